Context: an optimization exercise on an open-source flow, tuned for small area. The choices shown serve that exercise and are no tape-out recipe.
Where RTL was checked, it was by simulation tests only, not by an equivalence proof against the original.
Runs are listed by start time; runs that overlapped did not see each other's results, and the first one shown may already differ from the original design.
The series may have gaps, and a smaller design here may also do less where the tests do not look.
No functional check of the RTL was part of run 15.
No activity file was given, so power comes from the tool's default toggle rates. The clock port is modelled as an ideal driver; clocking choices that lean on that would not hold on a real chip.

==> flow/config.mk <==
export PLATFORM = sky130hd
export DESIGN_NAME = axis_pingpong_frame_buffer
export DESIGN_NICKNAME = axis_pingpong_frame_buffer
export VERILOG_FILES = /design/flow/design.v
export SDC_FILE = /design/flow/constraint.sdc
export NUM_CORES = 4
export LEC_CHECK = 0
export CAP_MARGIN = 20
export CORE_MARGIN = 2
export CORE_UTILIZATION = 45
export PLACE_DENSITY = 0.6
export SLEW_MARGIN = 20
==> flow/constraint.sdc <==
create_clock -name core_clock -period 5.0 [get_ports {i_clk}]
set_input_delay 1.0000 -clock core_clock [delete_from_list [all_inputs] [get_ports {i_clk}]]
set_output_delay 1.0000 -clock core_clock [all_outputs]
set_load 0.01 [all_outputs]
==> flow/design.v <==
module axis_pingpong_frame_buffer #(
   parameter int DATA_WIDTH = 32,
   parameter int FRAME_LEN  = 24,
   parameter int CNT_WIDTH  = 16
) (
   input  logic                         i_clk,
   input  logic                         i_rst,
   input  logic [DATA_WIDTH-1:0]        s_axis_tdata,
   input  logic                         s_axis_tvalid,
   output logic                         s_axis_tready,
   output logic [DATA_WIDTH-1:0]        m_axis_tdata,
   output logic                         m_axis_tvalid,
   input  logic                         m_axis_tready,
   output logic                         m_axis_tlast,
   output logic [1:0]                   o_bank_full,
   output logic [CNT_WIDTH-1:0]         o_frame_cnt
);
   localparam int               PTR_W    = (FRAME_LEN > 1) ? $clog2(FRAME_LEN) : 1;
   localparam logic [PTR_W-1:0] LAST_IDX = PTR_W'(FRAME_LEN - 1);
   typedef enum logic [1:0] {
      BANK_EMPTY   = 2'd0,
      BANK_FILLING = 2'd1,
      BANK_FULL    = 2'd2
   } bank_state_t;
   logic [DATA_WIDTH-1:0] mem_r [2][FRAME_LEN];
   bank_state_t [1:0]     bank_state_r;
   bank_state_t [1:0]     bank_state_s;
   logic [PTR_W-1:0]      last_idx_r   [2];
   logic                  wr_bank_r, wr_bank_s, rd_bank_r, rd_bank_s;
   logic [PTR_W-1:0]      wr_ptr_r, wr_ptr_s, rd_ptr_r, rd_ptr_s;
   logic                  s_tready_r, s_tready_s;
   logic [DATA_WIDTH-1:0] m_tdata_r;
   logic                  m_tvalid_r, m_tvalid_s, m_tlast_r, m_tlast_s;
   logic                  out_bank_r, out_bank_s;
   logic [1:0]            bank_full_r, bank_full_s;
   logic [CNT_WIDTH-1:0]  frame_cnt_r;
   logic                  in_tlast_s, wr_fire_s, wr_close_s;
   logic                  out_free_s, rd_load_s, rd_last_s, tlast_acc_s;
   assign in_tlast_s = 1'b0;
   assign wr_fire_s   = s_axis_tvalid & s_tready_r;
   assign wr_close_s  = wr_fire_s & ((wr_ptr_r == LAST_IDX) | in_tlast_s);
   assign out_free_s  = ~m_tvalid_r | m_axis_tready;
   assign tlast_acc_s = m_tvalid_r & m_axis_tready & m_tlast_r;
   assign rd_load_s   = out_free_s & (bank_state_r[rd_bank_r] == BANK_FULL);
   assign rd_last_s   = (rd_ptr_r == last_idx_r[rd_bank_r]);
   always_comb begin
      bank_state_s = bank_state_r;
      wr_bank_s    = wr_bank_r;
      wr_ptr_s     = wr_ptr_r;
      rd_bank_s    = rd_bank_r;
      rd_ptr_s     = rd_ptr_r;
      m_tvalid_s   = m_tvalid_r;
      m_tlast_s    = m_tlast_r;
      out_bank_s   = out_bank_r;
      if (wr_close_s) begin
         bank_state_s[wr_bank_r] = BANK_FULL;
         wr_ptr_s                = '0;
         wr_bank_s               = ~wr_bank_r;
      end else if (wr_fire_s) begin
         bank_state_s[wr_bank_r] = BANK_FILLING;
         wr_ptr_s                = wr_ptr_r + PTR_W'(1);
      end else begin
         wr_ptr_s = wr_ptr_r;
      end
      if (rd_load_s) begin
         m_tvalid_s = 1'b1;
         m_tlast_s  = rd_last_s;
         out_bank_s = rd_bank_r;
         if (rd_last_s) begin
            bank_state_s[rd_bank_r] = BANK_EMPTY;
            rd_ptr_s                = '0;
            rd_bank_s               = ~rd_bank_r;
         end else begin
            rd_ptr_s = rd_ptr_r + PTR_W'(1);
         end
      end else if (m_tvalid_r & m_axis_tready) begin
         m_tvalid_s = 1'b0;
         m_tlast_s  = 1'b0;
      end else begin
         m_tvalid_s = m_tvalid_r;
      end
      s_tready_s = (bank_state_s[wr_bank_s] != BANK_FULL);
      for (int b = 0; b < 2; b++) begin
         bank_full_s[b] = (bank_state_s[b] == BANK_FULL) |
                          (m_tvalid_s & m_tlast_s & (out_bank_s == 1'(b)));
      end
   end
   always_ff @(posedge i_clk) begin
      if (i_rst) begin
         bank_state_r[0] <= BANK_EMPTY;
         bank_state_r[1] <= BANK_EMPTY;
         last_idx_r[0]   <= LAST_IDX;
         last_idx_r[1]   <= LAST_IDX;
         wr_bank_r       <= 1'b0;
         rd_bank_r       <= 1'b0;
         wr_ptr_r        <= '0;
         rd_ptr_r        <= '0;
         s_tready_r      <= 1'b1;
         m_tdata_r       <= '0;
         m_tvalid_r      <= 1'b0;
         m_tlast_r       <= 1'b0;
         out_bank_r      <= 1'b0;
         bank_full_r     <= 2'b00;
         frame_cnt_r     <= '0;
      end else begin
         bank_state_r <= bank_state_s;
         wr_bank_r    <= wr_bank_s;
         rd_bank_r    <= rd_bank_s;
         wr_ptr_r     <= wr_ptr_s;
         rd_ptr_r     <= rd_ptr_s;
         s_tready_r   <= s_tready_s;
         m_tvalid_r   <= m_tvalid_s;
         m_tlast_r    <= m_tlast_s;
         out_bank_r   <= out_bank_s;
         bank_full_r  <= bank_full_s;
         if (wr_close_s) begin
            last_idx_r[wr_bank_r] <= wr_ptr_r;
         end
         if (rd_load_s) begin
            m_tdata_r <= mem_r[rd_bank_r][rd_ptr_r];
         end
         if (tlast_acc_s) begin
            frame_cnt_r <= frame_cnt_r + CNT_WIDTH'(1);
         end
      end
   end
   always_ff @(posedge i_clk) begin
      if (wr_fire_s) begin
         mem_r[wr_bank_r][wr_ptr_r] <= s_axis_tdata;
      end
   end
   assign s_axis_tready = s_tready_r;
   assign m_axis_tdata  = m_tdata_r;
   assign m_axis_tvalid = m_tvalid_r;
   assign m_axis_tlast  = m_tlast_r;
   assign o_bank_full   = bank_full_r;
   assign o_frame_cnt   = frame_cnt_r;
endmodule
==> flow/run.sh <==
#!/bin/bash
# synth_recipe.tcl (not shown) runs the flow's synth.tcl, then flattens the netlist and writes it again
# the make line also repeats each setting of config.mk as NAME=value (left out here)
make -C /OpenROAD-flow-scripts/flow DESIGN_CONFIG=/design/flow/config.mk WORK_HOME=/design/flow/orfs CLKGATE_MAP_FILE= SYNTH_SCRIPT=/design/flow/synth_recipe.tcl finish
==> summary.txt, run 1 <==
RSZ-0062 raised after global routing=false; Req. time, crit path=5670 ps; fmax=272.7 MHz; Final ANT Viol Nets=0; total gr overflow=0; post-synth cell types=51; Fill cells=10.38k; clock buffer depth=3; post-route clock period utilization=73.34%; routed wire length per instance=31.81 um; Worst Reg2Reg Path Length in Cells=8; DP Area=65,530 um^2; synth warn=1; Clock Skews=30.22 ps; max_cap viols=0; die area=139,800 um^2; DR vias/cell=6.064; Routed WL=156,200 um; Pre-Repair DR Iteration Count=5; asr flop ratio synth=0%; critical path peak fanout=17; synthesized area=61,580 um^2; Syn Inst Count=2,751; largest net degree at the start of global routing=112; critical path data arrival time=4340 ps; Final min period=3667 ps; DRC Markers=0; CTS tree=built; Final TNS setup=0 ps; # Post-CTS Setup Buffers=0; worst-skew pair later-pin latency=800 ps; # rows=135; CP max-delay cell=fa_2; Rel. slew slack=25.74%; Final #Nets=3,043; PD cells=385.2 nW/um^2; Total Routing Usage GR=22.53%; sequential share of the synthesized area=77.70%; Ports=89; pre-CTS setup slack=1181 ps; mean post-synth cell area=22.38 um^2; root buffer cell=clkbuf_16; share of cells above drive strength 1=28.04%; final hold vios=0; CP Cell Sequence=ha_2 > fa_2 > nand3b_1 > o22ai_1 > nor4_1 > buf_4 > o21ai_1 > nor2_1; final worst slack=1333 ps; Clk pin slew, worst setup/hold paths=60 ps; vias in the first global route=30.34k; first-pass GRT wire length=224,400 um; Hold Path Stages=2; Setup violations, final=0; Leak=21.11 nW; fin area=70,780 um^2; number of buffers created by CTS=164; # clock sinks=1,617; Die Width=373.9 um; commonest non-fill, non-tap cells in the layout=edfxtp_1 (1,546), mux4_2 (414), clkbuf_16 (167); Synth Flop Type=edfxtp_1; outcome=finished clean; number of flops mapped to enable cells by yosys=1,546; DRT iter0 DRCs=3,573; Placer Congestion=0.8422; CP max stage delay=890 ps; crit path launch type=flip-flop; Hold WC Path Type=flip-flop to flip-flop; initial antenna violation count=2; core area=135,600 um^2; Yosys reg bits=1,617; Crit Path Category=flip-flop to flip-flop; area grow syn2layout=14.94%; H-tree levels=4; crit end category=flip-flop; via count=29.78k; final max-slew violation count=0; die extent in y=373.9 um; HPWL after detailed placement=95,000 um; post_cts resized=0; measured slew at the worst slew-check pin=1114 ps; Min Hold Slack=508.6 ps; commonest non-fill, non-tap cell in the layout=edfxtp_1; port bufs=88; Starting Density=45.40%; worst vdd ir=0.0003408 V; CTS Hold Bufs=0
-- per-stage QoR --
step,instances,util [%],total power [mW]
2_1_floorplan,2755,-,15.28
3_3_place_gp,4610,48.27,15.63
3_5_place_dp,4613,48.31,15.66
4_1_cts,4908,52.17,27.48
5_1_grt,4909,52.18,28.02
6_report,4911,52.18,27.26
-- critical path: cells and delay by family (launching register included) --
kind	cells	cell delay [ps]
AOI/OAI and AO/OA	2	790
adders and majority gates	2	1110
buffers and inverters	1	180
DFF	1	390
and+or+nand+nor	3	1060
-- power breakdown --
part	switching, mW	internal (mW)	total (mW)
logic	0.369	0.106	0.474
registers	0.0177	14.9	14.9
clock network	5.12	6.78	11.9
-- flip-flops by register name, indices dropped and copies added (netlist names), 2 cells and up, named ones only --
signal and cells:
mem_r 1536, m_tdata_r 32, frame_cnt_r 16, last_idx_r 10, rd_ptr_r 5, wr_ptr_r 5
bank_state_r 4, bank_full_r 2
-- cells by family after synthesis --
logic type               Yosys count  synth area share (%)
AO/OA/AOI/OAI                    214                 2.262
adder cells (fa/ha/maj)            8                0.1869
flip-flops                      1617                 77.70
AND/OR/NAND/NOR                  264                 2.131
buffers and inverters            155                 1.359
other                              2               0.01220
multiplexers                     469                 16.04
XOR/XNOR                          22                0.3129
-- worst paths after layout --
path	from	endpoint	slack, ps
worst min register to register	frame_cnt_r[5]	frame_cnt_r[5]	510
worst max register to register	rd_bank_r	m_tdata_r[11]	1330
worst max-delay path	rd_bank_r	m_tdata_r[11]	1330
worst min-delay path	frame_cnt_r[5]	frame_cnt_r[5]	510
-- cell type report --
| cell class | count | area [um^2] | area share (%) |
|---|---|---|---|
| clock inverter | 87 | 823.3 | 1.163 |
| multi-input combinational | 983 | 13300 | 18.80 |
| tap | 1781 | 2228 | 3.148 |
| inverter | 5 | 18.77 | 0.02652 |
| clock buffer | 208 | 4403 | 6.221 |
| antenna | 2 | 5.005 | 0.007071 |
| timing repair buffer | 228 | 2137 | 3.019 |
| sequential | 1617 | 47860 | 67.62 |
-- metal layers --
| layer | track usage (%) | wire length [um] | up-vias |
|---|---|---|---|
| met5 | 0 | 0 | - |
| met4 | 7.669 | 5179 | 0 |
| met3 | 4.032 | 11280 | 225 |
| met2 | 37.10 | 77810 | 1303 |
| met1 | 30.50 | 61950 | 16080 |
| li1 | - | - | 12180 |
-- synth_stat cells (3+ instances only) --
cell	instances	area [um^2]
o22ai_1	83	519.3
buf_4	22	165.2
nor2b_1	18	112.6
o21ai_0	28	140.1
dfxtp_1	71	1421
and3_1	3	18.77
inv_1	5	18.77
a211oi_1	5	37.54
edfxtp_1	1546	46420
nor3_1	10	50.05
nand4_1	5	31.28
nand3b_1	11	82.58
a21o_1	4	30.03
a31oi_1	19	118.9
buf_6	10	112.6
a21oi_1	16	80.08
or3b_2	5	43.79
xnor2_1	13	113.9
a211o_1	15	131.4
clkbuf_1	38	142.6
or3_1	4	25.02
xor2_1	9	78.83
buf_2	69	345.3
buf_1	10	37.54
nand2b_1	6	37.54
o21ai_1	25	125.1
nor4_1	19	118.9
mux4_2	414	9324
nand2_1	41	153.9
or2_2	9	56.30
mux2i_1	55	550.5
ha_1	6	75.07
nand3_1	25	125.1
nor2_1	97	364.1
a211oi_2	12	150.1
==> run 2: changes to the inputs <==
==> flow/design.v (replaced) <==
module axis_pingpong_frame_buffer #(
   parameter int DATA_WIDTH = 32,
   parameter int FRAME_LEN  = 24,
   parameter int CNT_WIDTH  = 16
) (
   input  logic                         i_clk,
   input  logic                         i_rst,
   input  logic [DATA_WIDTH-1:0]        s_axis_tdata,
   input  logic                         s_axis_tvalid,
   output logic                         s_axis_tready,
   output logic [DATA_WIDTH-1:0]        m_axis_tdata,
   output logic                         m_axis_tvalid,
   input  logic                         m_axis_tready,
   output logic                         m_axis_tlast,
   output logic [1:0]                   o_bank_full,
   output logic [CNT_WIDTH-1:0]         o_frame_cnt
);
   localparam int               PTR_W    = (FRAME_LEN > 1) ? $clog2(FRAME_LEN) : 1;
   localparam logic [PTR_W-1:0] LAST_IDX = PTR_W'(FRAME_LEN - 1);
   logic [DATA_WIDTH-1:0] bank0_r [FRAME_LEN];
   logic [DATA_WIDTH-1:0] bank1_r [FRAME_LEN];
   logic [1:0]            full_r;
   logic                  wr_bank_r, rd_bank_r;
   logic [PTR_W-1:0]      wr_ptr_r, rd_ptr_r;
   logic                  s_tready_r;
   logic [DATA_WIDTH-1:0] m_tdata_r;
   logic                  m_tvalid_r, m_tlast_r;
   logic [1:0]            bank_full_r;
   logic [CNT_WIDTH-1:0]  frame_cnt_r;
   logic                  wr_fire_s, wr_close_s, out_free_s, rd_load_s, rd_last_s;
   logic                  tlast_acc_s, shift0_s, shift1_s;
   logic [1:0]            full_s;
   logic                  wr_bank_s, rd_bank_s, m_tvalid_s, m_tlast_s;
   assign wr_fire_s   = s_axis_tvalid & s_tready_r;
   assign wr_close_s  = wr_fire_s & (wr_ptr_r == LAST_IDX);
   assign out_free_s  = ~m_tvalid_r | m_axis_tready;
   assign rd_load_s   = out_free_s & full_r[rd_bank_r];
   assign rd_last_s   = (rd_ptr_r == LAST_IDX);
   assign tlast_acc_s = m_axis_tready & m_tlast_r;
   assign shift0_s = (wr_fire_s & ~wr_bank_r) | (rd_load_s & ~rd_bank_r);
   assign shift1_s = (wr_fire_s &  wr_bank_r) | (rd_load_s &  rd_bank_r);
   always_comb begin
      full_s    = full_r;
      wr_bank_s = wr_bank_r;
      rd_bank_s = rd_bank_r;
      if (wr_close_s) begin
         full_s[wr_bank_r] = 1'b1;
         wr_bank_s         = ~wr_bank_r;
      end
      if (rd_load_s & rd_last_s) begin
         full_s[rd_bank_r] = 1'b0;
         rd_bank_s         = ~rd_bank_r;
      end
      if (rd_load_s) begin
         m_tvalid_s = 1'b1;
         m_tlast_s  = rd_last_s;
      end else if (m_axis_tready) begin
         m_tvalid_s = 1'b0;
         m_tlast_s  = 1'b0;
      end else begin
         m_tvalid_s = m_tvalid_r;
         m_tlast_s  = m_tlast_r;
      end
   end
   always_ff @(posedge i_clk) begin
      if (i_rst) begin
         full_r      <= 2'b00;
         wr_bank_r   <= 1'b0;
         rd_bank_r   <= 1'b0;
         wr_ptr_r    <= '0;
         rd_ptr_r    <= '0;
         s_tready_r  <= 1'b1;
         m_tvalid_r  <= 1'b0;
         m_tlast_r   <= 1'b0;
         bank_full_r <= 2'b00;
         frame_cnt_r <= '0;
      end else begin
         full_r      <= full_s;
         wr_bank_r   <= wr_bank_s;
         rd_bank_r   <= rd_bank_s;
         m_tvalid_r  <= m_tvalid_s;
         m_tlast_r   <= m_tlast_s;
         s_tready_r  <= ~full_s[wr_bank_s];
         bank_full_r <= full_s | ({2{m_tlast_s}} & {~rd_bank_s, rd_bank_s});
         if (wr_close_s) begin
            wr_ptr_r <= '0;
         end else if (wr_fire_s) begin
            wr_ptr_r <= wr_ptr_r + PTR_W'(1);
         end
         if (rd_load_s) begin
            rd_ptr_r <= rd_last_s ? '0 : rd_ptr_r + PTR_W'(1);
         end
         if (tlast_acc_s) begin
            frame_cnt_r <= frame_cnt_r + CNT_WIDTH'(1);
         end
      end
   end
   always_ff @(posedge i_clk) begin
      if (rd_load_s) begin
         m_tdata_r <= rd_bank_r ? bank1_r[FRAME_LEN-1] : bank0_r[FRAME_LEN-1];
      end
   end
   always_ff @(posedge i_clk) begin
      if (shift0_s) begin
         bank0_r[0] <= s_axis_tdata;
         for (int i = 1; i < FRAME_LEN; i++) bank0_r[i] <= bank0_r[i-1];
      end
      if (shift1_s) begin
         bank1_r[0] <= s_axis_tdata;
         for (int i = 1; i < FRAME_LEN; i++) bank1_r[i] <= bank1_r[i-1];
      end
   end
   assign s_axis_tready = s_tready_r;
   assign m_axis_tdata  = m_tdata_r;
   assign m_axis_tvalid = m_tvalid_r;
   assign m_axis_tlast  = m_tlast_r;
   assign o_bank_full   = bank_full_r;
   assign o_frame_cnt   = frame_cnt_r;
endmodule
==> run 2 against run 1 <==
  * Core utilization grew 0.31 points
  * Synthesized area shrank 20%
  * Hold slack lost 110 ps
  * Largest power group unchanged
==> summary.txt, run 2 <==
outcome=finished clean (unchanged); HPWL after detailed placement=28,930 um (was 95,000 um); number of buffers created by CTS=155 (was 164); Internal Power=21.24 mW (was 21.76 mW); largest net degree at the start of global routing=163 (was 112); Crit Path Category=input pin to flip-flop (was flip-flop to flip-flop); Syn Inst Count=1,784 (was 2,751); Synth Flop Type=edfxtp_1 (unchanged); Final #Nets=2,091 (was 3,043); routed wire length per instance=15.62 um (was 31.81 um); core area=108,600 um^2 (was 135,600 um^2); fmax=325.9 MHz (was 272.7 MHz); final max-slew violation count=0 (unchanged); DRC Markers=0 (unchanged); critical path peak fanout=70 (was 17); largest cells by area after synthesis=edfxtp_1 (96%), dfxtp_1 (1.4%), mux2_2 (0.83%) (was edfxtp_1 (75%), mux4_2 (15%), dfxtp_1 (2.3%)); combinational power share=0.8% (was 1.7%); Clk pin slew, worst setup/hold paths=60 ps (about the same); synthesized area=49,080 um^2 (was 61,580 um^2); Min Hold Slack=397.5 ps (was 508.6 ps); top-area cell type share of the netlist area=95.94% (was 75.39%); Leak=18.31 nW (was 21.11 nW); Req. time, crit path=5360 ps (was 5670 ps); Final min period=3069 ps (was 3667 ps); vias in the first global route=16.59k (was 30.34k); worst vdd ir=0.0002482 V (was 0.0003408 V); Diodes inserted=0 (was 2); mean post-synth cell area=27.51 um^2 (was 22.38 um^2); Starting Density=45.21% (was 45.40%); biggest area consumer among synthesized cells=edfxtp_1 (unchanged); Final ANT Viol Nets=0 (unchanged); final worst slack=1931 ps (was 1333 ps); Die Width=334.2 um (was 373.9 um); total gr overflow=0 (unchanged); final hold vios=0 (unchanged); crit path launch type=input pin (was flip-flop); initial antenna violation count=5 (was 2); DR vias/cell=4.563 (was 6.064); Routed WL=56,110 um (was 156,200 um); pre-CTS setup slack=1148 ps (was 1181 ps); area grow syn2layout=16.10% (was 14.94%); switching power share of the total=19.00% (was 20.19%); first-pass GRT wire length=89,620 um (was 224,400 um); post-synth cell types=38 (was 51); top flop regs=bank0_r: 768 flops, bank1_r: 768 flops, m_tdata_r: 32 flops (was mem_r: 1536 flops, m_tdata_r: 32 flops, frame_cnt_r: 16 flops); die extent in y=334.2 um (was 373.9 um); CTS Hold Bufs=0 (unchanged); asr flop ratio synth=0% (unchanged); Ports=89 (unchanged); measured slew at the worst slew-check pin=1046 ps (was 1114 ps); Placer Congestion=0.6949 (was 0.8422); Fill cells=8,067 (was 10.38k); most common cell in the synthesized netlist=edfxtp_1 (unchanged); # clock sinks=1,603 (was 1,617); H-tree levels=4 (unchanged); Setup violations, final=0 (unchanged); commonest non-fill, non-tap cells in the layout=edfxtp_1 (1,568), clkbuf_16 (155), clkdlybuf4s50_1 (88) (was edfxtp_1 (1,546), mux4_2 (414), clkbuf_16 (167)); max_cap viols=0 (unchanged); Placed Instances=3,309 (was 4,613); Total Routing Usage GR=10.22% (was 22.53%); reg2reg setup slack=2040 ps (was 1330 ps); clock buffer depth=3 (unchanged); DRT iter0 DRCs=1,367 (was 3,573); synth warn=3 (was 1); Pre-Repair DR Iteration Count=4 (was 5); worst-skew pair later-pin latency=740 ps (was 800 ps); via count=16.39k (was 29.78k); port bufs=88 (unchanged); sequential share of power=57.7% (was 54.6%); Final TNS setup=0 ps (unchanged); PD cells=460.3 nW/um^2 (was 385.2 nW/um^2); # rows=121 (was 135); number of flops mapped to enable cells by yosys=1,568 (was 1,546); post_cts resized=0 (unchanged); Synth top cells by count=edfxtp_1 (1,568), mux2_2 (36), dfxtp_1 (35), nor2_1 (24) (was edfxtp_1 (1,546), mux4_2 (414), nor2_1 (97), o22ai_1 (83), dfxtp_1 (71)); sequential share of the synthesized area=97.37% (was 77.70%); clock share of power=41.6% (was 43.6%); CTS tree=built (unchanged); commonest non-fill, non-tap cell in the layout=edfxtp_1 (unchanged); critical path data arrival time=3430 ps (was 4340 ps); Hold WC Path Type=flip-flop to flip-flop (unchanged); post-route clock period utilization=61.37% (was 73.34%); root buffer cell=clkbuf_16 (unchanged); die area=111,700 um^2 (was 139,800 um^2); Clock Skews=27.16 ps (was 30.22 ps); Yosys reg bits=1,603 (was 1,617); fin cells=3,592 (was 4,911); RSZ-0062 raised after global routing=false (unchanged); crit end category=flip-flop (unchanged); # Post-CTS Setup Buffers=0 (unchanged); sw power=4.984 mW (was 5.504 mW); share of cells above drive strength 1=13.45% (was 28.04%); Rel. slew slack=29.97% (was 25.74%)
==> run 2: critical path, stage by stage <==
cell             delay [ps]
clkdlybuf4s50_1         620
nand2_8                  90
o21ai_4                 830
buf_4                   790
==> run 2: cell type report <==
| cell class | instances | area, um^2 | area share [%] |
|---|---|---|---|
| multi-input combinational | 169 | 1275 | 2.238 |
| sequential | 1603 | 47790 | 83.87 |
| timing repair buffer | 120 | 1296 | 2.275 |
| clock inverter | 90 | 818.3 | 1.436 |
| clock buffer | 193 | 4021 | 7.058 |
| tap | 1414 | 1769 | 3.105 |
| inverter | 3 | 11.26 | 0.01976 |
==> run 2: cells by family (layout without fill, tap and decap cells) <==
family / Yosys count / in the layout / share of synthesized area [%]
compound gates: 24 / 24 / 0.2754
xor+xnor: 14 / 14 / 0.2498
fa+ha+maj: 3 / 3 / 0.07649
buf+inv: 12 / 406 / 0.1300
flops: 1603 / 1603 / 97.37
mux: 40 / 40 / 0.9076
simple gates: 88 / 88 / 0.9943
==> run 2: power groups by stage <==
stage | clock [mW] | combinational, mW | sequential, mW
6_report | 10.9 | 0.200 | 15.1
3_5_place_dp | 0 | 0.205 | 15.4
3_3_place_gp | 0 | 0.194 | 15.4
4_1_cts | 11.3 | 0.205 | 15.1
2_1_floorplan | 0 | 0.107 | 15.5
5_1_grt | 11.8 | 0.222 | 15.2
==> run 2: path summary, 6_finish.rpt <==
path                        start         endpoint  depth (start not counted)
hold / removal    bank0_r[11][14]  bank0_r[12][14]                          0
setup / recovery    s_axis_tvalid   bank0_r[4][28]                          4
hold reg to reg   bank0_r[11][14]  bank0_r[12][14]                          0
setup reg to reg        rd_bank_r   bank1_r[9][29]                          3
==> run 2: through the flow <==
step / util (%) / power [mW] / instance area [um^2]
5_1_grt: 52.49 / 27.19 / 56980
3_5_place_dp: 48.03 / 15.62 / 52140
2_1_floorplan: - / 15.61 / 49120
4_1_cts: 52.49 / 26.63 / 56980
3_3_place_gp: 48.03 / 15.59 / 52140
6_report: 52.49 / 26.23 / 56980
==> run 2: per-layer routing <==
metal / part of all wire, % / global-route usage (%)
met1: 48 / 14.78
met2: 44 / 14.24
met3: 5.2 / 3.328
met4: 2.7 / 4.524
met5: 0.061 / 0
==> run 3: changes to the inputs <==
--- a/flow/config.mk
+++ b/flow/config.mk
@@ -8,5 +8,8 @@
 export CAP_MARGIN = 20
 export CORE_MARGIN = 2
 export CORE_UTILIZATION = 45
+export CTS_BUF_LIST = sky130_fd_sc_hd__clkbuf_16
+export CTS_CLUSTER_DIAMETER = 60
+export CTS_CLUSTER_SIZE = 32
 export PLACE_DENSITY = 0.6
 export SLEW_MARGIN = 20
==> run 3 against run 2 <==
  * Still clean
  * Design area decreased by 2.1%
  * Clock power shrank 17%
  * Via count fell by 1.5%
  * Synthesized cell count unchanged
  * Hold slack about the same
  * Register-to-register slack improved by 50 ps
  * Fmax decreased by 1.2%
  * Power shrank 7.4%
  * Setup slack got worse by 37 ps
  * Sequential power about the same
  * Count of clock-buffer cells in the layout down 88
==> summary.txt, run 3 <==
# rows=121 (unchanged); share of cells above drive strength 1=12.84% (was 13.45%); Starting Density=45.21% (unchanged); Total Routing Usage GR=9.783% (was 10.22%); routed wire length per instance=15.60 um (was 15.62 um); Leak=17.72 nW (was 18.31 nW); commonest non-fill, non-tap cells in the layout=edfxtp_1 (1,568), clkbuf_16 (105), clkdlybuf4s50_1 (88) (was edfxtp_1 (1,568), clkbuf_16 (155), clkdlybuf4s50_1 (88)); core area=108,600 um^2 (unchanged); # clock sinks=1,603 (unchanged); measured slew at the worst slew-check pin=1048 ps (was 1046 ps); max_cap viols=0 (unchanged); Synth top cells by count=edfxtp_1 (1,568), mux2_2 (36), dfxtp_1 (35), nor2_1 (24) (unchanged); sequential share of power=62.2% (was 57.7%); post_cts resized=0 (unchanged); post-route clock period utilization=62.12% (was 61.37%); Die Width=334.2 um (unchanged); largest cells by area after synthesis=edfxtp_1 (96%), dfxtp_1 (1.4%), mux2_2 (0.83%) (unchanged); vias in the first global route=15.93k (was 16.59k); CTS tree=built (unchanged); port bufs=88 (unchanged); crit path launch type=input pin (unchanged); top-area cell type share of the netlist area=95.94% (unchanged); largest net degree at the start of global routing=163 (unchanged); Final min period=3106 ps (was 3069 ps); pre-CTS setup slack=1148 ps (unchanged); worst-skew pair later-pin latency=690 ps (was 740 ps); first-pass GRT wire length=86,930 um (was 89,620 um); sw power=4.924 mW (was 4.984 mW); critical path peak fanout=70 (unchanged); Crit Path Category=input pin to flip-flop (unchanged); via count=16.15k (was 16.39k); Req. time, crit path=5310 ps (was 5360 ps); die extent in y=334.2 um (unchanged); die area=111,700 um^2 (unchanged); number of buffers created by CTS=104 (was 155); asr flop ratio synth=0% (unchanged); DRT iter0 DRCs=1,364 (was 1,367); DP Area=52,140 um^2 (unchanged); clock share of power=37.0% (was 41.6%); Setup violations, final=0 (unchanged); top flop regs=bank0_r: 768 flops, bank1_r: 768 flops, m_tdata_r: 32 flops (unchanged); Rel. slew slack=29.86% (was 29.97%); fmax=321.9 MHz (was 325.9 MHz); Hold WC Path Type=flip-flop to flip-flop (unchanged); Clock Skews=32.77 ps (was 27.16 ps); clock buffer depth=3 (unchanged); most common cell in the synthesized netlist=edfxtp_1 (unchanged); final hold vios=0 (unchanged); Ports=89 (unchanged); outcome=finished clean (unchanged); Clk pin slew, worst setup/hold paths=90 ps (was 60 ps); mean post-synth cell area=27.51 um^2 (unchanged); Pre-Repair DR Iteration Count=4 (unchanged); crit end category=flip-flop (unchanged); post-route total power=24.30 mW (was 26.23 mW); final worst slack=1894 ps (was 1931 ps); Yosys reg bits=1,603 (unchanged); # Post-CTS Setup Buffers=0 (unchanged); DRC Markers=0 (unchanged); synth warn=3 (unchanged); post-synth cell types=38 (unchanged); RSZ-0062 raised after global routing=false (unchanged); HPWL after detailed placement=28,930 um (unchanged); fin area=55,780 um^2 (was 56,980 um^2); Final ANT Viol Nets=0 (unchanged); CTS Hold Bufs=0 (unchanged); final max-slew violation count=0 (unchanged); synthesized area=49,080 um^2 (unchanged); root buffer cell=clkbuf_16 (unchanged); Internal Power=19.37 mW (was 21.24 mW); sequential share of the synthesized area=97.37% (unchanged); Routed WL=54,620 um (was 56,110 um); total gr overflow=0 (unchanged); PD cells=435.6 nW/um^2 (was 460.3 nW/um^2); H-tree levels=3 (was 4); worst vdd ir=0.0002963 V (was 0.0002482 V); Final TNS setup=0 ps (unchanged); fin util=51.39% (was 52.49%); combinational power share=0.8% (about the same); Final #Nets=2,040 (was 2,091); critical path data arrival time=3410 ps (was 3430 ps); Synth Flop Type=edfxtp_1 (unchanged); biggest area consumer among synthesized cells=edfxtp_1 (unchanged); number of flops mapped to enable cells by yosys=1,568 (unchanged); Syn Inst Count=1,784 (unchanged); DR vias/cell=4.612 (was 4.563); commonest non-fill, non-tap cell in the layout=edfxtp_1 (unchanged); Fill cells=8,175 (was 8,067); initial antenna violation count=5 (unchanged); area grow syn2layout=13.66% (was 16.10%); Diodes inserted=0 (unchanged); switching power share of the total=20.26% (was 19.00%); Placer Congestion=0.6949 (unchanged)
## run 3: logic make-up (layout without fill, tap and decap cells)
group | count (synthesis) | in the layout | synth area share, %
flip-flops | 1603 | 1603 | 97.37
AND/OR/NAND/NOR | 88 | 88 | 0.9943
multiplexers | 40 | 40 | 0.9076
AO/OA/AOI/OAI | 24 | 24 | 0.2754
XOR/XNOR | 14 | 14 | 0.2498
buffers and inverters | 12 | 316 | 0.1300
adder cells (fa/ha/maj) | 3 | 3 | 0.07649
## run 3: critical path: stages
cell and delay, ps:
clkdlybuf4s50_1 620, nand2_8 90, o21ai_4 830, buf_4 790
## run 3: through the flow
| step | hold WS, ps | cells |
|---|---|---|
| 4_1_cts | 391.0 | 3502 |
| 3_5_place_dp | 404.5 | 3309 |
| 3_3_place_gp | 400.2 | 3309 |
| 6_report | 397.7 | 3502 |
| 5_1_grt | 403.6 | 3502 |
| 2_1_floorplan | 400.3 | 1784 |
## run 3: per-layer routing
layer  GRT usage [%]  vias to the layer above  share of wire, %
li1                -                     7638                 -
met1           14.64                     8156                48
met4           3.920                        6               2.5
met3           2.331                       91               4.9
met2           13.94                      259                44
met5               0                        -             0.062
## run 3: power by group through the flow
stage                     clock network [mW]  logic, mW  registers (mW)
after floorplan                            0      0.107            15.5
after global routing                    9.83      0.222            15.1
after CTS                               9.36      0.205            15.1
after global placement                     0      0.194            15.4
final                                   9.00      0.199            15.1
after detailed placement                   0      0.205            15.4
## run 3: layout make-up
type | instances | area [um^2] | area share [%]
Timing Repair Buffer | 120 | 1296 | 2.324
Tap cell | 1414 | 1769 | 3.172
Inverter | 3 | 11.26 | 0.02019
Multi-Input combinational cell | 169 | 1275 | 2.286
Clock buffer | 105 | 2628 | 4.710
Sequential cell | 1603 | 47790 | 85.67
Clock inverter | 88 | 1017 | 1.824
## run 3: final timing paths
path             startpoint        endpoint  slack (ps)  cells past startpoint
max           s_axis_tvalid  bank0_r[4][25]        1890                      4
min          bank0_r[5][24]  bank0_r[6][24]         400                      0
max reg2reg       rd_bank_r  bank1_r[4][29]        2090                      3
min reg2reg  bank0_r[5][24]  bank0_r[6][24]         400                      0
==> run 4: changes to the inputs <==
--- a/flow/config.mk
+++ b/flow/config.mk
@@ -8,8 +8,8 @@
 export CAP_MARGIN = 20
 export CORE_MARGIN = 2
 export CORE_UTILIZATION = 45
-export CTS_BUF_LIST = sky130_fd_sc_hd__clkbuf_16
+export CTS_BUF_LIST = sky130_fd_sc_hd__clkbuf_8
 export CTS_CLUSTER_DIAMETER = 60
-export CTS_CLUSTER_SIZE = 32
+export CTS_CLUSTER_SIZE = 18
 export PLACE_DENSITY = 0.6
 export SLEW_MARGIN = 20
==> run 4 against run 3 <==
  * Final cell count shrank 1.1%
  * Non-clock buffer count unchanged
  * Core utilization down 1.6 points
  * Global-route usage is 0.080 points lower
  * Fmax increased by 2.2%
  * Power shrank 12%
  * Clock power fell by 33%
  * Via count fell by 1.3%
  * Design area fell by 3.2%
  * Sequential cell count unchanged
==> summary.txt, run 4 <==
Rel. slew slack=30.09% (was 29.86%); H-tree levels=3 (unchanged); Worst Reg2Reg Path Length in Cells=3 (unchanged); core area=108,600 um^2 (unchanged); Syn Inst Count=1,784 (unchanged); CTS Hold Bufs=0 (unchanged); Leak=16.96 nW (was 17.72 nW); crit path launch type=input pin (unchanged); initial antenna violation count=6 (was 5); Hold Path Stages=0 (unchanged); Die Width=334.2 um (unchanged); fmax=329.2 MHz (was 321.9 MHz); Crit Path Category=input pin to flip-flop (unchanged); final max-slew violation count=0 (unchanged); Synth Flop Type=edfxtp_1 (unchanged); CP max-delay cell=o21ai_4 (unchanged); simple logic cell fraction of the synthesized area=0.9943% (unchanged); crit end category=flip-flop (unchanged); vias in the first global route=15.82k (was 15.93k); commonest non-fill, non-tap cells in the layout=edfxtp_1 (1,568), clkbuf_8 (108), clkdlybuf4s50_1 (88) (was edfxtp_1 (1,568), clkbuf_16 (105), clkdlybuf4s50_1 (88)); biggest area consumer among synthesized cells=edfxtp_1 (unchanged); share of cells above drive strength 1=10.44% (was 12.84%); synthesized area=49,080 um^2 (unchanged); CP top delay family=buffers and inverters (unchanged); Setup violations, final=0 (unchanged); post-route clock period utilization=60.76% (was 62.12%); area grow syn2layout=10.08% (was 13.66%); total gr overflow=0 (unchanged); Total Routing Usage GR=9.703% (was 9.783%); Clk pin slew, worst setup/hold paths=100 ps (was 90 ps); Req. time, crit path=5390 ps (was 5310 ps); mean post-synth cell area=27.51 um^2 (unchanged); Final #Nets=2,043 (was 2,040); commonest non-fill, non-tap cell in the layout=edfxtp_1 (unchanged); Placer Congestion=0.6949 (unchanged); Yosys reg bits=1,603 (unchanged); DRC Markers=0 (unchanged); critical path peak fanout=70 (unchanged); Final TNS setup=0 ps (unchanged); most common cell in the synthesized netlist=edfxtp_1 (unchanged); Adder-Cell Fraction of Synth Area=0.07648% (unchanged); largest cells by area after synthesis=edfxtp_1 (96%), dfxtp_1 (1.4%), mux2_2 (0.83%) (unchanged); post-synth cell types=38 (unchanged); outcome=finished clean (unchanged); RSZ-0062 raised after global routing=false (unchanged); critical path data arrival time=3430 ps (was 3410 ps); CTS tree=built (unchanged); Starting Density=45.21% (unchanged); post_cts resized=0 (unchanged); Fill cells=8,338 (was 8,175); XOR/XNOR Fraction of Synth Area=0.2498% (unchanged); die area=111,700 um^2 (unchanged); Pre-Repair DR Iteration Count=5 (was 4); worst-skew pair later-pin latency=760 ps (was 690 ps); CP Cell Sequence=clkdlybuf4s50_1 > nand2_8 > o21ai_4 > buf_4 (unchanged); Final min period=3038 ps (was 3106 ps); # clock sinks=1,603 (unchanged); Compound-Gate Fraction of Synth Area=0.2753% (unchanged); number of flops mapped to enable cells by yosys=1,568 (unchanged); Routed WL=54,360 um (was 54,620 um); HPWL after detailed placement=28,930 um (unchanged); die extent in y=334.2 um (unchanged); routed wire length per instance=15.69 um (was 15.60 um); mux share of post-synthesis cell area=0.9076% (unchanged); measured slew at the worst slew-check pin=1045 ps (was 1048 ps); port bufs=88 (unchanged); first-pass GRT wire length=86,130 um (was 86,930 um); PD cells=394.4 nW/um^2 (was 435.6 nW/um^2); asr flop ratio synth=0% (unchanged); # Post-CTS Setup Buffers=0 (unchanged); root buffer cell=clkbuf_8 (was clkbuf_16); Ports=89 (unchanged); via count=15.93k (was 16.15k); fin area=54,020 um^2 (was 55,780 um^2); CP max stage delay=830 ps (about the same); # rows=121 (unchanged); number of buffers created by CTS=107 (was 104); Clock Skews=41.67 ps (was 32.77 ps); clock buffer depth=3 (unchanged); Final ANT Viol Nets=0 (unchanged); largest net degree at the start of global routing=163 (unchanged); synth warn=3 (unchanged); Hold WC Path Type=flip-flop to flip-flop (unchanged); Buf+Inv Stages, Crit Path=2 (unchanged); top flop regs=bank0_r: 768 flops, bank1_r: 768 flops, m_tdata_r: 32 flops (unchanged); Synth top cells by count=edfxtp_1 (1,568), mux2_2 (36), dfxtp_1 (35), nor2_1 (24) (unchanged); worst vdd ir=0.0002300 V (was 0.0002963 V); top-area cell type share of the netlist area=95.94% (unchanged); sequential share of the synthesized area=97.37% (unchanged); DP Area=52,140 um^2 (unchanged); largest family of logic cells by synthesized area=simple AND/OR/NAND/NOR gates (unchanged); DRT iter0 DRCs=1,273 (was 1,364); max_cap viols=0 (unchanged); DR vias/cell=4.600 (was 4.612); final hold vios=0 (unchanged); Worst path depth=4 (unchanged)
==> run 4: cell counts after synthesis <==
Identical to the previous run, type by type.
==> run 4: power breakdown <==
part	switching (mW)	internal (mW)	total, mW
Sequential	0.0860	15.0	15.1
Clock	3.79	2.21	6.00
Combinational	0.147	0.0527	0.200
Total	4.03	17.3	21.3
==> run 4: worst paths after layout <==
kind / start / endpoint / slack, ps
setup / recovery: s_axis_tvalid / bank0_r[4][25] / 1960
hold / removal: bank0_r[3][21] / bank0_r[4][21] / 400
setup reg to reg: rd_bank_r / bank1_r[0][31] / 2050
hold reg to reg: bank0_r[3][21] / bank0_r[4][21] / 400
==> run 4: area by class of cell <==
class | instances | area, um^2 | share of cell area [%]
clock buffers | 108 | 1486 | 2.751
multi-input cells | 169 | 1275 | 2.360
diodes | 1 | 2.502 | 0.004632
flip-flops and latches | 1603 | 47790 | 88.45
well taps | 1414 | 1769 | 3.275
repair buffers | 120 | 1296 | 2.399
inverters | 3 | 11.26 | 0.02084
clock inverters | 46 | 396.6 | 0.7342
==> run 4: layer usage <==
layer | up-vias | part of all wire (%) | GRT usage, %
met4 | 6 | 2.4 | 3.939
li1 | 7555 | - | -
met1 | 8038 | 49 | 14.54
met3 | 93 | 4.8 | 2.372
met5 | - | 0.063 | 0
met2 | 242 | 44 | 13.75
==> run 4: metrics by stage <==
| step | instances | setup slack (ps) | hold WS (ps) | util [%] | total power, mW |
|---|---|---|---|---|---|
| 4_1_cts | 3463 | 1946 | 394.4 | 49.77 | 21.65 |
| 3_5_place_dp | 3309 | 1148 | 404.5 | 48.03 | 15.62 |
| 2_1_floorplan | 1784 | -8934 | 400.3 | - | 15.61 |
| 3_3_place_gp | 3309 | 1250 | 400.2 | 48.03 | 15.59 |
| 6_report | 3464 | 1962 | 402.3 | 49.77 | 21.31 |
| 5_1_grt | 3464 | 1854 | 407.2 | 49.77 | 22.16 |
==> run 4: worst reg2reg max path: cells and delay by family (launching register included) <==
family	cells	cell delay, ps
DFF	1	1020
buffers and inverters	1	570
AOI/OAI and AO/OA	1	440
and+or+nand+nor	1	280
==> run 4: logic make-up (layout without fill, tap and decap cells) <==
kind of cell	count (synthesis)	after routing
multiplexers	40	40
adder cells (fa/ha/maj)	3	3
XOR/XNOR	14	14
buffers and inverters	12	277
flip-flops	1603	1603
AND/OR/NAND/NOR	88	88
AO/OA/AOI/OAI	24	24
other	0	1
==> run 5: changes to the inputs <==
--- a/flow/config.mk
+++ b/flow/config.mk
@@ -10,6 +10,6 @@
 export CORE_UTILIZATION = 45
 export CTS_BUF_LIST = sky130_fd_sc_hd__clkbuf_8
 export CTS_CLUSTER_DIAMETER = 60
-export CTS_CLUSTER_SIZE = 18
+export CTS_CLUSTER_SIZE = 20
 export PLACE_DENSITY = 0.6
 export SLEW_MARGIN = 20
==> run 5 against run 4 <==
  * Clock power grew 9.2%
  * Via count grew 0.56%
  * Fmax grew 0.44%
  * Power grew 2.6%
  * Design area grew 0.59%
  * Non-clock buffer count is the same
  * Count of clock-buffer cells in the layout shrank 3
  * First-iteration DRC count grew 1.3%
  * Routed wire length grew 0.73%
==> summary.txt, run 5 <==
outcome=finished clean (unchanged); Placer Congestion=0.6949 (unchanged); Worst Reg2Reg Path Length in Cells=3 (unchanged); measured slew at the worst slew-check pin=1066 ps (was 1045 ps); largest net degree at the start of global routing=163 (unchanged); die area=111,700 um^2 (unchanged); DP Area=52,140 um^2 (unchanged); Yosys reg bits=1,603 (unchanged); mean post-synth cell area=27.51 um^2 (unchanged); max_cap viols=0 (unchanged); Syn Inst Count=1,784 (unchanged); commonest non-fill, non-tap cell in the layout=edfxtp_1 (unchanged); Hold Path End=bank0_r[18][20] (was bank0_r[4][21]); first-pass GRT wire length=86,510 um (was 86,130 um); RSZ-0062 raised after global routing=false (unchanged); final hold vios=0 (unchanged); min-delay src=bank0_r[17][20] (was bank0_r[3][21]); area grow syn2layout=10.73% (was 10.08%); number of flops mapped to enable cells by yosys=1,568 (unchanged); multi-input combinational cell area=1275 um^2 (unchanged); top flop regs=bank0_r: 768 flops, bank1_r: 768 flops, m_tdata_r: 32 flops (unchanged); PD cells=402.1 nW/um^2 (was 394.4 nW/um^2); most common cell in the synthesized netlist=edfxtp_1 (unchanged); reg2reg setup slack=2080 ps (was 2050 ps); simple logic cell fraction of the synthesized area=0.9943% (unchanged); Worst Setup SP=s_axis_tvalid (unchanged); core area=108,600 um^2 (unchanged); CTS tree=built (unchanged); worst-skew pair later-pin latency=780 ps (was 760 ps); final max-slew violation count=0 (unchanged); post-route clock period utilization=60.49% (was 60.76%); HPWL after detailed placement=28,930 um (unchanged); biggest area consumer among synthesized cells=edfxtp_1 (unchanged); Synth top cells by count=edfxtp_1 (1,568), mux2_2 (36), dfxtp_1 (35), nor2_1 (24) (unchanged); asr flop ratio synth=0% (unchanged); Die Width=334.2 um (unchanged); die extent in y=334.2 um (unchanged); Clock Skews=38.22 ps (was 41.67 ps); Hold Path Stages=0 (unchanged); critical path peak fanout=70 (unchanged); crit path launch type=input pin (unchanged); Final ANT Viol Nets=0 (unchanged); # clock sinks=1,603 (unchanged); Leak=17.10 nW (was 16.96 nW); Crit Path Category=input pin to flip-flop (unchanged); Reg-to-Reg Start=rd_bank_r (unchanged); root buffer cell=clkbuf_8 (unchanged); DRT iter0 DRCs=1,290 (was 1,273); Setup violations, final=0 (unchanged); Final min period=3025 ps (was 3038 ps); critical path data arrival time=3430 ps (about the same); DRC Markers=0 (unchanged); largest cells by area after synthesis=edfxtp_1 (96%), dfxtp_1 (1.4%), mux2_2 (0.83%) (unchanged); Rel. slew slack=28.69% (was 30.09%); worst vdd ir=0.0002329 V (was 0.0002300 V); post_cts resized=0 (unchanged); vias in the first global route=15.94k (was 15.82k); CTS Hold Bufs=0 (unchanged); DR vias/cell=4.592 (was 4.600); Routed WL=54,750 um (was 54,360 um); initial antenna violation count=6 (unchanged); Starting Density=45.21% (unchanged); fmax=330.6 MHz (was 329.2 MHz); Adder-Cell Fraction of Synth Area=0.07648% (unchanged); Final TNS setup=0 ps (unchanged); crit end category=flip-flop (unchanged); # Post-CTS Setup Buffers=0 (unchanged); fin util=50.06% (was 49.77%); Req. time, crit path=5410 ps (was 5390 ps); Clk pin slew, worst setup/hold paths=110 ps (was 100 ps); top-area cell type share of the netlist area=95.94% (unchanged); # rows=121 (unchanged); post-synth cell types=38 (unchanged); port bufs=88 (unchanged); sequential share of the synthesized area=97.37% (unchanged); commonest non-fill, non-tap cells in the layout=edfxtp_1 (1,568), clkbuf_8 (105), clkdlybuf4s50_1 (88) (was edfxtp_1 (1,568), clkbuf_8 (108), clkdlybuf4s50_1 (88)); Compound-Gate Fraction of Synth Area=0.2753% (unchanged); Total Routing Usage GR=9.742% (was 9.703%); number of buffers created by CTS=105 (was 107); via count=16.02k (was 15.93k); reg2reg end=bank1_r[3][23] (was bank1_r[0][31]); Pre-Repair DR Iteration Count=6 (was 5); synthesized area=49,080 um^2 (unchanged); Hold WC Path Type=flip-flop to flip-flop (unchanged); H-tree levels=3 (unchanged); Final #Nets=2,041 (was 2,043); largest family of logic cells by synthesized area=simple AND/OR/NAND/NOR gates (unchanged); routed wire length per instance=15.69 um (about the same); total gr overflow=0 (unchanged); mux share of post-synthesis cell area=0.9076% (unchanged); fin area=54,340 um^2 (was 54,020 um^2); Ports=89 (unchanged); clock buffer depth=3 (unchanged); register area=47,790 um^2 (unchanged); share of cells above drive strength 1=11.72% (was 10.44%); synth warn=3 (unchanged); XOR/XNOR Fraction of Synth Area=0.2498% (unchanged); Fill cells=8,314 (was 8,338); Synth Flop Type=edfxtp_1 (unchanged)
==> run 5: cell counts after synthesis <==
No cell type changed its count.
==> run 5: logic make-up after synthesis <==
| kind of cell | Yosys count |
|---|---|
| XOR/XNOR | 14 |
| adder cells (fa/ha/maj) | 3 |
| multiplexers | 40 |
| buffers and inverters | 12 |
| AO/OA/AOI/OAI | 24 |
| flip-flops | 1603 |
| AND/OR/NAND/NOR | 88 |
==> run 5: area by class of cell <==
class / instances / share of cell area (%)
Clock buffer: 105 / 2.659
Timing Repair Buffer: 120 / 2.385
Multi-Input combinational cell: 169 / 2.346
Sequential cell: 1603 / 87.94
Tap cell: 1414 / 3.256
Clock inverter: 74 / 1.391
Antenna cell: 1 / 0.004605
Inverter: 3 / 0.02072
==> run 5: power breakdown <==
group          internal [mW]  switching [mW]  total, mW
clock                   2.56            3.99       6.55
combinational         0.0527           0.148      0.200
sequential              15.0          0.0857       15.1
==> run 5: critical path, stage by stage <==
cell	delay (ps)
clkdlybuf4s50_1	620
nand2_8	90
o21ai_4	850
buf_4	800
==> run 5: metrics by stage <==
step                power [mW]  setup slack, ps  hold WS, ps  std cells
finish                   21.85             1975        409.0       3489
detailed placement       15.62             1148        404.5       3309
global placement         15.59             1250        400.2       3309
CTS                      22.20             1947        404.3       3488
floorplan                15.61            -8934        400.3       1784
global route             22.70             1865        411.0       3489
==> run 5: metal layers <==
layer | routed length, um | global-route usage, % | vias to the layer above
li1 | - | - | 7579
met1 | 26900 | 14.55 | 8090
met5 | 34 | 0 | -
met3 | 2526 | 2.308 | 92
met4 | 1303 | 4.044 | 6
met2 | 23990 | 13.86 | 256
==> run 5: worst max path at each step <==
| stage | endpoint | slack [ps] | cells past startpoint |
|---|---|---|---|
| global placement | bank0_r[0][25] | 1250 | 4 |
| CTS | s_axis_tready | 1950 | 1 |
| detailed placement | bank0_r[0][25] | 1150 | 4 |
| finish | bank0_r[0][28] | 1980 | 4 |
| floorplan | bank0_r[0][0] | -8930 | 2 |
| global route | bank0_r[18][26] | 1870 | 4 |
==> run 6: changes to the inputs <==
==> flow/flow/run.sh (new file) <==
#!/bin/bash
# Own layout flow: the standard ORFS flow (standard.sh, unchanged synthesis),
# with smaller port buffers and a clock tree built from clkbuf_8 leaf clusters
# without dummy loads. Each tool's output goes to a log file in the work folder.
set -euo pipefail
export BUFFER_PORTS_ARGS="-buffer_cell sky130_fd_sc_hd__buf_1"
export CTS_ARGS="-sink_clustering_enable -repair_clock_nets -buf_list sky130_fd_sc_hd__clkbuf_8 -sink_clustering_size 18 -sink_clustering_max_diameter 60 -dont_use_dummy_load"
bash standard.sh > standard.log 2>&1
==> flow/standard.sh (new file) <==
#!/bin/bash
# synth_recipe.tcl (not shown) runs the flow's synth.tcl, then flattens the netlist and writes it again
# the make line also repeats each setting of config.mk as NAME=value (left out here)
make -C /OpenROAD-flow-scripts/flow DESIGN_CONFIG=/design/flow/config.mk WORK_HOME=/design/flow/orfs CLKGATE_MAP_FILE= SYNTH_SCRIPT=/design/flow/synth_recipe.tcl "${@:-finish}"
--- a/flow/config.mk
+++ b/flow/config.mk
@@ -8,8 +8,5 @@
 export CAP_MARGIN = 20
 export CORE_MARGIN = 2
 export CORE_UTILIZATION = 45
-export CTS_BUF_LIST = sky130_fd_sc_hd__clkbuf_8
-export CTS_CLUSTER_DIAMETER = 60
-export CTS_CLUSTER_SIZE = 20
 export PLACE_DENSITY = 0.6
 export SLEW_MARGIN = 20
removed: flow/run.sh
==> run 6 against run 5 <==
  * Power fell by 5.1%
  * Global-route usage decreased by 0.33 points
  * Via count down 0.92%
  * Hold slack worse by 62 ps
  * Clock skew increased by 70 ps
  * Critical path depth stayed put
  * Synthesized area did not move
  * Critical path type is now flip-flop to flip-flop
  * Highest routed layer unchanged
==> summary.txt, run 6 <==
Syn Inst Count=1,784 (unchanged); sequential share of power=72.8% (was 69.1%); synth warn=3 (unchanged); routed wire length per instance=15.59 um (was 15.69 um); die area=111,700 um^2 (unchanged); root buffer cell=clkbuf_8 (unchanged); Req. time, crit path=5290 ps (was 5410 ps); measured slew at the worst slew-check pin=1052 ps (was 1066 ps); Rel. slew slack=29.60% (was 28.69%); Synth top cells by count=edfxtp_1 (1,568), mux2_2 (36), dfxtp_1 (35), nor2_1 (24) (unchanged); largest cells by area after synthesis=edfxtp_1 (96%), dfxtp_1 (1.4%), mux2_2 (0.83%) (unchanged); worst vdd ir=0.0002276 V (was 0.0002329 V); Routed WL=53,240 um (was 54,750 um); synthesized area=49,080 um^2 (unchanged); Setup violations, final=0 (unchanged); number of flops mapped to enable cells by yosys=1,568 (unchanged); area grow syn2layout=8.054% (was 10.73%); biggest area consumer among synthesized cells=edfxtp_1 (unchanged); post_cts resized=0 (unchanged); asr flop ratio synth=0% (unchanged); Placer Congestion=0.6861 (was 0.6949); top-area cell type share of the netlist area=95.94% (unchanged); HPWL after detailed placement=28,090 um (was 28,930 um); Final ANT Viol Nets=0 (unchanged); outcome=finished clean (unchanged); fmax=330.5 MHz (was 330.6 MHz); RSZ-0062 raised after global routing=false (unchanged); clock share of power=26.3% (was 30.0%); max_cap viols=0 (unchanged); DRC Markers=0 (unchanged); clock buffer depth=3 (unchanged); combinational power share=0.9% (about the same); Final min period=3026 ps (was 3025 ps); post-route clock period utilization=60.52% (was 60.49%); DR vias/cell=4.647 (was 4.592); number of buffers created by CTS=107 (was 105); fin area=53,030 um^2 (was 54,340 um^2); Ports=89 (unchanged); core area=108,600 um^2 (unchanged); crit path launch type=flip-flop (was input pin); CTS Hold Bufs=0 (unchanged); post-route total power=20.73 mW (was 21.85 mW); # Post-CTS Setup Buffers=0 (unchanged); Clk pin slew, worst setup/hold paths=100 ps (was 110 ps); commonest non-fill, non-tap cell in the layout=edfxtp_1 (unchanged); port bufs=88 (unchanged); initial antenna violation count=4 (was 6); Internal Power=16.96 mW (was 17.63 mW); # clock sinks=1,603 (unchanged); sw power=3.769 mW (was 4.223 mW); DRT iter0 DRCs=1,451 (was 1,290); # rows=121 (unchanged); Crit Path Category=flip-flop to flip-flop (was input pin to flip-flop); fin util=48.85% (was 50.06%); PD cells=391.0 nW/um^2 (was 402.1 nW/um^2); crit end category=flip-flop (unchanged); sequential share of the synthesized area=97.37% (unchanged); vias in the first global route=15.76k (was 15.94k); commonest non-fill, non-tap cells in the layout=edfxtp_1 (1,568), clkbuf_8 (107), buf_1 (88) (was edfxtp_1 (1,568), clkbuf_8 (105), clkdlybuf4s50_1 (88)); Synth Flop Type=edfxtp_1 (unchanged); Total Routing Usage GR=9.414% (was 9.742%); DP Area=51,540 um^2 (was 52,140 um^2); via count=15.88k (was 16.02k); Die Width=334.2 um (unchanged); Final TNS setup=0 ps (unchanged); share of cells above drive strength 1=9.295% (was 11.72%); worst-skew pair later-pin latency=760 ps (was 780 ps); Leak=16.48 nW (was 17.10 nW); post-synth cell types=38 (unchanged); critical path data arrival time=3320 ps (was 3430 ps); Hold WC Path Type=flip-flop to flip-flop (unchanged); Final #Nets=2,042 (was 2,041); Pre-Repair DR Iteration Count=4 (was 6); most common cell in the synthesized netlist=edfxtp_1 (unchanged); switching power share of the total=18.18% (was 19.32%); CTS tree=built (unchanged); H-tree levels=3 (unchanged); top flop regs=bank0_r: 768 flops, bank1_r: 768 flops, m_tdata_r: 32 flops (unchanged); final hold vios=0 (unchanged); largest net degree at the start of global routing=120 (was 163); Yosys reg bits=1,603 (unchanged); Starting Density=45.21% (unchanged); die extent in y=334.2 um (unchanged); critical path peak fanout=85 (was 70); first-pass GRT wire length=83,490 um (was 86,510 um); Clock Skews=108.1 ps (was 38.22 ps); final max-slew violation count=0 (unchanged); mean post-synth cell area=27.51 um^2 (unchanged); total gr overflow=0 (unchanged)
run 6: path summary, 6_finish.rpt:
kind                        start         endpoint  slack, ps  cells after the start
setup / recovery        rd_bank_r   bank1_r[22][7]       1970                      4
hold / removal    bank1_r[15][20]  bank1_r[16][20]        350                      0
setup reg to reg        rd_bank_r   bank1_r[22][7]       1970                      4
hold reg to reg   bank1_r[15][20]  bank1_r[16][20]        350                      0
run 6: final cells by class:
class                   instances  area, um^2
flip-flops and latches       1603       47790
well taps                    1414        1769
multi-input cells             169        1275
diodes                          1       2.502
inverters                       3       11.26
clock buffers                 107        1473
repair buffers                119       713.2
fillers                      8341       55520
run 6: per-stage QoR:
| stage | hold slack (ps) | setup WS [ps] | instances |
|---|---|---|---|
| 2_1_floorplan | 400.3 | -8934 | 1784 |
| 3_3_place_gp | 400.2 | 1542 | 3307 |
| 3_5_place_dp | 404.5 | 1467 | 3307 |
| 4_1_cts | 295.0 | 1880 | 3414 |
| 5_1_grt | 346.8 | 1722 | 3416 |
| 6_report | 347.0 | 1974 | 3416 |
run 6: logic make-up (layout without fill, tap and decap cells):
logic type | after synthesis | after routing | share of synthesized area (%)
multiplexers | 40 | 40 | 0.9076
XOR/XNOR | 14 | 14 | 0.2498
AND/OR/NAND/NOR | 88 | 88 | 0.9943
adder cells (fa/ha/maj) | 3 | 3 | 0.07649
AO/OA/AOI/OAI | 24 | 24 | 0.2754
buffers and inverters | 12 | 229 | 0.1300
other | 0 | 1 | 0
flip-flops | 1603 | 1603 | 97.37
run 6: critical path, cell delays in order (launching register included):
cell	delay, ps
dfxtp_2	990
nand3_1	260
o21ai_4	430
buf_12	370
buf_12	390
run 6: metal layers:
layer | vias up | share of wire [%] | global-route usage, %
li1 | 7503 | - | -
met2 | 257 | 44 | 13.66
met4 | 6 | 3.0 | 4.159
met1 | 7994 | 47 | 13.29
met3 | 115 | 5.8 | 2.812
met5 | - | 0.058 | 0
run 6: power groups by stage:
| stage | clock [mW] | sequential, mW | combinational [mW] |
|---|---|---|---|
| after detailed placement | 0 | 15.4 | 0.184 |
| after floorplan | 0 | 15.5 | 0.107 |
| after global routing | 6.24 | 15.1 | 0.200 |
| final | 5.46 | 15.1 | 0.178 |
| after global placement | 0 | 15.4 | 0.171 |
| after CTS | 5.78 | 15.1 | 0.184 |
==> run 7: changes to the inputs <==
==> flow/flow/run.sh (replaced) <==
#!/bin/bash
# Own layout flow: the standard ORFS flow (standard.sh, unchanged synthesis),
# with buf_1 port buffers and a clock tree of sized leaf clusters without
# dummy loads (settings in flow/cts.env). Output goes to standard.log.
set -euo pipefail
source flow/cts.env
export BUFFER_PORTS_ARGS="-buffer_cell sky130_fd_sc_hd__buf_1"
export CTS_ARGS="-sink_clustering_enable -repair_clock_nets -buf_list $CTS_BUF -sink_clustering_size $CTS_SIZE -sink_clustering_max_diameter $CTS_DIAM -dont_use_dummy_load"
bash standard.sh > standard.log 2>&1
==> flow/flow/cts.env (new file) <==
CTS_BUF=sky130_fd_sc_hd__clkbuf_16; CTS_SIZE=36; CTS_DIAM=50
==> run 7 against run 6 <==
  * Via count up 0.36%
  * Critical path depth is 1 lower
  * Core utilization increased by 1.2 points
  * Fmax rose by 0.15%
  * Routed wire length decreased by 0.68%
  * Global-route usage fell by 0.080 points
  * Critical endpoint is now bank1_r[2][21]
  * Hold slack improved by 4.6 ps
  * Synthesized area is the same
  * Power rose by 11%
  * Clock power grew about 40%
  * Sequential cell count unchanged
  * Largest cell class unchanged
  * Largest power group unchanged
==> summary.txt, run 7 <==
via count=15.93k (was 15.88k); fin util=50.03% (was 48.85%); core area=108,600 um^2 (unchanged); Placed Instances=3,307 (unchanged); Final ANT Viol Nets=0 (unchanged); first-pass GRT wire length=83,030 um (was 83,490 um); most common cell in the synthesized netlist=edfxtp_1 (unchanged); worst vdd ir=0.0002693 V (was 0.0002276 V); fin cells=3,418 (was 3,416); routed wire length per instance=15.47 um (was 15.59 um); worst-skew pair later-pin latency=700 ps (was 760 ps); asr flop ratio synth=0% (unchanged); Placer Congestion=0.6861 (unchanged); number of buffers created by CTS=110 (was 107); crit path launch type=flip-flop (unchanged); post-synth cell types=38 (unchanged); Die Width=334.2 um (unchanged); clock buffer depth=3 (unchanged); Total Routing Usage GR=9.333% (was 9.414%); commonest non-fill, non-tap cells in the layout=edfxtp_1 (1,568), clkbuf_16 (110), buf_1 (88) (was edfxtp_1 (1,568), clkbuf_8 (107), buf_1 (88)); mean post-synth cell area=27.51 um^2 (unchanged); DP Area=51,540 um^2 (unchanged); Diodes inserted=0 (was 1); DR vias/cell=4.661 (was 4.647); simple logic cell fraction of the synthesized area=0.9943% (unchanged); number of flops mapped to enable cells by yosys=1,568 (unchanged); CTS tree=built (unchanged); largest cells by area after synthesis=edfxtp_1 (96%), dfxtp_1 (1.4%), mux2_2 (0.83%) (unchanged); mux share of post-synthesis cell area=0.9076% (unchanged); H-tree levels=3 (unchanged); die extent in y=334.2 um (unchanged); top-area cell type share of the netlist area=95.94% (unchanged); Compound-Gate Fraction of Synth Area=0.2753% (unchanged); Min Hold Slack=351.6 ps (was 347.0 ps); Clk pin slew, worst setup/hold paths=70 ps (was 100 ps); # clock sinks=1,603 (unchanged); Syn Inst Count=1,784 (unchanged); Req. time, crit path=5240 ps (was 5290 ps); Final #Nets=2,045 (was 2,042); CTS Hold Bufs=0 (unchanged); commonest non-fill, non-tap cell in the layout=edfxtp_1 (unchanged); outcome=finished clean (unchanged); final worst slack=1979 ps (was 1974 ps); measured slew at the worst slew-check pin=1051 ps (was 1052 ps); Setup violations, final=0 (unchanged); # Post-CTS Setup Buffers=0 (unchanged); pre-CTS setup slack=1467 ps (unchanged); HPWL after detailed placement=28,090 um (unchanged); sequential share of the synthesized area=97.37% (unchanged); synthesized area=49,080 um^2 (unchanged); max_cap viols=0 (unchanged); critical path data arrival time=3260 ps (was 3320 ps); post-route clock period utilization=60.43% (was 60.52%); crit end category=flip-flop (unchanged); Synth Flop Type=edfxtp_1 (unchanged); Starting Density=45.21% (unchanged); die area=111,700 um^2 (unchanged); Final TNS setup=0 ps (unchanged); total gr overflow=0 (unchanged); DRC Markers=0 (unchanged); largest net degree at the start of global routing=120 (unchanged); vias in the first global route=15.75k (was 15.76k); fmax=331.0 MHz (was 330.5 MHz); # rows=121 (unchanged); share of cells above drive strength 1=9.431% (was 9.295%); sequential share of power=65.9% (was 72.8%); initial antenna violation count=3 (was 4); post-route total power=22.94 mW (was 20.73 mW); final max-slew violation count=0 (unchanged); RSZ-0062 raised after global routing=false (unchanged); top flop regs=bank0_r: 768 flops, bank1_r: 768 flops, m_tdata_r: 32 flops (unchanged); final hold vios=0 (unchanged); Clock Skews=92.72 ps (was 108.1 ps); Rel. slew slack=29.64% (was 29.60%); Routed WL=52,880 um (was 53,240 um); Internal Power=18.92 mW (was 16.96 mW); area grow syn2layout=10.66% (was 8.054%); biggest area consumer among synthesized cells=edfxtp_1 (unchanged); Pre-Repair DR Iteration Count=4 (unchanged); post_cts resized=0 (unchanged); XOR/XNOR Fraction of Synth Area=0.2498% (unchanged); Ports=89 (unchanged); Final min period=3021 ps (was 3026 ps); Hold WC Path Type=flip-flop to flip-flop (unchanged); fin area=54,310 um^2 (was 53,030 um^2); synth warn=3 (unchanged); clock share of power=33.4% (was 26.3%); sw power=4.022 mW (was 3.769 mW); Yosys reg bits=1,603 (unchanged); Adder-Cell Fraction of Synth Area=0.07648% (unchanged); root buffer cell=clkbuf_16 (was clkbuf_8); PD cells=422.5 nW/um^2 (was 391.0 nW/um^2); DRT iter0 DRCs=1,537 (was 1,451); switching power share of the total=17.53% (was 18.18%); port bufs=88 (unchanged); combinational power share=0.8% (was 0.9%); critical path peak fanout=70 (was 85); largest family of logic cells by synthesized area=simple AND/OR/NAND/NOR gates (unchanged); Crit Path Category=flip-flop to flip-flop (unchanged); Synth top cells by count=edfxtp_1 (1,568), mux2_2 (36), dfxtp_1 (35), nor2_1 (24) (unchanged); Leak=17.07 nW (was 16.48 nW)
run 7: cell counts after synthesis:
No cell type changed its count.
run 7: cell type report:
cell class                 count  area (um^2)
multi-input combinational    169         1275
inverter                       3        11.26
timing repair buffer         119        713.2
clock buffer                 110         2753
fill                        8217        54240
sequential                  1603        47790
tap                         1414         1769
run 7: worst max-delay path, stage by stage, from the launching register on:
cell	delay [ps]
dfxtp_2	980
nand3_1	260
o21ai_4	440
buf_4	820
run 7: final timing paths:
check	end	slack, ps	startpoint	cells past startpoint
setup / recovery	bank1_r[2][21]	1980	rd_bank_r	3
hold / removal	bank0_r[10][24]	350	bank0_r[9][24]	0
setup reg to reg	bank1_r[2][21]	1980	rd_bank_r	3
hold reg to reg	bank0_r[10][24]	350	bank0_r[9][24]	0
run 7: power groups by stage:
stage,combinational (mW),clock (mW),sequential (mW)
2_1_floorplan,0.107,0,15.5
3_3_place_gp,0.171,0,15.4
3_5_place_dp,0.184,0,15.4
4_1_cts,0.184,7.97,15.1
5_1_grt,0.200,8.45,15.1
6_report,0.178,7.65,15.1
run 7: cell families after synthesis:
logic type	Yosys count
AOI/OAI and AO/OA	24
xor gates and xnor gates	14
adders and majority gates	3
buffers and inverters	12
DFF	1603
muxes	40
and+or+nand+nor	88
run 7: routing by layer:
layer  share of wire [%]  routed length, um  track usage [%]  vias up
met1                  47              24980            13.21     7999
met2                  44              23330            13.58      267
met4                 2.7               1441            4.016        6
met3                 5.8               3078            2.760      112
li1                    -                  -                -     7548
met5               0.085                 45                0        -
==> run 8: changes to the inputs <==
==> flow/flow/cts.env (replaced) <==
CTS_BUF=sky130_fd_sc_hd__clkbuf_8; CTS_SIZE=18; CTS_DIAM=60
==> flow/config.mk (replaced) <==
export PLATFORM = sky130hd
export DESIGN_NAME = axis_pingpong_frame_buffer
export DESIGN_NICKNAME = axis_pingpong_frame_buffer
export VERILOG_FILES = /design/flow/design.v
export SDC_FILE = /design/flow/constraint.sdc
export NUM_CORES = 4
export LEC_CHECK = 0
export CAP_MARGIN = 0
export CORE_MARGIN = 2
export CORE_UTILIZATION = 60
export PLACE_DENSITY = 0.85
export SLEW_MARGIN = 0
==> run 8 against run 7 <==
  * Sequential power about the same
  * Design area is 3.4% lower
  * Critical path depth stayed put
  * Non-clock buffer count down 7
  * Die area shrank 25%
  * Power down 11%
  * Sequential share of layout area up 3.1 points
  * Core utilization rose by 15 points
  * Clock skew is 1.9 ps lower
  * Synthesized area unchanged
  * Critical endpoint is now bank1_r[0][15]
==> summary.txt, run 8 <==
fin cells=3,051 (was 3,418); PD cells=391.1 nW/um^2 (was 422.5 nW/um^2); clock share of power=25.5% (was 33.4%); post_cts resized=0 (unchanged); Min Hold Slack=356.0 ps (was 351.6 ps); sw power=3.617 mW (was 4.022 mW); largest cells by area after synthesis=edfxtp_1 (96%), dfxtp_1 (1.4%), mux2_2 (0.83%) (unchanged); Placer Congestion=0.6819 (was 0.6861); # clock sinks=1,603 (unchanged); Synth Flop Type=edfxtp_1 (unchanged); Die Width=290 um (was 334.2 um); DRC Markers=0 (unchanged); # Post-CTS Setup Buffers=0 (unchanged); Yosys reg bits=1,603 (unchanged); RSZ-0062 raised after global routing=false (unchanged); post-synth cell types=38 (unchanged); clock buffer depth=3 (unchanged); sequential share of the synthesized area=97.37% (unchanged); Rel. slew slack=23.99% (was 29.64%); routed wire length per instance=17.94 um (was 15.47 um); Req. time, crit path=5300 ps (was 5240 ps); biggest area consumer among synthesized cells=edfxtp_1 (unchanged); Clock Skews=90.84 ps (was 92.72 ps); post-route clock period utilization=62.50% (was 60.43%); Ports=89 (unchanged); critical path data arrival time=3430 ps (was 3260 ps); Final ANT Viol Nets=0 (unchanged); DR vias/cell=5.229 (was 4.661); CTS tree=built (unchanged); number of buffers created by CTS=103 (was 110); via count=15.95k (was 15.93k); gr busiest metal=met2 (unchanged); total gr overflow=0 (unchanged); Starting Density=60.73% (was 45.21%); reg2reg setup slack=1870 ps (was 1980 ps); Internal Power=16.90 mW (was 18.92 mW); Total Routing Usage GR=13.28% (was 9.333%); initial antenna violation count=2 (was 3); switching power share of the total=17.63% (was 17.53%); area grow syn2layout=6.881% (was 10.66%); root buffer cell=clkbuf_8 (was clkbuf_16); Leak=16.41 nW (was 17.07 nW); worst vdd ir=0.0002526 V (was 0.0002693 V); fmax=320.0 MHz (was 331.0 MHz); Final TNS setup=0 ps (unchanged); Synth top cells by count=edfxtp_1 (1,568), mux2_2 (36), dfxtp_1 (35), nor2_1 (24) (unchanged); global-route met3 utilization=2.788% (was 2.760%); DRT iter0 DRCs=1,487 (was 1,537); commonest non-fill, non-tap cell in the layout=edfxtp_1 (unchanged); share of cells above drive strength 1=8.794% (was 9.431%); largest net degree at the start of global routing=143 (was 120); H-tree levels=3 (unchanged); Fill cells=4,696 (was 8,217); combinational power share=0.9% (was 0.8%); synthesized area=49,080 um^2 (unchanged); fin area=52,460 um^2 (was 54,310 um^2); DP Area=51,040 um^2 (was 51,540 um^2); final hold vios=0 (unchanged); critical path peak fanout=81 (was 70); core area=80,810 um^2 (was 108,600 um^2); sequential share of power=73.7% (was 65.9%); Routed WL=54,740 um (was 52,880 um); first-pass GRT wire length=87,620 um (was 83,030 um); global routing met2 resource utilization=22.14% (was 13.58%); Syn Inst Count=1,784 (unchanged); most common cell in the synthesized netlist=edfxtp_1 (unchanged); Final #Nets=2,031 (was 2,045); post-route total power=20.52 mW (was 22.94 mW); Crit Path Category=flip-flop to flip-flop (unchanged); top flop regs=bank0_r: 768 flops, bank1_r: 768 flops, m_tdata_r: 32 flops (unchanged); crit end category=flip-flop (unchanged); top-area cell type share of the netlist area=95.94% (unchanged); GR Layer Usage met1=17.81% (was 13.21%); vias in the first global route=16.37k (was 15.75k); max_cap viols=0 (unchanged); asr flop ratio synth=0% (unchanged); commonest non-fill, non-tap cells in the layout=edfxtp_1 (1,568), clkbuf_8 (103), buf_1 (88) (was edfxtp_1 (1,568), clkbuf_16 (110), buf_1 (88)); CTS Hold Bufs=0 (unchanged); HPWL after detailed placement=31,980 um (was 28,090 um); number of flops mapped to enable cells by yosys=1,568 (unchanged); fin util=64.91% (was 50.03%); # rows=104 (was 121); Clk pin slew, worst setup/hold paths=110 ps (was 70 ps); pre-CTS setup slack=1343 ps (was 1467 ps); worst-skew pair later-pin latency=730 ps (was 700 ps); final max-slew violation count=0 (unchanged); Hold WC Path Type=flip-flop to flip-flop (unchanged); synth warn=3 (unchanged); Placed Instances=2,947 (was 3,307); Setup violations, final=0 (unchanged); die area=84,100 um^2 (was 111,700 um^2); final worst slack=1875 ps (was 1979 ps); mean post-synth cell area=27.51 um^2 (unchanged); crit path launch type=flip-flop (unchanged); Pre-Repair DR Iteration Count=5 (was 4); outcome=finished clean (unchanged); Final min period=3125 ps (was 3021 ps); port bufs=88 (unchanged); die extent in y=290 um (was 334.2 um); measured slew at the worst slew-check pin=1136 ps (was 1051 ps)
[run 8: worst max-delay path, cell delays in order (launching register included)]
cell and delay (ps):
dfxtp_2 980, nand3_1 280, o21ai_4 490, buf_4 890
[run 8: area by class of cell]
cell class,instances,area [um^2],share of cell area [%]
timing repair buffer,112,635.6,1.212
antenna,1,2.502,0.004771
multi-input combinational,169,1275,2.431
clock buffer,103,1418,2.703
tap,1060,1326,2.528
sequential,1603,47790,91.10
inverter,3,11.26,0.02147
[run 8: logic make-up (layout without fill, tap and decap cells)]
family                     count (synthesis)  in the layout  synth area share (%)
xor gates and xnor gates                  14             14                0.2498
other                                      0              1                     0
AOI/OAI and AO/OA                         24             24                0.2754
buffers and inverters                     12            218                0.1300
DFF                                     1603           1603                 97.37
and+or+nand+nor                           88             88                0.9943
adders and majority gates                  3              3               0.07649
muxes                                     40             40                0.9076
[run 8: path summary, 6_finish.rpt]
path                       start              to  cells past startpoint
setup / recovery       rd_bank_r  bank1_r[0][15]                      3
hold / removal    bank1_r[1][18]  bank1_r[2][18]                      0
setup reg to reg       rd_bank_r  bank1_r[0][15]                      3
hold reg to reg   bank1_r[1][18]  bank1_r[2][18]                      0
[run 8: power groups by stage]
stage	registers, mW	logic (mW)	clock network, mW
2_1_floorplan	15.5	0.107	0
3_3_place_gp	15.4	0.164	0
3_5_place_dp	15.4	0.180	0
4_1_cts	15.1	0.180	5.45
5_1_grt	15.2	0.197	5.90
6_report	15.1	0.176	5.22
[run 8: per-layer routing]
| metal | vias to the layer above | routed length [um] |
|---|---|---|
| met5 | - | 18 |
| met4 | 2 | 1129 |
| met3 | 97 | 2563 |
| met2 | 338 | 27720 |
| met1 | 8035 | 23310 |
| li1 | 7481 | - |
==> run 9: changes to the inputs <==
--- a/flow/design.v
+++ b/flow/design.v
@@ -15,27 +15,34 @@
    output logic [1:0]                   o_bank_full,
    output logic [CNT_WIDTH-1:0]         o_frame_cnt
 );
-   localparam int               PTR_W    = (FRAME_LEN > 1) ? $clog2(FRAME_LEN) : 1;
-   localparam logic [PTR_W-1:0] LAST_IDX = PTR_W'(FRAME_LEN - 1);
+   localparam int               PTR_W    = 5;
+   function automatic logic [4:0] ptr_next(input logic [4:0] p);
+      ptr_next = {p[3:0], ~(p[4] ^ p[2])};
+   endfunction
+   function automatic logic ptr_at_last(input logic [4:0] p);
+      ptr_at_last = p[4] & p[3] & ~p[2] & ~p[0];
+   endfunction
    logic [DATA_WIDTH-1:0] bank0_r [FRAME_LEN];
    logic [DATA_WIDTH-1:0] bank1_r [FRAME_LEN];
    logic [1:0]            full_r;
    logic                  wr_bank_r, rd_bank_r;
    logic [PTR_W-1:0]      wr_ptr_r, rd_ptr_r;
-   logic                  s_tready_r;
+   logic                  s_tready_s;
    logic [DATA_WIDTH-1:0] m_tdata_r;
    logic                  m_tvalid_r, m_tlast_r;
-   logic [1:0]            bank_full_r;
    logic [CNT_WIDTH-1:0]  frame_cnt_r;
+   logic                  wr_last_s;
    logic                  wr_fire_s, wr_close_s, out_free_s, rd_load_s, rd_last_s;
    logic                  tlast_acc_s, shift0_s, shift1_s;
    logic [1:0]            full_s;
    logic                  wr_bank_s, rd_bank_s, m_tvalid_s, m_tlast_s;
-   assign wr_fire_s   = s_axis_tvalid & s_tready_r;
-   assign wr_close_s  = wr_fire_s & (wr_ptr_r == LAST_IDX);
+   assign s_tready_s  = ~full_r[wr_bank_r];
+   assign wr_fire_s   = s_axis_tvalid & s_tready_s;
+   assign wr_close_s  = wr_fire_s & wr_last_s;
    assign out_free_s  = ~m_tvalid_r | m_axis_tready;
    assign rd_load_s   = out_free_s & full_r[rd_bank_r];
-   assign rd_last_s   = (rd_ptr_r == LAST_IDX);
+   assign rd_last_s   = ptr_at_last(rd_ptr_r);
+   assign wr_last_s   = ptr_at_last(wr_ptr_r);
    assign tlast_acc_s = m_axis_tready & m_tlast_r;
    assign shift0_s = (wr_fire_s & ~wr_bank_r) | (rd_load_s & ~rd_bank_r);
    assign shift1_s = (wr_fire_s &  wr_bank_r) | (rd_load_s &  rd_bank_r);
@@ -69,10 +76,8 @@
          rd_bank_r   <= 1'b0;
          wr_ptr_r    <= '0;
          rd_ptr_r    <= '0;
-         s_tready_r  <= 1'b1;
          m_tvalid_r  <= 1'b0;
          m_tlast_r   <= 1'b0;
-         bank_full_r <= 2'b00;
          frame_cnt_r <= '0;
       end else begin
          full_r      <= full_s;
@@ -80,15 +85,13 @@
          rd_bank_r   <= rd_bank_s;
          m_tvalid_r  <= m_tvalid_s;
          m_tlast_r   <= m_tlast_s;
-         s_tready_r  <= ~full_s[wr_bank_s];
-         bank_full_r <= full_s | ({2{m_tlast_s}} & {~rd_bank_s, rd_bank_s});
          if (wr_close_s) begin
             wr_ptr_r <= '0;
          end else if (wr_fire_s) begin
-            wr_ptr_r <= wr_ptr_r + PTR_W'(1);
+            wr_ptr_r <= ptr_next(wr_ptr_r);
          end
          if (rd_load_s) begin
-            rd_ptr_r <= rd_last_s ? '0 : rd_ptr_r + PTR_W'(1);
+            rd_ptr_r <= rd_last_s ? '0 : ptr_next(rd_ptr_r);
          end
          if (tlast_acc_s) begin
             frame_cnt_r <= frame_cnt_r + CNT_WIDTH'(1);
@@ -110,10 +113,10 @@
          for (int i = 1; i < FRAME_LEN; i++) bank1_r[i] <= bank1_r[i-1];
       end
    end
-   assign s_axis_tready = s_tready_r;
+   assign s_axis_tready = s_tready_s;
    assign m_axis_tdata  = m_tdata_r;
    assign m_axis_tvalid = m_tvalid_r;
    assign m_axis_tlast  = m_tlast_r;
-   assign o_bank_full   = bank_full_r;
+   assign o_bank_full   = full_r | ({2{m_tlast_r}} & {~rd_bank_r, rd_bank_r});
    assign o_frame_cnt   = frame_cnt_r;
 endmodule
==> flow/flow/cts.env (replaced) <==
CTS_BUF=sky130_fd_sc_hd__clkbuf_8; CTS_SIZE=21; CTS_DIAM=50
==> run 9 against run 8 <==
  * Clock skew up 15 ps
  * Final cell count about the same
  * Non-clock buffer count rose by 2
  * Synthesized area down 0.33%
  * Core utilization is 0.12 points higher
  * Highest routed layer unchanged
  * First-iteration DRC count shrank 28%
  * Die area down 0.32%
  * Sequential cell count is 3 lower
  * Setup slack got worse by 230 ps
  * Via count fell by 2.5%
==> summary.txt, run 9 <==
final max-slew violation count=0 (unchanged); # clock sinks=1,600 (was 1,603); Routed met3 length=2298 um (was 2563 um); sequential share of the synthesized area=97.56% (was 97.37%); Total Routing Usage GR=12.18% (was 13.28%); Syn Inst Count=1,767 (was 1,784); top flop regs=bank0_r: 768 flops, bank1_r: 768 flops, m_tdata_r: 32 flops (unchanged); RSZ-0062 raised after global routing=false (unchanged); # Post-CTS Setup Buffers=0 (unchanged); largest cells by area after synthesis=edfxtp_1 (96%), dfxtp_1 (1.3%), mux2_2 (0.76%) (was edfxtp_1 (96%), dfxtp_1 (1.4%), mux2_2 (0.83%)); initial antenna violation count=5 (was 2); die area=83,830 um^2 (was 84,100 um^2); mean post-synth cell area=27.68 um^2 (was 27.51 um^2); Final min period=3356 ps (was 3125 ps); Synth Flop Type=edfxtp_1 (unchanged); CP max-delay cell=dfxtp_2 (unchanged); most prevalent standard cell on the critical path=buf_12; Starting Density=60.63% (was 60.73%); crit path launch type=flip-flop (unchanged); Placer Congestion=0.7166 (was 0.6819); Final TNS setup=0 ps (unchanged); outcome=finished clean (unchanged); commonest non-fill, non-tap cell in the layout=edfxtp_1 (unchanged); biggest area consumer among synthesized cells=edfxtp_1 (unchanged); Top Layer Used=met5 (unchanged); critical path peak fanout=104 (was 81); post-route clock period utilization=67.11% (was 62.50%); CTS Hold Bufs=0 (unchanged); CTS tree=built (unchanged); Crit Path Category=flip-flop to flip-flop (unchanged); total gr overflow=0 (unchanged); Buf+Inv Stages, Crit Path=2 (was 1); Setup violations, final=0 (unchanged); vias in the first global route=15.64k (was 16.37k); HPWL after detailed placement=28,910 um (was 31,980 um); synthesized area=48,920 um^2 (was 49,080 um^2); core area=80,680 um^2 (was 80,810 um^2); worst-skew pair later-pin latency=740 ps (was 730 ps); Placed Instances=2,932 (was 2,947); DRC Markers=0 (unchanged); Final ANT Viol Nets=0 (unchanged); Leak=16.44 nW (was 16.41 nW); Routed WL=51,020 um (was 54,740 um); crit end category=flip-flop (unchanged); routed wire length per instance=16.74 um (was 17.94 um); via count=15.55k (was 15.95k); Final #Nets=2,023 (was 2,031); fmax=298.0 MHz (was 320.0 MHz); commonest non-fill, non-tap cells in the layout=edfxtp_1 (1,568), clkbuf_8 (112), buf_1 (88) (was edfxtp_1 (1,568), clkbuf_8 (103), buf_1 (88)); port bufs=88 (unchanged); CP max stage delay=950 ps (was 980 ps); area grow syn2layout=7.259% (was 6.881%); Req. time, crit path=5290 ps (was 5300 ps); Pre-Repair DR Iteration Count=5 (unchanged); H-tree levels=3 (unchanged); critical path data arrival time=3650 ps (was 3430 ps); top-area cell type share of the netlist area=96.25% (was 95.94%); die extent in y=289.5 um (was 290 um); Synth top cells by count=edfxtp_1 (1,568), mux2_2 (33), dfxtp_1 (32), nor2_1 (18) (was edfxtp_1 (1,568), mux2_2 (36), dfxtp_1 (35), nor2_1 (24)); most common cell in the synthesized netlist=edfxtp_1 (unchanged); number of buffers created by CTS=112 (was 103); post-synth cell types=40 (was 38); number of flops mapped to enable cells by yosys=1,568 (unchanged); Die Width=289.5 um (was 290 um); DR WL met2=25,210 um (was 27,720 um); Hold WC Path Type=flip-flop to flip-flop (unchanged); post_cts resized=0 (unchanged); measured slew at the worst slew-check pin=1338 ps (was 1136 ps); Clk pin slew, worst setup/hold paths=100 ps (was 110 ps); max_cap viols=0 (unchanged); largest net degree at the start of global routing=152 (was 143); # rows=104 (unchanged); root buffer cell=clkbuf_8 (unchanged); first-pass GRT wire length=79,570 um (was 87,620 um); CP Cell Sequence=mux2i_1 > a21o_1 > o21ai_4 > buf_12 > buf_12 (was nand3_1 > o21ai_4 > buf_4); share of cells above drive strength 1=9.375% (was 8.794%); DR vias/cell=5.102 (was 5.229); PD cells=393.4 nW/um^2 (was 391.1 nW/um^2); WL met1=22,080 um (was 23,310 um); fin cells=3,048 (was 3,051); CP top delay family=flip-flops (unchanged); asr flop ratio synth=0% (unchanged); DRT iter0 DRCs=1,068 (was 1,487); Rel. slew slack=10.80% (was 23.99%); synth warn=3 (unchanged); Clock Skews=105.8 ps (was 90.84 ps); Ports=89 (unchanged); worst vdd ir=0.0002466 V (was 0.0002526 V); clock buffer depth=3 (unchanged); final hold vios=0 (unchanged); Yosys reg bits=1,600 (was 1,603)
run 9: cell count changes after synthesis, moves of 3 or more:
cell	previous run	this run
nor2_1	24	18
nor2b_1	6	0
a21oi_1	10	15
o21ai_0	8	3
dfxtp_1	35	32
mux2_2	36	33
nand2_1	12	15
xnor2_1	4	7
run 9: stage by stage:
step / total power, mW / worst slack, ps / hold WS [ps] / instance area (um^2) / util (%)
2_1_floorplan: 15.64 / -14080 / 400.3 / 48950 / -
3_3_place_gp: 15.53 / 1674 / 400.1 / 50920 / 63.11
3_5_place_dp: 15.58 / 1583 / 404.5 / 50920 / 63.11
4_1_cts: 20.90 / 1555 / 374.5 / 52460 / 65.02
5_1_grt: 21.35 / 1431 / 376.6 / 52460 / 65.03
6_report: 20.64 / 1644 / 361.9 / 52470 / 65.04
run 9: metal layers:
metal / track usage (%) / vias up
li1: - / 7433
met1: 15.99 / 7749
met2: 20.07 / 259
met3: 2.920 / 109
met4: 4.808 / 2
met5: 0 / -
run 9: layout make-up:
cell class | instances | area [um^2]
timing repair buffer | 114 | 688.2
inverter | 7 | 26.28
fill | 4761 | 28210
tap | 1060 | 1326
antenna | 4 | 10.01
multi-input combinational | 151 | 1150
sequential | 1600 | 47730
clock buffer | 112 | 1541
run 9: cells by family after synthesis:
kind of cell | count (synthesis) | share of synthesized area [%]
flops | 1600 | 97.56
buf+inv | 16 | 0.1483
mux | 37 | 0.8517
xor+xnor | 15 | 0.2686
fa+ha+maj | 1 | 0.02557
compound gates | 26 | 0.3299
simple gates | 72 | 0.8133
run 9: worst paths after layout:
kind | from | to | slack [ps] | cells after the start
max | rd_bank_r | bank1_r[0][18] | 1640 | 5
min | bank0_r[19][26] | bank0_r[20][26] | 360 | 0
max reg2reg | rd_bank_r | bank1_r[0][18] | 1640 | 5
min reg2reg | bank0_r[19][26] | bank0_r[20][26] | 360 | 0
run 9: power by group:
part	switching [mW]	internal, mW
combinational	0.137	0.0322
sequential	0.0895	15.0
clock	3.38	2.00
==> run 10: changes to the inputs <==
==> flow/flow/cts.env (replaced) <==
CTS_BUF=sky130_fd_sc_hd__clkbuf_16; CTS_SIZE=30; CTS_DIAM=70
==> run 10 against run 9 <==
  * Critical endpoint unchanged
  * Still clean
  * Count of clock-buffer cells in the layout fell by 45
  * Die area did not move
  * Fmax rose by 0.16%
  * Register-to-register slack barely moved
  * Critical path depth did not move
  * Via count rose by 1.1%
  * Clock power rose by about 10%
  * Core utilization rose by 0.16 points
==> summary.txt, run 10 <==
outcome=finished clean (unchanged); asr flop ratio synth=0% (unchanged); final worst slack=1650 ps (was 1644 ps); synthesized area=48,920 um^2 (unchanged); share of cells above drive strength 1=7.272% (was 9.375%); largest cells by area after synthesis=edfxtp_1 (96%), dfxtp_1 (1.3%), mux2_2 (0.76%) (unchanged); Crit Path Category=flip-flop to flip-flop (unchanged); Syn Inst Count=1,767 (unchanged); Final ANT Viol Nets=0 (unchanged); Yosys reg bits=1,600 (unchanged); area grow syn2layout=7.530% (was 7.259%); commonest non-fill, non-tap cell in the layout=edfxtp_1 (unchanged); clock buffer depth=3 (unchanged); post_cts resized=0 (unchanged); Clk pin slew, worst setup/hold paths=110 ps (was 100 ps); fmax=298.5 MHz (was 298.0 MHz); worst-skew pair later-pin latency=660 ps (was 740 ps); Placer Congestion=0.7166 (unchanged); DR vias/cell=5.237 (was 5.102); # rows=104 (unchanged); CTS Hold Bufs=0 (unchanged); Total Routing Usage GR=14.13% (was 12.18%); Rel. slew slack=10.18% (was 10.80%); Synth Flop Type=edfxtp_1 (unchanged); pre-CTS setup slack=1583 ps (unchanged); first-pass GRT wire length=89,790 um (was 79,570 um); Hold WC Path Type=flip-flop to flip-flop (unchanged); Starting Density=60.63% (unchanged); Req. time, crit path=5240 ps (was 5290 ps); initial antenna violation count=4 (was 5); Pre-Repair DR Iteration Count=5 (unchanged); crit path launch type=flip-flop (unchanged); Final TNS setup=0 ps (unchanged); sequential share of the synthesized area=97.56% (unchanged); DRT iter0 DRCs=1,292 (was 1,068); biggest area consumer among synthesized cells=edfxtp_1 (unchanged); CTS tree=built (unchanged); Setup violations, final=0 (unchanged); Clock Skews=75.63 ps (was 105.8 ps); most common cell in the synthesized netlist=edfxtp_1 (unchanged); final max-slew violation count=0 (unchanged); total gr overflow=0 (unchanged); Leak=16.46 nW (was 16.44 nW); top flop regs=bank0_r: 768 flops, bank1_r: 768 flops, m_tdata_r: 32 flops (unchanged); HPWL after detailed placement=28,910 um (unchanged); critical path peak fanout=104 (unchanged); synth warn=3 (unchanged); die area=83,830 um^2 (unchanged); port bufs=88 (unchanged); routed wire length per instance=19.29 um (was 16.74 um); DRC Markers=0 (unchanged); critical path data arrival time=3590 ps (was 3650 ps); core area=80,680 um^2 (unchanged); Final #Nets=1,978 (was 2,023); worst vdd ir=0.0003061 V (was 0.0002466 V); # Post-CTS Setup Buffers=0 (unchanged); number of buffers created by CTS=67 (was 112); Ports=89 (unchanged); # clock sinks=1,600 (unchanged); max_cap viols=0 (unchanged); Fill cells=4,845 (was 4,761); Routed WL=57,920 um (was 51,020 um); PD cells=403.2 nW/um^2 (was 393.4 nW/um^2); vias in the first global route=16.00k (was 15.64k); multi-input combinational cell area=1150 um^2 (unchanged); die extent in y=289.5 um (unchanged); largest net degree at the start of global routing=152 (unchanged); number of flops mapped to enable cells by yosys=1,568 (unchanged); root buffer cell=clkbuf_16 (was clkbuf_8); Die Width=289.5 um (unchanged); measured slew at the worst slew-check pin=1347 ps (was 1338 ps); Final min period=3350 ps (was 3356 ps); register area=47,730 um^2 (unchanged); post-route clock period utilization=67.01% (was 67.11%); Synth top cells by count=edfxtp_1 (1,568), mux2_2 (33), dfxtp_1 (32), nor2_1 (18) (unchanged); final hold vios=0 (unchanged); commonest non-fill, non-tap cells in the layout=edfxtp_1 (1,568), buf_1 (88), clkbuf_16 (67) (was edfxtp_1 (1,568), clkbuf_8 (112), buf_1 (88)); mean post-synth cell area=27.68 um^2 (unchanged); H-tree levels=3 (unchanged); post-synth cell types=40 (unchanged); top-area cell type share of the netlist area=96.25% (unchanged); crit end category=flip-flop (unchanged); RSZ-0062 raised after global routing=false (unchanged); via count=15.72k (was 15.55k)
## run 10: final cells by class
class                      instances  share of cell area (%)
multi-input combinational        151                   2.186
sequential                      1600                   90.73
clock buffer                      67                   3.187
inverter                           7                 0.04995
tap                             1060                   2.521
antenna                            3                 0.01427
timing repair buffer             114                   1.308
## run 10: cells by family (layout without fill, tap and decap cells)
| group | Yosys count | after routing | share of synthesized area (%) |
|---|---|---|---|
| flip-flops | 1600 | 1600 | 97.56 |
| other | 0 | 3 | 0 |
| XOR/XNOR | 15 | 15 | 0.2686 |
| AO/OA/AOI/OAI | 26 | 26 | 0.3299 |
| adder cells (fa/ha/maj) | 1 | 1 | 0.02557 |
| AND/OR/NAND/NOR | 72 | 72 | 0.8133 |
| buffers and inverters | 16 | 188 | 0.1483 |
| multiplexers | 37 | 37 | 0.8517 |
## run 10: worst max-delay path, cell delays in order, from the launching register on
cell	delay, ps
dfxtp_2	970
mux2i_1	280
a21o_1	360
o21ai_4	500
buf_12	300
buf_12	430
## run 10: through the flow
stage | util (%) | hold slack [ps] | power, mW | instance area (um^2) | std cells
6_report | 65.20 | 363.0 | 21.21 | 52600 | 3002
2_1_floorplan | - | 400.3 | 15.64 | 48950 | 1767
4_1_cts | 65.19 | 363.3 | 21.44 | 52590 | 2999
5_1_grt | 65.19 | 368.9 | 21.85 | 52590 | 2999
3_5_place_dp | 63.11 | 404.5 | 15.58 | 50920 | 2932
3_3_place_gp | 63.11 | 400.1 | 15.53 | 50920 | 2932
## run 10: routing by layer
| layer | routed length [um] | track usage (%) | up-vias |
|---|---|---|---|
| met1 | 24140 | 18.43 | 7978 |
| met4 | 1412 | 4.526 | 2 |
| met2 | 30190 | 24.51 | 267 |
| li1 | - | - | 7375 |
| met5 | 13 | 0 | - |
| met3 | 2165 | 2.575 | 100 |
## run 10: final timing paths
path	cells past startpoint	to	start	slack [ps]
max reg2reg	5	bank1_r[0][18]	rd_bank_r	1650
max	5	bank1_r[0][18]	rd_bank_r	1650
min	0	bank1_r[3][26]	bank1_r[2][26]	360
min reg2reg	0	bank1_r[3][26]	bank1_r[2][26]	360
## run 10: power by group
part | switching (mW) | internal, mW
Sequential | 0.106 | 15.0
Clock | 3.51 | 2.42
Combinational | 0.140 | 0.0322
Total | 3.75 | 17.5
==> run 11: changes to the inputs <==
==> flow/flow/cts.env (replaced) <==
CTS_BUF=sky130_fd_sc_hd__clkbuf_8; CTS_SIZE=18; CTS_DIAM=60
==> run 11 against run 10 <==
  * Core utilization down 0.34 points
  * Largest power group unchanged
  * Still clean on timing, DRC and antenna
  * Synthesized area unchanged
  * Via count is 1.1% lower
  * Critical path depth unchanged
==> summary.txt, run 11 <==
Rel. slew slack=10.06% (was 10.18%); # rows=104 (unchanged); Yosys reg bits=1,600 (unchanged); max_cap viols=0 (unchanged); Hold Path Stages=0 (unchanged); mean post-synth cell area=27.68 um^2 (unchanged); final max-slew violation count=0 (unchanged); Setup violations, final=0 (unchanged); # clock sinks=1,600 (unchanged); Req. time, crit path=5300 ps (was 5240 ps); worst vdd ir=0.0002317 V (was 0.0003061 V); reg2reg setup slack=1600 ps (was 1650 ps); Min Hold Slack=386.5 ps (was 363.0 ps); crit end category=flip-flop (unchanged); die extent in y=289.5 um (unchanged); sequential share of the synthesized area=97.56% (unchanged); asr flop ratio synth=0% (unchanged); Pre-Repair DR Iteration Count=5 (unchanged); Buf+Inv Stages, Crit Path=2 (unchanged); outcome=finished clean (unchanged); post-synth cell types=40 (unchanged); worst-skew pair later-pin latency=710 ps (was 660 ps); PD cells=390.2 nW/um^2 (was 403.2 nW/um^2); first-pass GRT wire length=79,680 um (was 89,790 um); final hold vios=0 (unchanged); number of flops mapped to enable cells by yosys=1,568 (unchanged); most prevalent standard cell on the critical path=buf_12 (unchanged); post-route clock period utilization=68.04% (was 67.01%); post_cts resized=0 (unchanged); RSZ-0062 raised after global routing=false (unchanged); commonest non-fill, non-tap cells in the layout=edfxtp_1 (1,568), clkbuf_8 (102), buf_1 (88) (was edfxtp_1 (1,568), buf_1 (88), clkbuf_16 (67)); Synth top cells by count=edfxtp_1 (1,568), mux2_2 (33), dfxtp_1 (32), nor2_1 (18) (unchanged); fmax=293.9 MHz (was 298.5 MHz); synthesized area=48,920 um^2 (unchanged); clock buffer depth=3 (unchanged); Placed Instances=2,932 (unchanged); area grow syn2layout=6.977% (was 7.530%); Worst Reg2Reg Path Length in Cells=5 (unchanged); CTS tree=built (unchanged); DP Area=50,920 um^2 (unchanged); Final min period=3402 ps (was 3350 ps); Hold WC Path Type=flip-flop to flip-flop (unchanged); DRT iter0 DRCs=1,135 (was 1,292); Clk pin slew, worst setup/hold paths=110 ps (about the same); min-delay src=bank1_r[15][7] (was bank1_r[2][26]); Final #Nets=2,013 (was 1,978); crit path launch type=flip-flop (unchanged); Clock Skews=52.44 ps (was 75.63 ps); CTS Hold Bufs=0 (unchanged); number of buffers created by CTS=102 (was 67); top-area cell type share of the netlist area=96.25% (unchanged); routed wire length per instance=16.76 um (was 19.29 um); Leak=16.37 nW (was 16.46 nW); HPWL after detailed placement=28,910 um (unchanged); DR vias/cell=5.120 (was 5.237); XOR/XNOR Fraction of Synth Area=0.2686% (unchanged); reg2reg end=bank1_r[0][18] (unchanged); simple logic cell fraction of the synthesized area=0.8134% (unchanged); total gr overflow=0 (unchanged); Reg-to-Reg Start=rd_bank_r (unchanged); post-route total power=20.42 mW (was 21.21 mW); most common cell in the synthesized netlist=edfxtp_1 (unchanged); mux share of post-synthesis cell area=0.8517% (unchanged); Crit Path Category=flip-flop to flip-flop (unchanged); measured slew at the worst slew-check pin=1349 ps (was 1347 ps); Routed WL=50,920 um (was 57,920 um); share of cells above drive strength 1=8.916% (was 7.272%); critical path data arrival time=3700 ps (was 3590 ps); Placer Congestion=0.7166 (unchanged); largest cells by area after synthesis=edfxtp_1 (96%), dfxtp_1 (1.3%), mux2_2 (0.76%) (unchanged); CP top delay family=flip-flops (unchanged); biggest area consumer among synthesized cells=edfxtp_1 (unchanged); Ports=89 (unchanged); Compound-Gate Fraction of Synth Area=0.3299% (unchanged); fin cells=3,038 (was 3,002); CP max stage delay=970 ps (about the same); Starting Density=60.63% (unchanged); CP Cell Sequence=mux2i_1 > a21o_1 > o21ai_4 > buf_12 > buf_12 (unchanged); Final ANT Viol Nets=0 (unchanged); Die Width=289.5 um (unchanged); initial antenna violation count=5 (was 4); commonest non-fill, non-tap cell in the layout=edfxtp_1 (unchanged); largest family of logic cells by synthesized area=multiplexers (unchanged); fin area=52,330 um^2 (was 52,600 um^2); Hold Path End=bank1_r[16][7] (was bank1_r[3][26]); Total Routing Usage GR=12.16% (was 14.13%); DRC Markers=0 (unchanged); Syn Inst Count=1,767 (unchanged); CP max-delay cell=dfxtp_2 (unchanged); die area=83,830 um^2 (unchanged); vias in the first global route=15.69k (was 16.00k); critical path peak fanout=104 (unchanged); root buffer cell=clkbuf_8 (was clkbuf_16); H-tree levels=3 (unchanged); Adder-Cell Fraction of Synth Area=0.02558% (unchanged); Synth Flop Type=edfxtp_1 (unchanged); port bufs=88 (unchanged); largest net degree at the start of global routing=152 (unchanged); Final TNS setup=0 ps (unchanged); # Post-CTS Setup Buffers=0 (unchanged); via count=15.56k (was 15.72k); top flop regs=bank0_r: 768 flops, bank1_r: 768 flops, m_tdata_r: 32 flops (unchanged); core area=80,680 um^2 (unchanged); synth warn=3 (unchanged)
run 11: through the flow:
stage / setup WS [ps] / utilization [%]
2_1_floorplan: -14080 / -
3_5_place_dp: 1583 / 63.11
4_1_cts: 1534 / 64.85
6_report: 1598 / 64.87
5_1_grt: 1400 / 64.86
3_3_place_gp: 1674 / 63.11
run 11: report_power, final:
part	total [mW]	internal, mW	switching [mW]
Sequential	15.1	15.0	0.0901
Clock	5.16	1.83	3.33
Combinational	0.169	0.0322	0.137
run 11: worst max-delay path by stage:
stage / endpoint / startpoint / cells past startpoint / slack, ps
2_1_floorplan: bank0_r[0][0] / s_axis_tvalid / 2 / -14080
3_3_place_gp: bank1_r[0][18] / m_axis_tready / 6 / 1670
3_5_place_dp: bank1_r[0][10] / m_axis_tready / 6 / 1580
4_1_cts: o_bank_full[1] / rd_bank_r / 3 / 1530
5_1_grt: bank1_r[0][18] / rd_bank_r / 5 / 1400
6_report: bank1_r[0][18] / rd_bank_r / 5 / 1600
run 11: cell families after synthesis:
family | count (synthesis)
flip-flops | 1600
multiplexers | 37
XOR/XNOR | 15
adder cells (fa/ha/maj) | 1
AND/OR/NAND/NOR | 72
AO/OA/AOI/OAI | 26
buffers and inverters | 16
run 11: final cells by class:
type,count,area [um^2]
Fill cell,4769,28350
Timing Repair Buffer,114,688.2
Antenna cell,4,10.01
Sequential cell,1600,47730
Multi-Input combinational cell,151,1150
Clock buffer,102,1404
Inverter,7,26.28
Tap cell,1060,1326
run 11: worst reg2reg max path, cell delays in order (launching register included):
cell	delay (ps)
dfxtp_2	970
mux2i_1	280
a21o_1	360
o21ai_4	500
buf_12	300
buf_12	470
run 11: metal layers:
| layer | share of wire (%) | vias to the layer above | global-route usage (%) |
|---|---|---|---|
| met2 | 50 | 258 | 20.15 |
| met3 | 4.6 | 98 | 2.724 |
| met5 | 0.026 | - | 0 |
| met4 | 2.3 | 2 | 4.526 |
| met1 | 43 | 7771 | 16.13 |
| li1 | - | 7426 | - |
==> run 12: changes to the inputs <==
==> flow/flow/cts.env (replaced) <==
CTS_BUF=sky130_fd_sc_hd__buf_12; CTS_SIZE=28; CTS_DIAM=80
==> run 12 against run 11 <==
  * Count of clock-buffer cells in the layout is 33 lower
  * Critical path depth did not move
  * Power up 3.0%
  * Fmax is 2.1% higher
  * Non-clock buffer count stayed put
  * Sequential cell count is the same
  * Critical path type unchanged
  * Largest cell class unchanged
==> summary.txt, run 12 <==
final hold vios=0 (unchanged); most prevalent standard cell on the critical path=buf_12 (unchanged); core area=80,680 um^2 (unchanged); Total Routing Usage GR=13.71% (was 12.16%); sequential share of the synthesized area=97.56% (unchanged); via count=15.68k (was 15.56k); Final TNS setup=0 ps (unchanged); DRT iter0 DRCs=1,248 (was 1,135); Setup violations, final=0 (unchanged); mean post-synth cell area=27.68 um^2 (unchanged); critical path peak fanout=104 (unchanged); reg2reg setup slack=1670 ps (was 1600 ps); commonest non-fill, non-tap cell in the layout=edfxtp_1 (unchanged); Rel. slew slack=9.666% (was 10.06%); largest net degree at the start of global routing=152 (unchanged); Crit Path Category=flip-flop to flip-flop (unchanged); Hold WC Path Type=flip-flop to flip-flop (unchanged); CTS Hold Bufs=0 (unchanged); worst-skew pair later-pin latency=560 ps (was 710 ps); biggest area consumer among synthesized cells=edfxtp_1 (unchanged); CP Cell Sequence=mux2i_1 > a21o_1 > o21ai_4 > buf_12 > buf_12 (unchanged); Syn Inst Count=1,767 (unchanged); mux share of post-synthesis cell area=0.8517% (unchanged); Reg-to-Reg Start=rd_bank_r (unchanged); post_cts resized=0 (unchanged); post-synth cell types=40 (unchanged); crit end category=flip-flop (unchanged); # clock sinks=1,600 (unchanged); total gr overflow=0 (unchanged); clock buffer depth=3 (unchanged); top flop regs=bank0_r: 768 flops, bank1_r: 768 flops, m_tdata_r: 32 flops (unchanged); max_cap viols=0 (unchanged); port bufs=88 (unchanged); Placer Congestion=0.7166 (unchanged); Final ANT Viol Nets=0 (unchanged); Min Hold Slack=388.7 ps (was 386.5 ps); Starting Density=60.63% (unchanged); PD cells=401.9 nW/um^2 (was 390.2 nW/um^2); Ports=89 (unchanged); crit path launch type=flip-flop (unchanged); Routed WL=56,620 um (was 50,920 um); # Post-CTS Setup Buffers=0 (unchanged); area grow syn2layout=6.926% (was 6.977%); Worst Reg2Reg Path Length in Cells=5 (unchanged); min-delay src=bank0_r[22][6] (was bank1_r[15][7]); fin area=52,310 um^2 (was 52,330 um^2); Hold Path Stages=0 (unchanged); number of flops mapped to enable cells by yosys=1,568 (unchanged); simple logic cell fraction of the synthesized area=0.8134% (unchanged); measured slew at the worst slew-check pin=1355 ps (was 1349 ps); routed wire length per instance=18.85 um (was 16.76 um); fmax=300.0 MHz (was 293.9 MHz); Adder-Cell Fraction of Synth Area=0.02558% (unchanged); DRC Markers=0 (unchanged); HPWL after detailed placement=28,910 um (unchanged); Die Width=289.5 um (unchanged); synth warn=3 (unchanged); CTS tree=built (unchanged); share of cells above drive strength 1=7.367% (was 8.916%); RSZ-0062 raised after global routing=false (unchanged); Req. time, crit path=5210 ps (was 5300 ps); outcome=finished clean (unchanged); Yosys reg bits=1,600 (unchanged); Leak=16.28 nW (was 16.37 nW); Synth top cells by count=edfxtp_1 (1,568), mux2_2 (33), dfxtp_1 (32), nor2_1 (18) (unchanged); die area=83,830 um^2 (unchanged); # rows=104 (unchanged); Hold Path End=bank0_r[23][6] (was bank1_r[16][7]); Clock Skews=43.11 ps (was 52.44 ps); H-tree levels=3 (unchanged); Fill cells=4,876 (was 4,769); vias in the first global route=15.95k (was 15.69k); worst vdd ir=0.0003020 V (was 0.0002317 V); CP max-delay cell=dfxtp_2 (unchanged); root buffer cell=buf_12 (was clkbuf_8); commonest non-fill, non-tap cells in the layout=edfxtp_1 (1,568), buf_1 (88), buf_12 (82) (was edfxtp_1 (1,568), clkbuf_8 (102), buf_1 (88)); die extent in y=289.5 um (unchanged); Final #Nets=1,980 (was 2,013); XOR/XNOR Fraction of Synth Area=0.2686% (unchanged); Synth Flop Type=edfxtp_1 (unchanged); reg2reg end=bank1_r[0][18] (unchanged); synthesized area=48,920 um^2 (unchanged); critical path data arrival time=3550 ps (was 3700 ps); most common cell in the synthesized netlist=edfxtp_1 (unchanged); post-route clock period utilization=66.66% (was 68.04%); DR vias/cell=5.219 (was 5.120); number of buffers created by CTS=69 (was 102); first-pass GRT wire length=87,730 um (was 79,680 um); Pre-Repair DR Iteration Count=5 (unchanged); DP Area=50,920 um^2 (unchanged); initial antenna violation count=3 (was 5); Compound-Gate Fraction of Synth Area=0.3299% (unchanged); CP max stage delay=970 ps (about the same); final max-slew violation count=0 (unchanged); largest family of logic cells by synthesized area=multiplexers (unchanged); asr flop ratio synth=0% (unchanged); largest cells by area after synthesis=edfxtp_1 (96%), dfxtp_1 (1.3%), mux2_2 (0.76%) (unchanged); Final min period=3333 ps (was 3402 ps); top-area cell type share of the netlist area=96.25% (unchanged); Clk pin slew, worst setup/hold paths=100 ps (was 110 ps)
-- run 12: changes by cell type in the layout (fill, tap and decap cells not counted), sizes merged --
cell / before / now
clkbuf: 102 / 0
buf: 114 / 183
diode: 4 / 3
-- run 12: final cells by class --
cell class / count / area (um^2) / area share (%)
Antenna cell: 3 / 7.507 / 0.01435
Clock buffer: 69 / 1381 / 2.641
Inverter: 7 / 26.28 / 0.05023
Multi-Input combinational cell: 151 / 1150 / 2.198
Sequential cell: 1600 / 47730 / 91.25
Tap cell: 1060 / 1326 / 2.536
Timing Repair Buffer: 114 / 688.2 / 1.316
-- run 12: power by group --
part	internal, mW	leakage [nW]	switching [mW]	total [mW]
sequential	15.0	15.0	0.103	15.1
combinational	0.0322	0.680	0.139	0.172
clock	2.17	0.648	3.57	5.74
total	17.2	16.3	3.82	21.0
-- run 12: worst max path at each step --
stage / from / endpoint / slack (ps) / depth (start not counted)
after detailed placement: m_axis_tready / bank1_r[0][10] / 1580 / 6
after CTS: rd_bank_r / bank1_r[0][18] / 1640 / 5
after global routing: rd_bank_r / bank1_r[0][18] / 1440 / 5
final: rd_bank_r / bank1_r[0][18] / 1670 / 5
after floorplan: s_axis_tvalid / bank0_r[0][0] / -14080 / 2
after global placement: m_axis_tready / bank1_r[0][18] / 1670 / 6
-- run 12: worst max-delay path, delay by kind of cell (launching register included) --
family                 cells  cell delay (ps)
AO/OA/AOI/OAI              2              850
buffers and inverters      2              740
flip-flops                 1              970
multiplexers               1              270
-- run 12: layer usage --
| layer | part of all wire, % | vias to the layer above | routed length, um | track usage, % |
|---|---|---|---|---|
| met1 | 42 | 7940 | 23500 | 18.00 |
| met4 | 2.3 | 0 | 1302 | 3.833 |
| met2 | 52 | 262 | 29610 | 23.69 |
| met3 | 3.9 | 93 | 2211 | 2.802 |
| met5 | 0 | - | 0 | 0 |
| li1 | - | 7382 | - | - |
-- run 12: cell families (layout without fill, tap and decap cells) --
| kind of cell | count (synthesis) | count (layout) |
|---|---|---|
| buffers and inverters | 16 | 190 |
| other | 0 | 3 |
| AO/OA/AOI/OAI | 26 | 26 |
| XOR/XNOR | 15 | 15 |
| AND/OR/NAND/NOR | 72 | 72 |
| flip-flops | 1600 | 1600 |
| adder cells (fa/ha/maj) | 1 | 1 |
| multiplexers | 37 | 37 |
-- run 12: metrics by stage --
stage / setup slack, ps / power [mW] / instances / util [%]
finish: 1667 / 21.02 / 3004 / 64.83
global route: 1439 / 21.66 / 3001 / 64.82
CTS: 1645 / 21.25 / 3001 / 64.82
detailed placement: 1583 / 15.58 / 2932 / 63.11
global placement: 1674 / 15.53 / 2932 / 63.11
floorplan: -14080 / 15.64 / 1767 / -
==> run 13: changes to the inputs <==
==> flow/flow/cts.env (replaced) <==
CTS_BUF=sky130_fd_sc_hd__buf_12; CTS_SIZE=32; CTS_DIAM=60
==> run 13 against run 12 <==
  * Still clean
  * Non-clock buffer count did not move
  * Hold slack got worse by 30 ps
  * Via count about the same
  * Synthesized cell count did not move
  * Sequential cell count is the same
==> summary.txt, run 13 <==
core area=80,680 um^2 (unchanged); commonest non-fill, non-tap cell in the layout=edfxtp_1 (unchanged); RSZ-0062 raised after global routing=false (unchanged); Ports=89 (unchanged); post-synth cell types=40 (unchanged); measured slew at the worst slew-check pin=1359 ps (was 1355 ps); Routed WL=56,050 um (was 56,620 um); Reg-to-Reg Start=rd_bank_r (unchanged); Starting Density=60.63% (unchanged); synthesized area=48,920 um^2 (unchanged); outcome=finished clean (unchanged); Worst Reg2Reg Path Length in Cells=5 (unchanged); critical path peak fanout=104 (unchanged); Syn Inst Count=1,767 (unchanged); area grow syn2layout=7.330% (was 6.926%); sequential share of power=70.8% (was 71.9%); sw power=3.843 mW (was 3.815 mW); switching power share of the total=18.00% (was 18.15%); max_cap viols=0 (unchanged); CTS tree=built (unchanged); Synth Flop Type=edfxtp_1 (unchanged); # rows=104 (unchanged); Clock Skews=91.93 ps (was 43.11 ps); fin cells=3,013 (was 3,004); post-route clock period utilization=66.86% (was 66.66%); vias in the first global route=15.98k (was 15.95k); total gr overflow=0 (unchanged); Clk pin slew, worst setup/hold paths=110 ps (was 100 ps); Leak=16.38 nW (was 16.28 nW); clock buffer depth=3 (unchanged); Fill cells=4,849 (was 4,876); port bufs=88 (unchanged); PD cells=406.7 nW/um^2 (was 401.9 nW/um^2); post_cts resized=0 (unchanged); asr flop ratio synth=0% (unchanged); via count=15.67k (was 15.68k); # clock sinks=1,600 (unchanged); CTS Hold Bufs=0 (unchanged); Pre-Repair DR Iteration Count=5 (unchanged); die area=83,830 um^2 (unchanged); HPWL after detailed placement=28,910 um (unchanged); initial antenna violation count=4 (was 3); Final #Nets=1,990 (was 1,980); combinational power share=0.8% (about the same); crit path launch type=flip-flop (unchanged); pre-CTS setup slack=1583 ps (unchanged); root buffer cell=buf_12 (unchanged); DP Area=50,920 um^2 (unchanged); crit end category=flip-flop (unchanged); largest net degree at the start of global routing=152 (unchanged); reg2reg end=bank1_r[0][18] (unchanged); reg2reg setup slack=1660 ps (was 1670 ps); DRT iter0 DRCs=1,201 (was 1,248); Setup violations, final=0 (unchanged); biggest area consumer among synthesized cells=edfxtp_1 (unchanged); share of cells above drive strength 1=7.842% (was 7.367%); first-pass GRT wire length=87,350 um (was 87,730 um); DRC Markers=0 (unchanged); # Post-CTS Setup Buffers=0 (unchanged); mean post-synth cell area=27.68 um^2 (unchanged); Crit Path Category=flip-flop to flip-flop (unchanged); most common cell in the synthesized netlist=edfxtp_1 (unchanged); Hold Path Stages=0 (unchanged); final hold vios=0 (unchanged); commonest non-fill, non-tap cells in the layout=edfxtp_1 (1,568), buf_12 (92), buf_1 (88) (was edfxtp_1 (1,568), buf_1 (88), buf_12 (82)); largest cells by area after synthesis=edfxtp_1 (96%), dfxtp_1 (1.3%), mux2_2 (0.76%) (unchanged); critical path data arrival time=3530 ps (was 3550 ps); min-delay src=bank1_r[1][17] (was bank0_r[22][6]); Total Routing Usage GR=13.63% (was 13.71%); worst vdd ir=0.0003746 V (was 0.0003020 V); Req. time, crit path=5180 ps (was 5210 ps); top-area cell type share of the netlist area=96.25% (unchanged); H-tree levels=3 (unchanged); Rel. slew slack=9.425% (was 9.666%); Internal Power=17.51 mW (was 17.21 mW); Placer Congestion=0.7166 (unchanged); number of flops mapped to enable cells by yosys=1,568 (unchanged); fin area=52,500 um^2 (was 52,310 um^2); fmax=299.1 MHz (was 300.0 MHz); Final min period=3343 ps (was 3333 ps); Placed Instances=2,932 (unchanged); routed wire length per instance=18.60 um (was 18.85 um); DR vias/cell=5.202 (was 5.219); Die Width=289.5 um (unchanged); Hold Path End=bank1_r[2][17] (was bank0_r[23][6]); synth warn=3 (unchanged); number of buffers created by CTS=79 (was 69); worst-skew pair later-pin latency=600 ps (was 560 ps); Final TNS setup=0 ps (unchanged); top flop regs=bank0_r: 768 flops, bank1_r: 768 flops, m_tdata_r: 32 flops (unchanged); sequential share of the synthesized area=97.56% (unchanged); die extent in y=289.5 um (unchanged); Synth top cells by count=edfxtp_1 (1,568), mux2_2 (33), dfxtp_1 (32), nor2_1 (18) (unchanged); Hold WC Path Type=flip-flop to flip-flop (unchanged); Final ANT Viol Nets=0 (unchanged); clock share of power=28.4% (was 27.3%); final max-slew violation count=0 (unchanged); final worst slack=1657 ps (was 1667 ps); Yosys reg bits=1,600 (unchanged)
## run 13: cell counts after synthesis
Identical to the previous run, type by type.
## run 13: how the worst max path moves through the flow
stage                        startpoint             end  slack (ps)  cells past startpoint
after global placement    m_axis_tready  bank1_r[0][18]        1670                      6
final                         rd_bank_r  bank1_r[0][18]        1660                      5
after global routing          rd_bank_r  bank1_r[0][18]        1440                      5
after detailed placement  m_axis_tready  bank1_r[0][10]        1580                      6
after floorplan           s_axis_tvalid   bank0_r[0][0]      -14080                      2
after CTS                     rd_bank_r  bank1_r[0][18]        1640                      5
## run 13: layout make-up
class                      instances  area [um^2]  share of cell area [%]
sequential                      1600        47730                   90.90
timing repair buffer             114        688.2                   1.311
clock buffer                      79         1582                   3.012
antenna                            2        5.005                0.009532
multi-input combinational        151         1150                   2.190
inverter                           7        26.28                 0.05004
tap                             1060         1326                   2.526
## run 13: kinds of logic after synthesis
family / Yosys count / share of synthesized area (%)
AO/OA/AOI/OAI: 26 / 0.3299
AND/OR/NAND/NOR: 72 / 0.8133
multiplexers: 37 / 0.8517
XOR/XNOR: 15 / 0.2686
buffers and inverters: 16 / 0.1483
adder cells (fa/ha/maj): 1 / 0.02557
flip-flops: 1600 / 97.56
## run 13: per-stage QoR
step | hold slack (ps) | utilization, % | total power [mW]
floorplan | 400.3 | - | 15.64
global placement | 400.1 | 63.11 | 15.53
CTS | 360.4 | 65.07 | 21.60
finish | 359.0 | 65.08 | 21.35
detailed placement | 404.5 | 63.11 | 15.58
global route | 363.3 | 65.07 | 22.01
## run 13: power by group through the flow
stage / Clock (mW) / Sequential (mW) / Combinational, mW
6_report: 6.06 / 15.1 / 0.172
5_1_grt: 6.66 / 15.1 / 0.192
4_1_cts: 6.29 / 15.1 / 0.176
3_5_place_dp: 0 / 15.4 / 0.174
3_3_place_gp: 0 / 15.4 / 0.159
2_1_floorplan: 0 / 15.5 / 0.104
## run 13: worst max-delay path, stage by stage (launching register included)
cell and delay [ps]:
dfxtp_2 960, mux2i_1 270, a21o_1 360, o21ai_4 500, buf_12 300, buf_12 430
## run 13: routing by layer
layer | GRT usage (%) | part of all wire, %
met5 | 0 | 0.023
met4 | 3.692 | 2.2
met3 | 2.802 | 3.9
met2 | 23.48 | 52
met1 | 18.01 | 42
==> run 14: changes to the inputs <==
==> flow/flow/cts.env (replaced) <==
CTS_BUF=sky130_fd_sc_hd__buf_12; CTS_SIZE=30; CTS_DIAM=80
--- a/flow/config.mk
+++ b/flow/config.mk
@@ -7,6 +7,6 @@
 export LEC_CHECK = 0
 export CAP_MARGIN = 0
 export CORE_MARGIN = 2
-export CORE_UTILIZATION = 60
-export PLACE_DENSITY = 0.85
+export CORE_UTILIZATION = 75
+export PLACE_DENSITY = 0.95
 export SLEW_MARGIN = 0
==> run 14 against run 13 <==
  * Via count increased by 2.5%
  * Non-clock buffer count decreased by 13
  * Largest cell class unchanged
  * Final cell count decreased by 7.9%
  * Clock skew decreased by 45 ps
  * Global-route usage increased by 7.5 points
  * Setup slack got worse by 140 ps
  * Count of clock-buffer cells in the layout decreased by 20
  * Core utilization increased by 15 points
  * Highest routed layer is now met4
  * Sequential share of layout area increased by 1.4 points
  * Synthesized area unchanged
  * Synthesized cell count unchanged
==> summary.txt, run 14 <==
clock buffer depth=3 (unchanged); HPWL after detailed placement=34,630 um (was 28,910 um); Rel. slew slack=25.74% (was 9.425%); total gr overflow=0 (unchanged); Setup violations, final=0 (unchanged); RSZ-0062 raised after global routing=false (unchanged); CTS tree=built (unchanged); post_cts resized=0 (unchanged); Total Routing Usage GR=21.11% (was 13.63%); fin cells=2,774 (was 3,013); die area=67,280 um^2 (was 83,830 um^2); end point of the critical path=bank1_r[2][29] (was bank1_r[0][18]); max_cap viols=0 (unchanged); via count=16.07k (was 15.67k); clock share of power=26.1% (was 28.4%); Ports=89 (unchanged); multi-input combinational cell area=1150 um^2 (unchanged); routed wire length per instance=24.44 um (was 18.60 um); combinational power share=0.8% (about the same); Final ANT Viol Nets=0 (unchanged); number of buffers created by CTS=59 (was 79); CP max stage delay=1010 ps (was 960 ps); Pre-Repair DR Iteration Count=5 (unchanged); first-pass GRT wire length=103,100 um (was 87,350 um); port bufs=88 (unchanged); synthesized area=48,920 um^2 (unchanged); Die Width=259.4 um (was 289.5 um); # rows=93 (was 104); Synth top cells by count=edfxtp_1 (1,568), mux2_2 (33), dfxtp_1 (32), nor2_1 (18) (unchanged); core area=64,460 um^2 (was 80,680 um^2); register area=47,730 um^2 (unchanged); Fill cells=2,833 (was 4,849); global routing met2 resource utilization=37.49% (was 23.48%); crit path launch type=flip-flop (unchanged); crit end category=flip-flop (unchanged); DRT iter0 DRCs=1,795 (was 1,201); Synth Flop Type=edfxtp_1 (unchanged); vias in the first global route=16.63k (was 15.98k); Reg-to-Reg Start=rd_bank_r (unchanged); final hold vios=0 (unchanged); die extent in y=259.4 um (was 289.5 um); Min Hold Slack=406.6 ps (was 359.0 ps); sequential share of power=73.1% (was 70.8%); fmax=286.8 MHz (was 299.1 MHz); Clock Skews=47.32 ps (was 91.93 ps); post-synth cell types=40 (unchanged); # clock sinks=1,600 (unchanged); initial antenna violation count=2 (was 4); share of cells above drive strength 1=6.257% (was 7.842%); outcome=finished clean (unchanged); worst-skew pair later-pin latency=630 ps (was 600 ps); Final #Nets=1,957 (was 1,990); GR Layer Usage met1=28.74% (was 18.01%); CP max-delay cell=dfxtp_2 (unchanged); fin util=80.22% (was 65.08%); mean post-synth cell area=27.68 um^2 (unchanged); DR vias/cell=5.793 (was 5.202); area grow syn2layout=5.714% (was 7.330%); critical path peak fanout=165 (was 104); Hold WC Path Type=flip-flop to flip-flop (unchanged); global-route met3 utilization=3.144% (was 2.802%); Final TNS setup=0 ps (unchanged); measured slew at the worst slew-check pin=1114 ps (was 1359 ps); critical path data arrival time=3740 ps (was 3530 ps); final max-slew violation count=0 (unchanged); DRC Markers=0 (unchanged); post-route clock period utilization=69.74% (was 66.86%); Crit Path Category=flip-flop to flip-flop (unchanged); top-area cell type share of the netlist area=96.25% (unchanged); largest net degree at the start of global routing=174 (was 152); Placer Congestion=0.7614 (was 0.7166); CTS Hold Bufs=0 (unchanged); Routed WL=67,800 um (was 56,050 um); synth warn=3 (unchanged); H-tree levels=2 (was 3); largest cells by area after synthesis=edfxtp_1 (96%), dfxtp_1 (1.3%), mux2_2 (0.76%) (unchanged); Placed Instances=2,713 (was 2,932); asr flop ratio synth=0% (unchanged); reg2reg setup slack=1510 ps (was 1660 ps); root buffer cell=buf_12 (unchanged); Yosys reg bits=1,600 (unchanged); Syn Inst Count=1,767 (unchanged); top flop regs=bank0_r: 768 flops, bank1_r: 768 flops, m_tdata_r: 32 flops (unchanged); Internal Power=16.87 mW (was 17.51 mW); worst vdd ir=0.0003778 V (was 0.0003746 V); sequential share of the synthesized area=97.56% (unchanged); CP Cell Sequence=mux2i_1 > a21o_1 > o21ai_4 > buf_12 (was mux2i_1 > a21o_1 > o21ai_4 > buf_12 > buf_12); Worst Reg2Reg Path Length in Cells=4 (was 5); most common cell in the synthesized netlist=edfxtp_1 (unchanged); Clk pin slew, worst setup/hold paths=130 ps (was 110 ps); gr busiest metal=met2 (unchanged); commonest non-fill, non-tap cells in the layout=edfxtp_1 (1,568), buf_1 (88), buf_12 (69) (was edfxtp_1 (1,568), buf_12 (92), buf_1 (88)); Req. time, crit path=5250 ps (was 5180 ps); Worst Setup SP=rd_bank_r (unchanged); switching power share of the total=18.57% (was 18.00%); Starting Density=75.88% (was 60.63%); PD cells=400.7 nW/um^2 (was 406.7 nW/um^2); # Post-CTS Setup Buffers=0 (unchanged); number of flops mapped to enable cells by yosys=1,568 (unchanged); sw power=3.849 mW (was 3.843 mW); Leak=16.11 nW (was 16.38 nW); biggest area consumer among synthesized cells=edfxtp_1 (unchanged); commonest non-fill, non-tap cell in the layout=edfxtp_1 (unchanged); Final min period=3487 ps (was 3343 ps); reg2reg end=bank1_r[2][29] (was bank1_r[0][18])
[run 14: cell counts after synthesis]
No cell type changed its count.
[run 14: worst min-delay path by stage]
| stage | start | endpoint | slack [ps] | cells after the start |
|---|---|---|---|---|
| final | bank1_r[19][14] | bank1_r[20][14] | 410 | 0 |
| after global routing | bank0_r[19][31] | bank0_r[20][31] | 410 | 0 |
| after CTS | bank1_r[19][14] | bank1_r[20][14] | 410 | 0 |
| after detailed placement | bank0_r[10][28] | bank0_r[11][28] | 400 | 0 |
| after global placement | bank0_r[9][7] | bank0_r[10][7] | 400 | 0 |
| after floorplan | bank0_r[9][0] | bank0_r[10][0] | 400 | 0 |
[run 14: cell type report]
type	count	share of cell area, %
antenna	1	0.004839
clock buffer	59	2.284
inverter	7	0.05081
multi-input combinational	151	2.224
sequential	1600	92.29
tap	855	2.069
timing repair buffer	101	1.077
[run 14: per-layer routing]
metal | vias to the layer above | routed length, um
li1 | 7323 | -
met1 | 8270 | 26030
met2 | 389 | 37640
met3 | 88 | 2898
met4 | 0 | 1234
met5 | - | 0
[run 14: power groups by stage]
stage	clock, mW	combinational, mW	sequential (mW)
final	5.41	0.172	15.1
after global routing	5.92	0.190	15.2
after CTS	5.54	0.173	15.2
after detailed placement	0	0.170	15.4
after global placement	0	0.151	15.4
after floorplan	0	0.104	15.5
[run 14: logic make-up (layout without fill, tap and decap cells)]
group,Yosys count,after routing,synth area share (%)
multiplexers,37,37,0.8517
XOR/XNOR,15,15,0.2686
flip-flops,1600,1600,97.56
other,0,1,0
buffers and inverters,16,167,0.1483
AND/OR/NAND/NOR,72,72,0.8133
adder cells (fa/ha/maj),1,1,0.02557
AO/OA/AOI/OAI,26,26,0.3299
[run 14: worst max-delay path, delay by kind of cell (launching register included)]
kind	cells	cell delay [ps]
muxes	1	330
DFF	1	1010
buffers and inverters	1	670
AOI/OAI and AO/OA	2	940
[run 14: metrics by stage]
| stage | cell area (um^2) | total power, mW | setup slack, ps |
|---|---|---|---|
| final | 51710 | 20.72 | 1513 |
| after global routing | 51710 | 21.29 | 1385 |
| after CTS | 51700 | 20.87 | 1580 |
| after detailed placement | 50520 | 15.61 | 1607 |
| after global placement | 50520 | 15.51 | 1751 |
| after floorplan | 48950 | 15.64 | -14080 |
==> run 15: changes to the inputs <==
--- a/flow/design.v
+++ b/flow/design.v
@@ -26,6 +26,7 @@
    logic [DATA_WIDTH-1:0] bank1_r [FRAME_LEN];
    logic [1:0]            full_r;
    logic                  wr_bank_r, rd_bank_r;
+   logic                  rd_bank0_r;    
    logic [PTR_W-1:0]      wr_ptr_r, rd_ptr_r;
    logic                  s_tready_s;
    logic [DATA_WIDTH-1:0] m_tdata_r;
@@ -74,6 +75,7 @@
          full_r      <= 2'b00;
          wr_bank_r   <= 1'b0;
          rd_bank_r   <= 1'b0;
+         rd_bank0_r  <= 1'b1;
          wr_ptr_r    <= '0;
          rd_ptr_r    <= '0;
          m_tvalid_r  <= 1'b0;
@@ -83,6 +85,7 @@
          full_r      <= full_s;
          wr_bank_r   <= wr_bank_s;
          rd_bank_r   <= rd_bank_s;
+         rd_bank0_r  <= ~rd_bank_s;
          m_tvalid_r  <= m_tvalid_s;
          m_tlast_r   <= m_tlast_s;
          if (wr_close_s) begin
@@ -100,7 +103,8 @@
    end
    always_ff @(posedge i_clk) begin
       if (rd_load_s) begin
-         m_tdata_r <= rd_bank_r ? bank1_r[FRAME_LEN-1] : bank0_r[FRAME_LEN-1];
+         m_tdata_r <= ({DATA_WIDTH{rd_bank_r}}  & bank1_r[FRAME_LEN-1]) |
+                      ({DATA_WIDTH{rd_bank0_r}} & bank0_r[FRAME_LEN-1]);
       end
    end
    always_ff @(posedge i_clk) begin
==> run 15 against run 14 <==
  * Synthesized cell count increased by 0.34%
  * Design area increased by 0.45%
  * Clock power about the same
  * Still clean on timing, DRC and antenna
  * Largest power group unchanged
  * Count of clock-buffer cells in the layout unchanged
  * Fmax increased by 7.3%
==> summary.txt, run 15 <==
outcome=finished clean (unchanged); Final TNS setup=0 ps (unchanged); synthesized area=48,890 um^2 (was 48,920 um^2); Clock Skews=39.14 ps (was 47.32 ps); Placer Congestion=0.7613 (was 0.7614); CP Cell Sequence=buf_4 > mux2i_1 > a21o_1 > o21ai_4 > buf_12 > buf_4 (was mux2i_1 > a21o_1 > o21ai_4 > buf_12); number of flops mapped to enable cells by yosys=1,568 (unchanged); Yosys reg bits=1,601 (was 1,600); fin cells=2,804 (was 2,774); Req. time, crit path=5290 ps (was 5250 ps); H-tree levels=2 (unchanged); max_cap viols=0 (unchanged); Synth top cells by count=edfxtp_1 (1,568), dfxtp_1 (33), a22o_1 (32), nor2_1 (18) (was edfxtp_1 (1,568), mux2_2 (33), dfxtp_1 (32), nor2_1 (18)); crit path launch type=flip-flop (unchanged); reg2reg end=bank1_r[9][10] (was bank1_r[2][29]); die extent in y=259.3 um (was 259.4 um); Rel. slew slack=15.48% (was 25.74%); CP max stage delay=710 ps (was 1010 ps); final max-slew violation count=0 (unchanged); Setup violations, final=0 (unchanged); end point of the critical path=bank1_r[9][10] (was bank1_r[2][29]); PD cells=399.6 nW/um^2 (was 400.7 nW/um^2); critical path peak fanout=58 (was 165); Synth Flop Type=edfxtp_1 (unchanged); die area=67,240 um^2 (was 67,280 um^2); vias in the first global route=17.13k (was 16.63k); Hold WC Path Type=flip-flop to flip-flop (unchanged); Leak=16.37 nW (was 16.11 nW); commonest non-fill, non-tap cells in the layout=edfxtp_1 (1,568), buf_1 (87), buf_12 (75) (was edfxtp_1 (1,568), buf_1 (88), buf_12 (69)); Placed Instances=2,745 (was 2,713); Starting Density=75.84% (was 75.88%); worst vdd ir=0.0004110 V (was 0.0003778 V); top flop regs=bank0_r: 768 flops, bank1_r: 768 flops, m_tdata_r: 32 flops (unchanged); post-route clock period utilization=65.01% (was 69.74%); Worst Setup SP=rd_bank_r (unchanged); post_cts resized=0 (unchanged); core area=64,460 um^2 (unchanged); CTS tree=built (unchanged); asr flop ratio synth=0% (unchanged); Final min period=3250 ps (was 3487 ps); # Post-CTS Setup Buffers=0 (unchanged); via count=16.55k (was 16.07k); critical path data arrival time=3540 ps (was 3740 ps); number of buffers created by CTS=59 (unchanged); HPWL after detailed placement=37,640 um (was 34,630 um); reg2reg setup slack=1750 ps (was 1510 ps); area grow syn2layout=6.252% (was 5.714%); crit end category=flip-flop (unchanged); measured slew at the worst slew-check pin=1266 ps (was 1114 ps); routed wire length per instance=25.29 um (was 24.44 um); Crit Path Category=flip-flop to flip-flop (unchanged); top-area cell type share of the netlist area=96.31% (was 96.25%); Reg-to-Reg Start=rd_bank_r (unchanged); Hold Path Stages=0 (unchanged); Syn Inst Count=1,773 (was 1,767); most prevalent standard cell on the critical path=buf_4; Total Routing Usage GR=21.97% (was 21.11%); sequential share of the synthesized area=97.66% (was 97.56%); # clock sinks=1,601 (was 1,600); port bufs=88 (unchanged); Final ANT Viol Nets=0 (unchanged); Min Hold Slack=412.4 ps (was 406.6 ps); Ports=89 (unchanged); biggest area consumer among synthesized cells=edfxtp_1 (unchanged); mean post-synth cell area=27.57 um^2 (was 27.68 um^2); largest cells by area after synthesis=edfxtp_1 (96%), dfxtp_1 (1.4%), a22o_1 (0.57%) (was edfxtp_1 (96%), dfxtp_1 (1.3%), mux2_2 (0.76%)); Clk pin slew, worst setup/hold paths=120 ps (was 130 ps); RSZ-0062 raised after global routing=false (unchanged); DRT iter0 DRCs=1,865 (was 1,795); clock buffer depth=3 (unchanged); fmax=307.7 MHz (was 286.8 MHz); min-delay src=bank0_r[19][23] (was bank1_r[19][14]); share of cells above drive strength 1=6.003% (was 6.257%); CTS Hold Bufs=0 (unchanged); synth warn=3 (unchanged); worst-skew pair later-pin latency=620 ps (was 630 ps); largest net degree at the start of global routing=169 (was 174); DRC Markers=0 (unchanged); Pre-Repair DR Iteration Count=8 (was 5); # rows=93 (unchanged); total gr overflow=0 (unchanged); post-synth cell types=43 (was 40); first-pass GRT wire length=107,000 um (was 103,100 um); Die Width=259.3 um (was 259.4 um); commonest non-fill, non-tap cell in the layout=edfxtp_1 (unchanged); Final #Nets=1,988 (was 1,957); CP max-delay cell=o21ai_4 (was dfxtp_2); Diodes inserted=0 (was 1); Worst Reg2Reg Path Length in Cells=6 (was 4); DR vias/cell=5.903 (was 5.793); final hold vios=0 (unchanged); most common cell in the synthesized netlist=edfxtp_1 (unchanged); root buffer cell=buf_12 (unchanged); Routed WL=70,920 um (was 67,800 um); initial antenna violation count=2 (unchanged)
[run 15: where the power goes]
group | internal (mW) | switching [mW] | total [mW]
logic | 0.0324 | 0.147 | 0.180
clock network | 1.84 | 3.59 | 5.43
registers | 15.0 | 0.135 | 15.2
[run 15: worst min path at each step]
stage,endpoint
final,bank0_r[20][23]
after global routing,bank1_r[17][12]
after CTS,bank1_r[7][5]
after detailed placement,bank0_r[12][1]
after global placement,bank1_r[10][19]
after floorplan,bank0_r[10][0]
[run 15: logic make-up (layout without fill, tap and decap cells)]
family | Yosys count | in the layout | synth area share (%)
fa+ha+maj | 1 | 1 | 0.02559
simple gates | 73 | 73 | 0.8266
buf+inv | 20 | 196 | 0.1996
xor+xnor | 15 | 15 | 0.2687
flops | 1601 | 1601 | 97.66
mux | 5 | 5 | 0.1152
compound gates | 58 | 58 | 0.9034
[run 15: final cells by class]
type                    count  area [um^2]
flip-flops and latches   1601        47750
fillers                  2777        12520
clock buffers              59         1181
multi-input cells         152         1076
well taps                 855         1070
repair buffers            130        847.1
inverters                   7        26.28
[run 15: worst max-delay path, delay by kind of cell, from the launching register on]
family / cells / cell delay (ps)
compound gates: 2 / 1110
buf+inv: 3 / 1190
flops: 1 / 350
mux: 1 / 230
[run 15: metrics by stage]
| stage | setup slack, ps | area, um^2 | total power [mW] | utilization (%) |
|---|---|---|---|---|
| detailed placement | 1422 | 50760 | 15.62 | 78.75 |
| CTS | 1863 | 51940 | 20.91 | 80.58 |
| floorplan | -14080 | 48920 | 15.65 | - |
| global placement | 1695 | 50760 | 15.53 | 78.75 |
| finish | 1750 | 51950 | 20.76 | 80.58 |
| global route | 1701 | 51950 | 21.31 | 80.58 |
[run 15: routing by layer]
layer	track usage (%)	up-vias	routed length, um
li1	-	7423	-
met1	28.63	8507	26740
met2	39.83	500	39400
met3	2.900	121	2883
met4	5.955	2	1881
met5	0	-	13
==> run 16: changes to the inputs <==
--- a/flow/design.v
+++ b/flow/design.v
@@ -26,7 +26,6 @@
    logic [DATA_WIDTH-1:0] bank1_r [FRAME_LEN];
    logic [1:0]            full_r;
    logic                  wr_bank_r, rd_bank_r;
-   logic                  rd_bank0_r;    
    logic [PTR_W-1:0]      wr_ptr_r, rd_ptr_r;
    logic                  s_tready_s;
    logic [DATA_WIDTH-1:0] m_tdata_r;
@@ -75,7 +74,6 @@
          full_r      <= 2'b00;
          wr_bank_r   <= 1'b0;
          rd_bank_r   <= 1'b0;
-         rd_bank0_r  <= 1'b1;
          wr_ptr_r    <= '0;
          rd_ptr_r    <= '0;
          m_tvalid_r  <= 1'b0;
@@ -85,7 +83,6 @@
          full_r      <= full_s;
          wr_bank_r   <= wr_bank_s;
          rd_bank_r   <= rd_bank_s;
-         rd_bank0_r  <= ~rd_bank_s;
          m_tvalid_r  <= m_tvalid_s;
          m_tlast_r   <= m_tlast_s;
          if (wr_close_s) begin
@@ -103,8 +100,7 @@
    end
    always_ff @(posedge i_clk) begin
       if (rd_load_s) begin
-         m_tdata_r <= ({DATA_WIDTH{rd_bank_r}}  & bank1_r[FRAME_LEN-1]) |
-                      ({DATA_WIDTH{rd_bank0_r}} & bank0_r[FRAME_LEN-1]);
+         m_tdata_r <= rd_bank_r ? bank1_r[FRAME_LEN-1] : bank0_r[FRAME_LEN-1];
       end
    end
    always_ff @(posedge i_clk) begin
==> flow/flow/cts.env (replaced) <==
CTS_BUF=sky130_fd_sc_hd__buf_12; CTS_SIZE=28; CTS_DIAM=80
--- a/flow/config.mk
+++ b/flow/config.mk
@@ -7,6 +7,6 @@
 export LEC_CHECK = 0
 export CAP_MARGIN = 0
 export CORE_MARGIN = 2
-export CORE_UTILIZATION = 75
-export PLACE_DENSITY = 0.95
+export CORE_UTILIZATION = 70
+export PLACE_DENSITY = 0.9
 export SLEW_MARGIN = 0
==> run 16 against run 15 <==
  * Global-route usage fell by 3.0 points
  * First-iteration DRC count fell by 13%
  * Setup slack got worse by 220 ps
  * Die area rose by 7.1%
==> summary.txt, run 16 <==
post-synth cell types=40 (was 43); Worst Reg2Reg Path Length in Cells=5 (was 6); crit path launch type=flip-flop (unchanged); vias in the first global route=16.59k (was 17.13k); initial antenna violation count=4 (was 2); Total Routing Usage GR=18.99% (was 21.97%); combinational power share=0.8% (was 0.9%); Rel. slew slack=38.02% (was 15.48%); Final #Nets=1,981 (was 1,988); fmax=287.8 MHz (was 307.7 MHz); die extent in y=268.4 um (was 259.3 um); HPWL after detailed placement=33,750 um (was 37,640 um); Synth top cells by count=edfxtp_1 (1,568), mux2_2 (33), dfxtp_1 (32), nor2_1 (18) (was edfxtp_1 (1,568), dfxtp_1 (33), a22o_1 (32), nor2_1 (18)); Starting Density=70.95% (was 75.84%); die area=72,010 um^2 (was 67,240 um^2); synthesized area=48,920 um^2 (was 48,890 um^2); pre-CTS setup slack=1463 ps (was 1422 ps); commonest non-fill, non-tap cells in the layout=edfxtp_1 (1,568), buf_1 (88), buf_12 (81) (was edfxtp_1 (1,568), buf_1 (87), buf_12 (75)); first-pass GRT wire length=99,950 um (was 107,000 um); H-tree levels=3 (was 2); Final ANT Viol Nets=0 (unchanged); Yosys reg bits=1,600 (was 1,601); # clock sinks=1,600 (was 1,601); Internal Power=17.15 mW (was 16.88 mW); DR vias/cell=5.618 (was 5.903); top-area cell type share of the netlist area=96.25% (was 96.31%); Clock Skews=35.52 ps (was 39.14 ps); min-delay src=bank1_r[0][9] (was bank0_r[19][23]); critical path data arrival time=3700 ps (was 3540 ps); fin cells=2,875 (was 2,804); DRC Markers=0 (unchanged); # Post-CTS Setup Buffers=0 (unchanged); reg2reg setup slack=1520 ps (was 1750 ps); Req. time, crit path=5220 ps (was 5290 ps); top flop regs=bank0_r: 768 flops, bank1_r: 768 flops, m_tdata_r: 32 flops (unchanged); # rows=96 (was 93); commonest non-fill, non-tap cell in the layout=edfxtp_1 (unchanged); sequential share of power=71.9% (was 73.0%); Syn Inst Count=1,767 (was 1,773); PD cells=403.8 nW/um^2 (was 399.6 nW/um^2); Synth Flop Type=edfxtp_1 (unchanged); largest cells by area after synthesis=edfxtp_1 (96%), dfxtp_1 (1.3%), mux2_2 (0.76%) (was edfxtp_1 (96%), dfxtp_1 (1.4%), a22o_1 (0.57%)); routed wire length per instance=22.80 um (was 25.29 um); measured slew at the worst slew-check pin=926.3 ps (was 1266 ps); DRT iter0 DRCs=1,631 (was 1,865); root buffer cell=buf_12 (unchanged); synth warn=3 (unchanged); Routed WL=65,550 um (was 70,920 um); RSZ-0062 raised after global routing=false (unchanged); area grow syn2layout=6.596% (was 6.252%); critical path peak fanout=80 (was 58); max_cap viols=0 (unchanged); worst vdd ir=0.0003629 V (was 0.0004110 V); CTS Hold Bufs=0 (unchanged); Fill cells=3,410 (was 2,777); CTS tree=built (unchanged); biggest area consumer among synthesized cells=edfxtp_1 (unchanged); Die Width=268.4 um (was 259.3 um); clock share of power=27.3% (was 26.1%); Leak=16.29 nW (was 16.37 nW); outcome=finished clean (unchanged); Crit Path Category=flip-flop to flip-flop (unchanged); Pre-Repair DR Iteration Count=5 (was 8); Final TNS setup=0 ps (unchanged); final worst slack=1525 ps (was 1750 ps); sequential share of the synthesized area=97.56% (was 97.66%); Hold Path Stages=0 (unchanged); final hold vios=0 (unchanged); Hold WC Path Type=flip-flop to flip-flop (unchanged); post_cts resized=0 (unchanged); switching power share of the total=18.57% (was 18.66%); number of buffers created by CTS=67 (was 59); asr flop ratio synth=0% (unchanged); worst-skew pair later-pin latency=590 ps (was 620 ps); share of cells above drive strength 1=7.415% (was 6.003%); crit end category=flip-flop (unchanged); reg2reg end=bank1_r[3][19] (was bank1_r[9][10]); total gr overflow=0 (unchanged); post-route clock period utilization=69.50% (was 65.01%); clock buffer depth=3 (unchanged); Reg-to-Reg Start=rd_bank_r (unchanged); core area=68,950 um^2 (was 64,460 um^2); Placer Congestion=0.7029 (was 0.7613); Clk pin slew, worst setup/hold paths=110 ps (was 120 ps); sw power=3.909 mW (was 3.874 mW); most common cell in the synthesized netlist=edfxtp_1 (unchanged); mean post-synth cell area=27.68 um^2 (was 27.57 um^2); port bufs=88 (unchanged); final max-slew violation count=0 (unchanged); via count=16.15k (was 16.55k); largest net degree at the start of global routing=152 (was 169); Setup violations, final=0 (unchanged); Hold Path End=bank1_r[1][9] (was bank0_r[20][23]); Placed Instances=2,805 (was 2,745); Final min period=3475 ps (was 3250 ps); Ports=89 (unchanged); number of flops mapped to enable cells by yosys=1,568 (unchanged)
[run 16: worst max-delay path by stage]
stage / from / to / slack (ps) / cells after the start
6_report: rd_bank_r / bank1_r[3][19] / 1520 / 5
3_5_place_dp: m_axis_tready / bank1_r[5][16] / 1460 / 6
4_1_cts: rd_bank_r / bank1_r[3][19] / 1490 / 5
2_1_floorplan: s_axis_tvalid / bank0_r[0][0] / -14080 / 2
5_1_grt: rd_bank_r / bank1_r[6][21] / 1330 / 5
3_3_place_gp: m_axis_tready / bank1_r[3][15] / 1640 / 6
[run 16: logic make-up (layout without fill, tap and decap cells)]
group,Yosys count,in the layout,share of synthesized area (%)
other,0,2,0
flip-flops,1600,1600,97.56
buffers and inverters,16,191,0.1483
multiplexers,37,37,0.8517
AND/OR/NAND/NOR,72,72,0.8133
AO/OA/AOI/OAI,26,26,0.3299
XOR/XNOR,15,15,0.2686
adder cells (fa/ha/maj),1,1,0.02557
[run 16: power by group through the flow]
stage	registers, mW	clock network (mW)	logic (mW)
after floorplan	15.5	0	0.104
after global placement	15.4	0	0.153
after detailed placement	15.4	0	0.171
after CTS	15.1	5.92	0.174
after global routing	15.2	6.31	0.191
final	15.1	5.75	0.173
[run 16: routing by layer]
metal	global-route usage (%)	up-vias	part of all wire, %
li1	-	7379	-
met1	26.01	8313	41
met2	32.66	368	53
met3	2.896	89	4.1
met4	5.480	2	2.2
met5	0	-	0.020
[run 16: cell type report]
| class | instances | area [um^2] | share of cell area (%) |
|---|---|---|---|
| inverter | 7 | 26.28 | 0.05039 |
| sequential | 1600 | 47730 | 91.53 |
| timing repair buffer | 117 | 730.7 | 1.401 |
| multi-input combinational | 151 | 1150 | 2.205 |
| tap | 931 | 1165 | 2.234 |
| antenna | 2 | 5.005 | 0.009598 |
| clock buffer | 67 | 1341 | 2.572 |
[run 16: stage by stage]
| stage | cell area [um^2] | hold WS [ps] | utilization, % | power, mW |
|---|---|---|---|---|
| after floorplan | 48950 | 400.3 | - | 15.64 |
| after global placement | 50780 | 400.0 | 73.66 | 15.52 |
| after detailed placement | 50780 | 404.5 | 73.66 | 15.60 |
| after CTS | 52130 | 400.1 | 75.60 | 21.24 |
| after global routing | 52140 | 413.9 | 75.62 | 21.67 |
| final | 52150 | 396.7 | 75.63 | 21.06 |
[run 16: critical path, cell delays in order, from the launching register on]
cell	delay, ps
dfxtp_2	950
mux2i_1	310
a21o_1	370
o21ai_4	780
buf_12	300
buf_12	360
==> run 17: changes to the inputs <==
==> flow/flow/cts.env (replaced) <==
CTS_BUF=sky130_fd_sc_hd__buf_12; CTS_SIZE=30; CTS_DIAM=80
--- a/flow/config.mk
+++ b/flow/config.mk
@@ -7,6 +7,6 @@
 export LEC_CHECK = 0
 export CAP_MARGIN = 0
 export CORE_MARGIN = 2
-export CORE_UTILIZATION = 70
-export PLACE_DENSITY = 0.9
+export CORE_UTILIZATION = 60
+export PLACE_DENSITY = 0.85
 export SLEW_MARGIN = 0
==> run 17 against run 16 <==
  * Setup slack better by 110 ps
  * First-iteration DRC count decreased by 28%
  * Via count is 3.1% lower
  * Routed wire length decreased by 15%
  * Count of clock-buffer cells in the layout fell by 6
  * Critical path depth is the same
  * Design area about the same
  * Register-to-register slack better by 110 ps
  * Sequential share of layout area about the same
  * Critical path type unchanged
==> summary.txt, run 17 <==
XOR/XNOR Fraction of Synth Area=0.2686% (unchanged); crit end category=flip-flop (unchanged); most prevalent standard cell on the critical path=buf_12 (unchanged); mean post-synth cell area=27.68 um^2 (unchanged); crit path launch type=flip-flop (unchanged); pre-CTS setup slack=1583 ps (was 1463 ps); # rows=104 (was 96); synthesized area=48,920 um^2 (unchanged); commonest non-fill, non-tap cells in the layout=edfxtp_1 (1,568), buf_1 (88), buf_12 (74) (was edfxtp_1 (1,568), buf_1 (88), buf_12 (81)); Synth Flop Type=edfxtp_1 (unchanged); initial antenna violation count=4 (unchanged); area grow syn2layout=6.599% (was 6.596%); post_cts resized=0 (unchanged); share of cells above drive strength 1=6.984% (was 7.415%); first-pass GRT wire length=86,820 um (was 99,950 um); post-synth cell types=40 (unchanged); CP Cell Sequence=mux2i_1 > a21o_1 > o21ai_4 > buf_12 > buf_12 (unchanged); final max-slew violation count=0 (unchanged); post-route total power=20.67 mW (was 21.06 mW); Clk pin slew, worst setup/hold paths=110 ps (about the same); worst-skew pair later-pin latency=610 ps (was 590 ps); largest family of logic cells by synthesized area=multiplexers (unchanged); CTS tree=built (unchanged); DRT iter0 DRCs=1,176 (was 1,631); worst vdd ir=0.0003421 V (was 0.0003629 V); critical path peak fanout=104 (was 80); Ports=89 (unchanged); total gr overflow=0 (unchanged); # Post-CTS Setup Buffers=0 (unchanged); H-tree levels=2 (was 3); Final min period=3364 ps (was 3475 ps); synth warn=3 (unchanged); DR vias/cell=5.226 (was 5.618); Hold WC Path Type=flip-flop to flip-flop (unchanged); sequential share of the synthesized area=97.56% (unchanged); Worst Reg2Reg Path Length in Cells=5 (unchanged); CP top delay family=flip-flops (was compound AO/OA/AOI/OAI gates); top flop regs=bank0_r: 768 flops, bank1_r: 768 flops, m_tdata_r: 32 flops (unchanged); # clock sinks=1,600 (unchanged); number of buffers created by CTS=61 (was 67); final worst slack=1636 ps (was 1525 ps); final hold vios=0 (unchanged); Setup violations, final=0 (unchanged); port bufs=88 (unchanged); Total Routing Usage GR=13.47% (was 18.99%); clock buffer depth=3 (unchanged); switching power share of the total=18.08% (was 18.57%); Clock Skews=50.55 ps (was 35.52 ps); CP max-delay cell=dfxtp_2 (unchanged); RSZ-0062 raised after global routing=false (unchanged); Adder-Cell Fraction of Synth Area=0.02558% (unchanged); mux share of post-synthesis cell area=0.8517% (unchanged); Starting Density=60.63% (was 70.95%); routed wire length per instance=18.63 um (was 22.80 um); via count=15.66k (was 16.15k); Rel. slew slack=10.14% (was 38.02%); core area=80,680 um^2 (was 68,950 um^2); die area=83,830 um^2 (was 72,010 um^2); sequential share of power=73.1% (was 71.9%); Final ANT Viol Nets=0 (unchanged); register area=47,730 um^2 (unchanged); fmax=297.2 MHz (was 287.8 MHz); commonest non-fill, non-tap cell in the layout=edfxtp_1 (unchanged); CTS Hold Bufs=0 (unchanged); Crit Path Category=flip-flop to flip-flop (unchanged); clock share of power=26.1% (was 27.3%); root buffer cell=buf_12 (unchanged); CP max stage delay=970 ps (was 950 ps); Worst path depth=5 (unchanged); critical path data arrival time=3600 ps (was 3700 ps); outcome=finished clean (unchanged); number of flops mapped to enable cells by yosys=1,568 (unchanged); vias in the first global route=15.81k (was 16.59k); Leak=16.21 nW (was 16.29 nW); Die Width=289.5 um (was 268.4 um); largest net degree at the start of global routing=152 (unchanged); sw power=3.737 mW (was 3.909 mW); Req. time, crit path=5240 ps (was 5220 ps); Hold Path Stages=0 (unchanged); max_cap viols=0 (unchanged); asr flop ratio synth=0% (unchanged); HPWL after detailed placement=28,910 um (was 33,750 um); Fill cells=4,881 (was 3,410); Yosys reg bits=1,600 (unchanged); post-route clock period utilization=67.29% (was 69.50%); Synth top cells by count=edfxtp_1 (1,568), mux2_2 (33), dfxtp_1 (32), nor2_1 (18) (unchanged); top-area cell type share of the netlist area=96.25% (unchanged); PD cells=396.3 nW/um^2 (was 403.8 nW/um^2); Compound-Gate Fraction of Synth Area=0.3299% (unchanged); Final #Nets=1,972 (was 1,981); Final TNS setup=0 ps (unchanged); Internal Power=16.93 mW (was 17.15 mW); most common cell in the synthesized netlist=edfxtp_1 (unchanged); biggest area consumer among synthesized cells=edfxtp_1 (unchanged); Routed WL=55,810 um (was 65,550 um); largest cells by area after synthesis=edfxtp_1 (96%), dfxtp_1 (1.3%), mux2_2 (0.76%) (unchanged); measured slew at the worst slew-check pin=1348 ps (was 926.3 ps); combinational power share=0.8% (about the same); Syn Inst Count=1,767 (unchanged); Pre-Repair DR Iteration Count=5 (unchanged); die extent in y=289.5 um (was 268.4 um); multi-input combinational cell area=1150 um^2 (unchanged); Placer Congestion=0.7166 (was 0.7029); Buf+Inv Stages, Crit Path=2 (unchanged); simple logic cell fraction of the synthesized area=0.8134% (unchanged); DRC Markers=0 (unchanged)
-- run 17: cell counts after synthesis --
Identical to the previous run, type by type.
-- run 17: power by group through the flow --
stage	clock network (mW)	registers, mW	logic [mW]
after global placement	0	15.4	0.159
after floorplan	0	15.5	0.104
after detailed placement	0	15.4	0.174
after global routing	5.97	15.1	0.192
after CTS	5.60	15.1	0.175
final	5.39	15.1	0.171
-- run 17: path summary, 6_finish.rpt --
check           startpoint              to  slack [ps]
min reg2reg  bank1_r[2][9]   bank1_r[3][9]         360
max              rd_bank_r  bank1_r[0][18]        1640
min          bank1_r[2][9]   bank1_r[3][9]         360
max reg2reg      rd_bank_r  bank1_r[0][18]        1640
-- run 17: kinds of logic (layout without fill, tap and decap cells) --
logic type                 after synthesis  after routing
AOI/OAI and AO/OA                       26             26
DFF                                   1600           1600
adders and majority gates                1              1
other                                    0              3
and+or+nand+nor                         72             72
muxes                                   37             37
xor gates and xnor gates                15             15
buffers and inverters                   16            182
-- run 17: final cells by class --
type                    count  share of cell area [%]
well taps                1060                   2.543
diodes                      3                 0.01440
inverters                   7                 0.05039
clock buffers              61                   2.342
repair buffers            114                   1.320
multi-input cells         151                   2.205
flip-flops and latches   1600                   91.53
-- run 17: per-layer routing --
layer	vias to the layer above	GRT usage, %	part of all wire [%]
met5	-	0	0.023
met4	2	3.000	1.6
met3	66	2.661	4.1
met2	238	23.54	53
met1	7994	17.86	42
li1	7357	-	-
-- run 17: stage by stage --
step                area [um^2]  std cells  hold slack, ps  utilization (%)
global route              52140       2993           360.7            64.63
detailed placement        50920       2932           404.5            63.11
CTS                       52140       2993           363.6            64.63
global placement          50920       2932           400.1            63.11
finish                    52150       2996           363.6            64.64
floorplan                 48950       1767           400.3                -
-- run 17: worst register-to-register path, stage by stage (launching register included) --
cell and delay [ps]:
dfxtp_2 970, mux2i_1 280, a21o_1 360, o21ai_4 500
buf_12 300, buf_12 480
==> run 18: changes to the inputs <==
==> flow/flow/cts.env (replaced) <==
CTS_BUF=sky130_fd_sc_hd__buf_12; CTS_SIZE=30; CTS_DIAM=120
==> run 18 against run 17 <==
  * Highest routed layer unchanged
  * Design area about the same
  * Routed wire length down 0.40%
  * Largest power group unchanged
  * Register-to-register slack better by 20 ps
  * Core utilization about the same
  * Clock power down 2%
  * Via count down 0.46%
  * Synthesized cell count unchanged
==> summary.txt, run 18 <==
Final TNS setup=0 ps (unchanged); Setup violations, final=0 (unchanged); Leak=16.19 nW (was 16.21 nW); post_cts resized=0 (unchanged); Fill cells=4,903 (was 4,881); global-route met3 utilization=2.331% (was 2.661%); Final #Nets=1,970 (was 1,972); final hold vios=0 (unchanged); Ports=89 (unchanged); most common cell in the synthesized netlist=edfxtp_1 (unchanged); die area=83,830 um^2 (unchanged); global routing met2 resource utilization=23.22% (was 23.54%); commonest non-fill, non-tap cell in the layout=edfxtp_1 (unchanged); area grow syn2layout=6.517% (was 6.599%); sequential share of the synthesized area=97.56% (unchanged); DP Area=50,920 um^2 (unchanged); Placer Congestion=0.7166 (unchanged); Syn Inst Count=1,767 (unchanged); biggest area consumer among synthesized cells=edfxtp_1 (unchanged); RSZ-0062 raised after global routing=false (unchanged); asr flop ratio synth=0% (unchanged); # rows=104 (unchanged); number of flops mapped to enable cells by yosys=1,568 (unchanged); Min Hold Slack=355.9 ps (was 363.6 ps); routed wire length per instance=18.56 um (was 18.63 um); final worst slack=1660 ps (was 1636 ps); PD cells=394.8 nW/um^2 (was 396.3 nW/um^2); top flop regs=bank0_r: 768 flops, bank1_r: 768 flops, m_tdata_r: 32 flops (unchanged); Final min period=3340 ps (was 3364 ps); initial antenna violation count=4 (unchanged); fin util=64.59% (was 64.64%); critical path data arrival time=3590 ps (was 3600 ps); clock buffer depth=3 (unchanged); largest net degree at the start of global routing=152 (unchanged); post-route total power=20.57 mW (was 20.67 mW); fmax=299.4 MHz (was 297.2 MHz); top-area cell type share of the netlist area=96.25% (unchanged); Reg-to-Reg Start=rd_bank_r (unchanged); Req. time, crit path=5250 ps (was 5240 ps); total gr overflow=0 (unchanged); Total Routing Usage GR=13.45% (was 13.47%); crit end category=flip-flop (unchanged); max_cap viols=0 (unchanged); synth warn=3 (unchanged); gr busiest metal=met2 (unchanged); share of cells above drive strength 1=6.888% (was 6.984%); # clock sinks=1,600 (unchanged); crit path launch type=flip-flop (unchanged); Clock Skews=52.34 ps (was 50.55 ps); CTS Hold Bufs=0 (unchanged); multi-input combinational cell area=1150 um^2 (unchanged); Routed WL=55,580 um (was 55,810 um); fin area=52,110 um^2 (was 52,150 um^2); mean post-synth cell area=27.68 um^2 (unchanged); H-tree levels=2 (unchanged); Placed Instances=2,932 (unchanged); worst vdd ir=0.0003286 V (was 0.0003421 V); Clk pin slew, worst setup/hold paths=110 ps (about the same); Crit Path Category=flip-flop to flip-flop (unchanged); DR vias/cell=5.205 (was 5.226); # Post-CTS Setup Buffers=0 (unchanged); outcome=finished clean (unchanged); Rel. slew slack=11.01% (was 10.14%); Yosys reg bits=1,600 (unchanged); Worst Setup SP=rd_bank_r (unchanged); HPWL after detailed placement=28,910 um (unchanged); Die Width=289.5 um (unchanged); fin cells=2,994 (was 2,996); die extent in y=289.5 um (unchanged); post-synth cell types=40 (unchanged); min-delay src=bank1_r[2][9] (unchanged); CTS tree=built (unchanged); measured slew at the worst slew-check pin=1335 ps (was 1348 ps); worst-skew pair later-pin latency=610 ps (about the same); Starting Density=60.63% (unchanged); Hold WC Path Type=flip-flop to flip-flop (unchanged); synthesized area=48,920 um^2 (unchanged); Final ANT Viol Nets=0 (unchanged); Pre-Repair DR Iteration Count=5 (unchanged); via count=15.59k (was 15.66k); Hold Path Stages=0 (unchanged); root buffer cell=buf_12 (unchanged); register area=47,730 um^2 (unchanged); reg2reg setup slack=1660 ps (was 1640 ps); number of buffers created by CTS=59 (was 61); core area=80,680 um^2 (unchanged); pre-CTS setup slack=1583 ps (unchanged); vias in the first global route=15.71k (was 15.81k); critical path peak fanout=104 (unchanged); Synth top cells by count=edfxtp_1 (1,568), mux2_2 (33), dfxtp_1 (32), nor2_1 (18) (unchanged); Worst Reg2Reg Path Length in Cells=5 (unchanged); DRC Markers=0 (unchanged); largest cells by area after synthesis=edfxtp_1 (96%), dfxtp_1 (1.3%), mux2_2 (0.76%) (unchanged); GR Layer Usage met1=18.13% (was 17.86%); port bufs=88 (unchanged); post-route clock period utilization=66.80% (was 67.29%); first-pass GRT wire length=86,570 um (was 86,820 um); DRT iter0 DRCs=1,178 (was 1,176); Synth Flop Type=edfxtp_1 (unchanged); commonest non-fill, non-tap cells in the layout=edfxtp_1 (1,568), buf_1 (88), buf_12 (72) (was edfxtp_1 (1,568), buf_1 (88), buf_12 (74)); final max-slew violation count=0 (unchanged)
## run 18: cell counts after synthesis
No cell type changed its count.
## run 18: critical path: stages, from the launching register on
cell and delay [ps]:
dfxtp_2 980, mux2i_1 280, a21o_1 360, o21ai_4 500, buf_12 300, buf_12 430
## run 18: path summary, 6_finish.rpt
kind | end
worst max-delay path | bank1_r[4][22]
worst max register to register | bank1_r[4][22]
worst min-delay path | bank1_r[3][9]
worst min register to register | bank1_r[3][9]
## run 18: layout make-up
type / count / share of cell area [%]
well taps: 1060 / 2.545
inverters: 7 / 0.05043
diodes: 3 / 0.01441
clock buffers: 59 / 2.267
repair buffers: 114 / 1.321
multi-input cells: 151 / 2.207
flip-flops and latches: 1600 / 91.60
## run 18: metal layers
| metal | vias up | wire length, um |
|---|---|---|
| met5 | - | 13 |
| met4 | 2 | 1047 |
| met3 | 76 | 2169 |
| met2 | 234 | 28860 |
| met1 | 7917 | 23490 |
| li1 | 7356 | - |
## run 18: kinds of logic (layout without fill, tap and decap cells)
| family | after synthesis | after routing | synth area share (%) |
|---|---|---|---|
| AOI/OAI and AO/OA | 26 | 26 | 0.3299 |
| buffers and inverters | 16 | 180 | 0.1483 |
| adders and majority gates | 1 | 1 | 0.02557 |
| and+or+nand+nor | 72 | 72 | 0.8133 |
| other | 0 | 3 | 0 |
| muxes | 37 | 37 | 0.8517 |
| xor gates and xnor gates | 15 | 15 | 0.2686 |
| DFF | 1600 | 1600 | 97.56 |
## run 18: where the power goes
group          total [mW]  switching (mW)  internal, mW
Combinational       0.171           0.139        0.0322
Sequential           15.1           0.102          15.0
Clock                5.30            3.46          1.83
Total                20.6            3.70          16.9
==> run 19: changes to the inputs <==
==> flow/flow/cts.env (replaced) <==
CTS_BUF=sky130_fd_sc_hd__buf_12; CTS_SIZE=29; CTS_DIAM=80
--- a/flow/config.mk
+++ b/flow/config.mk
@@ -7,6 +7,6 @@
 export LEC_CHECK = 0
 export CAP_MARGIN = 0
 export CORE_MARGIN = 2
-export CORE_UTILIZATION = 60
-export PLACE_DENSITY = 0.85
+export CORE_UTILIZATION = 75
+export PLACE_DENSITY = 0.95
 export SLEW_MARGIN = 0
==> run 19 against run 18 <==
  * Still clean on timing, DRC and antenna
  * Global-route usage up 7.6 points
  * Routed wire length rose by 21%
  * Synthesized cell count unchanged
  * Critical path type unchanged
  * Largest power group unchanged
  * Highest routed layer is now met4
==> summary.txt, run 19 <==
Reg-to-Reg Start=rd_bank_r (unchanged); worst-skew pair later-pin latency=630 ps (was 610 ps); Die Width=259.4 um (was 289.5 um); global-route met3 utilization=2.968% (was 2.331%); initial antenna violation count=2 (was 4); # clock sinks=1,600 (unchanged); die area=67,280 um^2 (was 83,830 um^2); gr busiest metal=met2 (unchanged); via count=16.18k (was 15.59k); RSZ-0062 raised after global routing=false (unchanged); top-area cell type share of the netlist area=96.25% (unchanged); Internal Power=16.93 mW (was 16.87 mW); fin area=51,740 um^2 (was 52,110 um^2); GR Layer Usage met1=28.44% (was 18.13%); Synth Flop Type=edfxtp_1 (unchanged); largest cells by area after synthesis=edfxtp_1 (96%), dfxtp_1 (1.3%), mux2_2 (0.76%) (unchanged); sequential share of power=72.8% (was 73.4%); worst vdd ir=0.0004079 V (was 0.0003286 V); crit path launch type=flip-flop (unchanged); Pre-Repair DR Iteration Count=5 (unchanged); most common cell in the synthesized netlist=edfxtp_1 (unchanged); post-synth cell types=40 (unchanged); mean post-synth cell area=27.68 um^2 (unchanged); Routed WL=67,450 um (was 55,580 um); Clk pin slew, worst setup/hold paths=110 ps (about the same); root buffer cell=buf_12 (unchanged); die extent in y=259.4 um (was 289.5 um); fmax=298.8 MHz (was 299.4 MHz); CTS tree=built (unchanged); Setup violations, final=0 (unchanged); Final min period=3347 ps (was 3340 ps); CP max stage delay=970 ps (was 980 ps); vias in the first global route=16.77k (was 15.71k); Leak=16.13 nW (was 16.19 nW); combinational power share=0.8% (about the same); measured slew at the worst slew-check pin=1053 ps (was 1335 ps); DRT iter0 DRCs=1,602 (was 1,178); global routing met2 resource utilization=37.00% (was 23.22%); clock share of power=26.3% (was 25.7%); CTS Hold Bufs=0 (unchanged); crit end category=flip-flop (unchanged); critical path data arrival time=3590 ps (about the same); sw power=3.856 mW (was 3.704 mW); Hold WC Path Type=flip-flop to flip-flop (unchanged); synth warn=3 (unchanged); number of buffers created by CTS=61 (was 59); first-pass GRT wire length=103,400 um (was 86,570 um); Placer Congestion=0.7614 (was 0.7166); Synth top cells by count=edfxtp_1 (1,568), mux2_2 (33), dfxtp_1 (32), nor2_1 (18) (unchanged); Ports=89 (unchanged); switching power share of the total=18.55% (was 18.00%); H-tree levels=2 (unchanged); total gr overflow=0 (unchanged); post-route clock period utilization=66.95% (was 66.80%); CP Cell Sequence=mux2i_1 > a21o_1 > o21ai_4 > buf_12 (was mux2i_1 > a21o_1 > o21ai_4 > buf_12 > buf_12); final max-slew violation count=0 (unchanged); Crit Path Category=flip-flop to flip-flop (unchanged); synthesized area=48,920 um^2 (unchanged); top flop regs=bank0_r: 768 flops, bank1_r: 768 flops, m_tdata_r: 32 flops (unchanged); critical path peak fanout=165 (was 104); Rel. slew slack=29.77% (was 11.01%); # Post-CTS Setup Buffers=0 (unchanged); Clock Skews=50.88 ps (was 52.34 ps); clock buffer depth=3 (unchanged); CP max-delay cell=dfxtp_2 (unchanged); min-delay src=bank0_r[22][29] (was bank1_r[2][9]); Req. time, crit path=5240 ps (was 5250 ps); Worst Setup SP=rd_bank_r (unchanged); commonest non-fill, non-tap cells in the layout=edfxtp_1 (1,568), buf_1 (87), buf_12 (71) (was edfxtp_1 (1,568), buf_1 (88), buf_12 (72)); PD cells=401.8 nW/um^2 (was 394.8 nW/um^2); Final #Nets=1,958 (was 1,970); Final TNS setup=0 ps (unchanged); DR vias/cell=5.831 (was 5.205); routed wire length per instance=24.31 um (was 18.56 um); area grow syn2layout=5.775% (was 6.517%); sequential share of the synthesized area=97.56% (unchanged); Syn Inst Count=1,767 (unchanged); # rows=93 (was 104); final hold vios=0 (unchanged); port bufs=88 (unchanged); Final ANT Viol Nets=0 (unchanged); Starting Density=75.88% (was 60.63%); largest net degree at the start of global routing=174 (was 152); Fill cells=2,842 (was 4,903); number of flops mapped to enable cells by yosys=1,568 (unchanged); register area=47,730 um^2 (unchanged); biggest area consumer among synthesized cells=edfxtp_1 (unchanged); commonest non-fill, non-tap cell in the layout=edfxtp_1 (unchanged); Total Routing Usage GR=21.02% (was 13.45%); core area=64,460 um^2 (was 80,680 um^2); DRC Markers=0 (unchanged); HPWL after detailed placement=34,630 um (was 28,910 um); post_cts resized=0 (unchanged); max_cap viols=0 (unchanged); share of cells above drive strength 1=6.357% (was 6.888%); multi-input combinational cell area=1150 um^2 (unchanged); Yosys reg bits=1,600 (unchanged); DP Area=50,520 um^2 (was 50,920 um^2); asr flop ratio synth=0% (unchanged); outcome=finished clean (unchanged)
[run 19: kinds of logic (layout without fill, tap and decap cells)]
family          after synthesis  after routing  synth area share [%]
compound gates               26             26                0.3299
xor+xnor                     15             15                0.2686
fa+ha+maj                     1              1               0.02557
buf+inv                      16            168                0.1483
flops                      1600           1600                 97.56
mux                          37             37                0.8517
other cells                   0              1                     0
simple gates                 72             72                0.8133
[run 19: path summary, 6_finish.rpt]
check / endpoint / cells after the start / slack (ps)
max: bank1_r[1][19] / 4 / 1650
max reg2reg: bank1_r[1][19] / 4 / 1650
min reg2reg: bank0_r[23][29] / 0 / 390
min: bank0_r[23][29] / 0 / 390
[run 19: through the flow]
stage	total power [mW]	setup slack [ps]	util [%]	cells	hold slack, ps
3_3_place_gp	15.51	1751	78.37	2713	400.0
5_1_grt	21.38	1490	80.26	2774	400.8
6_report	20.79	1653	80.27	2775	389.3
2_1_floorplan	15.64	-14080	-	1767	400.3
3_5_place_dp	15.61	1607	78.37	2713	404.5
4_1_cts	20.97	1688	80.26	2774	387.2
[run 19: power groups by stage]
| stage | combinational [mW] | clock (mW) | sequential, mW |
|---|---|---|---|
| floorplan | 0.104 | 0 | 15.5 |
| global placement | 0.151 | 0 | 15.4 |
| detailed placement | 0.170 | 0 | 15.4 |
| CTS | 0.172 | 5.64 | 15.2 |
| global route | 0.189 | 6.01 | 15.2 |
| finish | 0.170 | 5.48 | 15.1 |
[run 19: layer usage]
| metal | part of all wire (%) | vias to the layer above |
|---|---|---|
| li1 | - | 7336 |
| met5 | 0 | - |
| met4 | 2.4 | 0 |
| met3 | 4.2 | 101 |
| met1 | 39 | 8340 |
| met2 | 55 | 405 |
[run 19: worst max-delay path, delay by kind of cell, from the launching register on]
family | cells | cell delay [ps]
flip-flops | 1 | 970
multiplexers | 1 | 280
AO/OA/AOI/OAI | 2 | 930
buffers and inverters | 1 | 660
[run 19: cell type report]
type	instances	area share [%]
tap	855	2.067
timing repair buffer	100	1.057
multi-input combinational	151	2.222
antenna	1	0.004836
inverter	7	0.05078
clock buffer	61	2.360
sequential	1600	92.24

-- separate check: timing with driven ports --
The flow's constraints put no driver on any port. The routed layouts listed below were extracted and timed again, unchanged, in two steps. Step 1: set_driving_cell puts a clkbuf_16 on i_clk and a buf_2 on each other input, an assumption about the parent block. Step 2 moves the port delays by t, midway between the first and last clock arrival at a register: inputs arrive t later, outputs are due t later. That takes back most of the time a late clock gives input paths. a / b / c = ideal ports / drivers / drivers and shift; a / b = the first two.
run	t, ns	slack for setup (ns)	hold slack, ns	worst slew at a driven data input, ns	cell pins on the clock port's net
run 1	0.857	1.333 / 1.333 / 1.120	0.509 / 0.509 / 0.509	0.07	1
run 2	0.794	1.931 / 1.936 / 1.142	0.398 / 0.398 / 0.398	0.08	1
run 3	0.736	1.894 / 1.892 / 1.156	0.398 / 0.398 / 0.398	0.08	1
run 4	0.806	1.962 / 1.958 / 1.151	0.402 / 0.402 / 0.402	0.08	1
run 5	0.814	1.975 / 1.971 / 1.157	0.409 / 0.409 / 0.409	0.08	1
run 6	0.778	1.974 / 1.974 / 1.451	0.347 / 0.347 / 0.347	0.14	1
run 7	0.719	1.979 / 1.979 / 1.429	0.352 / 0.352 / 0.352	0.14	1
run 8	0.744	1.875 / 1.875 / 1.347	0.356 / 0.356 / 0.356	0.13	1
run 9	0.751	1.644 / 1.616 / 1.503	0.362 / 0.362 / 0.362	0.10	1
run 10	0.685	1.650 / 1.650 / 1.488	0.363 / 0.363 / 0.363	0.10	1
run 11	0.754	1.598 / 1.563 / 1.505	0.387 / 0.387 / 0.387	0.10	1
run 12	0.611	1.667 / 1.667 / 1.561	0.389 / 0.389 / 0.389	0.10	1
run 13	0.629	1.657 / 1.657 / 1.520	0.359 / 0.359 / 0.359	0.09	1
run 14	0.655	1.513 / 1.513 / 1.500	0.407 / 0.407 / 0.407	0.05	1
run 15	0.655	1.750 / 1.750 / 1.313	0.412 / 0.412 / 0.412	0.10	1
run 16	0.617	1.525 / 1.525 / 1.419	0.397 / 0.397 / 0.397	0.09	1
run 17	0.653	1.636 / 1.636 / 1.545	0.364 / 0.364 / 0.364	0.10	1
run 18	0.661	1.660 / 1.660 / 1.546	0.356 / 0.356 / 0.356	0.09	1
run 19	0.652	1.653 / 1.653 / 1.521	0.389 / 0.389 / 0.389	0.04	1
After both steps setup and hold are still met in every run listed. The setup slack of run 5, which loses most, moves by -0.004 ns with the drivers and by -0.818 ns with both steps.
